What follows belongs to an exercise in optimizing a design on an open flow for small area; a production flow would make more cautious choices.
The RTL was checked by simulation tests, not by an equivalence proof against the original design.
Order is by start time. A run may have started before the one above it ended, and the first run may already hold edits.
The series may have gaps, and a smaller design here may also do less where the tests do not look.
Power is estimated from default activity; no workload was simulated. The clock port is modelled as an ideal driver; clocking choices that lean on that would not hold on a real chip.

**flow/design.v**
```verilog
module branch_predictor #(
  parameter int DEPTH = 16,
  parameter int CNT_W = 2,
  parameter int PC_W  = 32
) (
  input  logic            clk,
  input  logic            reset,
  input  logic [PC_W-1:0] pc,
  output logic            pred_taken,
  output logic [PC_W-1:0] pred_pc,
  input  logic            upd_en,
  input  logic [PC_W-1:0] upd_pc,
  input  logic            upd_taken,
  input  logic [PC_W-1:0] upd_target,
  input  logic            upd_mispredict,
  output logic [31:0]     hit_cnt,
  output logic [31:0]     mispred_cnt
);
  localparam int IDX_W = $clog2(DEPTH);
  localparam int TAG_W = PC_W - IDX_W - 2;
  localparam logic [CNT_W-1:0] CNT_WNT = {CNT_W{1'b1}} >> 1;
  localparam logic [CNT_W-1:0] CNT_WT  = CNT_W'(1) << (CNT_W - 1);
  logic             r_valid  [DEPTH];
  logic [TAG_W-1:0] r_tag    [DEPTH];
  logic [PC_W-1:0]  r_target [DEPTH];
  logic [CNT_W-1:0] r_cnt    [DEPTH];
  logic [31:0] r_hit_cnt;
  logic [31:0] r_mispred_cnt;
  logic [IDX_W-1:0] w_idx;
  logic [TAG_W-1:0] w_tag;
  logic             w_hit;
  logic [IDX_W-1:0] w_uidx;
  logic [TAG_W-1:0] w_utag;
  logic             w_uhit;
  logic [CNT_W-1:0] w_ucnt;
  assign w_idx  = pc[IDX_W+1:2];
  assign w_tag  = pc[PC_W-1:IDX_W+2];
  assign w_uidx = upd_pc[IDX_W+1:2];
  assign w_utag = upd_pc[PC_W-1:IDX_W+2];
  assign w_ucnt = r_cnt[w_uidx];
  assign hit_cnt     = r_hit_cnt;
  assign mispred_cnt = r_mispred_cnt;
  always_comb begin
    w_hit      = r_valid[w_idx] && (r_tag[w_idx] == w_tag);
    w_uhit     = r_valid[w_uidx] && (r_tag[w_uidx] == w_utag);
    pred_taken = w_hit && r_cnt[w_idx][CNT_W-1];
    pred_pc    = pred_taken ? r_target[w_idx] : (pc + PC_W'(4));
  end
  always_ff @(posedge clk) begin
    if (reset) begin
      for (int unsigned i = 0; i < DEPTH; i++) begin
        r_valid[i[IDX_W-1:0]]  <= 1'b0;
        r_tag[i[IDX_W-1:0]]    <= '0;
        r_target[i[IDX_W-1:0]] <= '0;
        r_cnt[i[IDX_W-1:0]]    <= CNT_WNT;
      end
      r_hit_cnt     <= '0;
      r_mispred_cnt <= '0;
    end else if (upd_en) begin
      if (w_uhit) begin
        r_hit_cnt <= r_hit_cnt + 32'd1;
        if (upd_taken) begin
          if (w_ucnt != '1) r_cnt[w_uidx] <= w_ucnt + CNT_W'(1);
          r_target[w_uidx] <= upd_target;
        end else if (w_ucnt != '0) begin
          r_cnt[w_uidx] <= w_ucnt - CNT_W'(1);
        end
      end else if (upd_taken) begin
        r_valid[w_uidx]  <= 1'b1;
        r_tag[w_uidx]    <= w_utag;
        r_target[w_uidx] <= upd_target;
        r_cnt[w_uidx]    <= CNT_WT;
      end
      if (upd_mispredict) r_mispred_cnt <= r_mispred_cnt + 32'd1;
    end
  end
endmodule
```
**flow/run.sh**
```bash
#!/bin/bash
# synth_recipe.tcl (not shown) runs the flow's synth.tcl, then flattens the netlist and writes it again
# the make line also repeats each setting of config.mk as NAME=value (left out here)
make -C /OpenROAD-flow-scripts/flow DESIGN_CONFIG=/design/flow/config.mk WORK_HOME=/design/flow/orfs CLKGATE_MAP_FILE= SYNTH_SCRIPT=/design/flow/synth_recipe.tcl finish
```
**flow/config.mk**
```make
export PLATFORM = sky130hd
export DESIGN_NAME = branch_predictor
export DESIGN_NICKNAME = branch_predictor
export VERILOG_FILES = /design/flow/design.v
export SDC_FILE = /design/flow/constraint.sdc
export NUM_CORES = 4
export LEC_CHECK = 0
export CAP_MARGIN = 20
export CORE_MARGIN = 2
export CORE_UTILIZATION = 40
export SETUP_SLACK_MARGIN = 0.3
export SLEW_MARGIN = 20
```
**flow/constraint.sdc**
```tcl
create_clock -name core_clock -period 7.0 [get_ports {clk}]
set_input_delay 1.4000 -clock core_clock [delete_from_list [all_inputs] [get_ports {clk}]]
set_output_delay 1.4000 -clock core_clock [all_outputs]
set_load 0.01 [all_outputs]
```
==> results of run 1 <==
==> cells in the mapped netlist, types with 59 or more instances <==
library cell / number / area (sq um)
and2_1: 531 / 3320
and3_1: 431 / 2700
clkbuf_1: 286 / 1070
dfxtp_1: 80 / 1600
edfxtp_1: 960 / 28800
mux2i_1: 115 / 1150
mux4_2: 363 / 8180
nand2_1: 94 / 353
nand3_1: 68 / 340
nor2_1: 73 / 274
o21ai_0: 71 / 355
xnor2_1: 59 / 517
==> worst paths after layout <==
kind / endpoint / slack (ns) / depth (start not counted)
max: pred_pc[11] / 0.40 / 11
min: r_valid[0]$_DFF_P_ / 0.49 / 1
max reg2reg: r_tag[15][20]$_SDFFCE_PN0P_ / 2.76 / 10
min reg2reg: r_valid[0]$_DFF_P_ / 0.49 / 1
==> power breakdown <==
part	internal, mW	switching (mW)
clock	3.37	2.64
combinational	0.653	0.900
sequential	7.09	0.118
total	11.1	3.66
==> registers in the layout (all words and copies together), names as in the netlist <==
| register | count |
|---|---|
| r_mispred_cnt | 32 |
| r_tag | 416 |
| r_hit_cnt | 32 |
| r_valid | 16 |
| r_cnt | 32 |
| r_target | 512 |
==> area by class of cell <==
cell class                 count  area share [%]
clock inverter                68            1.16
clock buffer                 142            4.91
sequential                  1040            50.1
inverter                      17           0.105
multi-input combinational   2272            34.6
antenna                        5          0.0206
timing repair buffer         335            5.51
tap                         1755            3.61
==> per-stage QoR <==
stage,power [mW],area [sq um],hold slack (ns),cells,utilization (%)
5_1_grt,15.2,60800,0.503,5632,46.3
3_3_place_gp,8.85,57000,0.464,5418,43.4
6_report,14.8,60800,0.489,5634,46.3
3_5_place_dp,8.87,57000,0.467,5418,43.4
2_1_floorplan,8.21,52900,0.443,3706,-
4_1_cts,14.8,60700,0.489,5628,46.3
==> logic make-up (layout without fill, tap and decap cells) <==
family	after synthesis	in the layout	share of synthesized area [%]
adders and majority gates	3	3	0.0710
xor gates and xnor gates	109	109	1.81
DFF	1040	1040	57.5
buffers and inverters	394	562	3.29
and+or+nand+nor	1368	1368	15.3
muxes	522	522	18.6
AOI/OAI and AO/OA	270	270	3.37
other	0	5	0
==> per-layer routing <==
metal / wire, microns / vias up / global-route usage [%]
met5: 142 / - / 0
met2: 83500 / 1816 / 41.3
met1: 66700 / 17600 / 33.5
met3: 17400 / 336 / 5.75
met4: 5970 / 22 / 8.96
li1: - / 14400 / -
==> timing repair <==
action	in CTS	in global routing
endpoints found under the setup margin	0	32
hold buffers	0	0
hold endpoints to repair	0	0
gates resized for setup	0	1
setup buffers	0	0
==> run_results.csv, run 1 <==
group,metric,value,unit
run_status,status,"finished clean",
final_layout,multi_input_area,0.0210,sq mm
sta,min_period,6.60,ns
cts,htree_levels,3,
critical_path,critPathArrivalTime,5.20,ns
power,power_density,243,mW/mm^2
global_route,grt_util_all_layers,25.4,%
final_layout,final_cell_mix,"edfxtp_1 (960), and2_1 (531), and3_1 (431), mux4_2 (363), clkdlybuf4s50_1 (186)",
logic_synthesis,ys_warn_count,1,
critical_path,crit_buf_inv,4,
critical_path,startpoint,"pc[2]",
logic_synthesis,syn-cell-area,0.0529,sq mm
sta,timing.setup.tns,0,ns
critical_path,crit_top_cell,"mux4_2",
sta,hold_viol,0,
critical_path,worstPathCellList,"buf_8 -> buf_12 -> mux4_2 -> mux4_2 -> xnor2_1 -> nand4_1 -> nor3_1 -> nand3_2 -> buf_4 -> mux2_2 -> clkdlybuf4s50_1",
global_route,grt_start_max_net_pins,267,
sta,fin_skew,0.0825,ns
logic_synthesis,avgSynthCellArea,14.3,sq um
final_layout,fillCellCount,11300,
drt,drc,0,
floorplan,dieArea,0.135,sq mm
critical_path,rr_startpoint,"r_tag[4][2]$_SDFFCE_PN0P_",
cts,cts-root-buf,"clkbuf_16",
cts,cts_tree,"done",
logic_synthesis,syn_nets,3810,
critical_path,cp-start-kind,"input port",
drt,drt_iter0_markers,4695,
logic_synthesis,yosysUniqueCellTypes,74,
floorplan,die_w,368,microns
critical_path,slowest_stage,"mux4_2",
placement,dp_worst_setup_slack,0.321,ns
sta,setup_slack,0.399,ns
sta,max_slew.worst_pin.slew,1.19,ns
global_route,grt_pass1_vias,34000,
logic_synthesis,async_reset_ff_share,0,%
cts,cts.sinks,1040,
sta,rsz0062_at_grt,"no",
global_route,grt_pass1_wl,248,mm
cts,insertion_delay,0.79,ns
logic_synthesis,ys_seq_area_share,57.5,%
critical_path,crit_fanout,32,
sta,fin_crit_sh,94.3,%
power,power.leakage,22.1,nW
placement,hpwl,100,mm
cts,cts-buffers-inserted,113,
sta,slew-limit-headroom,20.4,%
run,cap_violations,0,
floorplan,die_h,368,microns
drt,vias_per_cell,6.06,
final_layout,seq_area,0.0304,sq mm
critical_path,endpoint_kind,"output pin",
final_layout,drive_above_1_share,20.3,%
final_layout,area_growth,14.9,%
logic_synthesis,synth-seq-cells,1040,
floorplan,placementRows,133,
drt,num_vias,34100,
logic_synthesis,synth_ff_type,"edfxtp_1",
critical_path,path_delay_family,"multiplexers",
global_route,grt_remaining_overflow,0,
drt,routed_wl,174,mm
power,peakVddDrop,0.225,mV
final_layout,final_common_cell,"edfxtp_1",
drt,wire_per_inst,30.8,microns
drt,first_pass_iters,7,
global_route,grt_antenna_before_repair,19,
sta,max_freq,0.151,GHz
worst_hold_path,min_from,"r_valid[0]$_DFF_P_",
floorplan,ios,198,
floorplan,start_util,40.3,%
final_layout,fin_nets,3883,
sta,finalSetupViolations,0,
floorplan,core,0.131,sq mm
drt,drtAntennaViolNets,0,
critical_path,cpPeakStageDelay,0.58,ns
critical_path,critPathKind,"in2out",
placement,port_buffers,195,
cts,clk_pin_slew_worst_paths,0.07,ns
worst_hold_path,hold_class,"reg2reg",
sta,slew_viol_final,0,
logic_synthesis,synthCells,3706,
logic_synthesis,synth_edf_count,960,
critical_path,required,5.60,ns
cts,cts_buffer_depth,3,
placement,gp_congestion,0.861,
==> run 2: changes to the inputs <==
==> flow/design.v (replaced) <==
module bp_oa22 (
  input  logic a1, a2, b1, b2,
  output logic y
);
  assign y = (a1 | a2) & (b1 | b2);
endmodule
module bp_aoi222 (
  input  logic a1, a2, b1, b2, c1, c2,
  output logic y
);
  assign y = ~((a1 & a2) | (b1 & b2) | (c1 & c2));
endmodule
module bp_rd16 (
  input  logic [15:0] sel,
  input  logic [15:0] d,
  output logic        y
);
  logic [5:0] t;
  for (genvar g = 0; g < 5; g++) begin : g_aoi
    bp_aoi222 u_aoi (
      .a1(sel[3*g]),   .a2(d[3*g]),
      .b1(sel[3*g+1]), .b2(d[3*g+1]),
      .c1(sel[3*g+2]), .c2(d[3*g+2]),
      .y(t[g])
    );
  end
  assign t[5] = ~(sel[15] & d[15]);
  assign y = ~&t;
endmodule
module branch_predictor (
  input  logic        clk,
  input  logic        reset,
  input  logic [31:0] pc,
  output logic        pred_taken,
  output logic [31:0] pred_pc,
  input  logic        upd_en,
  input  logic [31:0] upd_pc,
  input  logic        upd_taken,
  input  logic [31:0] upd_target,
  input  logic        upd_mispredict,
  output logic [31:0] hit_cnt,
  output logic [31:0] mispred_cnt
);
  localparam int DEPTH = 16;
  localparam int EW = 60;
  logic [DEPTH-1:0] r_valid;
  logic [EW-1:0]    r_ent [DEPTH];
  logic [EW-1:0]    w_ent_d [DEPTH];
  logic [31:0] r_hit_cnt;
  logic [31:0] r_mispred_cnt;
  logic [DEPTH-1:0] w_rsel, w_usel;
  logic             w_rvalid, w_uvalid;
  logic [EW-1:0]    w_rent, w_uent;
  logic             w_hit, w_uhit;
  logic [1:0]       w_ucnt, w_ucnt_next;
  logic [EW-1:0]    w_wdata;
  assign hit_cnt     = r_hit_cnt;
  assign mispred_cnt = r_mispred_cnt;
  always_comb begin
    w_rsel = '0;
    w_usel = '0;
    w_rsel[pc[5:2]]     = 1'b1;
    w_usel[upd_pc[5:2]] = 1'b1;
  end
  logic [DEPTH-1:0] w_col [EW];
  for (genvar b = 0; b < EW; b++) begin : g_col
    for (genvar i = 0; i < DEPTH; i++) begin : g_row
      assign w_col[b][i] = r_ent[i][b];
    end
    if (b != 58) begin : g_rd
      bp_rd16 u_rd (.sel(w_rsel), .d(w_col[b]), .y(w_rent[b]));
    end else begin : g_nord
      assign w_rent[b] = 1'b0;
    end
    if (b < 26 || b >= 58) begin : g_ud
      bp_rd16 u_ud (.sel(w_usel), .d(w_col[b]), .y(w_uent[b]));
    end else begin : g_noud
      assign w_uent[b] = 1'b0;
    end
  end
  bp_rd16 u_rd_v (.sel(w_rsel), .d(r_valid), .y(w_rvalid));
  bp_rd16 u_ud_v (.sel(w_usel), .d(r_valid), .y(w_uvalid));
  assign w_ucnt     = w_uent[59:58];
  assign w_hit      = w_rvalid & (w_rent[25:0] == pc[31:6]);
  assign w_uhit     = w_uvalid & (w_uent[25:0] == upd_pc[31:6]);
  assign pred_taken = w_hit & w_rent[59];
  assign pred_pc    = pred_taken ? w_rent[57:26] : {pc[31:2] + 30'd1, pc[1:0]};
  always_comb begin
    if (!w_uhit)        w_ucnt_next = 2'd2;
    else if (upd_taken) w_ucnt_next = (w_ucnt == 2'd3) ? 2'd3 : w_ucnt + 2'd1;
    else                w_ucnt_next = (w_ucnt == 2'd0) ? 2'd0 : w_ucnt - 2'd1;
  end
  assign w_wdata = {w_ucnt_next, upd_target, upd_pc[31:6]};
  wire w_upd   = upd_en & ~reset;
  wire w_alloc = w_upd & upd_taken;
  wire w_cwr   = w_upd & (upd_taken | w_uhit);
  for (genvar i = 0; i < DEPTH; i++) begin : g_wr
    wire we  = w_alloc & w_usel[i];
    wire cwe = w_cwr & w_usel[i];
    for (genvar b = 0; b < EW; b++) begin : g_bit
      if (b < 58) begin : g_tt
        bp_oa22 u_hold (.a1(~we), .a2(w_wdata[b]), .b1(we), .b2(r_ent[i][b]),
                        .y(w_ent_d[i][b]));
      end else begin : g_cn
        bp_oa22 u_hold (.a1(~cwe), .a2(w_wdata[b]), .b1(cwe), .b2(r_ent[i][b]),
                        .y(w_ent_d[i][b]));
      end
    end
  end
  always_ff @(posedge clk) begin
    for (int i = 0; i < DEPTH; i++) begin
      r_ent[i] <= w_ent_d[i];
      if (reset) r_valid[i] <= 1'b0;
      else if (w_alloc & w_usel[i]) r_valid[i] <= 1'b1;
    end
  end
  always_ff @(posedge clk) begin
    if (reset) begin
      r_hit_cnt     <= '0;
      r_mispred_cnt <= '0;
    end else if (upd_en) begin
      if (w_uhit)         r_hit_cnt     <= r_hit_cnt + 32'd1;
      if (upd_mispredict) r_mispred_cnt <= r_mispred_cnt + 32'd1;
    end
  end
endmodule
--- a/flow/config.mk
+++ b/flow/config.mk
@@ -12 +12,2 @@
 export SLEW_MARGIN = 20
+export SYNTH_HIERARCHICAL = 1
==> run_results.csv, run 2 <==
group,metric,value,unit
run_status,status,"complete, but fails checks",
run_status,so_faults,"negative setup slack",
floorplan,dieArea,0.101,sq mm
critical_path,reg2regPathDepth,11,
critical_path,critPathKind,"in2out",
floorplan,ios,198,
cts,cts_tree,"done",
floorplan,die_h,317,microns
logic_synthesis,ys_seq_area_share,53.0,%
final_layout,fin_nets,4184,
global_route,grt_pass1_wl,242,mm
critical_path,reg2reg_slack,3.52,ns
power,power_density,327,mW/mm^2
critical_path,critPathArrivalTime,5.63,ns
critical_path,slowest_stage,"nor4_1",
cts,insertion_delay,0.73,ns
floorplan,die_w,317,microns
sta,fin_skew,0.0290,ns
placement,hpwl,102,mm
sta,slew-limit-headroom,25.8,%
sta,finalSetupViolations,3,
logic_synthesis,yosysMostFrequentCell,"dfxtp_1",
global_route,grt_remaining_overflow,0,
logic_synthesis,avgSynthCellArea,11.4,sq um
floorplan,start_util,40.5,%
critical_path,crit_buf_inv,8,
final_layout,post-route-cell-area,0.0506,sq mm
sta,setup_slack,-0.0307,ns
cts,cts.sinks,1040,
final_layout,final_cell_mix,"dfxtp_1 (1040), o22a_1 (960), a222oi_1 (445), buf_4 (287), nand2_1 (161)",
logic_synthesis,synth.top_cell.area_share,53.0,%
critical_path,required,5.60,ns
cts,cts-buffers-inserted,108,
logic_synthesis,synth_edf_count,0,
critical_path,startpoint,"pc[2]",
placement,dp_worst_setup_slack,-0.710,ns
worst_hold_path,hold_class,"reg2reg",
final_layout,reg_top3,"r_ent x960, r_hit_cnt x32, r_mispred_cnt x32",
global_route,grt_pass1_vias,35600,
worst_hold_path,whs_path_depth,2,
placement,dp.cells,5181,
drt,vias_per_cell,6.96,
logic_synthesis,ys_warn_count,12,
logic_synthesis,synth_area_leaders,"dfxtp_1 (53%), o22a_1 (21%), a222oi_1 (11%)",
floorplan,placementRows,114,
power,power,16.5,mW
critical_path,cp-start-kind,"input port",
drt,num_vias,37900,
run,cap_violations,0,
drt,drc,0,
sta,slew_viol_final,0,
logic_synthesis,synth_ff_type,"dfxtp_1",
sta,fin_crit_sh,100,%
sta,rsz0062_at_grt,"yes",
sta,timing.hold.ws,0.466,ns
drt,drt_iter0_markers,6676,
cts,cts_buffer_depth,3,
placement,port_buffers,195,
drt,wire_per_inst,30.7,microns
critical_path,endpoint_kind,"output pin",
global_route,grt_util_all_layers,31.5,%
logic_synthesis,async_reset_ff_share,0,%
final_layout,area_growth,28.7,%
cts,clk_pin_slew_worst_paths,0.06,ns
placement,gp_congestion,0.874,
floorplan,core,0.0970,sq mm
critical_path,path_delay_family,"simple AND/OR/NAND/NOR gates",
final_layout,instances_no_fill,5443,
final_layout,final_common_cell,"dfxtp_1",
global_route,grt_start_max_net_pins,81,
final_layout,largest_reg_flops,960,
logic_synthesis,yosys-top-cells-count,"dfxtp_1 (1040), o22a_1 (960), a222oi_1 (445)",
drt,routed_wl,167,mm
worst_hold_path,min_from,"r_valid[7]$_SDFFE_PP0P_",
power,power.leakage,18.4,nW
worst_hold_path,holdPathEnd,"r_valid[7]$_SDFFE_PP0P_",
critical_path,crit_fanout,8,
critical_path,cpPeakStageDelay,0.41,ns
final_layout,top_register,"r_ent",
sta,hold_viol,0,
cts,holdBufCountCts,0,
logic_synthesis,synthCells,3444,
sta,max_freq,0.142,GHz
logic_synthesis,syn-cell-area,0.0393,sq mm
critical_path,path_depth,21,
final_layout,drive_above_1_share,17.1,%
logic_synthesis,synth-seq-cells,1040,
critical_path,rr_startpoint,"r_ent[0][16]$_DFF_P_",
cts,htree_levels,3,
critical_path,timing.rr.end,"r_ent[5][58]$_DFF_P_",
sta,min_period,7.03,ns
global_route,grt_antenna_before_repair,8,
drt,first_pass_iters,12,
drt,drtAntennaViolNets,0,
logic_synthesis,yosysUniqueCellTypes,47,
logic_synthesis,synth_area_leader_cell,"dfxtp_1",
logic_synthesis,syn_nets,3556,
placement,post_dp_cell_area,0.0458,sq mm
power,peakVddDrop,0.223,mV
critical_path,crit_top_cell,"buf_6",
critical_path,worstPathCellList,"buf_6 -> inv_4 -> ha_4 -> nor3_4 -> a21oi_2 -> buf_4 -> buf_6 -> o22ai_4 -> and2_4 -> buf_4 -> buf_4 -> a222oi_1 -> and3_1 -> nand4_1 -> xor2_1 -> nor4_1 -> nand2_1 -> nor4_4 -> buf_6 -> mux2_4 -> buf_6",
sta,max_slew.worst_pin.slew,1.11,ns
cts,cts-root-buf,"clkbuf_16",
final_layout,fillCellCount,8658,
-- run 2: what timing repair did --
item | CTS | global route
gates resized for setup | 200 | 57
gates cloned | 7 | 0
setup buffers | 40 | 9
pin swaps | 40 | 48
endpoints found under the setup margin | 33 | 33
-- run 2: worst max-delay path by stage --
| stage | endpoint |
|---|---|
| detailed placement | pred_pc[2] |
| finish | pred_pc[1] |
| CTS | pred_pc[30] |
| floorplan | pred_pc[12] |
| global placement | pred_pc[2] |
| global route | pred_pc[3] |
-- run 2: kinds of logic (layout without fill, tap and decap cells) --
family                     Yosys count  after routing  synth area share (%)
adders and majority gates           12             12                 0.376
other                                0              2                     0
buffers and inverters               80            801                 0.777
AOI/OAI and AO/OA                 1525           1525                  34.4
muxes                                4              4                 0.111
xor gates and xnor gates           111            111                  2.47
DFF                               1040           1040                  53.0
and+or+nand+nor                    672            672                  8.94
-- run 2: Yosys stat by module, one instance, submodules excluded --
module / cells / times used
branch_predictor: 1772 / 1
bp_aoi222: 1 / 445
bp_rd16: 3 / 89
bp_oa22: 1 / 960
-- run 2: worst register-to-register path, cell delays in order, from the launching register on --
cell and delay (ns):
dfxtp_1 0.33, a222oi_1 0.38, and3_1 0.24, nand4_1 0.13, nor2b_1 0.17, a2111o_1 0.46
or4b_1 0.62, nor3_2 0.32, o21a_1 0.17, buf_4 0.16, nand3_1 0.13, o22a_1 0.26
-- run 2: per-layer routing --
metal / up-vias / GRT usage (%) / wire length [microns]
met4: 10 / 14.9 / 8480
met1: 18700 / 42.0 / 66600
met3: 493 / 7.95 / 20200
met5: - / 0 / 77
li1: 16100 / - / -
met2: 2529 / 47.7 / 71900
-- run 2: cell type report --
class / count / area [sq um] / area share, %
multi-input combinational: 2324 / 18900 / 37.4
inverter: 47 / 201 / 0.398
antenna: 2 / 5.00 / 0.00990
sequential: 1040 / 20800 / 41.2
clock buffer: 161 / 3230 / 6.39
tap: 1276 / 1600 / 3.16
clock inverter: 42 / 517 / 1.02
timing repair buffer: 551 / 5280 / 10.4
-- run 2: metrics by stage --
stage / utilization [%] / setup TNS (ns)
after detailed placement: 47.2 / -17.51
after CTS: 51.8 / 0
after global placement: 47.2 / -17.32
final: 52.1 / -0.0903
after global routing: 52.1 / -0.497
after floorplan: - / 0
-- run 2: power by group --
group          internal [mW]  switching, mW  total [mW]
Combinational           1.33           1.03        2.37
Sequential              7.26          0.840        8.10
Clock                   3.53           2.53        6.06
==> run 3: changes to the inputs <==
--- a/flow/design.v
+++ b/flow/design.v
@@ -1,2 +1,2 @@
-module bp_oa22 (
+module bp_oai22 (
   input  logic a1, a2, b1, b2,
@@ -4,3 +4,3 @@
 );
-  assign y = (a1 | a2) & (b1 | b2);
+  assign y = ~((a1 | a2) & (b1 | b2));
 endmodule
@@ -29,2 +29,17 @@
 endmodule
+module bp_dec16 (
+  input  logic [3:0]  a,
+  output logic [15:0] y
+);
+  for (genvar i = 0; i < 16; i++) begin : g_y
+    assign y[i] = (a == 4'(i));
+  end
+endmodule
+module bp_eq26 (
+  input  logic [25:0] a,
+  input  logic [25:0] b,
+  output logic        eq
+);
+  assign eq = ~|(a ^ b);
+endmodule
 module branch_predictor (
@@ -44,6 +59,8 @@
   localparam int DEPTH = 16;
-  localparam int EW = 60;
+  localparam int EW = 59;
   logic [DEPTH-1:0] r_valid;
-  logic [EW-1:0]    r_ent [DEPTH];
+  logic [DEPTH-1:0] r_tk;       
+  logic [EW-1:0]    r_ent   [DEPTH];
   logic [EW-1:0]    w_ent_d [DEPTH];
+  logic             r_ph;
   logic [31:0] r_hit_cnt;
@@ -51,15 +68,12 @@
   logic [DEPTH-1:0] w_rsel, w_usel;
-  logic             w_rvalid, w_uvalid;
+  logic             w_rtk, w_uvalid, w_utk;
   logic [EW-1:0]    w_rent, w_uent;
-  logic             w_hit, w_uhit;
+  logic             w_req, w_ueq, w_uhit;
   logic [1:0]       w_ucnt, w_ucnt_next;
   logic [EW-1:0]    w_wdata;
+  logic [25:0]      w_rtag_x;
   assign hit_cnt     = r_hit_cnt;
   assign mispred_cnt = r_mispred_cnt;
-  always_comb begin
-    w_rsel = '0;
-    w_usel = '0;
-    w_rsel[pc[5:2]]     = 1'b1;
-    w_usel[upd_pc[5:2]] = 1'b1;
-  end
+  bp_dec16 u_rdec (.a(pc[5:2]),     .y(w_rsel));
+  bp_dec16 u_udec (.a(upd_pc[5:2]), .y(w_usel));
   logic [DEPTH-1:0] w_col [EW];
@@ -69,3 +83,3 @@
     end
-    if (b != 58) begin : g_rd
+    if (b < 58) begin : g_rd
       bp_rd16 u_rd (.sel(w_rsel), .d(w_col[b]), .y(w_rent[b]));
@@ -74,3 +88,3 @@
     end
-    if (b < 26 || b >= 58) begin : g_ud
+    if (b < 26 || b == 58) begin : g_ud
       bp_rd16 u_ud (.sel(w_usel), .d(w_col[b]), .y(w_uent[b]));
@@ -80,9 +94,14 @@
   end
-  bp_rd16 u_rd_v (.sel(w_rsel), .d(r_valid), .y(w_rvalid));
-  bp_rd16 u_ud_v (.sel(w_usel), .d(r_valid), .y(w_uvalid));
-  assign w_ucnt     = w_uent[59:58];
-  assign w_hit      = w_rvalid & (w_rent[25:0] == pc[31:6]);
-  assign w_uhit     = w_uvalid & (w_uent[25:0] == upd_pc[31:6]);
-  assign pred_taken = w_hit & w_rent[59];
-  assign pred_pc    = pred_taken ? w_rent[57:26] : {pc[31:2] + 30'd1, pc[1:0]};
+  bp_rd16 u_rd_tk (.sel(w_rsel), .d(r_tk),    .y(w_rtk));
+  bp_rd16 u_ud_tk (.sel(w_usel), .d(r_tk),    .y(w_utk));
+  bp_rd16 u_ud_v  (.sel(w_usel), .d(r_valid), .y(w_uvalid));
+  assign w_wdata = {w_ucnt_next[0], upd_target, upd_pc[31:6]} ^ {EW{r_ph}};
+  assign w_rtag_x = pc[31:6] ^ {26{r_ph}};
+  bp_eq26 u_req (.a(w_rent[25:0]), .b(w_rtag_x),     .eq(w_req));
+  bp_eq26 u_ueq (.a(w_uent[25:0]), .b(w_wdata[25:0]), .eq(w_ueq));
+  assign w_uhit     = w_uvalid & w_ueq;
+  assign w_ucnt     = {w_utk, w_uent[58] ^ r_ph};
+  assign pred_taken = w_rtk & w_req;
+  assign pred_pc    = pred_taken ? w_rent[57:26] ^ {32{r_ph}}
+                                 : {pc[31:2] + 30'd1, pc[1:0]};
   always_comb begin
@@ -92,3 +111,2 @@
   end
-  assign w_wdata = {w_ucnt_next, upd_target, upd_pc[31:6]};
   wire w_upd   = upd_en & ~reset;
@@ -101,7 +119,7 @@
       if (b < 58) begin : g_tt
-        bp_oa22 u_hold (.a1(~we), .a2(w_wdata[b]), .b1(we), .b2(r_ent[i][b]),
-                        .y(w_ent_d[i][b]));
+        bp_oai22 u_hold (.a1(~we), .a2(w_wdata[b]), .b1(we), .b2(r_ent[i][b]),
+                         .y(w_ent_d[i][b]));
       end else begin : g_cn
-        bp_oa22 u_hold (.a1(~cwe), .a2(w_wdata[b]), .b1(cwe), .b2(r_ent[i][b]),
-                        .y(w_ent_d[i][b]));
+        bp_oai22 u_hold (.a1(~cwe), .a2(w_wdata[b]), .b1(cwe), .b2(r_ent[i][b]),
+                         .y(w_ent_d[i][b]));
       end
@@ -110,6 +128,12 @@
   always_ff @(posedge clk) begin
+    r_ph <= ~r_ph & ~reset;
     for (int i = 0; i < DEPTH; i++) begin
       r_ent[i] <= w_ent_d[i];
-      if (reset) r_valid[i] <= 1'b0;
-      else if (w_alloc & w_usel[i]) r_valid[i] <= 1'b1;
+      if (reset) begin
+        r_valid[i] <= 1'b0;
+        r_tk[i]    <= 1'b0;
+      end else begin
+        if (w_alloc & w_usel[i]) r_valid[i] <= 1'b1;
+        if (w_cwr & w_usel[i])   r_tk[i]    <= w_ucnt_next[1];
+      end
     end
==> run_results.csv, run 3 <==
group,metric,value,unit
power,power.leakage,17.2,nW
critical_path,crit_fanout,19,
power,power_density,318,mW/mm^2
drt,first_pass_iters,13,
sta,rsz0062_at_grt,"yes",
floorplan,start_util,40.3,%
final_layout,final_common_cell,"dfxtp_1",
drt,drt_iter0_markers,7026,
cts,holdBufCountCts,0,
power,switching_share,27.1,%
cts,cts.sinks,1041,
power,internal_power,11.1,mW
cts,htree_levels,3,
critical_path,cp-start-kind,"input port",
cts,cts-root-buf,"clkbuf_16",
sta,min_period,6.64,ns
placement,hpwl,93.8,mm
logic_synthesis,async_reset_ff_share,0,%
sta,max_freq,0.151,GHz
critical_path,critPathArrivalTime,5.24,ns
global_route,grt_pass1_wl,242,mm
final_layout,largest_reg_flops,944,
drt,vias_per_cell,7.17,
cts,cts_buffer_depth,3,
critical_path,required,5.60,ns
logic_synthesis,synthCells,3560,
global_route,grt_pass1_vias,35900,
sta,slew_viol_final,0,
logic_synthesis,yosys-top-cells-count,"dfxtp_1 (1041), o22ai_1 (944), a222oi_1 (440)",
floorplan,die_w,313,microns
sta,hold_viol,0,
logic_synthesis,yosysMostFrequentCell,"dfxtp_1",
logic_synthesis,avgSynthCellArea,10.8,sq um
power,switchingPower,4.13,mW
sta,fin_skew,0.0203,ns
logic_synthesis,synth_area_leaders,"dfxtp_1 (54%), o22ai_1 (15%), a222oi_1 (12%)",
global_route,grt_antenna_before_repair,6,
sta,max_slew.worst_pin.slew,1.17,ns
cts,cts_tree,"done",
drt,drc,0,
final_layout,fillCellCount,8483,
logic_synthesis,syn-cell-area,0.0383,sq mm
global_route,grt_util_all_layers,32.4,%
logic_synthesis,synth_area_leader_cell,"dfxtp_1",
floorplan,ios,198,
logic_synthesis,syn_nets,3664,
power,comb_power_share,12.2,%
placement,post_dp_cell_area,0.0436,sq mm
drt,drtAntennaViolNets,0,
logic_synthesis,synth_edf_count,0,
sta,slew-limit-headroom,22.0,%
drt,routed_wl,169,mm
final_layout,fin_nets,4142,
critical_path,critPathKind,"in2out",
global_route,grt_start_max_net_pins,60,
global_route,grt_remaining_overflow,0,
placement,port_buffers,195,
logic_synthesis,synth_ff_type,"dfxtp_1",
power,power.share.clock,37.8,%
floorplan,die_h,313,microns
placement,gp_congestion,0.899,
final_layout,instances_no_fill,5394,
logic_synthesis,synth.top_cell.area_share,54.4,%
final_layout,top_register,"r_ent",
run_status,status,"finished clean",
cts,insertion_delay,0.70,ns
floorplan,placementRows,113,
final_layout,final_cell_mix,"dfxtp_1 (1040), o22ai_1 (944), a222oi_1 (440), buf_4 (198), clkdlybuf4s50_1 (157)",
critical_path,endpoint_kind,"output pin",
run,cap_violations,0,
logic_synthesis,synth-seq-cells,1041,
final_layout,drive_above_1_share,13.2,%
power,seqPwrFrac,50.1,%
final_layout,area_growth,24.6,%
drt,wire_per_inst,31.3,microns
drt,num_vias,38700,
placement,dp.cells,5160,
worst_hold_path,whs_path_depth,1,
logic_synthesis,ys_seq_area_share,54.4,%
cts,clk_pin_slew_worst_paths,0.06,ns
floorplan,dieArea,0.0982,sq mm
critical_path,reg2regPathDepth,11,
final_layout,reg_top3,"r_ent x944, r_hit_cnt x32, r_mispred_cnt x32",
final_layout,seq_area,0.0208,sq mm
sta,fin_crit_sh,94.9,%
logic_synthesis,yosysUniqueCellTypes,47,
final_layout,post-route-cell-area,0.0477,sq mm
final_layout,finalCoreUtilization,50.3,%
sta,finalSetupViolations,0,
cts,cts-buffers-inserted,106,
worst_hold_path,hold_class,"reg2reg",
power,peakVddDrop,0.253,mV
final_layout,multi_input_area,0.0173,sq mm
logic_synthesis,ys_warn_count,12,
floorplan,core,0.0949,sq mm
==> run 3: path summary, 6_finish.rpt <==
path | startpoint | endpoint | slack [ns]
worst max-delay path | pc[2] | pred_pc[30] | 0.36
worst min-delay path | r_ent[15][48]$_DFF_P_ | r_ent[15][48]$_DFF_P_ | 0.45
worst max register to register | r_ph$_DFF_P_ | r_hit_cnt[31]$_SDFFE_PP0P_ | 1.72
worst min register to register | r_ent[15][48]$_DFF_P_ | r_ent[15][48]$_DFF_P_ | 0.45
==> run 3: repair_timing <==
item / in CTS / in global routing
setup buffers: 18 / 5
cloned: 6 / 6
resized for setup: 78 / 18
endpoints found under the setup margin: 33 / 33
pin swaps: 13 / 13
==> run 3: metal layers <==
metal | up-vias | global-route usage (%) | routed length, microns
li1 | 16300 | - | -
met1 | 18600 | 44.1 | 65300
met2 | 3061 | 47.7 | 70900
met3 | 690 | 7.96 | 22500
met4 | 6 | 16.8 | 10100
met5 | - | 0 | 43
==> run 3: area by class of cell <==
type                       count  area share [%]
clock inverter                42           0.913
tap                         1265            3.32
sequential                  1041            43.7
timing repair buffer         431            8.72
multi-input combinational   2392            36.3
clock buffer                 152            6.47
antenna                        5          0.0262
inverter                      66           0.551
==> run 3: through the flow <==
| step | setup TNS [ns] | power [mW] | setup slack, ns | hold WS (ns) |
|---|---|---|---|---|
| floorplan | 0 | 8.69 | 0.460 | 0.421 |
| global placement | -1.20 | 9.38 | -0.126 | 0.434 |
| detailed placement | -1.54 | 9.44 | -0.193 | 0.438 |
| CTS | 0 | 15.1 | 0.192 | 0.449 |
| global route | 0 | 15.7 | 0.253 | 0.455 |
| finish | 0 | 15.2 | 0.358 | 0.446 |
==> run 3: critical path, stage by stage <==
cell and delay (ns):
dlymetal6s2s_1 0.18, buf_6 0.17, buf_12 0.14, nor4_4 0.38
buf_4 0.25, buf_6 0.21, a222oi_1 0.12, and3_1 0.21
nand4_1 0.17, xor2_1 0.11, nor4_2 0.23, buf_4 0.16
nand3_1 0.08, nor4_2 0.30, nand2_2 0.10, buf_12 0.17
buf_12 0.16, a31oi_1 0.20, buf_4 0.19, dlygate4sd2_1 0.28
==> run 3: per-module statistics from Yosys (local to each module, per instance) <==
| module | area [sq um] | cells | flops+latches |
|---|---|---|---|
| branch_predictor | 25400 | 1802 | 1041 |
| bp_eq26 | 288 | 35 | 0 |
| bp_dec16 | 277 | 20 | 0 |
| bp_rd16 | 16.3 | 3 | 0 |
| bp_aoi222 | 10.0 | 1 | 0 |
| bp_oai22 | 6.26 | 1 | 0 |
==> run 3: power groups by stage <==
stage | sequential, mW | clock, mW | combinational (mW)
final | 7.61 | 5.74 | 1.85
after global routing | 7.71 | 6.02 | 1.96
after CTS | 7.58 | 5.77 | 1.77
after detailed placement | 7.68 | 0 | 1.75
after global placement | 7.69 | 0 | 1.69
after floorplan | 7.54 | 0 | 1.15
==> run 3: logic make-up after synthesis <==
| family | share of synthesized area, % |
|---|---|
| compound gates | 29.5 |
| flops | 54.4 |
| simple gates | 9.55 |
| xor+xnor | 4.60 |
| buf+inv | 1.48 |
| mux | 0.265 |
| fa+ha+maj | 0.124 |
==> run 4: changes to the inputs <==
--- a/flow/config.mk
+++ b/flow/config.mk
@@ -9,4 +9,6 @@
 export CORE_MARGIN = 2
-export CORE_UTILIZATION = 40
-export SETUP_SLACK_MARGIN = 0.3
+export CORE_UTILIZATION = 50
+export CTS_CLUSTER_DIAMETER = 60
+export CTS_CLUSTER_SIZE = 25
+export SETUP_SLACK_MARGIN = 0.2
 export SLEW_MARGIN = 20
==> run_results.csv, run 4 <==
group,metric,value,unit
logic_synthesis,ys_warn_count,12,
sta,fin_crit_sh,97.2,%
drt,first_pass_iters,13,
drt,routed_wl,168,mm
final_layout,largest_reg_flops,944,
global_route,grt_antenna_before_repair,1,
drt,num_vias,39200,
logic_synthesis,ys_seq_area_share,54.4,%
power,power_density,304,mW/mm^2
global_route,grt_remaining_overflow,0,
cts,cts-buffers-inserted,73,
cts,clk_pin_slew_worst_paths,0.08,ns
logic_synthesis,async_reset_ff_share,0,%
critical_path,required,5.60,ns
logic_synthesis,synthCells,3560,
drt,wire_per_inst,33.4,microns
worst_hold_path,min_from,"r_ent[5][58]$_DFF_P_",
logic_synthesis,synth_ff_type,"dfxtp_1",
placement,dp_worst_setup_slack,-0.417,ns
sta,min_period,6.80,ns
run_status,status,"finished clean",
logic_synthesis,syn_nets,3664,
global_route,grt_pass1_wl,244,mm
floorplan,dieArea,0.0788,sq mm
sta,rsz0062_at_grt,"yes",
sta,finalSetupViolations,0,
final_layout,final_common_cell,"dfxtp_1",
power,power.leakage,16.9,nW
critical_path,path_delay_family,"simple AND/OR/NAND/NOR gates",
worst_hold_path,hold_class,"reg2reg",
floorplan,start_util,50.5,%
critical_path,worstPathCellList,"dlygate4sd2_1 -> buf_12 -> and4bb_2 -> buf_4 -> a222oi_1 -> and3_1 -> nand4_1 -> xor2_1 -> nor4_1 -> nand3_2 -> nor4_4 -> nand2_2 -> buf_12 -> buf_4 -> o21ai_0 -> clkdlybuf4s50_1",
sta,setup_slack,0.198,ns
worst_hold_path,whs_path_depth,1,
worst_hold_path,holdPathEnd,"r_ent[5][58]$_DFF_P_",
critical_path,endpoint_kind,"output pin",
drt,drtAntennaViolNets,0,
critical_path,cp-start-kind,"input port",
placement,dp.cells,4892,
sta,max_freq,0.147,GHz
logic_synthesis,synth-seq-cells,1041,
power,peakVddDrop,0.242,mV
sta,hold_viol,0,
logic_synthesis,yosysMostFrequentCell,"dfxtp_1",
critical_path,reg2reg_slack,1.88,ns
floorplan,die_h,281,microns
global_route,grt_util_all_layers,40.9,%
final_layout,instances_no_fill,5043,
floorplan,die_w,281,microns
logic_synthesis,avgSynthCellArea,10.8,sq um
critical_path,slowest_stage,"clkdlybuf4s50_1",
final_layout,fillCellCount,6185,
drt,drc,0,
final_layout,reg_top3,"r_ent x944, r_hit_cnt x32, r_mispred_cnt x32",
critical_path,reg2regPathDepth,13,
cts,insertion_delay,0.67,ns
drt,vias_per_cell,7.78,
cts,cts-root-buf,"clkbuf_16",
sta,max_slew.worst_pin.slew,1.18,ns
logic_synthesis,yosysUniqueCellTypes,47,
final_layout,post-route-cell-area,0.0464,sq mm
sta,fin_skew,0.0342,ns
cts,cts_buffer_depth,3,
logic_synthesis,syn-cell-area,0.0383,sq mm
final_layout,fin_nets,4112,
placement,gp_congestion,0.896,
run,cap_violations,0,
cts,cts_tree,"done",
drt,drt_iter0_markers,7777,
final_layout,final_cell_mix,"dfxtp_1 (1040), o22ai_1 (944), a222oi_1 (440), buf_4 (199), clkdlybuf4s50_1 (161)",
logic_synthesis,synth_edf_count,0,
placement,port_buffers,195,
global_route,grt_pass1_vias,37700,
critical_path,critPathArrivalTime,5.40,ns
critical_path,rr_startpoint,"r_ph$_DFF_P_",
sta,slew_viol_final,0,
final_layout,top_register,"r_ent",
cts,htree_levels,3,
critical_path,crit_buf_inv,6,
floorplan,core,0.0758,sq mm
critical_path,cpPeakStageDelay,0.56,ns
final_layout,drive_above_1_share,11.9,%
global_route,grt_start_max_net_pins,110,
placement,hpwl,97.2,mm
cts,cts.sinks,1041,
critical_path,crit_fanout,22,
sta,timing.hold.ws,0.448,ns
final_layout,area_growth,21.2,%
sta,slew-limit-headroom,21.4,%
floorplan,placementRows,101,
placement,post_dp_cell_area,0.0435,sq mm
logic_synthesis,synth_area_leader_cell,"dfxtp_1",
critical_path,timing.rr.end,"r_hit_cnt[24]$_SDFFE_PP0P_",
floorplan,ios,198,
logic_synthesis,synth.top_cell.area_share,54.4,%
logic_synthesis,yosys-top-cells-count,"dfxtp_1 (1041), o22ai_1 (944), a222oi_1 (440)",
logic_synthesis,synth_area_leaders,"dfxtp_1 (54%), o22ai_1 (15%), a222oi_1 (12%)",
critical_path,critPathKind,"in2out",
-- run 4: cell type report --
| class | instances | area [sq um] | share of cell area (%) |
|---|---|---|---|
| inverters | 66 | 248 | 0.534 |
| flip-flops and latches | 1041 | 20800 | 44.9 |
| diodes | 1 | 2.50 | 0.00539 |
| clock buffers | 84 | 1970 | 4.25 |
| repair buffers | 434 | 4260 | 9.19 |
| well taps | 978 | 1220 | 2.64 |
| multi-input cells | 2392 | 17300 | 37.3 |
| clock inverters | 47 | 546 | 1.18 |
-- run 4: cells by family after synthesis --
kind of cell / synth area share [%]
xor+xnor: 4.60
simple gates: 9.55
mux: 0.265
fa+ha+maj: 0.124
buf+inv: 1.48
flops: 54.4
compound gates: 29.5
-- run 4: per-stage QoR --
step | utilization [%] | setup TNS (ns) | power, mW
after floorplan | - | 0 | 8.69
after CTS | 61.0 | 0 | 14.0
after detailed placement | 57.3 | -11.15 | 9.49
after global routing | 61.2 | 0 | 14.6
final | 61.2 | 0 | 14.1
after global placement | 57.2 | -19.55 | 9.35
-- run 4: worst max path at each step --
stage | start | to | slack, ns | cells after the start
5_1_grt | pc[5] | pred_pc[3] | 0.009 | 17
3_5_place_dp | pc[3] | pred_pc[8] | -0.42 | 18
4_1_cts | pc[2] | pred_pc[18] | 0.21 | 17
3_3_place_gp | pc[3] | pred_pc[4] | -0.64 | 17
6_report | pc[5] | pred_pc[3] | 0.20 | 16
2_1_floorplan | pc[3] | pred_pc[10] | 0.46 | 14
-- run 4: layer usage --
layer	up-vias	routed length [microns]	GRT usage (%)
met5	-	147	1.19
met2	3304	69600	59.1
met1	19000	64000	54.4
met4	4	9700	20.7
li1	16200	-	-
met3	739	24900	13.8
-- run 4: report_power, final --
group | total, mW | switching [mW] | internal [mW]
logic | 1.86 | 1.05 | 0.817
clock network | 4.63 | 2.38 | 2.25
registers | 7.63 | 0.676 | 6.95
-- run 4: repair_timing --
item / CTS / global route
hold buffers: 0 / 0
setup buffers: 13 / 0
pin swaps: 9 / 5
setup endpoints to repair: 33 / 33
cloned: 5 / 1
gates resized for setup: 20 / 37
-- run 4: per-module statistics from Yosys (local to each module, per instance) --
module | flops+latches | cells
bp_eq26 | 0 | 35
bp_oai22 | 0 | 1
branch_predictor | 1041 | 1802
bp_rd16 | 0 | 3
bp_dec16 | 0 | 20
bp_aoi222 | 0 | 1
==> run 5: changes to the inputs <==
--- a/flow/config.mk
+++ b/flow/config.mk
@@ -9,5 +9,5 @@
 export CORE_MARGIN = 2
-export CORE_UTILIZATION = 50
-export CTS_CLUSTER_DIAMETER = 60
-export CTS_CLUSTER_SIZE = 25
+export CORE_UTILIZATION = 40
+export CTS_CLUSTER_DIAMETER = 80
+export CTS_CLUSTER_SIZE = 30
 export SETUP_SLACK_MARGIN = 0.2
==> run_results.csv, run 5 <==
group,metric,value,unit
sta,hold_viol,0,
cts,clk_pin_slew_worst_paths,0.11,ns
placement,port_buffers,195,
sta,fin_crit_sh,96.6,%
final_layout,drive_above_1_share,11.0,%
drt,wire_per_inst,31.4,microns
logic_synthesis,yosys-top-cells-count,"dfxtp_1 (1041), o22ai_1 (944), a222oi_1 (440)",
run_status,status,"finished clean",
drt,wl_met3,21.3,mm
drt,met2_length,69.4,mm
global_route,grt_pass1_wl,239,mm
final_layout,largest_reg_flops,944,
power,peakVddDrop,0.306,mV
final_layout,seq_area,0.0208,sq mm
cts,htree_levels,2,
sta,max_freq,0.148,GHz
global_route,grt_antenna_before_repair,2,
sta,slew_viol_final,0,
logic_synthesis,synth_comb_area_leader,"compound AO/OA/AOI/OAI gates",
final_layout,area_growth,19.2,%
logic_synthesis,synth_area_leaders,"dfxtp_1 (54%), o22ai_1 (15%), a222oi_1 (12%)",
logic_synthesis,synth_ff_type,"dfxtp_1",
logic_synthesis,synthSimpleGateAreaFrac,9.55,%
sta,rsz0062_at_grt,"yes",
placement,dp_worst_setup_slack,-0.193,ns
power,power,13.0,mW
logic_synthesis,avgSynthCellArea,10.8,sq um
logic_synthesis,ys_seq_area_share,54.4,%
drt,wl_met1,65.0,mm
critical_path,critPathArrivalTime,5.37,ns
floorplan,die_w,313,microns
critical_path,endpoint_kind,"output pin",
logic_synthesis,syn-cell-area,0.0383,sq mm
drt,num_vias,37800,
placement,gp_congestion,0.899,
cts,cts_tree,"done",
logic_synthesis,syn_nets,3664,
logic_synthesis,synthCells,3560,
logic_synthesis,synth_edf_count,0,
cts,cts-buffers-inserted,48,
final_layout,fin_nets,4070,
critical_path,crit_top_cell,"buf_4",
logic_synthesis,synth-seq-cells,1041,
power,power.leakage,16.1,nW
floorplan,die_h,313,microns
floorplan,start_util,40.3,%
critical_path,slowest_stage,"and4_4",
worst_hold_path,hold_class,"reg2reg",
critical_path,cpPeakStageDelay,0.56,ns
critical_path,critPathKind,"in2out",
logic_synthesis,synthXorXnorAreaFrac,4.60,%
sta,max_slew.worst_pin.slew,1.13,ns
logic_synthesis,muxShareOfSynthArea,0.265,%
drt,vias_per_cell,7.19,
critical_path,cp-start-kind,"input port",
logic_synthesis,synth.top_cell.area_share,54.4,%
final_layout,fillCellCount,8694,
final_layout,reg_top3,"r_ent x944, r_hit_cnt x32, r_mispred_cnt x32",
drt,drtAntennaViolNets,0,
sta,setup_slack,0.235,ns
global_route,grt_pass1_vias,35200,
drt,first_pass_iters,14,
critical_path,crit_buf_inv,9,
floorplan,dieArea,0.0982,sq mm
logic_synthesis,synth_area_leader_cell,"dfxtp_1",
drt,drc,0,
run,cap_violations,0,
cts,cts_buffer_depth,3,
critical_path,required,5.60,ns
cts,cts.sinks,1041,
global_route,grt_util_all_layers,32.0,%
cts,cts-root-buf,"clkbuf_16",
global_route,grt_start_max_net_pins,60,
power,power_density,285,mW/mm^2
logic_synthesis,async_reset_ff_share,0,%
logic_synthesis,ys_warn_count,12,
logic_synthesis,yosysMostFrequentCell,"dfxtp_1",
drt,drt_iter0_markers,6567,
final_layout,final_common_cell,"dfxtp_1",
sta,min_period,6.77,ns
placement,hpwl,93.8,mm
critical_path,path_delay_family,"buffers and inverters",
critical_path,worstPathCellList,"clkdlybuf4s50_1 -> buf_6 -> buf_12 -> buf_4 -> and4_4 -> buf_4 -> nand2_1 -> nand4_1 -> xor2_2 -> nor4_4 -> nand3_2 -> nor4_4 -> nand2_2 -> buf_12 -> buf_4 -> nor2_1 -> a21oi_1 -> buf_4 -> dlygate4sd2_1",
drt,routed_wl,165,mm
logic_synthesis,synth_compound_area_share,29.5,%
floorplan,core,0.0949,sq mm
sta,timing.hold.ws,0.451,ns
floorplan,placementRows,113,
final_layout,multi_input_area,0.0174,sq mm
sta,finalSetupViolations,0,
critical_path,crit_fanout,21,
floorplan,ios,198,
logic_synthesis,synth_fa_ha_area_share,0.124,%
drt,top_layer_used,"met5",
logic_synthesis,yosysUniqueCellTypes,47,
final_layout,final_cell_mix,"dfxtp_1 (1040), o22ai_1 (944), a222oi_1 (440), buf_4 (193), clkdlybuf4s50_1 (159)",
sta,fin_skew,0.0510,ns
sta,slew-limit-headroom,24.4,%
cts,insertion_delay,0.70,ns
final_layout,top_register,"r_ent",
global_route,grt_remaining_overflow,0,
-- run 5: final timing paths --
kind,startpoint,endpoint,slack (ns),cells past startpoint
setup / recovery,pc[2],pred_pc[11],0.23,19
hold / removal,r_ent[0][33]$_DFF_P_,r_ent[0][33]$_DFF_P_,0.45,1
setup reg to reg,r_ph$_DFF_P_,r_hit_cnt[31]$_SDFFE_PP0P_,1.71,11
hold reg to reg,r_ent[0][33]$_DFF_P_,r_ent[0][33]$_DFF_P_,0.45,1
-- run 5: cells by family after synthesis --
group / Yosys count
AO/OA/AOI/OAI: 1555
flip-flops: 1041
AND/OR/NAND/NOR: 619
XOR/XNOR: 201
buffers and inverters: 131
multiplexers: 9
adder cells (fa/ha/maj): 4
-- run 5: per-stage QoR --
stage	area [sq um]	setup TNS, ns	instances	util, %
5_1_grt	45600	0	5259	48.1
3_3_place_gp	43500	-1.20	5159	45.9
4_1_cts	45400	0	5258	47.9
6_report	45600	0	5262	48.1
3_5_place_dp	43600	-1.54	5160	46.0
2_1_floorplan	38300	0	3560	-
-- run 5: Yosys stat by module (local to each module, per instance) --
module / cells / times used / flip-flops and latches
bp_oai22: 1 / 944 / 0
branch_predictor: 1802 / 1 / 1041
bp_dec16: 20 / 2 / 0
bp_eq26: 35 / 2 / 0
bp_rd16: 3 / 88 / 0
bp_aoi222: 1 / 440 / 0
-- run 5: per-layer routing --
layer	vias to the layer above	track usage, %
met1	18200	43.8
met5	-	0
met2	2851	47.2
met3	630	7.35
li1	16100	-
met4	2	16.2
-- run 5: power breakdown --
part           internal [mW]  leakage (nW)  total, mW  switching (mW)
clock network           1.41         0.757       3.55            2.14
logic                  0.816          6.34       1.84            1.02
registers               6.95          9.05       7.59           0.644
total                   9.18          16.1       13.0            3.81
-- run 5: final cells by class --
type | count | share of cell area, %
clock buffer | 53 | 2.72
timing repair buffer | 418 | 8.67
antenna | 3 | 0.0165
multi-input combinational | 2391 | 38.1
tap | 1265 | 3.47
clock inverter | 25 | 0.752
sequential | 1041 | 45.7
inverter | 66 | 0.584
-- run 5: timing repair --
item	CTS	global route
pin swaps	12	17
cloned	5	1
endpoints found under the setup margin	33	33
setup buffers	15	0
hold buffers	0	0
resized for setup	35	71
==> run 6: changes to the inputs <==
==> flow/flow/run.sh (new file) <==
#!/bin/bash
set -euo pipefail
cd "$(dirname "$0")/.."
export BUFFER_PORTS_ARGS="-buffer_cell sky130_fd_sc_hd__buf_1"
export CTS_ARGS="-sink_clustering_enable -repair_clock_nets -sink_clustering_size 26 -sink_clustering_max_diameter 70 -dont_use_dummy_load"
bash standard.sh > standard_flow.log 2>&1
==> flow/standard.sh (new file) <==
#!/bin/bash
# synth_recipe.tcl (not shown) runs the flow's synth.tcl, then flattens the netlist and writes it again
# the make line also repeats each setting of config.mk as NAME=value (left out here)
make -C /OpenROAD-flow-scripts/flow DESIGN_CONFIG=/design/flow/config.mk WORK_HOME=/design/flow/orfs CLKGATE_MAP_FILE= SYNTH_SCRIPT=/design/flow/synth_recipe.tcl "${@:-finish}"
--- a/flow/config.mk
+++ b/flow/config.mk
@@ -10,4 +10,2 @@
 export CORE_UTILIZATION = 40
-export CTS_CLUSTER_DIAMETER = 80
-export CTS_CLUSTER_SIZE = 30
 export SETUP_SLACK_MARGIN = 0.2
removed: flow/run.sh
==> run_results.csv, run 6 <==
group,metric,value,unit
run_status,status,"finished clean",
global_route,globalRouteMet2Util,47.1,%
power,power,12.8,mW
global_route,grt_util_all_layers,31.8,%
sta,slew-limit-headroom,16.0,%
critical_path,crit_buf_inv,6,
logic_synthesis,synth.top_cell.area_share,54.4,%
critical_path,required,5.60,ns
floorplan,core,0.0949,sq mm
drt,num_vias,37700,
logic_synthesis,syn_nets,3664,
placement,port_buffers,195,
cts,post_cts_buffers,0,
global_route,grt_antenna_before_repair,5,
logic_synthesis,async_reset_ff_share,0,%
logic_synthesis,ys_warn_count,12,
critical_path,reg2regPathDepth,13,
placement,dp.cells,5145,
floorplan,die_h,313,microns
power,peakVddDrop,0.193,mV
sta,hold_viol,0,
cts,cts-buffers-inserted,57,
floorplan,ios,198,
sta,finalSetupViolations,0,
sta,setup_slack,0.304,ns
logic_synthesis,syn-cell-area,0.0383,sq mm
cts,holdBufCountCts,0,
cts,cts_tree,"done",
critical_path,critPathArrivalTime,5.30,ns
logic_synthesis,synth_ff_type,"dfxtp_1",
global_route,met3_usage,8.33,%
final_layout,fin_nets,4047,
drt,drc,0,
worst_hold_path,whs_path_depth,1,
critical_path,worstPathCellList,"buf_1 -> buf_4 -> and4b_4 -> a222oi_1 -> and3_1 -> nand4_1 -> xor2_1 -> nor4_2 -> buf_4 -> nand3_1 -> nor4_2 -> nand2_4 -> inv_2 -> buf_12 -> nand2_1 -> o21ai_0 -> buf_1",
global_route,grt_pass1_wl,238,mm
logic_synthesis,synth-seq-cells,1041,
floorplan,die_w,313,microns
logic_synthesis,yosysMostFrequentCell,"dfxtp_1",
sta,timing.hold.ws,0.446,ns
global_route,grt_remaining_overflow,0,
final_layout,area_growth,13.8,%
logic_synthesis,synth_area_leader_cell,"dfxtp_1",
final_layout,largest_reg_flops,944,
sta,rsz0062_at_grt,"no",
critical_path,path_depth,17,
power,power_density,293,mW/mm^2
sta,fin_crit_sh,95.7,%
critical_path,critPathKind,"in2out",
drt,drtAntennaViolNets,0,
placement,gp_congestion,0.893,
logic_synthesis,synth_area_leaders,"dfxtp_1 (54%), o22ai_1 (15%), a222oi_1 (12%)",
critical_path,slowest_stage,"and4b_4",
drt,first_pass_iters,14,
global_route,grt_pass1_vias,35400,
drt,routed_wl,165,mm
cts,clk_pin_slew_worst_paths,0.06,ns
final_layout,drive_above_1_share,8.91,%
cts,cts_buffer_depth,3,
cts,cts-root-buf,"clkbuf_16",
final_layout,reg_top3,"r_ent x944, r_hit_cnt x32, r_mispred_cnt x32",
cts,cts.sinks,1041,
global_route,grt_start_max_net_pins,76,
critical_path,cp-start-kind,"input port",
drt,drt_iter0_markers,7623,
run,cap_violations,0,
final_layout,instances_no_fill,5209,
critical_path,endpoint_kind,"output pin",
final_layout,final_cell_mix,"dfxtp_1 (1040), o22ai_1 (944), a222oi_1 (440), buf_1 (193), buf_4 (183)",
sta,max_freq,0.149,GHz
critical_path,cpPeakStageDelay,0.46,ns
logic_synthesis,ys_seq_area_share,54.4,%
sta,min_period,6.70,ns
global_route,grt-busiest-layer,"met2",
logic_synthesis,synth_edf_count,0,
drt,wire_per_inst,31.6,microns
cts,htree_levels,2,
critical_path,path_delay_family,"simple AND/OR/NAND/NOR gates",
logic_synthesis,yosys-top-cells-count,"dfxtp_1 (1041), o22ai_1 (944), a222oi_1 (440)",
floorplan,start_util,40.3,%
sta,slew_viol_final,0,
sta,fin_skew,0.0933,ns
drt,vias_per_cell,7.24,
floorplan,dieArea,0.0982,sq mm
final_layout,final_common_cell,"dfxtp_1",
sta,timing.setup.tns,0,ns
final_layout,top_register,"r_ent",
logic_synthesis,synthCells,3560,
worst_hold_path,hold_class,"reg2reg",
floorplan,placementRows,113,
logic_synthesis,yosysUniqueCellTypes,47,
placement,dp_worst_setup_slack,0.0970,ns
global_route,use_met1,43.0,%
cts,insertion_delay,0.72,ns
logic_synthesis,avgSynthCellArea,10.8,sq um
sta,max_slew.worst_pin.slew,1.26,ns
power,power.leakage,15.2,nW
critical_path,crit_fanout,27,
placement,hpwl,94.0,mm
## run 6: what timing repair did
action	in CTS	in global routing
cloned	2	2
endpoints found under the setup margin	8	11
resized for setup	1	3
pin swaps	1	2
hold endpoints to repair	0	0
## run 6: final cells by class
class	instances	area, sq um
Multi-Input combinational cell	2392	17200
Sequential cell	1041	20800
Clock buffer	57	1430
Tap cell	1265	1580
Timing Repair Buffer	385	2250
Antenna cell	3	7.51
Fill cell	8927	51300
Inverter	66	268
## run 6: cells by family after synthesis
kind of cell               after synthesis  share of synthesized area, %
AOI/OAI and AO/OA                     1555                          29.5
xor gates and xnor gates               201                          4.60
adders and majority gates                4                         0.124
buffers and inverters                  131                          1.48
DFF                                   1041                          54.4
muxes                                    9                         0.265
and+or+nand+nor                        619                          9.55
## run 6: per-stage QoR
step / instance area, sq um / util, %
final: 43600 / 45.9
after detailed placement: 42100 / 44.3
after CTS: 43500 / 45.9
after global placement: 42000 / 44.3
after global routing: 43600 / 45.9
after floorplan: 38300 / -
## run 6: worst paths after layout
path / start / end / slack (ns)
worst max-delay path: pc[2] / pred_pc[12] / 0.30
worst min register to register: r_ent[1][58]$_DFF_P_ / r_ent[1][58]$_DFF_P_ / 0.45
worst min-delay path: r_ent[1][58]$_DFF_P_ / r_ent[1][58]$_DFF_P_ / 0.45
worst max register to register: r_ph$_DFF_P_ / r_hit_cnt[31]$_SDFFE_PP0P_ / 1.70
## run 6: where the power goes
group          internal, mW  switching (mW)
Sequential             6.95           0.650
Combinational         0.761            1.02
Clock                  1.44            1.95
## run 6: per-module statistics from Yosys, one instance, submodules excluded
module / flip-flops and latches / times used / area (sq um) / cells
bp_eq26: 0 / 2 / 288 / 35
bp_aoi222: 0 / 440 / 10.0 / 1
bp_dec16: 0 / 2 / 277 / 20
branch_predictor: 1041 / 1 / 25400 / 1802
bp_rd16: 0 / 88 / 16.3 / 3
bp_oai22: 0 / 944 / 6.26 / 1
## run 6: routing by layer
metal	vias to the layer above	routed length, microns	part of all wire [%]
met2	2900	69000	42
met3	593	22600	14
met4	2	9130	5.5
li1	16000	-	-
met1	18200	63900	39
met5	-	23	0.014
==> run 7: changes to the inputs <==
==> flow/run.sh (new file) <==
#!/bin/bash
# synth_recipe.tcl (not shown) runs the flow's synth.tcl, then flattens the netlist and writes it again
# the make line also repeats each setting of config.mk as NAME=value (left out here)
make -C /OpenROAD-flow-scripts/flow DESIGN_CONFIG=/design/flow/config.mk WORK_HOME=/design/flow/orfs CLKGATE_MAP_FILE= SYNTH_SCRIPT=/design/flow/synth_recipe.tcl finish
--- a/flow/config.mk
+++ b/flow/config.mk
@@ -7,7 +7,9 @@
 export LEC_CHECK = 0
-export CAP_MARGIN = 20
+export CAP_MARGIN = 5
 export CORE_MARGIN = 2
 export CORE_UTILIZATION = 40
+export CTS_CLUSTER_DIAMETER = 80
+export CTS_CLUSTER_SIZE = 30
 export SETUP_SLACK_MARGIN = 0.2
-export SLEW_MARGIN = 20
+export SLEW_MARGIN = 5
 export SYNTH_HIERARCHICAL = 1
removed: flow/flow/run.sh
removed: flow/standard.sh
==> run_results.csv, run 7 <==
group,metric,value,unit
worst_hold_path,hold_class,"reg2reg",
logic_synthesis,synth.top_cell.area_share,54.4,%
logic_synthesis,synth_edf_count,0,
logic_synthesis,yosysMostFrequentCell,"dfxtp_1",
sta,fin_crit_sh,96.3,%
logic_synthesis,synth_area_leader_cell,"dfxtp_1",
cts,holdBufCountCts,0,
cts,cts-buffers-inserted,48,
final_layout,largest_reg_flops,944,
placement,hpwl,93.8,mm
floorplan,die_w,313,microns
final_layout,finalCoreUtilization,48.2,%
cts,clk_pin_slew_worst_paths,0.10,ns
critical_path,worstPathCellList,"clkbuf_2 -> buf_12 -> buf_4 -> nor4b_4 -> buf_12 -> buf_4 -> a222oi_1 -> and3_1 -> nand4_1 -> xnor2_1 -> nand4_1 -> nor4_2 -> nand2_2 -> buf_12 -> buf_4 -> o21ai_0 -> buf_4 -> clkdlybuf4s50_1",
final_layout,area_growth,19.4,%
power,power_density,286,mW/mm^2
power,seqPwrFrac,58.1,%
floorplan,start_util,40.3,%
power,switchingPower,3.79,mW
critical_path,crit_top_cell,"buf_4",
cts,insertion_delay,0.66,ns
global_route,grt_pass1_vias,35100,
sta,fin_skew,0.0415,ns
cts,cts_buffer_depth,3,
worst_hold_path,whs_path_depth,1,
critical_path,crit_buf_inv,9,
sta,timing.setup.tns,0,ns
final_layout,final_cell_mix,"dfxtp_1 (1040), o22ai_1 (944), a222oi_1 (440), buf_4 (201), clkdlybuf4s50_1 (159)",
critical_path,timing.rr.end,"r_hit_cnt[31]$_SDFFE_PP0P_",
final_layout,final_common_cell,"dfxtp_1",
logic_synthesis,ys_warn_count,12,
cts,htree_levels,2,
final_layout,drive_above_1_share,10.5,%
drt,routed_wl,167,mm
global_route,grt_pass1_wl,239,mm
critical_path,crit_fanout,27,
worst_hold_path,holdPathEnd,"r_ent[1][36]$_DFF_P_",
logic_synthesis,ys_seq_area_share,54.4,%
placement,dp_worst_setup_slack,-0.183,ns
drt,num_vias,38100,
critical_path,critPathArrivalTime,5.34,ns
power,power.leakage,16.3,nW
sta,setup_slack,0.259,ns
run,cap_violations,0,
sta,hold_viol,0,
logic_synthesis,synthCells,3560,
power,internal_power,9.28,mW
sta,rsz0062_at_grt,"yes",
critical_path,reg2regPathDepth,11,
power,power.share.clock,27.8,%
logic_synthesis,syn_nets,3664,
floorplan,placementRows,113,
drt,drt_iter0_markers,6788,
floorplan,die_h,313,microns
drt,wire_per_inst,31.6,microns
logic_synthesis,syn-cell-area,0.0383,sq mm
critical_path,critPathKind,"in2out",
floorplan,dieArea,0.0982,sq mm
critical_path,required,5.60,ns
logic_synthesis,async_reset_ff_share,0,%
placement,gp_congestion,0.899,
cts,cts-root-buf,"clkbuf_16",
drt,first_pass_iters,12,
drt,vias_per_cell,7.21,
critical_path,cp-start-kind,"input port",
final_layout,reg_top3,"r_ent x944, r_hit_cnt x32, r_mispred_cnt x32",
sta,max_slew.worst_pin.slew,1.26,ns
global_route,grt_util_all_layers,31.9,%
sta,finalSetupViolations,0,
placement,port_buffers,195,
logic_synthesis,yosys-top-cells-count,"dfxtp_1 (1041), o22ai_1 (944), a222oi_1 (440)",
placement,dp.cells,5159,
critical_path,path_depth,18,
sta,min_period,6.74,ns
critical_path,slowest_stage,"clkdlybuf4s50_1",
critical_path,endpoint_kind,"output pin",
power,comb_power_share,14.0,%
drt,drc,0,
critical_path,path_delay_family,"buffers and inverters",
sta,slew_viol_final,0,
run_status,status,"finished clean",
floorplan,ios,198,
logic_synthesis,yosysUniqueCellTypes,47,
sta,max_freq,0.148,GHz
final_layout,fin_nets,4087,
critical_path,reg2reg_slack,1.82,ns
global_route,grt_start_max_net_pins,60,
global_route,grt_antenna_before_repair,6,
worst_hold_path,min_from,"r_ent[1][36]$_DFF_P_",
critical_path,cpPeakStageDelay,0.53,ns
cts,cts_tree,"done",
drt,drtAntennaViolNets,0,
final_layout,top_register,"r_ent",
global_route,grt_remaining_overflow,0,
cts,cts.sinks,1041,
logic_synthesis,avgSynthCellArea,10.8,sq um
final_layout,instances_no_fill,5281,
critical_path,rr_startpoint,"r_ph$_DFF_P_",
power,switching_share,29.0,%
logic_synthesis,synth_ff_type,"dfxtp_1",
floorplan,core,0.0949,sq mm
logic_synthesis,synth-seq-cells,1041,
logic_synthesis,synth_area_leaders,"dfxtp_1 (54%), o22ai_1 (15%), a222oi_1 (12%)",
power,peakVddDrop,0.222,mV
sta,slew-limit-headroom,15.6,%
==> run 7: area by class of cell <==
type                            count  area [sq um]
Fill cell                        8679         49200
Sequential cell                  1041         20800
Multi-Input combinational cell   2393         17200
Timing Repair Buffer              433          4150
Tap cell                         1265          1580
Clock buffer                       52          1270
Clock inverter                     27           412
Inverter                           66           267
Antenna cell                        4          10.0
==> run 7: metal layers <==
metal | vias to the layer above | GRT usage (%) | part of all wire, %
li1 | 16200 | - | -
met1 | 18400 | 43.5 | 39
met2 | 2841 | 47.3 | 42
met3 | 648 | 7.25 | 13
met4 | 2 | 16.3 | 6.1
met5 | - | 0 | 0.0078
==> run 7: timing repair <==
item,4_1_cts,5_1_grt
endpoints found under the setup margin,33,33
cloned,6,6
setup buffers,20,5
resized for setup,38,12
pin swaps,14,9
==> run 7: power by group through the flow <==
stage / logic, mW / registers [mW] / clock network, mW
after floorplan: 1.15 / 7.54 / 0
after global placement: 1.69 / 7.69 / 0
after detailed placement: 1.75 / 7.68 / 0
after CTS: 1.76 / 7.57 / 3.65
after global routing: 1.95 / 7.71 / 3.86
final: 1.84 / 7.59 / 3.63
==> run 7: logic make-up (layout without fill, tap and decap cells) <==
| group | count (synthesis) | in the layout | share of synthesized area, % |
|---|---|---|---|
| AO/OA/AOI/OAI | 1555 | 1555 | 29.5 |
| flip-flops | 1041 | 1041 | 54.4 |
| AND/OR/NAND/NOR | 619 | 624 | 9.55 |
| XOR/XNOR | 201 | 201 | 4.60 |
| buffers and inverters | 131 | 578 | 1.48 |
| multiplexers | 9 | 9 | 0.265 |
| adder cells (fa/ha/maj) | 4 | 4 | 0.124 |
| other | 0 | 4 | 0 |
==> run 7: worst max-delay path by stage <==
stage,startpoint,end,slack [ns]
after floorplan,pc[3],pred_pc[10],0.46
after detailed placement,pc[3],pred_pc[30],-0.18
after CTS,pc[4],pred_pc[3],0.10
final,pc[4],pred_pc[3],0.26
after global routing,pc[4],pred_pc[3],0.17
after global placement,pc[3],pred_pc[4],-0.13
==> run 7: Yosys stat by module, one instance, submodules excluded <==
module / area [sq um] / flops+latches / times used
bp_oai22: 6.26 / 0 / 944
bp_rd16: 16.3 / 0 / 88
branch_predictor: 25400 / 1041 / 1
bp_aoi222: 10.0 / 0 / 440
bp_eq26: 288 / 0 / 2
bp_dec16: 277 / 0 / 2
==> run 7: through the flow <==
step           power, mW  hold slack, ns  cell area (sq um)
6_report            13.1           0.450              45700
5_1_grt             13.5           0.463              45700
4_1_cts             13.0           0.455              45500
3_5_place_dp        9.43           0.438              43500
3_3_place_gp        9.38           0.434              43500
2_1_floorplan       8.69           0.421              38300
==> run 8: changes to the inputs <==
==> flow/flow/run.sh (new file) <==
#!/bin/bash
set -euo pipefail
cd "$(dirname "$0")/.."
export BUFFER_PORTS_ARGS="-buffer_cell sky130_fd_sc_hd__buf_1"
export CTS_ARGS="-sink_clustering_enable -repair_clock_nets -sink_clustering_size 26 -sink_clustering_max_diameter 70 -dont_use_dummy_load"
bash standard.sh > standard_flow.log 2>&1
==> flow/standard.sh (new file) <==
#!/bin/bash
# synth_recipe.tcl (not shown) runs the flow's synth.tcl, then flattens the netlist and writes it again
# the make line also repeats each setting of config.mk as NAME=value (left out here)
make -C /OpenROAD-flow-scripts/flow DESIGN_CONFIG=/design/flow/config.mk WORK_HOME=/design/flow/orfs CLKGATE_MAP_FILE= SYNTH_SCRIPT=/design/flow/synth_recipe.tcl "${@:-finish}"
--- a/flow/config.mk
+++ b/flow/config.mk
@@ -7,9 +7,8 @@
 export LEC_CHECK = 0
-export CAP_MARGIN = 5
+export CAP_MARGIN = 20
 export CORE_MARGIN = 2
 export CORE_UTILIZATION = 40
-export CTS_CLUSTER_DIAMETER = 80
-export CTS_CLUSTER_SIZE = 30
+export GPL_TIMING_DRIVEN = 0
 export SETUP_SLACK_MARGIN = 0.2
-export SLEW_MARGIN = 5
+export SLEW_MARGIN = 20
 export SYNTH_HIERARCHICAL = 1
removed: flow/run.sh
==> run_results.csv, run 8 <==
group,metric,value,unit
run_status,status,"finished clean",
logic_synthesis,async_reset_ff_share,0,%
floorplan,die_w,313,microns
logic_synthesis,avgSynthCellArea,10.8,sq um
drt,drtAntennaViolNets,0,
power,power,12.8,mW
final_layout,fillCellCount,8764,
sta,fin_skew,0.0931,ns
critical_path,endpoint_kind,"output pin",
drt,first_pass_iters,14,
floorplan,placementRows,113,
cts,holdBufCountCts,0,
logic_synthesis,syn-cell-area,0.0383,sq mm
floorplan,die_h,313,microns
placement,gp_congestion,0.822,
sta,min_period,6.78,ns
final_layout,final_common_cell,"dfxtp_1",
cts,cts_tree,"done",
logic_synthesis,yosys-top-cells-count,"dfxtp_1 (1041), o22ai_1 (944), a222oi_1 (440)",
final_layout,top_register,"r_ent",
worst_hold_path,hold_class,"reg2reg",
cts,insertion_delay,0.68,ns
cts,clk_pin_slew_worst_paths,0.07,ns
final_layout,final_cell_mix,"dfxtp_1 (1041), o22ai_1 (944), a222oi_1 (440), buf_1 (188), nand2_1 (147)",
final_layout,drive_above_1_share,9.58,%
critical_path,critPathKind,"in2out",
logic_synthesis,syn_nets,3664,
placement,dp_worst_setup_slack,-0.971,ns
critical_path,crit_fanout,15,
final_layout,fin_nets,4041,
sta,setup_slack,0.217,ns
critical_path,cp-start-kind,"input port",
cts,cts-buffers-inserted,58,
cts,cts.sinks,1041,
drt,drc,0,
floorplan,ios,198,
power,power_density,285,mW/mm^2
sta,rsz0062_at_grt,"yes",
placement,hpwl,99.7,mm
run,cap_violations,0,
global_route,grt_pass1_vias,35600,
logic_synthesis,synth.top_cell.area_share,54.4,%
logic_synthesis,yosysMostFrequentCell,"dfxtp_1",
placement,port_buffers,192,
floorplan,core,0.0949,sq mm
final_layout,finalCoreUtilization,47.3,%
sta,max_slew.worst_pin.slew,1.13,ns
drt,drt_iter0_markers,7203,
logic_synthesis,ys_warn_count,12,
final_layout,reg_top3,"r_ent x944, r_hit_cnt x32, r_mispred_cnt x32",
logic_synthesis,synth_area_leaders,"dfxtp_1 (54%), o22ai_1 (15%), a222oi_1 (12%)",
logic_synthesis,synth-seq-cells,1041,
drt,wire_per_inst,32.6,microns
logic_synthesis,synth_area_leader_cell,"dfxtp_1",
critical_path,crit_top_cell,"buf_6",
sta,max_freq,0.147,GHz
cts,htree_levels,2,
logic_synthesis,synth_edf_count,0,
global_route,grt_start_max_net_pins,45,
floorplan,dieArea,0.0982,sq mm
critical_path,worstPathCellList,"buf_4 -> buf_8 -> nor4_4 -> buf_6 -> buf_4 -> buf_6 -> a222oi_1 -> and3_1 -> nand4_1 -> xor2_1 -> nor4_2 -> nand3_1 -> nor4_4 -> nand2_4 -> inv_6 -> buf_6 -> nand2_1 -> o21ai_1 -> buf_2",
critical_path,slowest_stage,"nor4_4",
placement,post_dp_cell_area,0.0429,sq mm
global_route,grt_antenna_before_repair,3,
drt,routed_wl,170,mm
final_layout,area_growth,17.2,%
logic_synthesis,synth_ff_type,"dfxtp_1",
final_layout,post-route-cell-area,0.0449,sq mm
drt,vias_per_cell,7.36,
power,peakVddDrop,0.223,mV
logic_synthesis,ys_seq_area_share,54.4,%
cts,cts_buffer_depth,3,
global_route,grt_util_all_layers,32.8,%
critical_path,critPathArrivalTime,5.38,ns
global_route,grt_remaining_overflow,0,
sta,slew-limit-headroom,24.2,%
global_route,grt_pass1_wl,242,mm
sta,fin_crit_sh,96.9,%
sta,slew_viol_final,0,
logic_synthesis,yosysUniqueCellTypes,47,
power,power.leakage,15.5,nW
critical_path,required,5.60,ns
cts,cts-root-buf,"clkbuf_16",
drt,num_vias,38300,
logic_synthesis,synthCells,3560,
critical_path,cpPeakStageDelay,0.45,ns
sta,hold_viol,0,
floorplan,start_util,40.3,%
final_layout,largest_reg_flops,944,
sta,finalSetupViolations,0,
[run 8: cell counts after synthesis]
Identical to the previous run, type by type.
[run 8: per-module statistics from Yosys (local to each module, per instance)]
module | flip-flops and latches | cell area (sq um) | cells inside | copies in the design
bp_aoi222 | 0 | 10.0 | 1 | 440
branch_predictor | 1041 | 25400 | 1802 | 1
bp_dec16 | 0 | 277 | 20 | 2
bp_eq26 | 0 | 288 | 35 | 2
bp_rd16 | 0 | 16.3 | 3 | 88
bp_oai22 | 0 | 6.26 | 1 | 944
[run 8: layer usage]
metal | GRT usage, % | wire [microns] | up-vias | part of all wire [%]
li1 | - | - | 16000 | -
met1 | 44.8 | 65700 | 18300 | 39
met2 | 46.9 | 69100 | 3180 | 41
met3 | 9.18 | 24300 | 747 | 14
met4 | 17.3 | 10700 | 4 | 6.3
met5 | 0 | 25 | - | 0.015
[run 8: where the power goes]
part	internal (mW)	switching (mW)	total [mW]
Sequential	6.95	0.623	7.57
Clock	1.47	1.96	3.42
Combinational	0.750	1.02	1.77
[run 8: layout make-up]
cell class                 instances  area (sq um)  area share (%)
sequential                      1041         20800            46.5
multi-input combinational       2393         17600            39.3
timing repair buffer             312          2650            5.90
tap                             1265          1580            3.53
clock buffer                      58          1450            3.24
buffer                            65           399           0.890
inverter                          66           293           0.653
antenna                            1          2.50         0.00558
[run 8: logic make-up (layout without fill, tap and decap cells)]
kind of cell | Yosys count | count (layout) | synth area share, %
AOI/OAI and AO/OA | 1555 | 1555 | 29.5
xor gates and xnor gates | 201 | 201 | 4.60
adders and majority gates | 4 | 4 | 0.124
buffers and inverters | 131 | 501 | 1.48
DFF | 1041 | 1041 | 54.4
muxes | 9 | 9 | 0.265
other | 0 | 1 | 0
and+or+nand+nor | 619 | 624 | 9.55
[run 8: stage by stage]
step / std cells / setup TNS [ns] / hold WS, ns
2_1_floorplan: 3560 / 0 / 0.421
5_1_grt: 5200 / 0 / 0.456
3_5_place_dp: 5124 / -21.09 / 0.438
6_report: 5201 / 0 / 0.448
4_1_cts: 5199 / 0 / 0.449
3_3_place_gp: 5017 / -3522.20 / 0.434
[run 8: worst max-delay path, delay by kind of cell]
| kind | cells | cell delay, ns |
|---|---|---|
| buffers and inverters | 8 | 1.54 |
| and+or+nand+nor | 8 | 2.01 |
| AOI/OAI and AO/OA | 2 | 0.27 |
| xor gates and xnor gates | 1 | 0.13 |
[run 8: worst paths after layout]
check,start,endpoint,slack (ns),cells past startpoint
hold / removal,r_ent[9][28]$_DFF_P_,r_ent[9][28]$_DFF_P_,0.45,1
hold reg to reg,r_ent[9][28]$_DFF_P_,r_ent[9][28]$_DFF_P_,0.45,1
setup / recovery,pc[4],pred_pc[4],0.22,19
setup reg to reg,r_ph$_DFF_P_,r_hit_cnt[25]$_SDFFE_PP0P_,0.46,13
[run 8: timing repair]
item | 4_1_cts | 5_1_grt
endpoints found under the setup margin | 33 | 34
setup buffers | 12 | 1
gates cloned | 5 | 0
gates resized for setup | 27 | 50
pin swaps | 4 | 12
==> run 9: changes to the inputs <==
==> flow/flow/run.sh (replaced) <==
#!/bin/bash
set -euo pipefail
cd "$(dirname "$0")/.."
export BUFFER_PORTS_ARGS="-buffer_cell sky130_fd_sc_hd__buf_1"
export CTS_ARGS="-sink_clustering_enable -repair_clock_nets -sink_clustering_size 30 -sink_clustering_max_diameter 60 -dont_use_dummy_load"
bash standard.sh > standard_flow.log 2>&1
--- a/flow/config.mk
+++ b/flow/config.mk
@@ -10,3 +10,2 @@
 export CORE_UTILIZATION = 40
-export GPL_TIMING_DRIVEN = 0
 export SETUP_SLACK_MARGIN = 0.2
==> run_results.csv, run 9 <==
group,metric,value,unit
run_status,status,"finished clean",
logic_synthesis,async_reset_ff_share,0,%
logic_synthesis,synth_edf_count,0,
logic_synthesis,ys_warn_count,12,
logic_synthesis,synth.top_cell.area_share,54.4,%
logic_synthesis,syn-cell-area,0.0383,sq mm
critical_path,worstPathCellList,"buf_1 -> buf_4 -> and4b_4 -> a222oi_1 -> and3_1 -> nand4_1 -> xor2_1 -> nor4_2 -> buf_4 -> nand3_1 -> nor4_2 -> nand2_4 -> a31oi_1 -> buf_4 -> buf_1",
sta,timing.setup.tns,0,ns
final_layout,area_growth,15.4,%
critical_path,crit_fanout,27,
floorplan,dieArea,0.0982,sq mm
cts,cts_buffer_depth,3,
logic_synthesis,yosys-top-cells-count,"dfxtp_1 (1041), o22ai_1 (944), a222oi_1 (440)",
final_layout,largest_reg_flops,944,
logic_synthesis,yosysUniqueCellTypes,47,
drt,drtAntennaViolNets,0,
cts,clk_pin_slew_worst_paths,0.05,ns
logic_synthesis,synth-seq-cells,1041,
critical_path,slowest_stage,"and4b_4",
placement,dp.cells,5145,
final_layout,final_cell_mix,"dfxtp_1 (1040), o22ai_1 (944), a222oi_1 (440), buf_1 (193), buf_4 (183)",
final_layout,instances_no_fill,5231,
sta,rsz0062_at_grt,"no",
sta,slew-limit-headroom,16.5,%
global_route,grt_antenna_before_repair,3,
cts,insertion_delay,0.67,ns
power,power.leakage,15.5,nW
worst_hold_path,hold_class,"reg2reg",
critical_path,crit_top_cell,"buf_4",
power,power_density,306,mW/mm^2
final_layout,finalCoreUtilization,46.6,%
logic_synthesis,yosysMostFrequentCell,"dfxtp_1",
drt,first_pass_iters,13,
cts,cts-buffers-inserted,81,
drt,drc,0,
placement,port_buffers,195,
sta,fin_crit_sh,95.7,%
critical_path,cpPeakStageDelay,0.45,ns
cts,cts_tree,"done",
cts,cts-root-buf,"clkbuf_16",
logic_synthesis,synth_area_leader_cell,"dfxtp_1",
drt,routed_wl,165,mm
critical_path,cp-start-kind,"input port",
final_layout,reg_top3,"r_ent x944, r_hit_cnt x32, r_mispred_cnt x32",
floorplan,die_h,313,microns
critical_path,reg2reg_slack,1.70,ns
critical_path,critPathKind,"in2out",
critical_path,required,5.60,ns
logic_synthesis,synthCells,3560,
placement,hpwl,94.0,mm
global_route,grt_pass1_vias,35600,
power,peakVddDrop,0.184,mV
logic_synthesis,syn_nets,3664,
floorplan,start_util,40.3,%
sta,max_freq,0.149,GHz
floorplan,placementRows,113,
drt,vias_per_cell,7.24,
drt,num_vias,37900,
critical_path,endpoint_kind,"output pin",
run,cap_violations,0,
sta,min_period,6.70,ns
drt,wire_per_inst,31.5,microns
final_layout,fin_nets,4071,
global_route,grt_pass1_wl,239,mm
floorplan,core,0.0949,sq mm
logic_synthesis,ys_seq_area_share,54.4,%
cts,cts.sinks,1041,
global_route,grt_util_all_layers,31.9,%
final_layout,drive_above_1_share,9.46,%
placement,gp_congestion,0.893,
cts,holdBufCountCts,0,
sta,finalSetupViolations,0,
final_layout,final_common_cell,"dfxtp_1",
sta,hold_viol,0,
sta,slew_viol_final,0,
logic_synthesis,synth_area_leaders,"dfxtp_1 (54%), o22ai_1 (15%), a222oi_1 (12%)",
critical_path,path_delay_family,"simple AND/OR/NAND/NOR gates",
final_layout,top_register,"r_ent",
sta,max_slew.worst_pin.slew,1.25,ns
logic_synthesis,avgSynthCellArea,10.8,sq um
drt,drt_iter0_markers,7202,
critical_path,crit_buf_inv,5,
floorplan,ios,198,
cts,htree_levels,3,
global_route,grt_remaining_overflow,0,
global_route,grt_start_max_net_pins,76,
logic_synthesis,synth_ff_type,"dfxtp_1",
critical_path,critPathArrivalTime,5.30,ns
sta,fin_skew,0.0602,ns
floorplan,die_w,313,microns
power,power,13.5,mW
run 9: cells by family after synthesis:
| logic type | share of synthesized area, % |
|---|---|
| AO/OA/AOI/OAI | 29.5 |
| flip-flops | 54.4 |
| AND/OR/NAND/NOR | 9.55 |
| XOR/XNOR | 4.60 |
| buffers and inverters | 1.48 |
| multiplexers | 0.265 |
| adder cells (fa/ha/maj) | 0.124 |
run 9: layer usage:
metal | vias to the layer above | GRT usage (%) | wire length [microns]
met3 | 596 | 8.49 | 23300
met5 | - | 0.193 | 0
met4 | 0 | 16.1 | 9380
li1 | 16100 | - | -
met1 | 18300 | 43.0 | 63100
met2 | 2970 | 47.1 | 69100
run 9: stage by stage:
stage,setup WS [ns],instance area [sq um],hold WS [ns]
2_1_floorplan,0.460,38300,0.421
5_1_grt,0.202,44200,0.456
3_5_place_dp,0.0970,42100,0.439
6_report,0.300,44200,0.446
4_1_cts,0.203,44100,0.447
3_3_place_gp,0.145,42000,0.435
run 9: final timing paths:
| check | start | end | cells past startpoint |
|---|---|---|---|
| max | pc[2] | pred_pc[30] | 15 |
| min | r_ent[4][56]$_DFF_P_ | r_ent[4][56]$_DFF_P_ | 1 |
| max reg2reg | r_ph$_DFF_P_ | r_hit_cnt[31]$_SDFFE_PP0P_ | 13 |
| min reg2reg | r_ent[4][56]$_DFF_P_ | r_ent[4][56]$_DFF_P_ | 1 |
run 9: cell type report:
type / instances / area [sq um]
well taps: 1265 / 1580
inverters: 66 / 268
diodes: 1 / 2.50
fillers: 8876 / 50700
clock buffers: 81 / 2030
flip-flops and latches: 1041 / 20800
multi-input cells: 2392 / 17200
repair buffers: 385 / 2250
run 9: power by group:
part           internal [mW]  total [mW]  leakage [nW]  switching (mW)
clock                   2.04        4.11         0.998            2.07
sequential              6.96        7.61          9.05           0.651
combinational          0.761        1.78          5.49            1.02
run 9: what timing repair did:
item | 4_1_cts | 5_1_grt
pin swaps | 1 | 2
gates resized for setup | 1 | 3
endpoints found under the setup margin | 8 | 32
gates cloned | 2 | 2
setup buffers | 0 | 0
run 9: modules after synthesis (local to each module, per instance):
module            flops+latches  times used
bp_rd16                       0          88
bp_aoi222                     0         440
bp_oai22                      0         944
bp_dec16                      0           2
branch_predictor           1041           1
bp_eq26                       0           2
==> run 10: changes to the inputs <==
==> flow/flow/run.sh (replaced) <==
#!/bin/bash
set -euo pipefail
cd "$(dirname "$0")/.."
export BUFFER_PORTS_ARGS="-buffer_cell sky130_fd_sc_hd__buf_1"
export CTS_ARGS="-sink_clustering_enable -repair_clock_nets -sink_clustering_size 30 -sink_clustering_max_diameter 100 -dont_use_dummy_load"
bash standard.sh > standard_flow.log 2>&1
==> run_results.csv, run 10 <==
group,metric,value,unit
cts,holdBufCountCts,0,
power,power.leakage,15.0,nW
logic_synthesis,ys_warn_count,12,
floorplan,dieArea,0.0982,sq mm
drt,wire_per_inst,31.5,microns
floorplan,core,0.0949,sq mm
global_route,grt_util_all_layers,31.6,%
placement,hpwl,94.0,mm
logic_synthesis,synth_comb_area_leader,"compound AO/OA/AOI/OAI gates",
sta,max_slew.worst_pin.slew,1.25,ns
logic_synthesis,synth_edf_count,0,
power,power_density,285,mW/mm^2
global_route,grt_antenna_before_repair,4,
placement,gp_congestion,0.893,
logic_synthesis,synth_ff_type,"dfxtp_1",
sta,slew_viol_final,0,
floorplan,die_h,313,microns
final_layout,instances_no_fill,5192,
sta,timing.hold.ws,0.451,ns
floorplan,die_w,313,microns
critical_path,cp-start-kind,"input port",
logic_synthesis,avgSynthCellArea,10.8,sq um
critical_path,critPathArrivalTime,5.26,ns
logic_synthesis,yosysUniqueCellTypes,47,
logic_synthesis,synthXorXnorAreaFrac,4.60,%
logic_synthesis,ys_seq_area_share,54.4,%
run_status,status,"finished clean",
sta,hold_viol,0,
drt,vias_per_cell,7.22,
logic_synthesis,yosys-top-cells-count,"dfxtp_1 (1041), o22ai_1 (944), a222oi_1 (440)",
final_layout,fin_nets,4031,
critical_path,worstPathCellList,"buf_1 -> buf_4 -> and4b_4 -> a222oi_1 -> and3_1 -> nand4_1 -> xor2_1 -> nor4_2 -> buf_4 -> nand3_1 -> nor4_2 -> nand2_4 -> inv_2 -> buf_12 -> nand2_1 -> o21ai_0 -> buf_1",
drt,num_vias,37500,
cts,cts-buffers-inserted,41,
placement,port_buffers,195,
sta,min_period,6.66,ns
final_layout,top_register,"r_ent",
critical_path,path_delay_family,"simple AND/OR/NAND/NOR gates",
logic_synthesis,synth_fa_ha_area_share,0.124,%
logic_synthesis,synthSimpleGateAreaFrac,9.55,%
logic_synthesis,synth-seq-cells,1041,
critical_path,required,5.60,ns
final_layout,fillCellCount,8991,
critical_path,critPathKind,"in2out",
floorplan,placementRows,113,
final_layout,area_growth,12.8,%
floorplan,start_util,40.3,%
sta,rsz0062_at_grt,"no",
logic_synthesis,async_reset_ff_share,0,%
logic_synthesis,yosysMostFrequentCell,"dfxtp_1",
placement,dp.cells,5145,
cts,clk_pin_slew_worst_paths,0.09,ns
worst_hold_path,min_from,"r_ent[0][51]$_DFF_P_",
logic_synthesis,syn-cell-area,0.0383,sq mm
worst_hold_path,hold_class,"reg2reg",
cts,cts.sinks,1041,
critical_path,endpoint_kind,"output pin",
cts,htree_levels,2,
placement,dp_worst_setup_slack,0.0970,ns
cts,insertion_delay,0.65,ns
final_layout,drive_above_1_share,8.54,%
floorplan,ios,198,
final_layout,multi_input_area,0.0172,sq mm
sta,fin_skew,0.0448,ns
sta,fin_crit_sh,95.1,%
global_route,grt_remaining_overflow,0,
drt,drt_iter0_markers,7298,
final_layout,finalCoreUtilization,45.5,%
sta,finalSetupViolations,0,
logic_synthesis,synth_area_leaders,"dfxtp_1 (54%), o22ai_1 (15%), a222oi_1 (12%)",
global_route,grt_start_max_net_pins,76,
logic_synthesis,synth_area_leader_cell,"dfxtp_1",
critical_path,slowest_stage,"and4b_4",
power,peakVddDrop,0.186,mV
global_route,grt_pass1_wl,237,mm
logic_synthesis,synth.top_cell.area_share,54.4,%
global_route,grt_pass1_vias,35200,
sta,slew-limit-headroom,16.3,%
final_layout,final_common_cell,"dfxtp_1",
final_layout,largest_reg_flops,944,
cts,cts-root-buf,"clkbuf_16",
final_layout,post-route-cell-area,0.0432,sq mm
power,power,12.3,mW
run,cap_violations,0,
final_layout,final_cell_mix,"dfxtp_1 (1040), o22ai_1 (944), a222oi_1 (440), buf_1 (193), buf_4 (183)",
drt,first_pass_iters,11,
logic_synthesis,synthCells,3560,
critical_path,startpoint,"pc[2]",
cts,cts_buffer_depth,3,
critical_path,cpPeakStageDelay,0.46,ns
logic_synthesis,muxShareOfSynthArea,0.265,%
placement,post_dp_cell_area,0.0421,sq mm
critical_path,rr_startpoint,"r_ph$_DFF_P_",
final_layout,seq_area,0.0208,sq mm
sta,max_freq,0.150,GHz
critical_path,crit_fanout,27,
sta,setup_slack,0.344,ns
final_layout,reg_top3,"r_ent x944, r_hit_cnt x32, r_mispred_cnt x32",
drt,routed_wl,164,mm
sta,timing.setup.tns,0,ns
cts,cts_tree,"done",
drt,drc,0,
logic_synthesis,syn_nets,3664,
logic_synthesis,synth_compound_area_share,29.5,%
drt,drtAntennaViolNets,0,
critical_path,crit_buf_inv,6,
-- run 10: cell counts after synthesis --
Identical to the previous run, type by type.
-- run 10: where the power goes --
group	total [mW]	switching, mW	internal, mW
Sequential	7.60	0.648	6.95
Clock	2.92	1.85	1.07
Combinational	1.78	1.01	0.761
-- run 10: per-layer routing --
metal | global-route usage [%] | vias up | routed length, microns
met2 | 46.6 | 2864 | 68700
met3 | 8.11 | 552 | 22000
met1 | 42.9 | 18100 | 64200
li1 | - | 16000 | -
met5 | 0 | - | 0
met4 | 15.2 | 0 | 8710
-- run 10: worst paths after layout --
kind | end | slack, ns | cells after the start
hold / removal | r_ent[0][51]$_DFF_P_ | 0.45 | 1
hold reg to reg | r_ent[0][51]$_DFF_P_ | 0.45 | 1
setup reg to reg | r_hit_cnt[31]$_SDFFE_PP0P_ | 1.61 | 13
setup / recovery | pred_pc[8] | 0.34 | 17
-- run 10: cells by family after synthesis --
logic type,count (synthesis)
AOI/OAI and AO/OA,1555
DFF,1041
and+or+nand+nor,619
xor gates and xnor gates,201
buffers and inverters,131
muxes,9
adders and majority gates,4
-- run 10: layout make-up --
class | count | share of cell area (%)
inverters | 66 | 0.620
multi-input cells | 2392 | 39.8
flip-flops and latches | 1041 | 48.3
clock buffers | 41 | 2.38
repair buffers | 385 | 5.21
well taps | 1265 | 3.67
diodes | 2 | 0.0116
-- run 10: repair_timing --
| item | CTS | global route |
|---|---|---|
| gates cloned | 2 | 2 |
| setup buffers | 0 | 0 |
| resized for setup | 1 | 3 |
| pin swaps | 1 | 2 |
| endpoints found under the setup margin | 8 | 9 |
-- run 10: modules after synthesis, one instance, submodules excluded --
module / area, sq um / flops+latches / cells inside / copies in the design
bp_aoi222: 10.0 / 0 / 1 / 440
bp_rd16: 16.3 / 0 / 3 / 88
bp_oai22: 6.26 / 0 / 1 / 944
bp_dec16: 277 / 0 / 20 / 2
bp_eq26: 288 / 0 / 35 / 2
branch_predictor: 25400 / 1041 / 1802 / 1
==> run 11: changes to the inputs <==
--- a/flow/design.v
+++ b/flow/design.v
@@ -44,2 +44,12 @@
 endmodule
+module bp_eqp26 (
+  input  logic [25:0] a,
+  input  logic [25:0] b,
+  input  logic        p,
+  output logic        eq
+);
+  logic [25:0] x;
+  assign x  = a ^ b;
+  assign eq = p ? &x : ~|x;
+endmodule
 module branch_predictor (
@@ -73,3 +83,2 @@
   logic [EW-1:0]    w_wdata;
-  logic [25:0]      w_rtag_x;
   assign hit_cnt     = r_hit_cnt;
@@ -98,4 +107,3 @@
   assign w_wdata = {w_ucnt_next[0], upd_target, upd_pc[31:6]} ^ {EW{r_ph}};
-  assign w_rtag_x = pc[31:6] ^ {26{r_ph}};
-  bp_eq26 u_req (.a(w_rent[25:0]), .b(w_rtag_x),     .eq(w_req));
+  bp_eqp26 u_req (.a(w_rent[25:0]), .b(pc[31:6]), .p(r_ph), .eq(w_req));
   bp_eq26 u_ueq (.a(w_uent[25:0]), .b(w_wdata[25:0]), .eq(w_ueq));
==> flow/flow/run.sh (replaced) <==
#!/bin/bash
set -euo pipefail
cd "$(dirname "$0")/.."
export BUFFER_PORTS_ARGS="-buffer_cell sky130_fd_sc_hd__buf_1"
export CTS_ARGS="-sink_clustering_enable -repair_clock_nets -sink_clustering_size 26 -sink_clustering_max_diameter 70 -dont_use_dummy_load"
bash standard.sh > standard_flow.log 2>&1
==> run_results.csv, run 11 <==
group,metric,value,unit
run_status,status,"finished clean",
sta,finalSetupViolations,0,
logic_synthesis,ys_seq_area_share,54.7,%
worst_hold_path,hold_class,"reg2reg",
cts,cts-buffers-inserted,55,
run,cap_violations,0,
placement,hpwl,95.8,mm
global_route,grt_remaining_overflow,0,
critical_path,critPathArrivalTime,5.36,ns
final_layout,final_common_cell,"dfxtp_1",
drt,drc,0,
sta,slew_viol_final,0,
global_route,grt_pass1_vias,35200,
logic_synthesis,syn-cell-area,0.0381,sq mm
power,power.leakage,15.4,nW
power,seqPwrFrac,59.8,%
drt,routed_wl,164,mm
sta,timing.hold.ws,0.448,ns
drt,num_vias,37900,
cts,holdBufCountCts,0,
drt,first_pass_iters,14,
logic_synthesis,synth_area_leaders,"dfxtp_1 (55%), o22ai_1 (16%), a222oi_1 (12%)",
critical_path,critPathKind,"in2out",
sta,hold_viol,0,
sta,max_slew.worst_pin.slew,1.19,ns
critical_path,rr_startpoint,"r_ph$_DFF_P_",
critical_path,cp-start-kind,"input port",
logic_synthesis,yosys-top-cells-count,"dfxtp_1 (1041), o22ai_1 (944), a222oi_1 (440)",
sta,rsz0062_at_grt,"no",
floorplan,placementRows,113,
final_layout,area_growth,15.0,%
final_layout,reg_top3,"r_ent x944, r_hit_cnt x32, r_mispred_cnt x32",
final_layout,final_cell_mix,"dfxtp_1 (1040), o22ai_1 (944), a222oi_1 (440), buf_1 (190), buf_4 (180)",
final_layout,top_register,"r_ent",
logic_synthesis,avgSynthCellArea,10.8,sq um
critical_path,endpoint_kind,"output pin",
logic_synthesis,yosysUniqueCellTypes,52,
cts,clk_pin_slew_worst_paths,0.06,ns
logic_synthesis,synth.top_cell.area_share,54.7,%
logic_synthesis,synth_area_leader_cell,"dfxtp_1",
global_route,grt_antenna_before_repair,11,
cts,cts_tree,"done",
power,switching_share,28.4,%
final_layout,largest_reg_flops,944,
sta,fin_skew,0.0911,ns
logic_synthesis,synth_ff_type,"dfxtp_1",
drt,drt_iter0_markers,7566,
logic_synthesis,synth_edf_count,0,
logic_synthesis,syn_nets,3641,
placement,gp_congestion,0.904,
critical_path,required,5.60,ns
power,peakVddDrop,0.207,mV
final_layout,drive_above_1_share,9.58,%
cts,cts.sinks,1041,
global_route,grt_pass1_wl,234,mm
placement,dp.cells,5126,
power,power,12.7,mW
floorplan,start_util,40.2,%
critical_path,reg2reg_slack,2.15,ns
placement,dp_worst_setup_slack,0.237,ns
critical_path,reg2regPathDepth,11,
drt,drtAntennaViolNets,0,
sta,max_freq,0.148,GHz
worst_hold_path,min_from,"r_ent[13][52]$_DFF_P_",
sta,timing.setup.tns,0,ns
drt,vias_per_cell,7.28,
sta,setup_slack,0.245,ns
final_layout,post-route-cell-area,0.0438,sq mm
power,internal_power,9.10,mW
power,comb_power_share,14.0,%
logic_synthesis,async_reset_ff_share,0,%
cts,cts-root-buf,"clkbuf_16",
floorplan,ios,198,
power,power_density,290,mW/mm^2
worst_hold_path,whs_path_depth,1,
sta,min_period,6.76,ns
power,power.share.clock,26.2,%
sta,slew-limit-headroom,20.6,%
final_layout,fin_nets,4043,
logic_synthesis,synth-seq-cells,1041,
logic_synthesis,yosysMostFrequentCell,"dfxtp_1",
worst_hold_path,holdPathEnd,"r_ent[13][52]$_DFF_P_",
global_route,grt_start_max_net_pins,75,
logic_synthesis,synthCells,3537,
logic_synthesis,ys_warn_count,12,
floorplan,core,0.0947,sq mm
global_route,grt_util_all_layers,31.3,%
drt,wire_per_inst,31.5,microns
critical_path,timing.rr.end,"r_hit_cnt[23]$_SDFFE_PP0P_",
cts,cts_buffer_depth,3,
final_layout,instances_no_fill,5214,
floorplan,die_h,313,microns
placement,port_buffers,195,
power,switchingPower,3.61,mW
placement,post_dp_cell_area,0.0421,sq mm
final_layout,finalCoreUtilization,46.2,%
critical_path,crit_fanout,24,
floorplan,die_w,313,microns
cts,htree_levels,2,
sta,fin_crit_sh,96.5,%
cts,insertion_delay,0.70,ns
floorplan,dieArea,0.0977,sq mm
-- run 11: cell type report --
cell class	count	area (sq um)
fillers	8907	50900
flip-flops and latches	1041	20800
multi-input cells	2383	17200
repair buffers	399	2570
well taps	1265	1580
clock buffers	55	1380
inverters	59	234
diodes	12	30.0
-- run 11: worst max path at each step --
stage | startpoint | end | slack, ns | cells past startpoint
global route | pc[5] | pred_pc[29] | 0.19 | 22
finish | pc[5] | pred_pc[29] | 0.24 | 22
detailed placement | pc[3] | pred_pc[29] | 0.24 | 18
CTS | pc[3] | pred_pc[29] | 0.22 | 18
global placement | pc[3] | pred_pc[29] | 0.20 | 17
floorplan | pc[4] | pred_pc[4] | 0.24 | 15
-- run 11: logic make-up after synthesis --
group / after synthesis / synth area share [%]
AND/OR/NAND/NOR: 643 / 9.84
XOR/XNOR: 178 / 4.09
buffers and inverters: 118 / 1.35
multiplexers: 12 / 0.351
flip-flops: 1041 / 54.7
AO/OA/AOI/OAI: 1541 / 29.5
adder cells (fa/ha/maj): 4 / 0.125
-- run 11: repair_timing --
| action | CTS | global route |
|---|---|---|
| setup endpoints to repair | 0 | 32 |
| setup buffers | 0 | 15 |
| endpoints found under the hold margin | 0 | 0 |
| gates resized for setup | 0 | 17 |
-- run 11: metal layers --
metal / track usage [%] / share of wire (%) / up-vias
met5: 0 / 0.046 / -
met4: 15.3 / 5.9 / 12
met3: 8.57 / 13 / 648
met2: 47.5 / 43 / 2801
met1: 41.1 / 38 / 18400
li1: - / - / 16100
-- run 11: Yosys stat by module (local to each module, per instance) --
| module | area, sq um | flops+latches |
|---|---|---|
| bp_aoi222 | 10.0 | 0 |
| branch_predictor | 25200 | 1041 |
| bp_dec16 | 277 | 0 |
| bp_eq26 | 288 | 0 |
| bp_eqp26 | 343 | 0 |
| bp_rd16 | 16.3 | 0 |
| bp_oai22 | 6.26 | 0 |
-- run 11: worst max-delay path, stage by stage --
cell and delay [ns]:
buf_1 0.07, buf_4 0.23, and4bb_4 0.26, buf_12 0.15
buf_4 0.17, buf_4 0.17, a222oi_1 0.37, and3_1 0.25
nand4_1 0.20, xor2_1 0.23, buf_4 0.18, nand4_1 0.08
nor4_1 0.06, nand4_1 0.10, nand2_2 0.08, nand2_4 0.11
inv_2 0.08, buf_12 0.15, or3_1 0.33, or4_1 0.39
nand3_1 0.10, clkbuf_2 0.14
-- run 11: power by group through the flow --
stage               registers (mW)  clock network [mW]  logic (mW)
floorplan                     7.54                   0        1.14
global route                  7.71                3.56        1.89
detailed placement            7.69                   0        1.70
finish                        7.60                3.34        1.78
CTS                           7.57                3.36        1.70
global placement              7.69                   0        1.64
==> run 12: changes to the inputs <==
--- a/flow/design.v
+++ b/flow/design.v
@@ -44,12 +44,2 @@
 endmodule
-module bp_eqp26 (
-  input  logic [25:0] a,
-  input  logic [25:0] b,
-  input  logic        p,
-  output logic        eq
-);
-  logic [25:0] x;
-  assign x  = a ^ b;
-  assign eq = p ? &x : ~|x;
-endmodule
 module branch_predictor (
@@ -83,2 +73,3 @@
   logic [EW-1:0]    w_wdata;
+  logic [25:0]      w_rtag_x;
   assign hit_cnt     = r_hit_cnt;
@@ -107,3 +98,4 @@
   assign w_wdata = {w_ucnt_next[0], upd_target, upd_pc[31:6]} ^ {EW{r_ph}};
-  bp_eqp26 u_req (.a(w_rent[25:0]), .b(pc[31:6]), .p(r_ph), .eq(w_req));
+  assign w_rtag_x = pc[31:6] ^ {26{r_ph}};
+  bp_eq26 u_req (.a(w_rent[25:0]), .b(w_rtag_x),     .eq(w_req));
   bp_eq26 u_ueq (.a(w_uent[25:0]), .b(w_wdata[25:0]), .eq(w_ueq));
--- a/flow/config.mk
+++ b/flow/config.mk
@@ -10,2 +10,3 @@
 export CORE_UTILIZATION = 40
+export PLACE_DENSITY = 0.75
 export SETUP_SLACK_MARGIN = 0.2
==> run_results.csv, run 12 <==
group,metric,value,unit
run,cap_violations,0,
placement,dp.cells,5108,
logic_synthesis,synthCells,3560,
sta,slew-limit-headroom,16.8,%
cts,cts-root-buf,"clkbuf_16",
final_layout,reg_top3,"r_ent x944, r_hit_cnt x32, r_mispred_cnt x32",
critical_path,required,5.60,ns
power,power_density,290,mW/mm^2
drt,vias_per_cell,7.40,
logic_synthesis,ys_warn_count,12,
logic_synthesis,async_reset_ff_share,0,%
floorplan,start_util,40.3,%
sta,hold_viol,0,
sta,slew_viol_final,0,
drt,drc,0,
logic_synthesis,synth.top_cell.area_share,54.4,%
worst_hold_path,min_from,"r_ent[4][27]$_DFF_P_",
cts,cts.sinks,1041,
drt,num_vias,38200,
global_route,grt_antenna_before_repair,3,
cts,cts-buffers-inserted,52,
drt,routed_wl,154,mm
cts,clk_pin_slew_worst_paths,0.04,ns
logic_synthesis,syn_nets,3664,
floorplan,die_w,313,microns
final_layout,fin_nets,4010,
critical_path,rr_startpoint,"r_ph$_DFF_P_",
floorplan,placementRows,113,
global_route,grt_start_max_net_pins,67,
final_layout,top_register,"r_ent",
cts,htree_levels,2,
drt,first_pass_iters,15,
global_route,grt_pass1_wl,227,mm
logic_synthesis,yosysUniqueCellTypes,47,
logic_synthesis,avgSynthCellArea,10.8,sq um
final_layout,drive_above_1_share,8.50,%
cts,cts_tree,"done",
sta,min_period,6.91,ns
final_layout,instances_no_fill,5170,
global_route,grt_remaining_overflow,0,
worst_hold_path,hold_class,"reg2reg",
power,peakVddDrop,0.221,mV
sta,finalSetupViolations,0,
logic_synthesis,yosysMostFrequentCell,"dfxtp_1",
logic_synthesis,syn-cell-area,0.0383,sq mm
final_layout,area_growth,13.2,%
logic_synthesis,ys_seq_area_share,54.4,%
final_layout,largest_reg_flops,944,
logic_synthesis,yosys-top-cells-count,"dfxtp_1 (1041), o22ai_1 (944), a222oi_1 (440)",
sta,rsz0062_at_grt,"no",
worst_hold_path,holdPathEnd,"r_ent[4][27]$_DFF_P_",
sta,fin_skew,0.139,ns
sta,max_freq,0.145,GHz
critical_path,endpoint_kind,"output pin",
critical_path,cp-start-kind,"input port",
drt,wire_per_inst,29.8,microns
cts,insertion_delay,0.72,ns
critical_path,critPathArrivalTime,5.51,ns
logic_synthesis,synth_area_leaders,"dfxtp_1 (54%), o22ai_1 (15%), a222oi_1 (12%)",
sta,setup_slack,0.0909,ns
critical_path,startpoint,"pc[2]",
floorplan,ios,198,
critical_path,reg2reg_slack,1.75,ns
logic_synthesis,synth-seq-cells,1041,
placement,hpwl,88.5,mm
placement,port_buffers,195,
critical_path,reg2regPathDepth,12,
cts,holdBufCountCts,0,
critical_path,timing.rr.end,"r_hit_cnt[31]$_SDFFE_PP0P_",
worst_hold_path,whs_path_depth,1,
sta,fin_crit_sh,98.7,%
floorplan,dieArea,0.0982,sq mm
final_layout,final_common_cell,"dfxtp_1",
final_layout,final_cell_mix,"dfxtp_1 (1040), o22ai_1 (944), a222oi_1 (440), buf_1 (192)",
sta,timing.setup.tns,0,ns
global_route,grt_pass1_vias,36300,
sta,max_slew.worst_pin.slew,1.25,ns
logic_synthesis,synth_area_leader_cell,"dfxtp_1",
placement,dp_worst_setup_slack,0.0173,ns
drt,drtAntennaViolNets,0,
power,power,12.6,mW
logic_synthesis,synth_edf_count,0,
power,power.leakage,15.0,nW
logic_synthesis,synth_ff_type,"dfxtp_1",
drt,drt_iter0_markers,9220,
critical_path,crit_fanout,31,
run_status,status,"finished clean",
critical_path,critPathKind,"in2out",
global_route,grt_util_all_layers,29.6,%
floorplan,core,0.0949,sq mm
cts,cts_buffer_depth,3,
floorplan,die_h,313,microns
placement,gp_congestion,0.919,
## run 12: changes by cell type in the layout (fill, tap and decap cells not counted), sizes merged, moves of 12 or more
| cell | change |
|---|---|
| nand4 | -12 |
| buf | -46 |
| inv | +17 |
| xnor2 | +12 |
## run 12: final cells by class
class,instances,area [sq um]
Fill cell,8750,51500
Tap cell,1265,1580
Inverter,66,248
Sequential cell,1041,20800
Clock buffer,52,1300
Timing Repair Buffer,351,2000
Antenna cell,1,2.50
Multi-Input combinational cell,2394,17300
## run 12: how the worst max path moves through the flow
stage / depth (start not counted) / endpoint / slack (ns)
after floorplan: 14 / pred_pc[10] / 0.46
after global placement: 15 / pred_pc[21] / -0.08
after detailed placement: 14 / pred_pc[21] / 0.02
after CTS: 14 / pred_pc[21] / 0.24
after global routing: 14 / pred_pc[21] / 0.21
final: 14 / pred_pc[21] / 0.09
## run 12: per-stage QoR
stage	util, %	hold slack (ns)	area [sq um]
global route	45.7	0.461	43300
detailed placement	44.1	0.438	41800
finish	45.7	0.447	43300
CTS	45.5	0.448	43200
global placement	44.0	0.434	41700
floorplan	-	0.421	38300
## run 12: kinds of logic (layout without fill, tap and decap cells)
family / count (synthesis) / in the layout / synth area share [%]
compound gates: 1555 / 1555 / 29.5
mux: 9 / 9 / 0.265
fa+ha+maj: 4 / 4 / 0.124
xor+xnor: 201 / 201 / 4.60
buf+inv: 131 / 469 / 1.48
simple gates: 619 / 625 / 9.55
other cells: 0 / 1 / 0
flops: 1041 / 1041 / 54.4
## run 12: timing repair
item | in CTS | in global routing
setup buffers | 3 | 0
pin swaps | 3 | 0
cloned | 4 | 2
endpoints found under the setup margin | 16 | 17
gates resized for setup | 1 | 3
## run 12: power by group
group | total, mW | leakage [nW] | switching, mW | internal [mW]
clock | 3.21 | 0.641 | 1.89 | 1.32
sequential | 7.61 | 9.05 | 0.660 | 6.95
combinational | 1.74 | 5.36 | 1.00 | 0.743
total | 12.6 | 15.0 | 3.55 | 9.02
## run 12: metal layers
metal	track usage [%]	routed length [microns]	part of all wire, %
met1	38.3	56100	36
met5	0	27	0.018
met2	43.4	63000	41
met4	14.6	9370	6.1
met3	10.9	25600	17
## run 12: modules after synthesis, one instance, submodules excluded
| module | area (sq um) | cells | flops+latches |
|---|---|---|---|
| bp_oai22 | 6.26 | 1 | 0 |
| bp_aoi222 | 10.0 | 1 | 0 |
| bp_dec16 | 277 | 20 | 0 |
| branch_predictor | 25400 | 1802 | 1041 |
| bp_eq26 | 288 | 35 | 0 |
| bp_rd16 | 16.3 | 3 | 0 |
## run 12: critical path, cell delays in order
cell	delay, ns
buf_2	0.29
buf_6	0.28
and4b_4	0.75
buf_4	0.30
a222oi_1	0.08
and3_1	0.23
nand4_1	0.11
xnor2_1	0.18
nand4_1	0.32
nor4_2	0.33
nand2_2	0.28
buf_4	0.33
a31oi_1	0.38
buf_1	0.23
==> run 13: changes to the inputs <==
==> flow/flow/run.sh (replaced) <==
#!/bin/bash
set -euo pipefail
cd "$(dirname "$0")/.."
export BUFFER_PORTS_ARGS="-buffer_cell sky130_fd_sc_hd__buf_1"
export CTS_ARGS="-sink_clustering_enable -repair_clock_nets -sink_clustering_size 28 -sink_clustering_max_diameter 100 -dont_use_dummy_load"
bash standard.sh > standard_flow.log 2>&1
--- a/flow/config.mk
+++ b/flow/config.mk
@@ -10,3 +10,2 @@
 export CORE_UTILIZATION = 40
-export PLACE_DENSITY = 0.75
 export SETUP_SLACK_MARGIN = 0.2
==> run_results.csv, run 13 <==
group,metric,value,unit
sta,slew_viol_final,0,
logic_synthesis,ys_warn_count,12,
final_layout,drive_above_1_share,8.60,%
critical_path,reg2regPathDepth,13,
critical_path,crit_top_cell,"nor4_2",
critical_path,cp-start-kind,"input port",
sta,hold_viol,0,
logic_synthesis,yosys-top-cells-count,"dfxtp_1 (1041), o22ai_1 (944), a222oi_1 (440)",
floorplan,core,0.0949,sq mm
floorplan,placementRows,113,
final_layout,final_common_cell,"dfxtp_1",
critical_path,worstPathCellList,"buf_2 -> and4bb_4 -> a222oi_1 -> and3_1 -> nand4_1 -> xor2_1 -> nor4_2 -> buf_4 -> nand3_1 -> nor4_2 -> nand2_4 -> inv_2 -> buf_12 -> nand2_1 -> o21ai_0 -> buf_1",
cts,cts-buffers-inserted,44,
sta,max_slew.worst_pin.slew,1.25,ns
final_layout,final_cell_mix,"dfxtp_1 (1040), o22ai_1 (944), a222oi_1 (440), buf_1 (193), buf_4 (183)",
cts,cts-root-buf,"clkbuf_16",
final_layout,fin_nets,4034,
global_route,grt_antenna_before_repair,6,
logic_synthesis,syn-cell-area,0.0383,sq mm
logic_synthesis,yosysMostFrequentCell,"dfxtp_1",
worst_hold_path,hold_class,"reg2reg",
power,peakVddDrop,0.184,mV
logic_synthesis,synthSimpleGateAreaFrac,9.55,%
floorplan,die_w,313,microns
floorplan,start_util,40.3,%
worst_hold_path,whs_path_depth,1,
final_layout,reg_top3,"r_ent x944, r_hit_cnt x32, r_mispred_cnt x32",
critical_path,critPathArrivalTime,5.32,ns
final_layout,largest_reg_flops,944,
sta,min_period,6.72,ns
sta,timing.setup.tns,0,ns
placement,hpwl,94.0,mm
sta,finalSetupViolations,0,
cts,cts_tree,"done",
cts,holdBufCountCts,0,
logic_synthesis,yosysUniqueCellTypes,47,
drt,num_vias,37600,
global_route,grt_pass1_vias,35300,
global_route,grt_remaining_overflow,0,
logic_synthesis,async_reset_ff_share,0,%
cts,htree_levels,2,
critical_path,endpoint_kind,"output pin",
logic_synthesis,synth_ff_type,"dfxtp_1",
global_route,grt_util_all_layers,31.6,%
critical_path,path_depth,16,
floorplan,ios,198,
final_layout,finalCoreUtilization,45.6,%
cts,cts_buffer_depth,3,
run,cap_violations,0,
global_route,grt_pass1_wl,237,mm
placement,port_buffers,195,
logic_synthesis,ys_seq_area_share,54.4,%
final_layout,area_growth,13.0,%
critical_path,path_delay_family,"simple AND/OR/NAND/NOR gates",
drt,vias_per_cell,7.24,
logic_synthesis,synthXorXnorAreaFrac,4.60,%
floorplan,dieArea,0.0982,sq mm
final_layout,fillCellCount,8962,
sta,max_freq,0.149,GHz
logic_synthesis,avgSynthCellArea,10.8,sq um
logic_synthesis,synth_compound_area_share,29.5,%
critical_path,slowest_stage,"and4bb_4",
logic_synthesis,synth_area_leaders,"dfxtp_1 (54%), o22ai_1 (15%), a222oi_1 (12%)",
final_layout,top_register,"r_ent",
power,power.leakage,15.1,nW
placement,gp_congestion,0.893,
drt,drc,0,
critical_path,cpPeakStageDelay,0.47,ns
drt,drtAntennaViolNets,0,
logic_synthesis,synth_edf_count,0,
global_route,grt_start_max_net_pins,76,
logic_synthesis,synth_area_leader_cell,"dfxtp_1",
sta,timing.hold.ws,0.449,ns
critical_path,crit_buf_inv,5,
logic_synthesis,syn_nets,3664,
floorplan,die_h,313,microns
cts,insertion_delay,0.64,ns
logic_synthesis,synth-seq-cells,1041,
logic_synthesis,synth_comb_area_leader,"compound AO/OA/AOI/OAI gates",
critical_path,critPathKind,"in2out",
cts,post_cts_buffers,0,
logic_synthesis,synth.top_cell.area_share,54.4,%
final_layout,multi_input_area,0.0172,sq mm
sta,slew-limit-headroom,16.7,%
drt,wire_per_inst,31.6,microns
run_status,status,"finished clean",
logic_synthesis,synth_fa_ha_area_share,0.124,%
power,power_density,286,mW/mm^2
sta,fin_skew,0.0581,ns
drt,routed_wl,164,mm
final_layout,seq_area,0.0208,sq mm
sta,setup_slack,0.277,ns
cts,clk_pin_slew_worst_paths,0.08,ns
drt,drt_iter0_markers,7265,
critical_path,required,5.60,ns
sta,rsz0062_at_grt,"no",
critical_path,crit_fanout,17,
logic_synthesis,muxShareOfSynthArea,0.265,%
placement,dp_worst_setup_slack,0.0970,ns
drt,first_pass_iters,13,
logic_synthesis,synthCells,3560,
sta,fin_crit_sh,96.0,%
power,power,12.4,mW
cts,cts.sinks,1041,
run 13: cell count changes in the layout (fill, tap and decap cells not counted), sizes merged:
cell / before / now
and4b: 10 / 9
and4bb: 16 / 15
buf: 349 / 384
clkbuf: 54 / 45
clkinv: 0 / 16
diode: 1 / 2
inv: 66 / 50
run 13: metal layers:
layer	wire length [microns]	track usage (%)	up-vias
met5	66	0.484	-
met4	8540	14.8	6
met3	23200	8.11	588
met2	69000	46.9	2935
met1	63300	42.9	18100
li1	-	-	16000
run 13: area by class of cell:
class                   count  area share, %
diodes                      2         0.0116
clock buffers              44           2.55
inverters                  66          0.619
multi-input cells        2392           39.8
flip-flops and latches   1041           48.2
well taps                1265           3.66
repair buffers            385           5.21
run 13: cell families (layout without fill, tap and decap cells):
| logic type | after synthesis | in the layout |
|---|---|---|
| AOI/OAI and AO/OA | 1555 | 1555 |
| DFF | 1041 | 1041 |
| and+or+nand+nor | 619 | 623 |
| xor gates and xnor gates | 201 | 201 |
| buffers and inverters | 131 | 495 |
| muxes | 9 | 9 |
| adders and majority gates | 4 | 4 |
| other | 0 | 2 |
run 13: metrics by stage:
step	std cells	cell area, sq um
after detailed placement	5145	42100
after global placement	5144	42000
final	5195	43200
after CTS	5191	43200
after floorplan	3560	38300
after global routing	5193	43200
run 13: worst paths after layout:
check	startpoint	end	slack, ns
setup / recovery	pc[4]	pred_pc[8]	0.28
hold / removal	r_ent[9][58]$_DFF_P_	r_ent[9][58]$_DFF_P_	0.45
setup reg to reg	r_ph$_DFF_P_	r_hit_cnt[31]$_SDFFE_PP0P_	1.64
hold reg to reg	r_ent[9][58]$_DFF_P_	r_ent[9][58]$_DFF_P_	0.45
run 13: Yosys stat by module, one instance, submodules excluded:
module            copies in the design  area (sq um)
branch_predictor                     1         25400
bp_eq26                              2           288
bp_dec16                             2           277
bp_rd16                             88          16.3
bp_aoi222                          440          10.0
bp_oai22                           944          6.26
run 13: timing repair:
action / in CTS / in global routing
endpoints found under the hold margin: 0 / 0
setup endpoints to repair: 8 / 8
pin swaps: 3 / 2
cloned: 2 / 2
resized for setup: 1 / 3
run 13: report_power, final:
| part | switching [mW] | internal (mW) | leakage, nW |
|---|---|---|---|
| Clock | 1.87 | 1.14 | 0.542 |
| Combinational | 1.02 | 0.761 | 5.49 |
| Sequential | 0.650 | 6.95 | 9.05 |
| Total | 3.54 | 8.85 | 15.1 |
==> run 14: changes to the inputs <==
--- a/flow/flow/run.sh
+++ b/flow/flow/run.sh
@@ -4,2 +4,3 @@
 export BUFFER_PORTS_ARGS="-buffer_cell sky130_fd_sc_hd__buf_1"
+export GPL_KEEP_OVERFLOW=0.3
 export CTS_ARGS="-sink_clustering_enable -repair_clock_nets -sink_clustering_size 28 -sink_clustering_max_diameter 100 -dont_use_dummy_load"
==> run_results.csv, run 14 <==
group,metric,value,unit
drt,drc,0,
logic_synthesis,synthCells,3560,
drt,drt_iter0_markers,7043,
logic_synthesis,synth_comb_area_leader,"compound AO/OA/AOI/OAI gates",
logic_synthesis,syn-cell-area,0.0383,sq mm
logic_synthesis,synth_area_leaders,"dfxtp_1 (54%), o22ai_1 (15%), a222oi_1 (12%)",
floorplan,ios,198,
sta,timing.setup.tns,0,ns
critical_path,endpoint_kind,"output pin",
cts,cts-buffers-inserted,44,
cts,cts_tree,"done",
cts,htree_levels,2,
logic_synthesis,ys_warn_count,12,
sta,slew-limit-headroom,16.6,%
floorplan,die_h,313,microns
global_route,grt_pass1_wl,242,mm
final_layout,instances_no_fill,5228,
floorplan,dieArea,0.0982,sq mm
logic_synthesis,async_reset_ff_share,0,%
critical_path,critPathArrivalTime,5.22,ns
logic_synthesis,synth_fa_ha_area_share,0.124,%
sta,rsz0062_at_grt,"no",
logic_synthesis,synth-seq-cells,1041,
sta,fin_skew,0.0676,ns
sta,slew_viol_final,0,
cts,insertion_delay,0.66,ns
floorplan,placementRows,113,
placement,dp_worst_setup_slack,0.373,ns
run,cap_violations,0,
global_route,grt_antenna_before_repair,2,
cts,cts-root-buf,"clkbuf_16",
final_layout,drive_above_1_share,9.87,%
logic_synthesis,avgSynthCellArea,10.8,sq um
global_route,grt_pass1_vias,35900,
critical_path,required,5.60,ns
run_status,status,"finished clean",
sta,hold_viol,0,
floorplan,die_w,313,microns
drt,routed_wl,167,mm
final_layout,fin_nets,4069,
logic_synthesis,yosysUniqueCellTypes,47,
worst_hold_path,hold_class,"reg2reg",
sta,min_period,6.62,ns
logic_synthesis,syn_nets,3664,
final_layout,fillCellCount,8958,
logic_synthesis,ys_seq_area_share,54.4,%
logic_synthesis,yosys-top-cells-count,"dfxtp_1 (1041), o22ai_1 (944), a222oi_1 (440)",
drt,wire_per_inst,31.9,microns
logic_synthesis,yosysMostFrequentCell,"dfxtp_1",
drt,vias_per_cell,7.26,
power,power.leakage,15.4,nW
placement,hpwl,96.1,mm
global_route,grt_remaining_overflow,0,
logic_synthesis,synthSimpleGateAreaFrac,9.55,%
floorplan,core,0.0949,sq mm
power,power_density,282,mW/mm^2
drt,num_vias,37900,
sta,setup_slack,0.378,ns
power,peakVddDrop,0.188,mV
placement,gp_congestion,0.894,
placement,dp.cells,5183,
sta,fin_crit_sh,94.6,%
final_layout,antenna_cells,0,
drt,first_pass_iters,13,
final_layout,final_common_cell,"dfxtp_1",
power,power,12.4,mW
global_route,grt_start_max_net_pins,71,
logic_synthesis,muxShareOfSynthArea,0.265,%
cts,clk_pin_slew_worst_paths,0.07,ns
floorplan,start_util,40.3,%
sta,max_freq,0.151,GHz
sta,max_slew.worst_pin.slew,1.25,ns
logic_synthesis,synthXorXnorAreaFrac,4.60,%
final_layout,top_register,"r_ent",
final_layout,post-route-cell-area,0.0439,sq mm
critical_path,crit_fanout,20,
critical_path,cp-start-kind,"input port",
logic_synthesis,synth.top_cell.area_share,54.4,%
final_layout,final_cell_mix,"dfxtp_1 (1040), o22ai_1 (944), a222oi_1 (440), buf_4 (197), buf_1 (193)",
placement,port_buffers,195,
logic_synthesis,synth_area_leader_cell,"dfxtp_1",
logic_synthesis,synth_edf_count,0,
logic_synthesis,synth_compound_area_share,29.5,%
final_layout,largest_reg_flops,944,
global_route,grt_util_all_layers,32.5,%
drt,drtAntennaViolNets,0,
cts,cts_buffer_depth,3,
final_layout,reg_top3,"r_ent x944, r_hit_cnt x32, r_mispred_cnt x32",
cts,post_cts_buffers,0,
placement,post_dp_cell_area,0.0427,sq mm
final_layout,area_growth,14.8,%
cts,cts.sinks,1041,
sta,finalSetupViolations,0,
critical_path,critPathKind,"in2out",
logic_synthesis,synth_ff_type,"dfxtp_1",
==> run 14: through the flow <==
| step | utilization [%] | hold WS [ns] |
|---|---|---|
| floorplan | - | 0.421 |
| global placement | 44.9 | 0.434 |
| detailed placement | 45.0 | 0.437 |
| CTS | 46.1 | 0.453 |
| global route | 46.3 | 0.465 |
| finish | 46.3 | 0.451 |
==> run 14: logic make-up (layout without fill, tap and decap cells) <==
kind of cell / count (synthesis) / after routing
and+or+nand+nor: 619 / 619
DFF: 1041 / 1041
buffers and inverters: 131 / 534
adders and majority gates: 4 / 4
muxes: 9 / 9
xor gates and xnor gates: 201 / 201
AOI/OAI and AO/OA: 1555 / 1555
==> run 14: path summary, 6_finish.rpt <==
kind,slack (ns),from,end,cells after the start
setup / recovery,0.38,pc[2],pred_pc[4],18
hold / removal,0.45,r_ent[0][58]$_DFF_P_,r_ent[0][58]$_DFF_P_,1
setup reg to reg,1.99,r_ph$_DFF_P_,r_hit_cnt[31]$_SDFFE_PP0P_,13
hold reg to reg,0.45,r_ent[0][58]$_DFF_P_,r_ent[0][58]$_DFF_P_,1
==> run 14: layer usage <==
metal  wire, microns  share of wire [%]  vias up  GRT usage (%)
met5               0                  0        -              0
met4            9440                5.7        0           16.5
met3           21800                 13      628           7.50
met2           71300                 43     2932           48.8
met1           64500                 39    18400           43.7
li1                -                  -    16000              -
==> run 14: power breakdown <==
part	leakage (nW)	total (mW)	switching [mW]	internal [mW]
clock	0.542	3.02	1.89	1.14
sequential	9.05	7.59	0.641	6.95
combinational	5.78	1.76	0.992	0.768
==> run 14: repair_timing <==
item,in CTS,in global routing
gates resized for setup,0,1
endpoints found under the setup margin,0,8
hold buffers,0,0
==> run 14: area by class of cell <==
cell class                      count  area, sq um  area share (%)
Sequential cell                  1041        20800            47.4
Multi-Input combinational cell   2388        17300            39.3
Timing Repair Buffer              424         2860            6.52
Tap cell                         1265         1580            3.60
Clock buffer                       44         1100            2.51
Inverter                           66          274           0.623
==> run 14: Yosys stat by module, one instance, submodules excluded <==
module,cells,times used,flip-flops and latches
bp_rd16,3,88,0
bp_aoi222,1,440,0
bp_oai22,1,944,0
bp_dec16,20,2,0
branch_predictor,1802,1,1041
bp_eq26,35,2,0
==> run 14: worst max-delay path, stage by stage <==
cell and delay (ns):
buf_1 0.13, buf_12 0.18, and4bb_4 0.37, buf_4 0.21, a222oi_1 0.36, and3_1 0.21
nand4_1 0.11, xor2_1 0.20, nor4_1 0.41, buf_4 0.18, nand3_1 0.08, nor4_2 0.31
nand2_2 0.22, inv_1 0.24, buf_4 0.20, nand2_1 0.06, o21ai_0 0.13, buf_1 0.19
==> run 15: changes to the inputs <==
--- a/flow/flow/run.sh
+++ b/flow/flow/run.sh
@@ -4,3 +4,2 @@
 export BUFFER_PORTS_ARGS="-buffer_cell sky130_fd_sc_hd__buf_1"
-export GPL_KEEP_OVERFLOW=0.3
 export CTS_ARGS="-sink_clustering_enable -repair_clock_nets -sink_clustering_size 28 -sink_clustering_max_diameter 100 -dont_use_dummy_load"
--- a/flow/config.mk
+++ b/flow/config.mk
@@ -10,2 +10,3 @@
 export CORE_UTILIZATION = 40
+export PLACE_DENSITY = 0.75
 export SETUP_SLACK_MARGIN = 0.2
==> run_results.csv, run 15 <==
group,metric,value,unit
sta,fin_skew,0.0781,ns
critical_path,critPathKind,"in2out",
drt,first_pass_iters,20,
critical_path,cpPeakStageDelay,0.47,ns
logic_synthesis,yosysUniqueCellTypes,47,
floorplan,ios,198,
power,power_density,287,mW/mm^2
power,switching_share,28.5,%
run,cap_violations,0,
power,power.share.clock,24.3,%
critical_path,cp-start-kind,"input port",
final_layout,final_common_cell,"dfxtp_1",
critical_path,slowest_stage,"nor4_2",
critical_path,rr_startpoint,"r_ph$_DFF_P_",
global_route,grt_pass1_wl,228,mm
final_layout,top_register,"r_ent",
placement,gp_congestion,0.919,
power,internal_power,8.85,mW
power,switchingPower,3.53,mW
logic_synthesis,yosys-top-cells-count,"dfxtp_1 (1041), o22ai_1 (944), a222oi_1 (440)",
critical_path,endpoint_kind,"output pin",
drt,vias_per_cell,7.45,
sta,finalSetupViolations,0,
logic_synthesis,synth_area_leaders,"dfxtp_1 (54%), o22ai_1 (15%), a222oi_1 (12%)",
placement,hpwl,88.5,mm
global_route,grt_util_all_layers,29.7,%
critical_path,worstPathCellList,"buf_2 -> buf_6 -> nor4_4 -> buf_4 -> a222oi_1 -> and3_1 -> nand4_1 -> xor2_1 -> nor4_2 -> nand3_1 -> nor4_2 -> nand2_2 -> inv_1 -> buf_4 -> nand2_1 -> o21ai_0 -> buf_1",
worst_hold_path,holdPathEnd,"r_ent[15][39]$_DFF_P_",
final_layout,drive_above_1_share,8.44,%
sta,rsz0062_at_grt,"no",
final_layout,final_cell_mix,"dfxtp_1 (1040), o22ai_1 (944), a222oi_1 (440), buf_1 (192), buf_4 (148)",
placement,dp.cells,5108,
cts,cts_tree,"done",
critical_path,crit_buf_inv,6,
drt,wire_per_inst,30.1,microns
logic_synthesis,synth_area_leader_cell,"dfxtp_1",
final_layout,fillCellCount,8777,
sta,max_slew.worst_pin.slew,1.26,ns
sta,hold_viol,0,
critical_path,reg2regPathDepth,12,
critical_path,crit_fanout,27,
sta,slew_viol_final,0,
drt,num_vias,38500,
final_layout,area_growth,12.9,%
worst_hold_path,hold_class,"reg2reg",
logic_synthesis,yosysMostFrequentCell,"dfxtp_1",
sta,slew-limit-headroom,15.6,%
logic_synthesis,syn-cell-area,0.0383,sq mm
global_route,grt_pass1_vias,36300,
cts,clk_pin_slew_worst_paths,0.07,ns
floorplan,placementRows,113,
logic_synthesis,ys_seq_area_share,54.4,%
worst_hold_path,min_from,"r_ent[15][39]$_DFF_P_",
sta,min_period,6.84,ns
sta,max_freq,0.146,GHz
sta,timing.hold.ws,0.447,ns
global_route,grt_start_max_net_pins,67,
critical_path,reg2reg_slack,1.72,ns
critical_path,timing.rr.end,"r_hit_cnt[31]$_SDFFE_PP0P_",
logic_synthesis,synthCells,3560,
logic_synthesis,ys_warn_count,12,
final_layout,largest_reg_flops,944,
final_layout,fin_nets,4006,
logic_synthesis,syn_nets,3664,
cts,cts_buffer_depth,3,
cts,insertion_delay,0.68,ns
worst_hold_path,whs_path_depth,1,
floorplan,dieArea,0.0982,sq mm
critical_path,path_delay_family,"simple AND/OR/NAND/NOR gates",
floorplan,die_h,313,microns
run_status,status,"finished clean",
logic_synthesis,synth_ff_type,"dfxtp_1",
power,comb_power_share,14.2,%
logic_synthesis,avgSynthCellArea,10.8,sq um
cts,cts.sinks,1041,
logic_synthesis,synth_edf_count,0,
cts,cts-root-buf,"clkbuf_16",
final_layout,reg_top3,"r_ent x944, r_hit_cnt x32, r_mispred_cnt x32",
critical_path,critPathArrivalTime,5.44,ns
logic_synthesis,synth-seq-cells,1041,
drt,routed_wl,156,mm
critical_path,required,5.60,ns
floorplan,core,0.0949,sq mm
final_layout,multi_input_area,0.0174,sq mm
drt,drtAntennaViolNets,0,
drt,drc,0,
logic_synthesis,async_reset_ff_share,0,%
cts,htree_levels,2,
power,power.leakage,15.0,nW
floorplan,start_util,40.3,%
logic_synthesis,synth.top_cell.area_share,54.4,%
final_layout,seq_area,0.0208,sq mm
drt,drt_iter0_markers,9086,
cts,cts-buffers-inserted,45,
power,seqPwrFrac,61.5,%
power,peakVddDrop,0.165,mV
placement,port_buffers,195,
final_layout,instances_no_fill,5170,
sta,fin_crit_sh,97.7,%
global_route,grt_antenna_before_repair,4,
global_route,grt_remaining_overflow,0,
floorplan,die_w,313,microns
power,power,12.4,mW
[run 15: power by group through the flow]
| stage | Sequential, mW | Combinational (mW) | Clock [mW] |
|---|---|---|---|
| floorplan | 7.54 | 1.15 | 0 |
| global placement | 7.67 | 1.59 | 0 |
| detailed placement | 7.69 | 1.66 | 0 |
| CTS | 7.57 | 1.67 | 2.99 |
| global route | 7.72 | 1.86 | 3.19 |
| finish | 7.61 | 1.75 | 3.01 |
[run 15: metal layers]
metal  share of wire (%)  vias to the layer above  track usage [%]  wire [microns]
met5              0.0064                        -           0.0484              10
met4                 6.3                        2             15.2            9830
met3                  17                      808             11.6           25900
met2                  41                     3433             42.8           63000
met1                  37                    18300             38.5           56800
li1                    -                    15900                -               -
[run 15: repair_timing]
item,4_1_cts,5_1_grt
pin swaps,4,1
cloned,5,2
resized for setup,1,5
setup buffers,3,1
hold buffers,0,0
endpoints found under the setup margin,14,13
hold endpoints to repair,0,0
[run 15: modules after synthesis (local to each module, per instance)]
module | cell area (sq um) | flops+latches | cells | copies in the design
bp_rd16 | 16.3 | 0 | 3 | 88
bp_eq26 | 288 | 0 | 35 | 2
bp_aoi222 | 10.0 | 0 | 1 | 440
bp_dec16 | 277 | 0 | 20 | 2
bp_oai22 | 6.26 | 0 | 1 | 944
branch_predictor | 25400 | 1041 | 1802 | 1
[run 15: cell families (layout without fill, tap and decap cells)]
| logic type | count (synthesis) | in the layout | synth area share, % |
|---|---|---|---|
| AOI/OAI and AO/OA | 1555 | 1555 | 29.5 |
| muxes | 9 | 9 | 0.265 |
| DFF | 1041 | 1041 | 54.4 |
| xor gates and xnor gates | 201 | 201 | 4.60 |
| and+or+nand+nor | 619 | 626 | 9.55 |
| other | 0 | 5 | 0 |
| adders and majority gates | 4 | 4 | 0.124 |
| buffers and inverters | 131 | 464 | 1.48 |
[run 15: cell type report]
class                      instances  share of cell area, %
antenna                            5                 0.0290
clock buffer                      45                   2.61
inverter                          66                  0.576
multi-input combinational       2395                   40.2
sequential                      1041                   48.2
tap                             1265                   3.66
timing repair buffer             353                   4.67
[run 15: through the flow]
step / cell area (sq um) / TNS (ns) / setup WS (ns) / utilization [%]
2_1_floorplan: 38300 / 0 / 0.460 / -
3_3_place_gp: 41700 / -0.0754 / -0.0754 / 44.0
3_5_place_dp: 41800 / 0 / 0.0173 / 44.1
4_1_cts: 43000 / 0 / 0.233 / 45.3
5_1_grt: 43200 / 0 / 0.255 / 45.5
6_report: 43200 / 0 / 0.164 / 45.5
[run 15: worst max path at each step]
stage,slack [ns],endpoint,depth (start not counted),start
final,0.16,pred_pc[8],17,pc[2]
after global routing,0.25,pred_pc[10],17,pc[2]
after CTS,0.23,pred_pc[21],14,pc[5]
after detailed placement,0.02,pred_pc[21],14,pc[5]
after global placement,-0.08,pred_pc[21],15,pc[3]
after floorplan,0.46,pred_pc[10],14,pc[3]
==> run 16: changes to the inputs <==
==> flow/flow/run.sh (replaced) <==
#!/bin/bash
set -euo pipefail
cd "$(dirname "$0")/.."
bash standard.sh synth > standard_synth.log 2>&1
export BUFFER_PORTS_ARGS="-buffer_cell sky130_fd_sc_hd__buf_1"
export CTS_ARGS="-sink_clustering_enable -repair_clock_nets -sink_clustering_size 28 -sink_clustering_max_diameter 100 -dont_use_dummy_load"
export DONT_USE_CELLS="sky130_fd_sc_hd__buf_4 sky130_fd_sc_hd__buf_6 sky130_fd_sc_hd__buf_8 sky130_fd_sc_hd__buf_12 sky130_fd_sc_hd__buf_16 sky130_fd_sc_hd__clkbuf_4 sky130_fd_sc_hd__clkbuf_8"
bash standard.sh > standard_flow.log 2>&1
==> run_results.csv, run 16 <==
group,metric,value,unit
sta,fin_crit_sh,97.7,%
critical_path,startpoint,"pc[2]",
final_layout,multi_input_area,0.0174,sq mm
placement,gp_congestion,0.919,
final_layout,seq_area,0.0208,sq mm
sta,setup_slack,0.164,ns
logic_synthesis,yosysUniqueCellTypes,47,
drt,routed_wl,156,mm
final_layout,fin_nets,4006,
power,peakVddDrop,0.165,mV
critical_path,crit_fanout,27,
critical_path,endpoint,"pred_pc[8]",
power,power_density,287,mW/mm^2
sta,timing.setup.tns,0,ns
drt,wire_per_inst,30.1,microns
placement,port_buffers,195,
logic_synthesis,ys_seq_area_share,54.4,%
sta,max_freq,0.146,GHz
global_route,grt_util_all_layers,29.7,%
worst_hold_path,hold_class,"reg2reg",
logic_synthesis,synth.top_cell.area_share,54.4,%
sta,fin_skew,0.0781,ns
floorplan,die_h,313,microns
sta,slew_viol_final,0,
critical_path,cp-start-kind,"input port",
cts,cts_buffer_depth,3,
cts,clk_pin_slew_worst_paths,0.07,ns
placement,post_dp_cell_area,0.0418,sq mm
global_route,grt_start_max_net_pins,67,
sta,hold_viol,0,
logic_synthesis,synth_area_leaders,"dfxtp_1 (54%), o22ai_1 (15%), a222oi_1 (12%)",
final_layout,finalCoreUtilization,45.5,%
final_layout,reg_top3,"r_ent x944, r_hit_cnt x32, r_mispred_cnt x32",
cts,insertion_delay,0.68,ns
sta,finalSetupViolations,0,
drt,drtAntennaViolNets,0,
drt,vias_per_cell,7.45,
final_layout,area_growth,12.9,%
floorplan,dieArea,0.0982,sq mm
worst_hold_path,min_from,"r_ent[15][39]$_DFF_P_",
run,cap_violations,0,
logic_synthesis,ys_warn_count,12,
critical_path,critPathArrivalTime,5.44,ns
global_route,grt_antenna_before_repair,4,
floorplan,core,0.0949,sq mm
placement,hpwl,88.5,mm
power,power.leakage,15.0,nW
drt,drt_iter0_markers,9086,
logic_synthesis,synth_area_leader_cell,"dfxtp_1",
floorplan,ios,198,
global_route,grt_pass1_vias,36300,
logic_synthesis,synthCells,3560,
logic_synthesis,yosysMostFrequentCell,"dfxtp_1",
cts,htree_levels,2,
cts,cts_tree,"done",
sta,rsz0062_at_grt,"no",
global_route,grt_remaining_overflow,0,
drt,num_vias,38500,
logic_synthesis,syn-cell-area,0.0383,sq mm
logic_synthesis,yosys-top-cells-count,"dfxtp_1 (1041), o22ai_1 (944), a222oi_1 (440)",
sta,max_slew.worst_pin.slew,1.26,ns
final_layout,largest_reg_flops,944,
critical_path,rr_startpoint,"r_ph$_DFF_P_",
final_layout,final_cell_mix,"dfxtp_1 (1040), o22ai_1 (944), a222oi_1 (440), buf_1 (192), buf_4 (148)",
drt,first_pass_iters,20,
final_layout,top_register,"r_ent",
cts,cts.sinks,1041,
logic_synthesis,async_reset_ff_share,0,%
floorplan,start_util,40.3,%
floorplan,placementRows,113,
critical_path,critPathKind,"in2out",
cts,cts-root-buf,"clkbuf_16",
final_layout,fillCellCount,8777,
logic_synthesis,synth_edf_count,0,
logic_synthesis,syn_nets,3664,
sta,timing.hold.ws,0.447,ns
critical_path,endpoint_kind,"output pin",
cts,cts-buffers-inserted,45,
final_layout,drive_above_1_share,8.44,%
critical_path,reg2reg_slack,1.72,ns
final_layout,post-route-cell-area,0.0432,sq mm
final_layout,final_common_cell,"dfxtp_1",
logic_synthesis,avgSynthCellArea,10.8,sq um
logic_synthesis,synth-seq-cells,1041,
drt,drc,0,
critical_path,required,5.60,ns
sta,min_period,6.84,ns
critical_path,timing.rr.end,"r_hit_cnt[31]$_SDFFE_PP0P_",
sta,slew-limit-headroom,15.6,%
logic_synthesis,synth_ff_type,"dfxtp_1",
critical_path,reg2regPathDepth,12,
global_route,grt_pass1_wl,228,mm
floorplan,die_w,313,microns
run_status,status,"finished clean",
placement,dp_worst_setup_slack,0.0173,ns
run 16: what timing repair did:
| item | CTS | global route |
|---|---|---|
| gates resized for setup | 1 | 5 |
| endpoints found under the hold margin | 0 | 0 |
| gates cloned | 5 | 2 |
| setup endpoints to repair | 14 | 13 |
| hold buffers | 0 | 0 |
| pin swaps | 4 | 1 |
| setup buffers | 3 | 1 |
run 16: kinds of logic after synthesis:
logic type | synth area share, %
XOR/XNOR | 4.60
AND/OR/NAND/NOR | 9.55
multiplexers | 0.265
buffers and inverters | 1.48
AO/OA/AOI/OAI | 29.5
flip-flops | 54.4
adder cells (fa/ha/maj) | 0.124
run 16: worst min path at each step:
stage	to	slack, ns	depth (start not counted)
global route	r_ent[6][50]$_DFF_P_	0.46	1
finish	r_ent[15][39]$_DFF_P_	0.45	1
CTS	r_ent[15][39]$_DFF_P_	0.45	1
floorplan	r_ent[12][58]$_DFF_P_	0.42	1
global placement	r_ent[2][58]$_DFF_P_	0.43	1
detailed placement	r_ent[8][58]$_DFF_P_	0.44	1
run 16: cell type report:
class / count / share of cell area (%)
Antenna cell: 5 / 0.0290
Clock buffer: 45 / 2.61
Inverter: 66 / 0.576
Multi-Input combinational cell: 2395 / 40.2
Sequential cell: 1041 / 48.2
Tap cell: 1265 / 3.66
Timing Repair Buffer: 353 / 4.67
run 16: power by group:
part / switching (mW) / total, mW / internal (mW)
Sequential: 0.661 / 7.61 / 6.95
Clock: 1.86 / 3.01 / 1.16
Combinational: 1.01 / 1.75 / 0.744
Total: 3.53 / 12.4 / 8.85
run 16: routing by layer:
layer	up-vias	part of all wire, %	GRT usage, %
met5	-	0.0064	0.0484
met4	2	6.3	15.2
met3	808	17	11.6
met2	3433	41	42.8
met1	18300	37	38.5
li1	15900	-	-
run 16: worst max-delay path, stage by stage:
cell	delay, ns
buf_2	0.31
buf_6	0.31
nor4_4	0.09
buf_4	0.30
a222oi_1	0.40
and3_1	0.22
nand4_1	0.13
xor2_1	0.20
nor4_2	0.47
nand3_1	0.17
nor4_2	0.34
nand2_2	0.26
inv_1	0.24
buf_4	0.25
nand2_1	0.08
o21ai_0	0.08
buf_1	0.18
run 16: per-module statistics from Yosys (local to each module, per instance):
| module | cells inside | flip-flops and latches |
|---|---|---|
| bp_eq26 | 35 | 0 |
| bp_dec16 | 20 | 0 |
| branch_predictor | 1802 | 1041 |
| bp_rd16 | 3 | 0 |
| bp_oai22 | 1 | 0 |
| bp_aoi222 | 1 | 0 |
run 16: per-stage QoR:
step / total power, mW / cells
3_3_place_gp: 9.26 / 5107
5_1_grt: 12.8 / 5167
4_1_cts: 12.2 / 5161
6_report: 12.4 / 5170
2_1_floorplan: 8.69 / 3560
3_5_place_dp: 9.35 / 5108
==> run 17: changes to the inputs <==
==> flow/flow/run.sh (replaced) <==
#!/bin/bash
set -euo pipefail
cd "$(dirname "$0")/.."
export BUFFER_PORTS_ARGS="-buffer_cell sky130_fd_sc_hd__buf_1"
export CTS_ARGS="-sink_clustering_enable -repair_clock_nets -sink_clustering_size 28 -sink_clustering_max_diameter 100 -dont_use_dummy_load"
bash standard.sh > standard_flow.log 2>&1
--- a/flow/config.mk
+++ b/flow/config.mk
@@ -9,4 +9,3 @@
 export CORE_MARGIN = 2
-export CORE_UTILIZATION = 40
-export PLACE_DENSITY = 0.75
+export CORE_UTILIZATION = 45
 export SETUP_SLACK_MARGIN = 0.2
==> run_results.csv, run 17 <==
group,metric,value,unit
logic_synthesis,synth_fa_ha_area_share,0.124,%
logic_synthesis,yosys-top-cells-count,"dfxtp_1 (1041), o22ai_1 (944), a222oi_1 (440)",
drt,first_pass_iters,11,
drt,routed_wl,158,mm
global_route,grt_remaining_overflow,0,
global_route,grt_pass1_wl,228,mm
logic_synthesis,synthXorXnorAreaFrac,4.60,%
sta,max_slew.worst_pin.slew,1.16,ns
critical_path,reg2regPathDepth,11,
floorplan,placementRows,106,
logic_synthesis,synth_compound_area_share,29.5,%
logic_synthesis,ys_warn_count,12,
final_layout,final_cell_mix,"dfxtp_1 (1040), o22ai_1 (944), a222oi_1 (440), buf_1 (194), buf_4 (162)",
floorplan,die_h,296,microns
logic_synthesis,synthCells,3560,
logic_synthesis,synth_area_leaders,"dfxtp_1 (54%), o22ai_1 (15%), a222oi_1 (12%)",
sta,slew_viol_final,0,
cts,cts.sinks,1041,
logic_synthesis,synth_area_leader_cell,"dfxtp_1",
drt,vias_per_cell,7.35,
critical_path,rr_startpoint,"r_ph$_DFF_P_",
sta,min_period,6.65,ns
final_layout,area_growth,12.4,%
critical_path,required,5.60,ns
critical_path,crit_fanout,28,
final_layout,drive_above_1_share,8.46,%
sta,slew-limit-headroom,22.5,%
cts,cts-root-buf,"clkbuf_16",
logic_synthesis,syn_nets,3664,
placement,gp_congestion,0.873,
placement,dp.cells,4996,
final_layout,reg_top3,"r_ent x944, r_hit_cnt x32, r_mispred_cnt x32",
floorplan,dieArea,0.0874,sq mm
sta,finalSetupViolations,0,
sta,rsz0062_at_grt,"no",
cts,clk_pin_slew_worst_paths,0.06,ns
logic_synthesis,synth.top_cell.area_share,54.4,%
logic_synthesis,avgSynthCellArea,10.8,sq um
power,power_density,286,mW/mm^2
worst_hold_path,min_from,"r_ent[6][38]$_DFF_P_",
cts,holdBufCountCts,0,
critical_path,critPathArrivalTime,5.25,ns
logic_synthesis,syn-cell-area,0.0383,sq mm
logic_synthesis,synth-seq-cells,1041,
final_layout,top_register,"r_ent",
drt,drtAntennaViolNets,0,
placement,hpwl,90.9,mm
final_layout,antenna_cells,0,
final_layout,largest_reg_flops,944,
logic_synthesis,ys_seq_area_share,54.4,%
critical_path,endpoint_kind,"output pin",
floorplan,ios,198,
worst_hold_path,whs_path_depth,1,
logic_synthesis,muxShareOfSynthArea,0.265,%
cts,cts-buffers-inserted,43,
placement,post_dp_cell_area,0.0418,sq mm
drt,num_vias,37100,
logic_synthesis,synth_ff_type,"dfxtp_1",
logic_synthesis,async_reset_ff_share,0,%
run_status,status,"finished clean",
floorplan,die_w,296,microns
global_route,grt_pass1_vias,34400,
run,cap_violations,0,
logic_synthesis,yosysMostFrequentCell,"dfxtp_1",
global_route,grt_start_max_net_pins,85,
power,peakVddDrop,0.214,mV
critical_path,critPathKind,"in2out",
cts,insertion_delay,0.62,ns
critical_path,cp-start-kind,"input port",
floorplan,start_util,45.6,%
logic_synthesis,yosysUniqueCellTypes,47,
sta,hold_viol,0,
cts,cts_tree,"done",
logic_synthesis,synth_edf_count,0,
global_route,grt_antenna_before_repair,0,
cts,htree_levels,2,
logic_synthesis,synthSimpleGateAreaFrac,9.55,%
placement,port_buffers,195,
sta,max_freq,0.150,GHz
worst_hold_path,holdPathEnd,"r_ent[6][38]$_DFF_P_",
final_layout,fillCellCount,7612,
cts,cts_buffer_depth,3,
final_layout,finalCoreUtilization,51.3,%
final_layout,final_common_cell,"dfxtp_1",
critical_path,reg2reg_slack,1.62,ns
sta,fin_crit_sh,94.9,%
drt,drc,0,
floorplan,core,0.0840,sq mm
sta,timing.setup.tns,0,ns
final_layout,post-route-cell-area,0.0430,sq mm
power,power.leakage,15.0,nW
drt,drt_iter0_markers,6536,
critical_path,timing.rr.end,"r_hit_cnt[31]$_SDFFE_PP0P_",
global_route,grt_util_all_layers,34.4,%
sta,fin_skew,0.0306,ns
drt,wire_per_inst,31.2,microns
logic_synthesis,synth_comb_area_leader,"compound AO/OA/AOI/OAI gates",
worst_hold_path,hold_class,"reg2reg",
final_layout,fin_nets,4017,
final_layout,instances_no_fill,5045,
-- run 17: cell counts after synthesis --
Identical to the previous run, type by type.
-- run 17: repair_timing --
item / in CTS / in global routing
setup buffers: 0 / 2
endpoints found under the setup margin: 0 / 6
resized for setup: 0 / 5
-- run 17: final cells by class --
type / count / area (sq um) / share of cell area [%]
repair buffers: 369 / 2160 / 5.01
inverters: 66 / 268 / 0.622
well taps: 1134 / 1420 / 3.30
flip-flops and latches: 1041 / 20800 / 48.4
multi-input cells: 2392 / 17300 / 40.1
clock buffers: 43 / 1080 / 2.50
-- run 17: cell families (layout without fill, tap and decap cells) --
| kind of cell | Yosys count | after routing |
|---|---|---|
| AOI/OAI and AO/OA | 1555 | 1555 |
| xor gates and xnor gates | 201 | 201 |
| adders and majority gates | 4 | 4 |
| buffers and inverters | 131 | 478 |
| DFF | 1041 | 1041 |
| muxes | 9 | 9 |
| and+or+nand+nor | 619 | 623 |
-- run 17: worst max-delay path by stage --
stage,end,depth (start not counted),slack [ns],startpoint
after floorplan,pred_pc[10],14,0.46,pc[3]
after global routing,pred_pc[17],17,0.23,pc[2]
final,pred_pc[11],16,0.35,pc[3]
after global placement,pred_pc[11],16,0.38,pc[2]
after CTS,pred_pc[11],16,0.34,pc[2]
after detailed placement,pred_pc[11],16,0.34,pc[2]
-- run 17: Yosys stat by module (local to each module, per instance) --
module | cell area [sq um] | flip-flops and latches | cells
bp_oai22 | 6.26 | 0 | 1
bp_aoi222 | 10.0 | 0 | 1
branch_predictor | 25400 | 1041 | 1802
bp_eq26 | 288 | 0 | 35
bp_dec16 | 277 | 0 | 20
bp_rd16 | 16.3 | 0 | 3
-- run 17: layer usage --
| layer | vias to the layer above | GRT usage (%) | routed length, microns |
|---|---|---|---|
| met3 | 484 | 8.21 | 20300 |
| li1 | 16000 | - | - |
| met1 | 18000 | 48.3 | 63300 |
| met4 | 2 | 13.3 | 6930 |
| met2 | 2642 | 51.1 | 67000 |
| met5 | - | 0 | 58 |
-- run 17: worst max-delay path, cell delays in order --
cell      delay [ns]
buf_1           0.08
buf_6           0.24
and4bb_4        0.38
buf_4           0.20
a222oi_1        0.36
and3_1          0.22
nand4_1         0.24
xor2_1          0.24
nor4_2          0.31
nand3_1         0.16
nor4_2          0.32
nand2_2         0.19
buf_6           0.23
a21oi_1         0.26
buf_4           0.18
buf_1           0.15
-- run 17: where the power goes --
| part | switching, mW | total, mW | leakage (nW) | internal (mW) |
|---|---|---|---|---|
| clock | 1.86 | 2.97 | 0.530 | 1.11 |
| combinational | 0.976 | 1.73 | 5.42 | 0.749 |
| sequential | 0.643 | 7.59 | 9.05 | 6.95 |
| total | 3.48 | 12.3 | 15.0 | 8.81 |
-- run 17: metrics by stage --
stage / setup slack, ns / power, mW / hold WS [ns]
after floorplan: 0.460 / 8.69 / 0.421
after global placement: 0.384 / 9.30 / 0.433
after detailed placement: 0.344 / 9.35 / 0.438
after CTS: 0.343 / 12.2 / 0.449
after global routing: 0.228 / 12.8 / 0.463
final: 0.354 / 12.3 / 0.445
==> run 18: changes to the inputs <==
==> flow/flow/run.sh (replaced) <==
#!/bin/bash
set -euo pipefail
cd "$(dirname "$0")/.."
export BUFFER_PORTS_ARGS="-buffer_cell sky130_fd_sc_hd__buf_1"
export CTS_ARGS="-sink_clustering_enable -repair_clock_nets -sink_clustering_size 30 -sink_clustering_max_diameter 100 -dont_use_dummy_load"
bash standard.sh > standard_flow.log 2>&1
==> run_results.csv, run 18 <==
group,metric,value,unit
logic_synthesis,yosys-top-cells-count,"dfxtp_1 (1041), o22ai_1 (944), a222oi_1 (440)",
power,peakVddDrop,0.171,mV
final_layout,seq_area,0.0208,sq mm
final_layout,area_growth,12.4,%
cts,cts-root-buf,"clkbuf_16",
global_route,grt_pass1_wl,227,mm
cts,clk_pin_slew_worst_paths,0.06,ns
floorplan,dieArea,0.0874,sq mm
final_layout,multi_input_area,0.0173,sq mm
final_layout,antenna_cells,0,
logic_synthesis,synth.top_cell.area_share,54.4,%
drt,routed_wl,158,mm
cts,cts_tree,"done",
sta,fin_skew,0.0494,ns
drt,first_pass_iters,14,
placement,hpwl,90.9,mm
floorplan,placementRows,106,
global_route,grt_pass1_vias,34300,
logic_synthesis,avgSynthCellArea,10.8,sq um
logic_synthesis,yosysUniqueCellTypes,47,
global_route,grt_remaining_overflow,0,
sta,slew-limit-headroom,23.4,%
logic_synthesis,syn_nets,3664,
sta,min_period,6.60,ns
power,power_density,285,mW/mm^2
critical_path,endpoint_kind,"output pin",
final_layout,final_common_cell,"dfxtp_1",
critical_path,path_delay_family,"simple AND/OR/NAND/NOR gates",
global_route,grt_antenna_before_repair,0,
sta,max_slew.worst_pin.slew,1.15,ns
cts,cts-buffers-inserted,42,
power,power,12.3,mW
drt,drtAntennaViolNets,0,
drt,vias_per_cell,7.35,
logic_synthesis,synth_area_leader_cell,"dfxtp_1",
drt,drc,0,
drt,wire_per_inst,31.2,microns
logic_synthesis,syn-cell-area,0.0383,sq mm
final_layout,fillCellCount,7618,
final_layout,top_register,"r_ent",
logic_synthesis,synth_edf_count,0,
sta,max_freq,0.152,GHz
critical_path,critPathKind,"in2out",
floorplan,core,0.0840,sq mm
critical_path,required,5.60,ns
run,cap_violations,0,
global_route,grt_start_max_net_pins,85,
sta,slew_viol_final,0,
drt,num_vias,37100,
final_layout,largest_reg_flops,944,
critical_path,crit_top_cell,"buf_4",
final_layout,fin_nets,4016,
critical_path,cp-start-kind,"input port",
final_layout,drive_above_1_share,8.44,%
power,power.leakage,15.0,nW
critical_path,slowest_stage,"a222oi_1",
logic_synthesis,ys_seq_area_share,54.4,%
logic_synthesis,synth_area_leaders,"dfxtp_1 (54%), o22ai_1 (15%), a222oi_1 (12%)",
floorplan,die_w,296,microns
cts,cts.sinks,1041,
sta,fin_crit_sh,94.2,%
critical_path,worstPathCellList,"buf_1 -> buf_4 -> and4bb_4 -> buf_4 -> a222oi_1 -> and3_1 -> nand4_1 -> xor2_1 -> nor4_1 -> nand3_1 -> nor4_2 -> nand2_2 -> buf_6 -> a21oi_1 -> buf_4 -> buf_1",
floorplan,die_h,296,microns
floorplan,start_util,45.6,%
logic_synthesis,synthCells,3560,
floorplan,ios,198,
logic_synthesis,synth-seq-cells,1041,
logic_synthesis,synth_ff_type,"dfxtp_1",
critical_path,crit_buf_inv,6,
cts,insertion_delay,0.63,ns
cts,htree_levels,2,
placement,port_buffers,195,
logic_synthesis,ys_warn_count,12,
sta,rsz0062_at_grt,"no",
logic_synthesis,yosysMostFrequentCell,"dfxtp_1",
global_route,grt_util_all_layers,34.4,%
cts,cts_buffer_depth,3,
logic_synthesis,async_reset_ff_share,0,%
critical_path,cpPeakStageDelay,0.42,ns
critical_path,crit_fanout,28,
critical_path,critPathArrivalTime,5.20,ns
final_layout,reg_top3,"r_ent x944, r_hit_cnt x32, r_mispred_cnt x32",
drt,drt_iter0_markers,6260,
placement,gp_congestion,0.873,
sta,timing.setup.tns,0,ns
run_status,status,"finished clean",
worst_hold_path,hold_class,"reg2reg",
cts,holdBufCountCts,0,
sta,hold_viol,0,
sta,finalSetupViolations,0,
final_layout,final_cell_mix,"dfxtp_1 (1040), o22ai_1 (944), a222oi_1 (440), buf_1 (194), buf_4 (163)",
run 18: cell counts after synthesis:
No cell type changed its count.
run 18: routing by layer:
metal,up-vias,share of wire (%),track usage [%]
met2,2642,42,51.2
li1,15900,-,-
met3,466,13,8.10
met4,0,4.3,13.4
met5,-,0,0
met1,18000,40,48.1
run 18: final cells by class:
class / count / area share [%]
inverter: 66 / 0.623
sequential: 1041 / 48.5
multi-input combinational: 2392 / 40.2
timing repair buffer: 369 / 5.01
clock buffer: 42 / 2.44
tap: 1134 / 3.30
run 18: timing repair:
item	in CTS	in global routing
resized for setup	0	4
setup buffers	0	2
endpoints found under the setup margin	0	5
endpoints found under the hold margin	0	0
run 18: path summary, 6_finish.rpt:
check | end | cells past startpoint | from | slack (ns)
setup reg to reg | r_hit_cnt[31]$_SDFFE_PP0P_ | 11 | r_ph$_DFF_P_ | 1.63
setup / recovery | pred_pc[11] | 16 | pc[4] | 0.40
hold / removal | r_ent[1][39]$_DFF_P_ | 1 | r_ent[1][39]$_DFF_P_ | 0.45
hold reg to reg | r_ent[1][39]$_DFF_P_ | 1 | r_ent[1][39]$_DFF_P_ | 0.45
run 18: cell families after synthesis:
| group | synth area share [%] |
|---|---|
| AO/OA/AOI/OAI | 29.5 |
| flip-flops | 54.4 |
| AND/OR/NAND/NOR | 9.55 |
| XOR/XNOR | 4.60 |
| buffers and inverters | 1.48 |
| multiplexers | 0.265 |
| adder cells (fa/ha/maj) | 0.124 |
run 18: per-stage QoR:
stage | instances | worst slack (ns) | util [%] | hold WS (ns) | area, sq um
after floorplan | 3560 | 0.460 | - | 0.421 | 38300
after global placement | 4994 | 0.384 | 49.7 | 0.433 | 41700
after CTS | 5038 | 0.345 | 51.1 | 0.449 | 42900
after global routing | 5044 | 0.225 | 51.2 | 0.463 | 43000
after detailed placement | 4996 | 0.344 | 49.8 | 0.438 | 41800
final | 5044 | 0.404 | 51.2 | 0.446 | 43000
run 18: worst register-to-register path, delay by kind of cell, from the launching register on:
family                    cells  cell delay [ns]
xor gates and xnor gates      2             0.84
muxes                         1             0.36
DFF                           1             0.96
and+or+nand+nor               6             2.32
buffers and inverters         2             0.79
run 18: modules after synthesis (local to each module, per instance):
module	times used	cells inside	cell area, sq um	flops+latches
bp_aoi222	440	1	10.0	0
bp_rd16	88	3	16.3	0
bp_oai22	944	1	6.26	0
bp_eq26	2	35	288	0
branch_predictor	1	1802	25400	1041
bp_dec16	2	20	277	0
run 18: power breakdown:
group          total [mW]  internal [mW]  switching (mW)
Sequential           7.59           6.95           0.641
Combinational        1.72          0.749           0.976
Clock                2.95           1.09            1.86
==> run 19: changes to the inputs <==
==> flow/flow/run.sh (replaced) <==
#!/bin/bash
set -euo pipefail
cd "$(dirname "$0")/.."
export BUFFER_PORTS_ARGS="-buffer_cell sky130_fd_sc_hd__buf_1"
export CTS_ARGS="-sink_clustering_enable -repair_clock_nets -sink_clustering_size 28 -sink_clustering_max_diameter 100 -dont_use_dummy_load"
bash standard.sh > standard_flow.log 2>&1
--- a/flow/config.mk
+++ b/flow/config.mk
@@ -9,3 +9,3 @@
 export CORE_MARGIN = 2
-export CORE_UTILIZATION = 45
+export CORE_UTILIZATION = 50
 export SETUP_SLACK_MARGIN = 0.2
==> run_results.csv, run 19 <==
group,metric,value,unit
power,power_density,287,mW/mm^2
power,internal_power,8.81,mW
final_layout,reg_top3,"r_ent x944, r_hit_cnt x32, r_mispred_cnt x32",
logic_synthesis,synth_ff_type,"dfxtp_1",
floorplan,start_util,50.5,%
logic_synthesis,synth-seq-cells,1041,
critical_path,cp-start-kind,"input port",
power,peakVddDrop,0.215,mV
logic_synthesis,synthXorXnorAreaFrac,4.60,%
power,comb_power_share,14.3,%
critical_path,crit_fanout,28,
final_layout,drive_above_1_share,8.42,%
cts,clk_pin_slew_worst_paths,0.08,ns
critical_path,rr_startpoint,"r_ph$_DFF_P_",
drt,routed_wl,164,mm
sta,setup_slack,0.202,ns
drt,wire_per_inst,33.5,microns
power,power.share.clock,24.0,%
final_layout,final_cell_mix,"dfxtp_1 (1040), o22ai_1 (944), a222oi_1 (440), buf_1 (192), nand2_1 (147)",
logic_synthesis,synth_area_leaders,"dfxtp_1 (54%), o22ai_1 (15%), a222oi_1 (12%)",
logic_synthesis,synthSimpleGateAreaFrac,9.55,%
final_layout,top_register,"r_ent",
critical_path,endpoint_kind,"output pin",
power,switching_share,28.7,%
sta,max_freq,0.147,GHz
placement,dp.cells,4827,
global_route,grt_antenna_before_repair,5,
cts,htree_levels,2,
logic_synthesis,yosysMostFrequentCell,"dfxtp_1",
sta,min_period,6.80,ns
critical_path,reg2reg_slack,1.98,ns
logic_synthesis,synthCells,3560,
drt,vias_per_cell,7.90,
logic_synthesis,ys_seq_area_share,54.4,%
logic_synthesis,syn_nets,3664,
logic_synthesis,muxShareOfSynthArea,0.265,%
logic_synthesis,synth_compound_area_share,29.5,%
critical_path,critPathArrivalTime,5.40,ns
final_layout,largest_reg_flops,944,
drt,first_pass_iters,40,
logic_synthesis,synth_fa_ha_area_share,0.124,%
worst_hold_path,whs_path_depth,1,
power,switchingPower,3.54,mW
sta,fin_crit_sh,97.1,%
placement,hpwl,92.8,mm
logic_synthesis,syn-cell-area,0.0383,sq mm
floorplan,placementRows,101,
power,power.leakage,15.0,nW
placement,port_buffers,195,
logic_synthesis,synth_area_leader_cell,"dfxtp_1",
logic_synthesis,synth_comb_area_leader,"compound AO/OA/AOI/OAI gates",
sta,hold_viol,0,
cts,cts_tree,"done",
sta,max_slew.worst_pin.slew,1.21,ns
global_route,grt_remaining_overflow,0,
worst_hold_path,holdPathEnd,"r_ent[0][26]$_DFF_P_",
drt,num_vias,38500,
worst_hold_path,hold_class,"reg2reg",
final_layout,area_growth,12.2,%
floorplan,dieArea,0.0788,sq mm
drt,drc,0,
cts,post_cts_buffers,0,
run_status,status,"finished clean",
logic_synthesis,ys_warn_count,12,
global_route,grt_start_max_net_pins,110,
logic_synthesis,synth.top_cell.area_share,54.4,%
sta,rsz0062_at_grt,"no",
logic_synthesis,yosys-top-cells-count,"dfxtp_1 (1041), o22ai_1 (944), a222oi_1 (440)",
logic_synthesis,synth_edf_count,0,
sta,slew_viol_final,0,
floorplan,ios,198,
critical_path,timing.rr.end,"r_hit_cnt[25]$_SDFFE_PP0P_",
cts,cts.sinks,1041,
floorplan,core,0.0758,sq mm
sta,timing.setup.tns,0,ns
sta,fin_skew,0.0248,ns
cts,cts-buffers-inserted,43,
cts,cts-root-buf,"clkbuf_16",
final_layout,instances_no_fill,4878,
drt,drt_iter0_markers,8010,
power,seqPwrFrac,61.7,%
critical_path,reg2regPathDepth,12,
logic_synthesis,yosysUniqueCellTypes,47,
logic_synthesis,avgSynthCellArea,10.8,sq um
cts,cts_buffer_depth,3,
placement,gp_congestion,0.889,
global_route,grt_pass1_vias,36500,
floorplan,die_w,281,microns
drt,drtAntennaViolNets,0,
global_route,grt_pass1_wl,236,mm
cts,holdBufCountCts,0,
sta,finalSetupViolations,0,
cts,insertion_delay,0.65,ns
floorplan,die_h,281,microns
global_route,grt_util_all_layers,39.3,%
critical_path,required,5.60,ns
logic_synthesis,async_reset_ff_share,0,%
run,cap_violations,0,
final_layout,fin_nets,4002,
sta,slew-limit-headroom,19.1,%
final_layout,final_common_cell,"dfxtp_1",
worst_hold_path,min_from,"r_ent[0][26]$_DFF_P_",
placement,dp_worst_setup_slack,0.0873,ns
critical_path,critPathKind,"in2out",
[run 19: changes by cell type in the layout (fill, tap and decap cells not counted), moves of 9 or more]
cell	change
xor2_1	-9
clkinv_2	-15
xor2_2	+9
buf_12	+11
inv_2	+15
buf_4	-26
[run 19: routing by layer]
| metal | wire [microns] | part of all wire, % | vias up | track usage [%] |
|---|---|---|---|---|
| met5 | 55 | 0.034 | - | 0 |
| met4 | 9290 | 5.7 | 6 | 17.9 |
| met3 | 23300 | 14 | 681 | 10.5 |
| met2 | 69500 | 42 | 3138 | 59.8 |
| met1 | 61500 | 38 | 18800 | 52.4 |
| li1 | - | - | 15900 | - |
[run 19: worst max-delay path by stage]
| stage | depth (start not counted) | start | slack, ns | to |
|---|---|---|---|---|
| 6_report | 14 | pc[3] | 0.20 | pred_pc[27] |
| 5_1_grt | 15 | pc[3] | 0.18 | pred_pc[27] |
| 4_1_cts | 14 | pc[5] | 0.21 | pred_pc[27] |
| 3_5_place_dp | 14 | pc[3] | 0.09 | pred_pc[27] |
| 3_3_place_gp | 14 | pc[3] | 0.14 | pred_pc[27] |
| 2_1_floorplan | 14 | pc[3] | 0.46 | pred_pc[10] |
[run 19: kinds of logic after synthesis]
family / after synthesis
multiplexers: 9
buffers and inverters: 131
adder cells (fa/ha/maj): 4
flip-flops: 1041
AND/OR/NAND/NOR: 619
AO/OA/AOI/OAI: 1555
XOR/XNOR: 201
[run 19: layout make-up]
type / instances / area [sq um]
Antenna cell: 4 / 10.0
Timing Repair Buffer: 354 / 2180
Inverter: 66 / 253
Clock buffer: 43 / 1080
Tap cell: 978 / 1220
Fill cell: 6601 / 32900
Sequential cell: 1041 / 20800
Multi-Input combinational cell: 2392 / 17300
[run 19: timing repair]
item / CTS / global route
pin swaps: 0 / 4
gates cloned: 0 / 4
resized for setup: 1 / 6
endpoints found under the setup margin: 11 / 24
[run 19: stage by stage]
| step | utilization (%) | instance area, sq um | power (mW) | hold slack, ns |
|---|---|---|---|---|
| 6_report | 56.6 | 42900 | 12.3 | 0.451 |
| 5_1_grt | 56.6 | 42900 | 12.8 | 0.465 |
| 4_1_cts | 56.3 | 42700 | 12.2 | 0.453 |
| 3_5_place_dp | 54.9 | 41600 | 9.39 | 0.440 |
| 3_3_place_gp | 54.8 | 41600 | 9.25 | 0.435 |
| 2_1_floorplan | - | 38300 | 8.69 | 0.421 |
[run 19: power groups by stage]
stage	Combinational (mW)	Sequential, mW	Clock, mW
detailed placement	1.68	7.71	0
global placement	1.60	7.65	0
CTS	1.68	7.58	2.97
global route	1.87	7.72	3.17
floorplan	1.15	7.54	0
finish	1.76	7.62	2.96
[run 19: worst max-delay path, cell delays in order]
cell and delay (ns):
buf_2 0.41, and4bb_4 0.38, buf_4 0.27, a222oi_1 0.35, and3_1 0.25, nand4_1 0.14
xor2_1 0.17, nor4_1 0.42, nand3_1 0.29, nor4_2 0.24, nand2_2 0.23, buf_4 0.32
a31oi_2 0.27, buf_1 0.19
[run 19: per-module statistics from Yosys, one instance, submodules excluded]
| module | times used | flops+latches | cells inside |
|---|---|---|---|
| bp_aoi222 | 440 | 0 | 1 |
| bp_rd16 | 88 | 0 | 3 |
| bp_oai22 | 944 | 0 | 1 |
| bp_dec16 | 2 | 0 | 20 |
| branch_predictor | 1 | 1041 | 1802 |
| bp_eq26 | 2 | 0 | 35 |

afterwards: timing with drivers on the ports:
The flow's constraints put no driver on any port. The routed layouts listed below were extracted and timed again, unchanged, in two steps.
Step 1 (the two cells are an assumption about what drives the block):
set clk [get_ports {clk}]
set_driving_cell -lib_cell sky130_fd_sc_hd__clkbuf_16 $clk
set_driving_cell -lib_cell sky130_fd_sc_hd__buf_2 [delete_from_list [all_inputs] $clk]
Step 2 also shifts input and output timing later by t, the mid clock arrival at the registers, as if the neighbouring blocks saw the same clock.
Slacks: ideal / step 1 / step 2; pairs: ideal / step 1.
| run | shift t [ns] | setup slack, ns | hold slack, ns | worst setup path after step 2 | clock arrival spread, ns |
|---|---|---|---|---|---|
| run 1 | 0.828 | 0.399 / 0.294 / 0.294 | 0.489 / 0.489 / 0.489 | input to output | 0.082 / 0.082 |
| run 2 | 0.784 | -0.031 / -0.125 / -0.125 | 0.466 / 0.466 / 0.466 | input to output | 0.034 / 0.034 |
| run 3 | 0.755 | 0.358 / 0.340 / 0.179 | 0.446 / 0.446 / 0.446 | input to register | 0.030 / 0.030 |
| run 4 | 0.724 | 0.198 / 0.175 / 0.175 | 0.448 / 0.448 / 0.448 | input to output | 0.034 / 0.034 |
| run 5 | 0.742 | 0.235 / 0.210 / 0.133 | 0.451 / 0.451 / 0.451 | input to register | 0.053 / 0.053 |
| run 6 | 0.720 | 0.304 / 0.282 / 0.057 | 0.446 / 0.446 / 0.446 | input to register | 0.128 / 0.129 |
| run 7 | 0.718 | 0.259 / 0.229 / 0.168 | 0.450 / 0.450 / 0.450 | input to register | 0.055 / 0.055 |
| run 8 | 0.705 | 0.217 / 0.191 / -0.223 | 0.448 / 0.448 / 0.448 | input to register | 0.112 / 0.112 |
| run 9 | 0.711 | 0.300 / 0.277 / 0.080 | 0.446 / 0.446 / 0.446 | input to register | 0.075 / 0.076 |
| run 10 | 0.689 | 0.344 / 0.322 / 0.054 | 0.451 / 0.451 / 0.451 | input to register | 0.053 / 0.052 |
| run 11 | 0.720 | 0.245 / 0.221 / 0.221 | 0.448 / 0.448 / 0.448 | input to output | 0.101 / 0.100 |
| run 12 | 0.726 | 0.091 / 0.066 / 0.066 | 0.447 / 0.447 / 0.447 | input to output | 0.139 / 0.139 |
| run 13 | 0.684 | 0.277 / 0.256 / 0.042 | 0.449 / 0.449 / 0.449 | input to register | 0.076 / 0.076 |
| run 14 | 0.693 | 0.378 / 0.356 / 0.356 | 0.451 / 0.451 / 0.451 | input to output | 0.076 / 0.075 |
| run 15 | 0.697 | 0.164 / 0.138 / 0.138 | 0.447 / 0.447 / 0.447 | input to output | 0.109 / 0.109 |
| run 16 | 0.697 | 0.164 / 0.138 / 0.138 | 0.447 / 0.447 / 0.447 | input to output | 0.109 / 0.109 |
| run 17 | 0.683 | 0.354 / 0.328 / 0.241 | 0.445 / 0.445 / 0.445 | input to register | 0.046 / 0.047 |
| run 18 | 0.676 | 0.404 / 0.380 / 0.155 | 0.446 / 0.446 / 0.446 | input to register | 0.058 / 0.059 |
| run 19 | 0.700 | 0.202 / 0.176 / 0.176 | 0.451 / 0.451 / 0.451 | input to output | 0.028 / 0.028 |
With both steps, setup timing fails in run 8, where it was met with ideal ports. The setup slack of run 8, which loses most, moves by -0.026 ns with the drivers and by -0.440 ns with both steps.
